From an optimization exercise on the open Yosys and OpenROAD flow, aimed at small area; shortcuts taken in it are not production practice. Where RTL was checked, it was by simulation tests only, not by an equivalence proof against the original. Order is by start time. A run may have started before the one above it ended, and the first run may already hold edits. The series may have gaps, and a smaller design here may also do less where the tests do not look. No functional check of the RTL was part of runs 3, 6 and 12. The flow treats the clock pin as an ideal source, which a real chip does not have. Power and IR drop assume default switching activity.

[design/flow/config.mk]
export PLATFORM = sky130hd
export DESIGN_NAME = alu_wb_top
export DESIGN_NICKNAME = alu_wb_top
export VERILOG_FILES = /design/flow/design.v
export SDC_FILE = /design/flow/constraint.sdc
export NUM_CORES = 4
export LEC_CHECK = 0
export CAP_MARGIN = 20
export CORE_MARGIN = 2
export CORE_UTILIZATION = 40
export SLEW_MARGIN = 20
[design/flow/design.v]
`default_nettype none
package exe_pkg;
	localparam int DATA_W     = 32;                  
	localparam int REG_AW     = 5;                   
	localparam int SHAMT_W    = 5;                   
	localparam int WB_CREDITS = 2;                   
	localparam int CREDIT_W   = 2;                   
	localparam int BUF_AW     = 1;                   
	typedef enum logic [3:0] {
		OP_ADD  = 4'd0,
		OP_SUB  = 4'd1,
		OP_AND  = 4'd2,
		OP_OR   = 4'd3,
		OP_XOR  = 4'd4,
		OP_SLL  = 4'd5,
		OP_SRL  = 4'd6,
		OP_SRA  = 4'd7,
		OP_SLT  = 4'd8,
		OP_SLTU = 4'd9
	} alu_op_e;
	typedef enum logic [1:0] {
		EXC_NONE       = 2'd0,
		EXC_ILLEGAL_OP = 2'd1
	} exc_code_e;
endpackage
`default_nettype wire
`default_nettype none
import exe_pkg::*;
module alu_unit (
	input  logic                clk,
	input  logic                reset_,
	input  logic                flush,
	input  logic                issue_valid,
	input  exe_pkg::alu_op_e             issue_op,
	input  logic [DATA_W-1:0]   issue_a,
	input  logic [DATA_W-1:0]   issue_b,
	input  logic [REG_AW-1:0]   issue_rd,
	output logic                issue_ready,
	input  logic                credit_return,
	output logic                res_valid,
	output logic [REG_AW-1:0]   res_rd,
	output logic [DATA_W-1:0]   res_data,
	output exe_pkg::exc_code_e           res_exc
);
	logic [CREDIT_W-1:0]  credit_cnt;
	logic                 accept;
	logic [SHAMT_W-1:0]   shamt;
	logic [DATA_W-1:0]    alu_data;
	exe_pkg::exc_code_e            alu_exc;
	assign issue_ready = (credit_cnt != '0);                  
	assign accept      = issue_valid && issue_ready && !flush;
	assign shamt       = issue_b[SHAMT_W-1:0];
	always_comb begin
		alu_data = '0;
		alu_exc  = EXC_NONE;
		case (issue_op)
			OP_ADD:  alu_data = issue_a + issue_b;               
			OP_SUB:  alu_data = issue_a - issue_b;
			OP_AND:  alu_data = issue_a & issue_b;
			OP_OR:   alu_data = issue_a | issue_b;
			OP_XOR:  alu_data = issue_a ^ issue_b;
			OP_SLL:  alu_data = issue_a << shamt;
			OP_SRL:  alu_data = issue_a >> shamt;
			OP_SRA:  alu_data = $signed(issue_a) >>> shamt;    
			OP_SLT: begin
				alu_data = {{(DATA_W-1){1'b0}}, ($signed(issue_a) < $signed(issue_b))};
			end
			OP_SLTU: begin
				alu_data = {{(DATA_W-1){1'b0}}, (issue_a < issue_b)};
			end
			default: begin
				alu_exc  = EXC_ILLEGAL_OP;                      
				alu_data = '0;
			end
		endcase
	end
	always_ff @(posedge clk or negedge reset_) begin
		if (!reset_) begin
			res_valid <= 1'b0;
		end else if (flush) begin
			res_valid <= 1'b0;                                   
		end else begin
			res_valid <= accept;                                 
		end
	end
	always_ff @(posedge clk) begin
		if (accept) begin
			res_rd   <= issue_rd;
			res_data <= alu_data;
			res_exc  <= alu_exc;
		end
	end
	always_ff @(posedge clk or negedge reset_) begin
		if (!reset_) begin
			credit_cnt <= CREDIT_W'(WB_CREDITS);
		end else if (flush) begin
			credit_cnt <= CREDIT_W'(WB_CREDITS);                
		end else begin
			case ({accept, credit_return})
				2'b10:   credit_cnt <= credit_cnt - CREDIT_W'(1);
				2'b01:   credit_cnt <= credit_cnt + CREDIT_W'(1);
				default: credit_cnt <= credit_cnt;               
			endcase
		end
	end
endmodule
`default_nettype wire
`default_nettype none
import exe_pkg::*;
module wb_buffer (
	input  logic                clk,
	input  logic                reset_,
	input  logic                flush,
	input  logic                res_valid,
	input  logic [REG_AW-1:0]   res_rd,
	input  logic [DATA_W-1:0]   res_data,
	input  exe_pkg::exc_code_e           res_exc,
	output logic                credit_return,
	output logic                wb_valid,
	output logic [REG_AW-1:0]   wb_rd,
	output logic [DATA_W-1:0]   wb_data,
	output exe_pkg::exc_code_e           wb_exc,
	input  logic                wb_ack
);
	logic [REG_AW-1:0]    mem_rd   [WB_CREDITS];
	logic [DATA_W-1:0]    mem_data [WB_CREDITS];
	exe_pkg::exc_code_e            mem_exc  [WB_CREDITS];
	logic [BUF_AW-1:0]    wr_ptr;
	logic [BUF_AW-1:0]    rd_ptr;
	logic [CREDIT_W-1:0]  count;
	logic [CREDIT_W-1:0]  count_next;
	logic                 push;
	logic                 pop;
	function automatic logic [BUF_AW-1:0] ptr_inc(input logic [BUF_AW-1:0] ptr);
		if (ptr == BUF_AW'(WB_CREDITS - 1)) begin
			ptr_inc = {BUF_AW{1'b0}};
		end else begin
			ptr_inc = ptr + BUF_AW'(1);
		end
	endfunction
	assign push = res_valid && !flush;
	assign pop  = wb_valid && wb_ack;                         
	always_comb begin
		case ({push, pop})
			2'b10:   count_next = count + CREDIT_W'(1);
			2'b01:   count_next = count - CREDIT_W'(1);
			default: count_next = count;
		endcase
	end
	assign wb_rd   = mem_rd[rd_ptr];
	assign wb_data = mem_data[rd_ptr];
	assign wb_exc  = mem_exc[rd_ptr];
	always_ff @(posedge clk) begin
		if (push) begin
			mem_rd[wr_ptr]   <= res_rd;
			mem_data[wr_ptr] <= res_data;
			mem_exc[wr_ptr]  <= res_exc;
		end
	end
	always_ff @(posedge clk or negedge reset_) begin
		if (!reset_) begin
			wr_ptr        <= '0;
			rd_ptr        <= '0;
			count         <= '0;
			wb_valid      <= 1'b0;
			credit_return <= 1'b0;
		end else if (flush) begin
			wr_ptr        <= '0;
			rd_ptr        <= '0;
			count         <= '0;
			wb_valid      <= 1'b0;
			credit_return <= 1'b0;                               
		end else begin
			if (push) begin
				wr_ptr <= ptr_inc(wr_ptr);
			end
			if (pop) begin
				rd_ptr <= ptr_inc(rd_ptr);
			end
			count         <= count_next;
			wb_valid      <= (count_next != '0);                 
			credit_return <= pop;                                
		end
	end
endmodule
`default_nettype wire
`default_nettype none
import exe_pkg::*;
module reg_writeback (
	input  logic                clk,
	input  logic                reset_,
	input  logic                wb_valid,
	input  logic [REG_AW-1:0]   wb_rd,
	input  logic [DATA_W-1:0]   wb_data,
	input  exe_pkg::exc_code_e           wb_exc,
	output logic                wb_ack,
	input  logic                ext_valid,
	input  logic [REG_AW-1:0]   ext_rd,
	input  logic [DATA_W-1:0]   ext_data,
	output logic                commit_valid,
	output logic [REG_AW-1:0]   commit_rd,
	output logic [DATA_W-1:0]   commit_data,
	output logic                exc_valid,
	output exe_pkg::exc_code_e           exc_code,
	input  logic [REG_AW-1:0]   reg_raddr,
	output logic [DATA_W-1:0]   reg_rdata
);
	logic [DATA_W-1:0]  rf [2**REG_AW];
	logic               buf_wr;
	logic               buf_exc;
	logic               wr_en;
	logic [REG_AW-1:0]  wr_rd;
	logic [DATA_W-1:0]  wr_data;
	assign wb_ack  = wb_valid && !ext_valid;
	assign buf_wr  = wb_ack && (wb_exc == EXC_NONE);
	assign buf_exc = wb_ack && (wb_exc != EXC_NONE);           
	assign wr_en   = ext_valid || buf_wr;
	assign wr_rd   = ext_valid ? ext_rd : wb_rd;
	assign wr_data = ext_valid ? ext_data : wb_data;
	assign reg_rdata = rf[reg_raddr];                          
	always_ff @(posedge clk or negedge reset_) begin
		if (!reset_) begin
			for (int i = 0; i < 2**REG_AW; i++) begin
				rf[i] <= '0;
			end
		end else if (wr_en && (wr_rd != '0)) begin
			rf[wr_rd] <= wr_data;
		end
	end
	always_ff @(posedge clk or negedge reset_) begin
		if (!reset_) begin
			commit_valid <= 1'b0;
			exc_valid    <= 1'b0;
		end else begin
			commit_valid <= wr_en;                               
			exc_valid    <= buf_exc;
		end
	end
	always_ff @(posedge clk) begin
		if (wr_en) begin
			commit_rd   <= wr_rd;
			commit_data <= wr_data;
		end
		if (buf_exc) begin
			exc_code <= wb_exc;
		end
	end
endmodule
`default_nettype wire
`default_nettype none
import exe_pkg::*;
module alu_wb_top (
	input  logic                clk,
	input  logic                reset_,
	input  logic                flush,
	input  logic                issue_valid,
	input  logic [3:0]          issue_op,
	input  logic [31:0]         issue_a,
	input  logic [31:0]         issue_b,
	input  logic [4:0]          issue_rd,
	output logic                issue_ready,
	input  logic                ext_valid,
	input  logic [4:0]          ext_rd,
	input  logic [31:0]         ext_data,
	output logic                commit_valid,
	output logic [4:0]          commit_rd,
	output logic [31:0]         commit_data,
	output logic                exc_valid,
	output logic [1:0]          exc_code,
	input  logic [4:0]          reg_raddr,
	output logic [31:0]         reg_rdata
);
	logic                res_valid;                           
	logic [REG_AW-1:0]   res_rd;
	logic [DATA_W-1:0]   res_data;
	exe_pkg::exc_code_e           res_exc;
	logic                credit_return;
	logic                wb_valid;                            
	logic [REG_AW-1:0]   wb_rd;
	logic [DATA_W-1:0]   wb_data;
	exe_pkg::exc_code_e           wb_exc;
	logic                wb_ack;
	alu_unit u_alu (
		.clk           (clk),
		.reset_        (reset_),
		.flush         (flush),
		.issue_valid   (issue_valid),
		.issue_op      (issue_op),
		.issue_a       (issue_a),
		.issue_b       (issue_b),
		.issue_rd      (issue_rd),
		.issue_ready   (issue_ready),
		.credit_return (credit_return),
		.res_valid     (res_valid),
		.res_rd        (res_rd),
		.res_data      (res_data),
		.res_exc       (res_exc)
	);
	wb_buffer u_buf (
		.clk           (clk),
		.reset_        (reset_),
		.flush         (flush),
		.res_valid     (res_valid),
		.res_rd        (res_rd),
		.res_data      (res_data),
		.res_exc       (res_exc),
		.credit_return (credit_return),
		.wb_valid      (wb_valid),
		.wb_rd         (wb_rd),
		.wb_data       (wb_data),
		.wb_exc        (wb_exc),
		.wb_ack        (wb_ack)
	);
	reg_writeback u_wb (
		.clk           (clk),
		.reset_        (reset_),
		.wb_valid      (wb_valid),
		.wb_rd         (wb_rd),
		.wb_data       (wb_data),
		.wb_exc        (wb_exc),
		.wb_ack        (wb_ack),
		.ext_valid     (ext_valid),
		.ext_rd        (ext_rd),
		.ext_data      (ext_data),
		.commit_valid  (commit_valid),
		.commit_rd     (commit_rd),
		.commit_data   (commit_data),
		.exc_valid     (exc_valid),
		.exc_code      (exc_code),
		.reg_raddr     (reg_raddr),
		.reg_rdata     (reg_rdata)
	);
endmodule
`default_nettype wire
[design/flow/constraint.sdc]
create_clock -name core_clock -period 7.0 [get_ports {clk}]
set_input_delay 1.4000 -clock core_clock [delete_from_list [all_inputs] [get_ports {clk}]]
set_output_delay 1.4000 -clock core_clock [all_outputs]
set_load 0.01 [all_outputs]
[design/flow/run.sh]
#!/bin/bash
# synth_recipe.tcl (not shown) runs the flow's synth.tcl, then flattens the netlist and writes it again
# the make line also repeats each setting of config.mk as NAME=value (left out here)
make -C /OpenROAD-flow-scripts/flow DESIGN_CONFIG=/design/flow/config.mk WORK_HOME=/design/flow/orfs CLKGATE_MAP_FILE= SYNTH_SCRIPT=/design/flow/synth_recipe.tcl finish
==> flow_summary.toml, run 1 <==
[placed_design]
gp_congestion = 0.948
place_ws_ns = 0.603
place_hpwl_um = 132000
io_buffers = 192

[sta]
period_needed_ns = 6.50
timing.final.crit_share = 0.929
hold_viol_final = 0
slew_headroom = 0.230
timing.final.ws_setup_ns = 0.499
fmax_ghz = 0.154
maxSlewViolCount = 0
worst_pin_slew_ns = 1.15
finalSetupViolCount = 0
setup-tns-final_ns = 0
rsz0062_at_grt = "false"
skew_ns = 0.0449

[detailed_routing]
drc = 0
wl_per_cell_um = 28.0
vias = 46600
vias_per_cell = 6.10
first_pass_iters = 5
first_iter_violations = 5125
drt-total-wl_um = 214000
ant_nets = 0

[die]
dieArea_sq_mm = 0.142
fp-row-count = 136
core_sq_mm = 0.138
die_w_um = 377
die_h_um = 377
start_util = 0.404
ioPinCount = 194

[cells_and_area]
fill_cells = 13100
final_util = 0.463
drive_above_1_share = 0.0940
area_growth_pct = 14.7
fin_nets = 5958

[critical_path]
arrival_ns = 5.10
cpMaxStageDelayCell = "nor2_4"
crit_type = "primary input to output pin"
r2r_setup_slack_ns = 2.68
cp-start-kind = "primary input"
crit_family = "simple AND/OR/NAND/NOR gates"
cp_max_fo = 20
cp.required_ns = 5.60
crit_top_cell = "clkdlybuf4s50_1"
crit_path_end_kind = "output pin"
crit_buf_inv = 3
crit_chain = "clkdlybuf4s50_1 > nand3b_1 > nor2_4 > buf_4 > a22o_1 > a221oi_1 > nand4_1 > o32a_1 > clkdlybuf4s50_1"
slowest_delay_ns = 0.99

[clock_tree]
postCtsHoldBufs = 0
clk_path_buf_depth = 3
root_buffer = "clkbuf_16"
clk_pin_slew_ns = 0.06
cts_setup_buffers = 0
cts-resized-gates = 0
cts_num_sinks = 1187
cts_inserted_buffers = 119
clock_latency_ns = 0.76
cts_max_level = 3
cts_tree = "done"

[grt]
grt_pass1_vias = 44800
track_usage = 0.298
grt_pass1_wl_um = 313000
antenna_found_initial = 8
grt_max_degree = 170
overflow = 0

[synth]
ys_seq_area_frac = 0.548
synth_area_leaders = "dfrtp_1 47%, o21ai_0 9.9%, edfxtp_1 8.2%, nand2_1 7.6%, clkbuf_1 3.1%"
ys_types = 88
syn_avg_cell_area_sq_um = 9.63
synth_fp_nets = 5997
synth.largest_area_cell = "dfrtp_1"
ys_ff_latch = 1187
yosysWarnings = 4
synth_edf_count = 152
synthFlopType = "dfrtp_1"
synthArstFlopShare = 0.872
yosysTopAreaCellShare = 0.465
synthCells = 5774
synth_area_sq_mm = 0.0556

[pwr]
p_per_area_mw_per_mm2 = 307
p_leak_nw = 27.6
vdd_drop_max_mv = 0.225

[flow_run]
maxCapViolCount = 0

[hold_path]
hp-class = "flip-flop to flip-flop"

[run_status]
outcome = "timing/DRC/antenna clean"
## cell usage after synthesis, drive strengths merged, types with 19 or more instances
master  count
o32a       32
nand2    1121
clkbuf    467
ha        101
nor2      265
o21ai    1111
mux2i      80
a221oi    179
nor3       31
o22ai      19
inv       135
a22o      165
edfxtp    152
nand3      55
mux4       37
nand4      71
buf        65
dfrtp    1034
o211ai     21
a22oi     178
a21oi     197
a21o       19
## per-layer routing
layer | global-route usage | up-vias | routed length [um]
li1 | - | 20500 | -
met1 | 0.408 | 23200 | 89300
met2 | 0.475 | 2334 | 98200
met3 | 0.0510 | 467 | 17700
met4 | 0.112 | 12 | 8370
met5 | 0 | - | 76
## power by group
part | internal [mW] | switching, mW | leakage (nW) | total, mW
clock network | 3.72 | 2.82 | 1.97 | 6.53
logic | 1.22 | 1.98 | 10.6 | 3.20
registers | 8.78 | 1.06 | 15.0 | 9.84
## state kept, by name, indices dropped and copies added (netlist names)
| name | flops |
|---|---|
| u_buf.rd_ptr | 1 |
| u_buf.mem_data | 64 |
| u_buf.wb_valid | 1 |
| u_buf.wr_ptr | 1 |
| u_wb.commit_rd | 5 |
| u_alu.res_exc | 1 |
| u_wb.commit_data | 32 |
| u_buf.count | 2 |
| u_alu.res_rd | 5 |
| u_wb.rf | 1024 |
| u_buf.mem_exc | 2 |
| u_alu.res_valid | 1 |
| u_buf.mem_rd | 10 |
| u_alu.credit_cnt | 2 |
| u_wb.commit_valid | 1 |
| u_buf.credit_return | 1 |
| u_wb.exc_valid | 1 |
| u_alu.res_data | 32 |
| u_wb.exc_code | 1 |
## final timing paths
path | startpoint | endpoint | cells past startpoint
worst max-delay path | reg_raddr[2] | reg_rdata[26] | 9
worst min-delay path | u_wb.rf[0][5] | u_wb.rf[0][5] | 0
worst max register to register | u_buf.rd_ptr | u_wb.rf[20][15] | 8
worst min register to register | u_wb.rf[0][5] | u_wb.rf[0][5] | 0
max in group asynchronous | reset_ | u_wb.rf[1][26] | 2
min in group asynchronous | reset_ | u_wb.rf[10][9] | 1
## cell families (layout without fill, tap and decap cells)
group / after synthesis / after routing / synth area share
compound gates: 2058 / 2058 / 0.231
xor+xnor: 14 / 14 / 0.00220
simple gates: 1618 / 1618 / 0.118
mux: 123 / 123 / 0.0306
other cells: 1 / 4 / 0.0000674
buf+inv: 670 / 728 / 0.0465
flops: 1187 / 1187 / 0.548
fa+ha+maj: 103 / 103 / 0.0234
## cell usage in the layout, fill, tap and decap left out, types with 22 or more instances in the layout
| master | netlist | layout |
|---|---|---|
| a21oi_2 | 0 | 32 |
| a21oi_1 | 197 | 165 |
| edfxtp_1 | 152 | 152 |
| clkbuf_8 | 0 | 25 |
| mux4_2 | 37 | 37 |
| inv_1 | 134 | 134 |
| nor2_1 | 265 | 231 |
| nand4_1 | 71 | 71 |
| o32a_1 | 32 | 32 |
| nor3_1 | 30 | 28 |
| nor2_4 | 0 | 34 |
| buf_4 | 6 | 166 |
| a22o_1 | 165 | 165 |
| clkbuf_16 | 0 | 121 |
| clkdlybuf4s50_1 | 0 | 186 |
| dfrtp_1 | 1034 | 1033 |
| o21ai_0 | 1104 | 1104 |
| nand2_2 | 0 | 22 |
| mux2i_1 | 80 | 80 |
| a22oi_1 | 178 | 178 |
| nand2_1 | 1121 | 1090 |
| a221oi_1 | 178 | 178 |
| nand3_1 | 55 | 55 |
| ha_1 | 101 | 101 |
| clkbuf_1 | 466 | 25 |
## final cells by class
cell class	instances	area, sq um	share of cell area
flip-flops and latches	1187	30500	0.478
clock inverters	44	494	0.00775
repair buffers	372	3450	0.0542
inverters	138	518	0.00812
well taps	1794	2240	0.0352
diodes	3	7.51	0.000118
multi-input cells	3917	23100	0.362
clock buffers	174	3490	0.0547
## stage by stage
step	hold WS, ns	cell area, sq um	cells	total power, mW
CTS	0.382	63700	7625	19.6
global placement	0.366	59800	7407	13.0
finish	0.380	63800	7629	19.6
floorplan	0.421	55600	5774	11.6
detailed placement	0.367	59800	7407	13.1
global route	0.389	63800	7626	20.5
==> run 2: changes to the inputs <==
==> design/flow/design.v (replaced) <==
`default_nettype none
package exe_pkg;
	localparam int DATA_W  = 32;                     
	localparam int REG_AW  = 5;                      
	localparam int NREGS   = 2**REG_AW;
endpackage
`default_nettype wire
`default_nettype none
import exe_pkg::*;
module alu_unit (
	input  logic [3:0]          op,
	input  logic [DATA_W-1:0]   a,
	input  logic [DATA_W-1:0]   b,
	output logic [DATA_W-1:0]   y,
	output logic                illegal
);
	logic                sub;
	logic [DATA_W-1:0]   sum;
	logic                lt;
	logic [DATA_W-1:0]   shr_in;
	logic [DATA_W-1:0]   shr;
	logic [DATA_W-1:0]   shl;
	logic                fill;
	assign illegal = op[3] & (op[2] | op[1]);
	assign sub = op[0] | op[3];
	assign sum = a + (b ^ {DATA_W{sub}}) + {{(DATA_W-1){1'b0}}, sub};
	assign lt = (a[DATA_W-1] ^ b[DATA_W-1]) ? (op[0] ? b[DATA_W-1] : a[DATA_W-1]) : sum[DATA_W-1];
	always_comb begin
		for (int i = 0; i < DATA_W; i++) begin
			shr_in[i] = op[1] ? a[i] : a[DATA_W-1-i];
		end
	end
	assign fill = (op[1:0] == 2'b11) & a[DATA_W-1];
	assign shr  = DATA_W'($signed({fill, shr_in}) >>> b[4:0]);
	always_comb begin
		for (int i = 0; i < DATA_W; i++) begin
			shl[i] = shr[DATA_W-1-i];
		end
	end
	always_comb begin
		if (op[3]) begin
			y = {{(DATA_W-1){1'b0}}, lt};
		end else begin
			case (op[2:0])
				3'd0, 3'd1: y = sum;
				3'd2:       y = a & b;
				3'd3:       y = a | b;
				3'd4:       y = a ^ b;
				3'd5:       y = shl;
				default:    y = shr;
			endcase
		end
	end
endmodule
`default_nettype wire
`default_nettype none
import exe_pkg::*;
module wb_buffer (
	input  logic                clk,
	input  logic                reset_,
	input  logic                flush,
	input  logic                issue_valid,
	input  logic [REG_AW-1:0]   issue_rd,
	input  logic [DATA_W-1:0]   alu_y,
	input  logic                alu_illegal,
	output logic                issue_ready,
	input  logic                ext_valid,
	output logic                head_valid,
	output logic [REG_AW-1:0]   head_rd,
	output logic [DATA_W-1:0]   head_data,
	output logic                head_exc
);
	localparam int SW = DATA_W + REG_AW + 1;
	logic [SW-1:0]  slot [2];
	logic [SW-1:0]  slot_in;
	logic [SW-1:0]  head;
	logic           res_v;         
	logic           cnt1;          
	logic           cnt2;          
	logic           cred_ret;      
	logic           wp;
	logic           rp;
	logic           accept;
	logic           pop;
	logic [1:0]     cnt_next;
	assign issue_ready = !(cnt2 | (cnt1 & (res_v | cred_ret)) | (res_v & cred_ret));
	assign accept      = issue_valid & issue_ready & !flush;
	assign head_valid  = cnt1;
	assign pop         = cnt1 & !ext_valid;
	assign cnt_next    = {1'b0, cnt1} + {1'b0, cnt2} + {1'b0, res_v} - {1'b0, pop};
	assign slot_in = {alu_y, issue_rd, alu_illegal};
	assign head    = rp ? slot[1] : slot[0];
	assign {head_data, head_rd, head_exc} = head;
	always_ff @(posedge clk) begin
		for (int s = 0; s < 2; s++) begin
			if (accept && (wp == s[0])) begin
				slot[s] <= slot_in;
			end
		end
	end
	always_ff @(posedge clk or negedge reset_) begin
		if (!reset_) begin
			res_v    <= 1'b0;
			cnt1     <= 1'b0;
			cnt2     <= 1'b0;
			cred_ret <= 1'b0;
			wp       <= 1'b0;
			rp       <= 1'b0;
		end else if (flush) begin
			res_v    <= 1'b0;
			cnt1     <= 1'b0;
			cnt2     <= 1'b0;
			cred_ret <= 1'b0;
			wp       <= 1'b0;
			rp       <= 1'b0;
		end else begin
			res_v    <= accept;
			cnt1     <= (cnt_next != 2'd0);
			cnt2     <= cnt_next[1];
			cred_ret <= pop;
			wp       <= wp ^ accept;
			rp       <= rp ^ pop;
		end
	end
endmodule
`default_nettype wire
`default_nettype none
import exe_pkg::*;
module reg_writeback (
	input  logic                clk,
	input  logic                reset_,
	input  logic                head_valid,
	input  logic [REG_AW-1:0]   head_rd,
	input  logic [DATA_W-1:0]   head_data,
	input  logic                head_exc,
	input  logic                ext_valid,
	input  logic [REG_AW-1:0]   ext_rd,
	input  logic [DATA_W-1:0]   ext_data,
	output logic                commit_valid,
	output logic [REG_AW-1:0]   commit_rd,
	output logic [DATA_W-1:0]   commit_data,
	output logic                exc_valid,
	input  logic [REG_AW-1:0]   reg_raddr,
	output logic [DATA_W-1:0]   reg_rdata
);
	logic [DATA_W-1:0]  rf [1:NREGS-1];
	logic [NREGS-1:1]   written;
	logic [NREGS-1:1]   we;
	logic               wr_en;
	logic [REG_AW-1:0]  wr_rd;
	logic [DATA_W-1:0]  wr_data;
	assign wr_en   = ext_valid | (head_valid & !head_exc);
	assign wr_rd   = ext_valid ? ext_rd : head_rd;
	assign wr_data = ext_valid ? ext_data : head_data;
	always_comb begin
		for (int i = 1; i < NREGS; i++) begin
			we[i] = wr_en & (wr_rd == REG_AW'(i));
		end
	end
	always_ff @(posedge clk) begin
		for (int i = 1; i < NREGS; i++) begin
			if (we[i]) begin
				rf[i] <= wr_data;
			end
		end
	end
	always_ff @(posedge clk or negedge reset_) begin
		if (!reset_) begin
			written <= '0;
		end else begin
			written <= written | we;
		end
	end
	always_comb begin
		reg_rdata = '0;
		for (int i = 1; i < NREGS; i++) begin
			if (reg_raddr == REG_AW'(i) && written[i]) begin
				reg_rdata = rf[i];
			end
		end
	end
	always_ff @(posedge clk or negedge reset_) begin
		if (!reset_) begin
			commit_valid <= 1'b0;
			exc_valid    <= 1'b0;
		end else begin
			commit_valid <= wr_en;                               
			exc_valid    <= head_valid & !ext_valid & head_exc;
		end
	end
	always_ff @(posedge clk) begin
		commit_rd   <= wr_rd;
		commit_data <= wr_data;
	end
endmodule
`default_nettype wire
`default_nettype none
import exe_pkg::*;
module alu_wb_top (
	input  logic                clk,
	input  logic                reset_,
	input  logic                flush,
	input  logic                issue_valid,
	input  logic [3:0]          issue_op,
	input  logic [31:0]         issue_a,
	input  logic [31:0]         issue_b,
	input  logic [4:0]          issue_rd,
	output logic                issue_ready,
	input  logic                ext_valid,
	input  logic [4:0]          ext_rd,
	input  logic [31:0]         ext_data,
	output logic                commit_valid,
	output logic [4:0]          commit_rd,
	output logic [31:0]         commit_data,
	output logic                exc_valid,
	output logic [1:0]          exc_code,
	input  logic [4:0]          reg_raddr,
	output logic [31:0]         reg_rdata
);
	logic [DATA_W-1:0]   alu_y;
	logic                alu_illegal;
	logic                head_valid;
	logic [REG_AW-1:0]   head_rd;
	logic [DATA_W-1:0]   head_data;
	logic                head_exc;
	assign exc_code = 2'd1;
	alu_unit u_alu (
		.op            (issue_op),
		.a             (issue_a),
		.b             (issue_b),
		.y             (alu_y),
		.illegal       (alu_illegal)
	);
	wb_buffer u_buf (
		.clk           (clk),
		.reset_        (reset_),
		.flush         (flush),
		.issue_valid   (issue_valid),
		.issue_rd      (issue_rd),
		.alu_y         (alu_y),
		.alu_illegal   (alu_illegal),
		.issue_ready   (issue_ready),
		.ext_valid     (ext_valid),
		.head_valid    (head_valid),
		.head_rd       (head_rd),
		.head_data     (head_data),
		.head_exc      (head_exc)
	);
	reg_writeback u_wb (
		.clk           (clk),
		.reset_        (reset_),
		.head_valid    (head_valid),
		.head_rd       (head_rd),
		.head_data     (head_data),
		.head_exc      (head_exc),
		.ext_valid     (ext_valid),
		.ext_rd        (ext_rd),
		.ext_data      (ext_data),
		.commit_valid  (commit_valid),
		.commit_rd     (commit_rd),
		.commit_data   (commit_data),
		.exc_valid     (exc_valid),
		.reg_raddr     (reg_raddr),
		.reg_rdata     (reg_rdata)
	);
endmodule
`default_nettype wire
==> flow_summary.toml, run 2 <==
[run_status]
outcome = "timing/DRC/antenna clean"

[cells_and_area]
area_growth_pct = 18.3
finalInstanceArea_sq_mm = 0.0580
drive_above_1_share = 0.148
final_common_cell = "edfxtp_1"
largest_register_ffs = 992
layout_common_cells = "1068 x edfxtp_1, 192 x nor2_1, 191 x nand2_1, 184 x clkdlybuf4s50_1, 182 x a22oi_1"
stdcell_count = 5450
reg_top3 = "u_wb.rf x992, u_buf.slot x76, u_wb.commit_data x32"
fin_nets = 3947
fill_cells = 10500
regMostFlops = "u_wb.rf"

[sta]
timing.final.crit_share = 0.980
skew_ns = 0.0319
fmax_ghz = 0.146
period_needed_ns = 6.86
rsz0062_at_grt = "false"
finalSetupViolCount = 0
maxSlewViolCount = 0
hold_viol_final = 0
slew_headroom = 0.255
timing.final.ws_setup_ns = 0.141
worst_pin_slew_ns = 1.12

[detailed_routing]
vias = 32200
first_pass_iters = 6
drc = 0
wl_per_cell_um = 26.6
first_iter_violations = 3651
vias_per_cell = 5.91
drt-total-wl_um = 145000
ant_nets = 0

[critical_path]
arrival_ns = 5.46
crit_chain = "clkdlybuf4s50_1 > nor2b_1 > buf_4 > nand3_1 > buf_4 > nand3_1 > buf_4 > a2111oi_0 > a21oi_1 > a2111oi_1 > o21ai_1 > clkdlybuf4s50_1"
cpMaxStageDelayCell = "clkdlybuf4s50_1"
cp_max_fo = 22
slowest_delay_ns = 0.73
cp-start-kind = "primary input"
crit_top_cell = "buf_4"
cp.required_ns = 5.60
crit_path_end_kind = "output pin"
crit_type = "primary input to output pin"

[flow_run]
maxCapViolCount = 0

[synth]
synth_comb_area_leader = "compound AO/OA/AOI/OAI gates"
synthCells = 3440
synth_edf_count = 1068
synthArstFlopShare = 0.0341
synth_common_cells = "1068 x edfxtp_1, 224 x nor2_1, 191 x nand2_1"
yosysTopAreaCellShare = 0.654
synth_mux_area_frac = 0.0441
synthFlopType = "edfxtp_1"
synth_xor_area_frac = 0.00947
synthAdderAreaFrac = 0.0255
synth.most_common_cell = "edfxtp_1"
synth_area_leaders = "edfxtp_1 65%, a22oi_1 2.8%, ha_1 2.4%, dfrtp_1 2.0%, mux4_2 2.0%"
synth_compound_area_frac = 0.131
yosys.area_share.simple = 0.0738
synth_fp_nets = 3658
syn_avg_cell_area_sq_um = 14.3
ys_seq_area_frac = 0.689
synth_area_sq_mm = 0.0490
synth.largest_area_cell = "edfxtp_1"
ys_types = 86
yosysWarnings = 5
ys_ff_latch = 1144

[pwr]
p_leak_nw = 19.6
vdd_drop_max_mv = 0.198
p_per_area_mw_per_mm2 = 272
p_total_mw = 15.8

[grt]
grt_max_degree = 55
track_usage = 0.226
grt_pass1_vias = 31000
grt_pass1_wl_um = 211000
overflow = 0
antenna_found_initial = 3

[die]
dieArea_sq_mm = 0.125
core_sq_mm = 0.122
start_util = 0.403
die_h_um = 354
fp-row-count = 128
ioPinCount = 194
die_w_um = 354

[clock_tree]
postCtsHoldBufs = 0
cts_tree = "done"
root_buffer = "clkbuf_16"
cts_num_sinks = 1144
clk_pin_slew_ns = 0.07
clock_latency_ns = 0.69
clk_path_buf_depth = 3
cts_max_level = 3
cts_inserted_buffers = 107

[placed_design]
gp_congestion = 0.937
placed_area_sq_mm = 0.0540
place_ws_ns = -0.0348
placed_cells = 5234
io_buffers = 191
place_hpwl_um = 97900

[hold_path]
hp-class = "flip-flop to flip-flop"
-- run 2: timing repair --
action	4_1_cts	5_1_grt
setup buffers	0	0
resized for setup	1	0
setup endpoints to repair	1	0
-- run 2: through the flow --
| step | util | setup TNS (ns) | hold WS (ns) |
|---|---|---|---|
| 3_5_place_dp | 0.444 | -0.0348 | 0.446 |
| 3_3_place_gp | 0.442 | -0.0911 | 0.445 |
| 5_1_grt | 0.477 | 0 | 0.473 |
| 6_report | 0.477 | 0 | 0.465 |
| 4_1_cts | 0.475 | 0 | 0.465 |
| 2_1_floorplan | - | 0 | 0.430 |
-- run 2: area by class of cell --
class / instances / area [sq um] / area share
antenna: 3 / 7.51 / 0.000129
clock buffer: 137 / 2940 / 0.0507
clock inverter: 65 / 818 / 0.0141
inverter: 93 / 349 / 0.00602
multi-input combinational: 1998 / 14400 / 0.248
sequential: 1144 / 33800 / 0.582
tap: 1625 / 2030 / 0.0350
timing repair buffer: 385 / 3710 / 0.0640
-- run 2: metal layers --
| layer | GRT usage | vias up | wire, um |
|---|---|---|---|
| li1 | - | 14200 | - |
| met1 | 0.307 | 16400 | 59700 |
| met2 | 0.384 | 1376 | 71800 |
| met3 | 0.0237 | 181 | 9840 |
| met4 | 0.0675 | 0 | 3830 |
| met5 | 0 | - | 0 |
-- run 2: path summary, 6_finish.rpt --
path / from / end / slack [ns] / cells after the start
max in group asynchronous: reset_ / u_buf.rp / 5.76 / 1
worst min-delay path: u_wb.written[11] / u_wb.written[11] / 0.46 / 1
min in group asynchronous: reset_ / u_wb.written[3] / 0.74 / 1
worst max-delay path: reg_raddr[1] / reg_rdata[10] / 0.14 / 12
worst max register to register: u_buf.rp / u_wb.rf[5][9] / 2.99 / 7
worst min register to register: u_wb.written[11] / u_wb.written[11] / 0.46 / 1
-- run 2: power breakdown --
part           switching (mW)  internal [mW]  total [mW]
clock network            2.54           3.61        6.14
logic                    1.15          0.708        1.86
registers              0.0677           7.73        7.80
total                    3.75           12.0        15.8
-- run 2: cells by family (layout without fill, tap and decap cells) --
logic type	Yosys count	after routing
fa+ha+maj	99	99
compound gates	942	942
xor+xnor	53	53
flops	1144	1144
simple gates	754	754
buf+inv	298	680
mux	148	148
other cells	2	5
-- run 2: worst max-delay path: cells and delay by family --
kind	cells	cell delay [ns]
AOI/OAI and AO/OA	4	1.49
buffers and inverters	5	2.00
and+or+nand+nor	3	0.55
==> run 3: changes to the inputs <==
--- a/design/flow/design.v
+++ b/design/flow/design.v
@@ -128,2 +128,31 @@
 import exe_pkg::*;
+module rf_store (
+	input  logic                        clk,
+	input  logic [(NREGS-1)*DATA_W-1:0] d,
+	output logic [(NREGS-1)*DATA_W-1:0] q
+);
+	always_ff @(posedge clk) begin
+		q <= d;
+	end
+endmodule
+module rf_bit_next (
+	input  logic q,
+	input  logic we_n,
+	input  logic wd_n,
+	output logic d
+);
+	assign d = ~((we_n | wd_n) & ~(we_n & q));
+endmodule
+module rf_read (
+	input  logic [(NREGS-1)*DATA_W-1:0] q,
+	input  logic [NREGS-1:1]            sel,
+	output logic [DATA_W-1:0]           y
+);
+	always_comb begin
+		y = '0;
+		for (int i = 1; i < NREGS; i++) begin
+			y = y | (q[(i-1)*DATA_W +: DATA_W] & {DATA_W{sel[i]}});
+		end
+	end
+endmodule
 module reg_writeback (
@@ -145,5 +174,7 @@
 );
-	logic [DATA_W-1:0]  rf [1:NREGS-1];
-	logic [NREGS-1:1]   written;
-	logic [NREGS-1:1]   we;
+	logic [(NREGS-1)*DATA_W-1:0]  rf_q;
+	logic [(NREGS-1)*DATA_W-1:0]  rf_d;
+	logic [NREGS-1:1]             written;
+	logic [NREGS-1:1]             we;
+	logic [NREGS-1:1]             rsel;
 	logic               wr_en;
@@ -156,12 +187,26 @@
 		for (int i = 1; i < NREGS; i++) begin
-			we[i] = wr_en & (wr_rd == REG_AW'(i));
-		end
-	end
-	always_ff @(posedge clk) begin
-		for (int i = 1; i < NREGS; i++) begin
-			if (we[i]) begin
-				rf[i] <= wr_data;
-			end
-		end
-	end
+			we[i]   = wr_en & (wr_rd == REG_AW'(i));
+			rsel[i] = written[i] & (reg_raddr == REG_AW'(i));
+		end
+	end
+	for (genvar i = 1; i < NREGS; i++) begin : g_row
+		for (genvar j = 0; j < DATA_W; j++) begin : g_bit
+			rf_bit_next u_next (
+				.q    (rf_q[(i-1)*DATA_W + j]),
+				.we_n (!we[i]),
+				.wd_n (!wr_data[j]),
+				.d    (rf_d[(i-1)*DATA_W + j])
+			);
+		end
+	end
+	rf_store u_store (
+		.clk  (clk),
+		.d    (rf_d),
+		.q    (rf_q)
+	);
+	rf_read u_read (
+		.q    (rf_q),
+		.sel  (rsel),
+		.y    (reg_rdata)
+	);
 	always_ff @(posedge clk or negedge reset_) begin
@@ -171,10 +216,2 @@
 			written <= written | we;
-		end
-	end
-	always_comb begin
-		reg_rdata = '0;
-		for (int i = 1; i < NREGS; i++) begin
-			if (reg_raddr == REG_AW'(i) && written[i]) begin
-				reg_rdata = rf[i];
-			end
 		end
--- a/design/flow/config.mk
+++ b/design/flow/config.mk
@@ -11 +11,2 @@
 export SLEW_MARGIN = 20
+export SYNTH_HIERARCHICAL = 1
==> flow_summary.toml, run 3 <==
[placed_design]
io_buffers = 191
place_hpwl_um = 102000
place_ws_ns = 0.795
gp_congestion = 0.969
placed_area_sq_mm = 0.0515

[synth]
ys_ff_latch = 1144
yosysWarnings = 12
ys_seq_area_frac = 0.508
yosys.area_share.simple = 0.136
synth_comb_area_leader = "compound AO/OA/AOI/OAI gates"
synth_compound_area_frac = 0.244
synth_mux_area_frac = 0.0460
synth.largest_area_cell = "dfxtp_1"
ys_types = 94
synth_common_cells = "1104 x nand2_1, 1029 x dfxtp_1, 1008 x o21ai_1"
yosysTopAreaCellShare = 0.438
synth.most_common_cell = "nand2_1"
synth_area_sq_mm = 0.0470
synth_area_leaders = "dfxtp_1 44%, o21ai_1 11%, nand2_1 8.8%, a22oi_1 6.2%, edfxtp_1 4.9%"
synthArstFlopShare = 0.0341
syn_avg_cell_area_sq_um = 9.22
synthAdderAreaFrac = 0.0285
synthCells = 5098
synth_edf_count = 76
synth_xor_area_frac = 0.0101
synth_fp_nets = 5323
synthFlopType = "dfxtp_1"

[sta]
worst_pin_slew_ns = 1.26
finalSetupViolCount = 0
maxSlewViolCount = 0
hold_viol_final = 0
setup-tns-final_ns = 0
timing.final.ws_setup_ns = 0.732
slew_headroom = 0.160
timing.final.crit_share = 0.895
fmax_ghz = 0.160
rsz0062_at_grt = "false"
period_needed_ns = 6.27
hold_ws_ns = 0.446
skew_ns = 0.0261

[cells_and_area]
regMostFlops = "u_wb.u_store.q"
reg_top3 = "u_wb.u_store.q x992, u_buf.slot x76, u_wb.commit_data x32"
layout_common_cells = "1100 x nand2_1, 1029 x dfxtp_1, 1008 x o21ai_1, 389 x a22oi_1, 186 x clkdlybuf4s50_1"
area_growth_pct = 18.9
drive_above_1_share = 0.0989
final_util = 0.480
fin_nets = 5527
finalInstanceArea_sq_mm = 0.0559
largest_register_ffs = 992
final_common_cell = "nand2_1"

[grt]
overflow = 0
antenna_found_initial = 5
grt_pass1_wl_um = 240000
track_usage = 0.261
grt_pass1_vias = 37000
grt_max_degree = 72

[critical_path]
crit_top_cell = "clkdlybuf4s50_1"
cpMaxStageDelayCell = "and3_2"
cp.required_ns = 5.60
cp_max_fo = 32
crit_type = "primary input to output pin"
crit_chain = "clkdlybuf4s50_1 > nor3b_1 > and3_2 > a22oi_1 > nand4_1 > or4_1 > clkdlybuf4s50_1"
crit_path_end_kind = "output pin"
slowest_delay_ns = 1.02
cp-start-kind = "primary input"
r2r_setup_slack_ns = 2.85
arrival_ns = 4.87
worstRegToRegCells = 8

[clock_tree]
cts_setup_buffers = 0
root_buffer = "clkbuf_16"
cts_num_sinks = 1144
cts-resized-gates = 0
cts_tree = "done"
postCtsHoldBufs = 0
clk_pin_slew_ns = 0.06
clock_latency_ns = 0.71
cts_max_level = 3
clk_path_buf_depth = 3
cts_inserted_buffers = 118

[detailed_routing]
wl_met2_um = 72500
top_layer = "met5"
ant_nets = 0
first_iter_violations = 3913
first_pass_iters = 6
drt-total-wl_um = 161000
met3_length_um = 11600
wl_met1_um = 71100
vias_per_cell = 5.77
drc = 0
wl_per_cell_um = 23.3
vias = 40000

[die]
start_util = 0.404
die_w_um = 347
ioPinCount = 194
dieArea_sq_mm = 0.120
core_sq_mm = 0.116
die_h_um = 347
fp-row-count = 125

[pwr]
p_per_area_mw_per_mm2 = 334
vdd_drop_max_mv = 0.202
p_leak_nw = 21.9

[run_status]
outcome = "timing/DRC/antenna clean"

[hold_path]
whs_path_depth = 2
hp-class = "flip-flop to flip-flop"

[flow_run]
maxCapViolCount = 0
[run 3: cell types whose count changed after synthesis, sizes merged, moves of 38 or more]
cell and delta:
dfxtp +992, o22ai -122, o21ai +892, nand4 +49, a21oi -68, edfxtp -992
nor2 -135, nor3 -38, nand2 +913, a22oi +208
[run 3: power by group]
| group | switching, mW | total, mW | internal [mW] |
|---|---|---|---|
| Combinational | 1.65 | 2.87 | 1.23 |
| Sequential | 0.837 | 9.07 | 8.23 |
| Clock | 2.68 | 6.75 | 4.06 |
[run 3: area by class of cell]
cell class | count | area, sq um
timing repair buffer | 267 | 2750
tap | 1524 | 1910
fill | 11100 | 60500
inverter | 117 | 439
clock buffer | 176 | 3590
multi-input combinational | 3654 | 22700
antenna | 2 | 5.00
sequential | 1144 | 23900
clock inverter | 42 | 664
[run 3: logic make-up after synthesis]
| family | Yosys count |
|---|---|
| AO/OA/AOI/OAI | 1835 |
| XOR/XNOR | 54 |
| adder cells (fa/ha/maj) | 106 |
| buffers and inverters | 300 |
| flip-flops | 1144 |
| multiplexers | 155 |
| other | 2 |
| AND/OR/NAND/NOR | 1502 |
[run 3: layer usage]
metal	GRT usage	up-vias
met4	0.0877	6
met2	0.417	1518
li1	-	19400
met1	0.359	18800
met5	0	-
met3	0.0403	309
[run 3: Yosys stat by module (local to each module, per instance)]
module         copies in the design  cells  cell area, sq um
alu_unit                          1    947              6890
alu_wb_top                        1      4              22.5
reg_writeback                     1    297              3150
rf_bit_next                     992      2              8.76
rf_read                           1    733              5330
rf_store                          1    992             19900
wb_buffer                         1    141              3060
[run 3: final timing paths]
check / startpoint / endpoint
setup / recovery: reg_raddr[1] / reg_rdata[30]
hold / removal: u_wb.u_store.q[541] / u_wb.u_store.q[541]
setup reg to reg: u_buf.rp / u_wb.u_store.q[738]
hold reg to reg: u_wb.u_store.q[541] / u_wb.u_store.q[541]
max in group asynchronous: reset_ / u_wb.written[5]
min in group asynchronous: reset_ / u_buf.wp
[run 3: worst max-delay path: cells and delay by family]
family          cells  cell delay, ns
simple gates        4            1.92
compound gates      1            0.33
buf+inv             2            1.20
[run 3: per-stage QoR]
stage	total power [mW]	std cells
after CTS	18.8	6919
final	18.7	6926
after detailed placement	12.0	6701
after floorplan	10.9	5098
after global placement	11.9	6692
after global routing	19.6	6924
==> run 4: changes to the inputs <==
--- a/design/flow/design.v
+++ b/design/flow/design.v
@@ -9,2 +9,54 @@
 import exe_pkg::*;
+module alu_add (
+	input  logic [DATA_W-1:0]   a,
+	input  logic [DATA_W-1:0]   b,
+	input  logic                cin,
+	output logic [DATA_W-1:0]   sum,
+	output logic [DATA_W-1:0]   g,
+	output logic [DATA_W-1:0]   p
+);
+	localparam int NG = DATA_W / 4;
+	logic [NG:0]        gc;           
+	logic [DATA_W-1:0]  c;            
+	logic [NG-1:0]      gg;
+	logic [NG-1:0]      gp;
+	assign g = a & b;
+	assign p = a ^ b;
+	always_comb begin
+		gc[0] = cin;
+		for (int k = 0; k < NG; k++) begin
+			gg[k] = g[4*k+3] | (p[4*k+3] & g[4*k+2]) | (p[4*k+3] & p[4*k+2] & g[4*k+1])
+			      | (p[4*k+3] & p[4*k+2] & p[4*k+1] & g[4*k]);
+			gp[k] = p[4*k+3] & p[4*k+2] & p[4*k+1] & p[4*k];
+			gc[k+1] = gg[k] | (gp[k] & gc[k]);
+			c[4*k]   = gc[k];
+			c[4*k+1] = g[4*k] | (p[4*k] & gc[k]);
+			c[4*k+2] = g[4*k+1] | (p[4*k+1] & g[4*k]) | (p[4*k+1] & p[4*k] & gc[k]);
+			c[4*k+3] = g[4*k+2] | (p[4*k+2] & g[4*k+1]) | (p[4*k+2] & p[4*k+1] & g[4*k])
+			         | (p[4*k+2] & p[4*k+1] & p[4*k] & gc[k]);
+		end
+	end
+	assign sum = p ^ c;
+endmodule
+module alu_shr (
+	input  logic [DATA_W-1:0]   x,
+	input  logic                fill,
+	input  logic [4:0]          sh,
+	output logic [DATA_W-1:0]   y
+);
+	logic [DATA_W-1:0] st [6];
+	always_comb begin
+		st[0] = x;
+		for (int s = 0; s < 5; s++) begin
+			for (int i = 0; i < DATA_W; i++) begin
+				if (i + (1 << s) < DATA_W) begin
+					st[s+1][i] = sh[s] ? st[s][i + (1 << s)] : st[s][i];
+				end else begin
+					st[s+1][i] = sh[s] ? fill : st[s][i];
+				end
+			end
+		end
+	end
+	assign y = st[5];
+endmodule
 module alu_unit (
@@ -13,3 +65,3 @@
 	input  logic [DATA_W-1:0]   b,
-	output logic [DATA_W-1:0]   y,
+	output logic [DATA_W-1:0]   y_n,                
 	output logic                illegal
@@ -17,3 +69,6 @@
 	logic                sub;
+	logic [DATA_W-1:0]   bx;
 	logic [DATA_W-1:0]   sum;
+	logic [DATA_W-1:0]   g;
+	logic [DATA_W-1:0]   p;
 	logic                lt;
@@ -21,7 +76,16 @@
 	logic [DATA_W-1:0]   shr;
-	logic [DATA_W-1:0]   shl;
 	logic                fill;
+	logic                s_add, s_g, s_p, s_sll, s_sr;
+	logic [DATA_W-1:0]   y;
 	assign illegal = op[3] & (op[2] | op[1]);
-	assign sub = op[0] | op[3];
-	assign sum = a + (b ^ {DATA_W{sub}}) + {{(DATA_W-1){1'b0}}, sub};
+	assign sub = op[3] | (op[2:0] == 3'd1);
+	assign bx  = b ^ {DATA_W{sub}};
+	alu_add u_add (
+		.a    (a),
+		.b    (bx),
+		.cin  (sub),
+		.sum  (sum),
+		.g    (g),
+		.p    (p)
+	);
 	assign lt = (a[DATA_W-1] ^ b[DATA_W-1]) ? (op[0] ? b[DATA_W-1] : a[DATA_W-1]) : sum[DATA_W-1];
@@ -32,23 +96,22 @@
 	end
-	assign fill = (op[1:0] == 2'b11) & a[DATA_W-1];
-	assign shr  = DATA_W'($signed({fill, shr_in}) >>> b[4:0]);
+	assign fill = op[1] & op[0] & a[DATA_W-1];
+	alu_shr u_shr (
+		.x    (shr_in),
+		.fill (fill),
+		.sh   (b[4:0]),
+		.y    (shr)
+	);
+	assign s_add = (op[3:1] == 3'd0);
+	assign s_g   = (op[3:1] == 3'd1);                        
+	assign s_p   = (op == 4'd3) | (op == 4'd4);              
+	assign s_sll = (op == 4'd5);
+	assign s_sr  = (op[3:1] == 3'd3);
 	always_comb begin
 		for (int i = 0; i < DATA_W; i++) begin
-			shl[i] = shr[DATA_W-1-i];
-		end
-	end
-	always_comb begin
-		if (op[3]) begin
-			y = {{(DATA_W-1){1'b0}}, lt};
-		end else begin
-			case (op[2:0])
-				3'd0, 3'd1: y = sum;
-				3'd2:       y = a & b;
-				3'd3:       y = a | b;
-				3'd4:       y = a ^ b;
-				3'd5:       y = shl;
-				default:    y = shr;
-			endcase
+			y[i] = (s_add & sum[i]) | (s_g & g[i]) | (s_p & p[i])
+			     | (s_sll & shr[DATA_W-1-i]) | (s_sr & shr[i]);
 		end
+		y[0] = y[0] | (op[3] & lt);
 	end
+	assign y_n = ~y;
 endmodule
@@ -57,2 +120,11 @@
 import exe_pkg::*;
+module slot_store (
+	input  logic                clk,
+	input  logic [2*DATA_W-1:0] d,
+	output logic [2*DATA_W-1:0] q
+);
+	always_ff @(posedge clk) begin
+		q <= d;
+	end
+endmodule
 module wb_buffer (
@@ -63,3 +135,3 @@
 	input  logic [REG_AW-1:0]   issue_rd,
-	input  logic [DATA_W-1:0]   alu_y,
+	input  logic [DATA_W-1:0]   alu_y_n,            
 	input  logic                alu_illegal,
@@ -68,10 +140,9 @@
 	output logic                head_valid,
-	output logic [REG_AW-1:0]   head_rd,
-	output logic [DATA_W-1:0]   head_data,
-	output logic                head_exc
-);
-	localparam int SW = DATA_W + REG_AW + 1;
-	logic [SW-1:0]  slot [2];
-	logic [SW-1:0]  slot_in;
-	logic [SW-1:0]  head;
+	output logic                head_sel,           
+	output logic [2*REG_AW-1:0] slot_rd,
+	output logic [2*DATA_W-1:0] slot_data,
+	output logic [1:0]          slot_exc
+);
+	logic [2*DATA_W-1:0]  data_d;
+	logic [1:0]           slot_we;
 	logic           res_v;         
@@ -90,9 +161,24 @@
 	assign cnt_next    = {1'b0, cnt1} + {1'b0, cnt2} + {1'b0, res_v} - {1'b0, pop};
-	assign slot_in = {alu_y, issue_rd, alu_illegal};
-	assign head    = rp ? slot[1] : slot[0];
-	assign {head_data, head_rd, head_exc} = head;
+	assign head_sel = rp;
+	assign slot_we  = {accept & wp, accept & !wp};
+	for (genvar s = 0; s < 2; s++) begin : g_slot
+		for (genvar j = 0; j < DATA_W; j++) begin : g_bit
+			rf_bit_next u_next (
+				.q    (slot_data[s*DATA_W + j]),
+				.we_n (!slot_we[s]),
+				.wd_n (alu_y_n[j]),
+				.d    (data_d[s*DATA_W + j])
+			);
+		end
+	end
+	slot_store u_store (
+		.clk  (clk),
+		.d    (data_d),
+		.q    (slot_data)
+	);
 	always_ff @(posedge clk) begin
 		for (int s = 0; s < 2; s++) begin
-			if (accept && (wp == s[0])) begin
-				slot[s] <= slot_in;
+			if (slot_we[s]) begin
+				slot_rd[s*REG_AW +: REG_AW] <= issue_rd;
+				slot_exc[s]                 <= alu_illegal;
 			end
@@ -145,2 +231,9 @@
 endmodule
+module rf_aoi3 (
+	input  logic [2:0] s,
+	input  logic [2:0] d,
+	output logic       y_n
+);
+	assign y_n = ~|(s & d);
+endmodule
 module rf_read (
@@ -150,7 +243,28 @@
 );
-	always_comb begin
-		y = '0;
-		for (int i = 1; i < NREGS; i++) begin
-			y = y | (q[(i-1)*DATA_W +: DATA_W] & {DATA_W{sel[i]}});
+	localparam int NGRP = (NREGS - 1 + 2) / 3;
+	logic [NGRP-1:0] grp_n [DATA_W];
+	for (genvar j = 0; j < DATA_W; j++) begin : g_bit
+		for (genvar k = 0; k < NGRP; k++) begin : g_grp
+			logic [2:0] s3;
+			logic [2:0] d3;
+			for (genvar t = 0; t < 3; t++) begin : g_term
+				if (3*k + t + 1 < NREGS) begin : g_on
+					assign s3[t] = sel[3*k + t + 1];
+					assign d3[t] = q[(3*k + t)*DATA_W + j];
+				end else begin : g_off
+					assign s3[t] = 1'b0;
+					assign d3[t] = 1'b0;
+				end
+			end
+			if (3*k + 3 < NREGS) begin : g_full
+				rf_aoi3 u_aoi (
+					.s   (s3),
+					.d   (d3),
+					.y_n (grp_n[j][k])
+				);
+			end else begin : g_part
+				assign grp_n[j][k] = ~|(s3 & d3);
+			end
 		end
+		assign y[j] = ~&grp_n[j];
 	end
@@ -161,5 +275,6 @@
 	input  logic                head_valid,
-	input  logic [REG_AW-1:0]   head_rd,
-	input  logic [DATA_W-1:0]   head_data,
-	input  logic                head_exc,
+	input  logic                head_sel,
+	input  logic [2*REG_AW-1:0] slot_rd,
+	input  logic [2*DATA_W-1:0] slot_data,
+	input  logic [1:0]          slot_exc,
 	input  logic                ext_valid,
@@ -179,2 +294,3 @@
 	logic [NREGS-1:1]             rsel;
+	logic               head_exc;
 	logic               wr_en;
@@ -182,5 +298,8 @@
 	logic [DATA_W-1:0]  wr_data;
-	assign wr_en   = ext_valid | (head_valid & !head_exc);
-	assign wr_rd   = ext_valid ? ext_rd : head_rd;
-	assign wr_data = ext_valid ? ext_data : head_data;
+	assign head_exc = head_sel ? slot_exc[1] : slot_exc[0];
+	assign wr_en    = ext_valid | (head_valid & !head_exc);
+	assign wr_rd    = ext_valid ? ext_rd
+	                : head_sel  ? slot_rd[REG_AW +: REG_AW] : slot_rd[0 +: REG_AW];
+	assign wr_data  = ext_valid ? ext_data
+	                : head_sel  ? slot_data[DATA_W +: DATA_W] : slot_data[0 +: DATA_W];
 	always_comb begin
@@ -256,8 +375,9 @@
 );
-	logic [DATA_W-1:0]   alu_y;
+	logic [DATA_W-1:0]   alu_y_n;
 	logic                alu_illegal;
 	logic                head_valid;
-	logic [REG_AW-1:0]   head_rd;
-	logic [DATA_W-1:0]   head_data;
-	logic                head_exc;
+	logic                head_sel;
+	logic [2*REG_AW-1:0] slot_rd;
+	logic [2*DATA_W-1:0] slot_data;
+	logic [1:0]          slot_exc;
 	assign exc_code = 2'd1;
@@ -267,3 +387,3 @@
 		.b             (issue_b),
-		.y             (alu_y),
+		.y_n           (alu_y_n),
 		.illegal       (alu_illegal)
@@ -276,3 +396,3 @@
 		.issue_rd      (issue_rd),
-		.alu_y         (alu_y),
+		.alu_y_n       (alu_y_n),
 		.alu_illegal   (alu_illegal),
@@ -281,5 +401,6 @@
 		.head_valid    (head_valid),
-		.head_rd       (head_rd),
-		.head_data     (head_data),
-		.head_exc      (head_exc)
+		.head_sel      (head_sel),
+		.slot_rd       (slot_rd),
+		.slot_data     (slot_data),
+		.slot_exc      (slot_exc)
 	);
@@ -289,5 +410,6 @@
 		.head_valid    (head_valid),
-		.head_rd       (head_rd),
-		.head_data     (head_data),
-		.head_exc      (head_exc),
+		.head_sel      (head_sel),
+		.slot_rd       (slot_rd),
+		.slot_data     (slot_data),
+		.slot_exc      (slot_exc),
 		.ext_valid     (ext_valid),
--- a/design/flow/config.mk
+++ b/design/flow/config.mk
@@ -7,6 +7,9 @@
 export LEC_CHECK = 0
-export CAP_MARGIN = 20
+export CAP_MARGIN = 0
 export CORE_MARGIN = 2
-export CORE_UTILIZATION = 40
-export SLEW_MARGIN = 20
+export CORE_UTILIZATION = 65
+export CTS_BUF_LIST = sky130_fd_sc_hd__clkbuf_8
+export CTS_CLUSTER_DIAMETER = 60
+export CTS_CLUSTER_SIZE = 16
+export SLEW_MARGIN = 0
 export SYNTH_HIERARCHICAL = 1
==> flow_summary.toml, run 4 <==
[detailed_routing]
first_iter_violations = 5379
vias = 38400
vias_per_cell = 6.59
wl_per_cell_um = 23.6
drt-total-wl_um = 138000
first_pass_iters = 14
drc = 0
ant_nets = 0

[placed_design]
place_hpwl_um = 89500
placed_cells = 5724
placed_area_sq_mm = 0.0475
io_buffers = 191
gp_congestion = 0.979

[synth]
synth_fp_nets = 4812
ys_seq_area_frac = 0.526
synthArstFlopShare = 0.0341
synth_area_leaders = "dfxtp_1 50%, o21ai_1 12%, nand2_1 10%, a222oi_1 7.3%, dfrtp_1 2.2%"
synth_edf_count = 12
synth.largest_area_cell = "dfxtp_1"
synthCells = 4647
synthFlopType = "dfxtp_1"
ys_types = 81
synth.most_common_cell = "nand2_1"
yosysTopAreaCellShare = 0.495
ys_ff_latch = 1144
syn_avg_cell_area_sq_um = 9.51
synth_area_sq_mm = 0.0442
synth_common_cells = "1182 x nand2_1, 1093 x dfxtp_1, 1058 x o21ai_1"
yosysWarnings = 17

[clock_tree]
root_buffer = "clkbuf_8"
clock_latency_ns = 0.74
cts_num_sinks = 1144
clk_pin_slew_ns = 0.09
postCtsHoldBufs = 0
cts_setup_buffers = 0
cts-resized-gates = 0
clk_path_buf_depth = 3
cts_inserted_buffers = 82
cts_tree = "done"
cts_max_level = 3

[sta]
hold_viol_final = 0
timing.final.crit_share = 0.903
period_needed_ns = 6.32
rsz0062_at_grt = "false"
finalSetupViolCount = 0
setup-tns-final_ns = 0
slew_headroom = 0.207
fmax_ghz = 0.158
maxSlewViolCount = 0
skew_ns = 0.0507
worst_pin_slew_ns = 1.18

[die]
core_sq_mm = 0.0673
ioPinCount = 194
fp-row-count = 95
dieArea_sq_mm = 0.0701
start_util = 0.657
die_h_um = 265
die_w_um = 265

[pwr]
switching_share = 0.308
power_switching_mw = 4.70
intPower_mw = 10.6
vdd_drop_max_mv = 0.273
p_leak_nw = 18.7
comb_power_share = 0.194
power.share.sequential = 0.598
p_per_area_mw_per_mm2 = 313
power.share.clock = 0.207

[critical_path]
crit_family = "buffers and inverters"
crit_buf_inv = 3
arrival_ns = 4.92
cp_max_fo = 18
crit_type = "primary input to output pin"
cp.required_ns = 5.60
cp-start-kind = "primary input"
crit_chain = "clkdlybuf4s50_1 > nor2_1 > and3_1 > buf_4 > a222oi_1 > nand4_1 > a2111o_1 > clkdlybuf4s50_1"
crit_path_end_kind = "output pin"
slowest_delay_ns = 0.70
cpMaxStageDelayCell = "clkdlybuf4s50_1"
crit_top_cell = "clkdlybuf4s50_1"

[grt]
grt_pass1_vias = 35900
use_met1 = 0.507
gr-usage-met3 = 0.0781
antenna_found_initial = 4
track_usage = 0.384
overflow = 0
met2_usage = 0.613
grt_max_degree = 65
grt_pass1_wl_um = 209000
grt.busiest_layer = "met2"

[cells_and_area]
drive_above_1_share = 0.0729
layout_common_cells = "1151 x nand2_1, 1093 x dfxtp_1, 1058 x o21ai_1, 323 x a222oi_1, 186 x clkdlybuf4s50_1"
reg_top3 = "u_wb.u_store.q x992, u_buf.u_store.q x64, u_wb.commit_data x32"
regMostFlops = "u_wb.u_store.q"
fin_nets = 5100
final_common_cell = "nand2_1"
largest_register_ffs = 992
multi_input_area_sq_mm = 0.0203
fill_cells = 5313
ff_latch_area_sq_mm = 0.0232
stdcell_count = 5829
finalInstanceArea_sq_mm = 0.0488
area_growth_pct = 10.4

[flow_run]
maxCapViolCount = 0

[run_status]
outcome = "timing/DRC/antenna clean"

[hold_path]
hp-class = "flip-flop to flip-flop"
-- run 4: changes by cell type after synthesis, moves of 64 or more --
| cell | delta |
|---|---|
| a22oi_1 | -380 |
| a222oi_1 | +289 |
| nand3_1 | -96 |
| clkbuf_1 | -91 |
| nand2_1 | +78 |
| ha_1 | -67 |
| dfxtp_1 | +64 |
| edfxtp_1 | -64 |
-- run 4: logic make-up (layout without fill, tap and decap cells) --
logic type,Yosys count,after routing,share of synthesized area
muxes,183,183,0.0538
AOI/OAI and AO/OA,1691,1691,0.247
and+or+nand+nor,1386,1386,0.131
DFF,1144,1144,0.526
buffers and inverters,138,444,0.0164
other,2,5,0.000170
xor gates and xnor gates,55,55,0.0109
adders and majority gates,48,48,0.0150
-- run 4: final timing paths --
| kind | startpoint | end | slack [ns] | depth (start not counted) |
|---|---|---|---|---|
| worst max-delay path | reg_raddr[1] | reg_rdata[25] | 0.68 | 8 |
| worst min-delay path | u_wb.u_store.q[34] | u_wb.u_store.q[34] | 0.45 | 2 |
| worst max register to register | u_buf.rp | u_wb.u_store.q[898] | 3.12 | 8 |
| worst min register to register | u_wb.u_store.q[34] | u_wb.u_store.q[34] | 0.45 | 2 |
| max in group asynchronous | reset_ | u_buf.rp | 5.64 | 1 |
| min in group asynchronous | reset_ | u_wb.commit_valid | 0.76 | 1 |
-- run 4: final cells by class --
class                   count  area share
diodes                      3    0.000154
well taps                 873      0.0224
repair buffers            284      0.0536
clock buffers              85      0.0240
flip-flops and latches   1144       0.476
inverters                  58     0.00462
multi-input cells        3365       0.417
clock inverters            17     0.00205
-- run 4: through the flow --
| stage | power, mW | hold slack, ns | util | setup slack (ns) |
|---|---|---|---|---|
| finish | 15.3 | 0.451 | 0.725 | 0.679 |
| global route | 16.1 | 0.465 | 0.725 | 0.670 |
| CTS | 15.2 | 0.454 | 0.725 | 0.887 |
| detailed placement | 12.2 | 0.440 | 0.706 | 0.826 |
| global placement | 12.0 | 0.434 | 0.706 | 0.911 |
| floorplan | 11.0 | 0.420 | - | 1.62 |
-- run 4: tightest hold or removal path, delay by kind of cell (launching register included) --
family | cells | cell delay, ns
compound gates | 1 | 0.05
flops | 1 | 0.32
simple gates | 1 | 0.05
-- run 4: modules after synthesis (local to each module, per instance) --
module | flip-flops and latches | area, sq um
reg_writeback | 70 | 3470
rf_aoi3 | 0 | 10.0
alu_wb_top | 0 | 22.5
alu_unit | 0 | 1940
alu_shr | 0 | 2260
wb_buffer | 18 | 673
rf_read | 0 | 915
rf_store | 992 | 19900
alu_add | 0 | 1310
rf_bit_next | 0 | 8.76
slot_store | 64 | 1280
-- run 4: per-layer routing --
layer,share of wire,vias up
met1,0.41,17800
met4,0.045,4
met2,0.45,1946
li1,-,18200
met5,0.00015,-
met3,0.098,375
-- run 4: power groups by stage --
stage               combinational, mW  sequential, mW  clock, mW
finish                           2.97            9.15       3.17
global route                     3.34            9.30       3.45
CTS                              2.93            9.11       3.20
detailed placement               2.92            9.25          0
global placement                 2.79            9.21          0
floorplan                        2.02            8.97          0
==> run 5: changes to the inputs <==
--- a/design/flow/design.v
+++ b/design/flow/design.v
@@ -40,2 +40,29 @@
 endmodule
+module alu_sel4 (
+	input  logic [3:0] s,
+	input  logic [3:0] d,
+	output logic       y
+);
+	assign y = |(s & d);
+endmodule
+module alu_shr4 #(
+	parameter int STEP = 1
+) (
+	input  logic [DATA_W-1:0]   x,
+	input  logic                fill,
+	input  logic [3:0]          sel,
+	output logic [DATA_W-1:0]   y
+);
+	for (genvar i = 0; i < DATA_W; i++) begin : g_bit
+		logic [3:0] src;
+		for (genvar k = 0; k < 4; k++) begin : g_src
+			if (i + k*STEP < DATA_W) begin : g_in
+				assign src[k] = x[i + k*STEP];
+			end else begin : g_fill
+				assign src[k] = fill;
+			end
+		end
+		alu_sel4 u_sel (.s(sel), .d(src), .y(y[i]));
+	end
+endmodule
 module alu_shr (
@@ -46,16 +73,19 @@
 );
-	logic [DATA_W-1:0] st [6];
+	logic [DATA_W-1:0] st1;
+	logic [DATA_W-1:0] st2;
+	logic [3:0]        sel1;
+	logic [3:0]        sel2;
 	always_comb begin
-		st[0] = x;
-		for (int s = 0; s < 5; s++) begin
-			for (int i = 0; i < DATA_W; i++) begin
-				if (i + (1 << s) < DATA_W) begin
-					st[s+1][i] = sh[s] ? st[s][i + (1 << s)] : st[s][i];
-				end else begin
-					st[s+1][i] = sh[s] ? fill : st[s][i];
-				end
-			end
+		for (int k = 0; k < 4; k++) begin
+			sel1[k] = (sh[1:0] == 2'(k));
+			sel2[k] = (sh[3:2] == 2'(k));
+		end
+	end
+	alu_shr4 #(.STEP(1)) u_st1 (.x(x),   .fill(fill), .sel(sel1), .y(st1));
+	alu_shr4 #(.STEP(4)) u_st2 (.x(st1), .fill(fill), .sel(sel2), .y(st2));
+	always_comb begin
+		for (int i = 0; i < DATA_W; i++) begin
+			y[i] = (i + 16 < DATA_W) ? (sh[4] ? st2[i + 16] : st2[i]) : (sh[4] ? fill : st2[i]);
 		end
 	end
-	assign y = st[5];
 endmodule
==> design/flow/flow/run.sh (new file) <==
#!/bin/bash
# The standard layout, with plain buf_1 cells as the port buffers.
export BUFFER_PORTS_ARGS="-buffer_cell sky130_fd_sc_hd__buf_1"
bash standard.sh > standard.log 2>&1
==> design/flow/standard.sh (new file) <==
#!/bin/bash
# synth_recipe.tcl (not shown) runs the flow's synth.tcl, then flattens the netlist and writes it again
# the make line also repeats each setting of config.mk as NAME=value (left out here)
make -C /OpenROAD-flow-scripts/flow DESIGN_CONFIG=/design/flow/config.mk WORK_HOME=/design/flow/orfs CLKGATE_MAP_FILE= SYNTH_SCRIPT=/design/flow/synth_recipe.tcl "${@:-finish}"
removed: design/flow/run.sh
==> flow_summary.toml, run 5 <==
[run_status]
outcome = "timing/DRC/antenna clean"

[detailed_routing]
drc = 0
vias_per_cell = 6.57
ant_nets = 0
drt-total-wl_um = 140000
vias = 38500
first_pass_iters = 7
wl_per_cell_um = 24.0
first_iter_violations = 5183

[sta]
setup-tns-final_ns = 0
hold_viol_final = 0
skew_ns = 0.0521
maxSlewViolCount = 0
finalSetupViolCount = 0
rsz0062_at_grt = "false"
worst_pin_slew_ns = 1.41
period_needed_ns = 5.82
hold_ws_ns = 0.453
fmax_ghz = 0.172
timing.final.ws_setup_ns = 1.18
timing.final.crit_share = 0.831
slew_headroom = 0.0633

[critical_path]
crit_buf_inv = 3
cp_max_fo = 18
cpMaxStageDelayCell = "and3_1"
crit_family = "simple AND/OR/NAND/NOR gates"
r2r_setup_slack_ns = 3.17
cp.required_ns = 5.60
slowest_delay_ns = 1.11
arrival_ns = 4.42
crit_path_end_kind = "output pin"
crit_type = "primary input to output pin"
cp-start-kind = "primary input"
crit_chain = "buf_1 > and3_1 > and3_1 > buf_4 > a222oi_1 > nand4_1 > a2111o_1 > buf_1"

[die]
start_util = 0.653
core_sq_mm = 0.0669
fp-row-count = 95
dieArea_sq_mm = 0.0693
die_w_um = 263
die_h_um = 263
ioPinCount = 194

[synth]
synth_area_sq_mm = 0.0437
synth_edf_count = 12
synthCells = 4654
synth.largest_area_cell = "dfxtp_1"
synth_common_cells = "1225 x nand2_1, 1093 x dfxtp_1, 1058 x o21ai_1"
synth.most_common_cell = "nand2_1"
yosysWarnings = 16
yosysTopAreaCellShare = 0.501
synthFlopType = "dfxtp_1"
synth_fp_nets = 4819
synthArstFlopShare = 0.0341
ys_ff_latch = 1144
synth_area_leaders = "dfxtp_1 50%, o21ai_1 12%, nand2_1 11%, a222oi_1 7.3%, dfrtp_1 2.2%"
ys_seq_area_frac = 0.531
syn_avg_cell_area_sq_um = 9.39
ys_types = 67

[cells_and_area]
ff_latch_area_sq_mm = 0.0232
stdcell_count = 5853
fill_cells = 5561
multi_input_area_sq_mm = 0.0200
drive_above_1_share = 0.0699
layout_common_cells = "1194 x nand2_1, 1093 x dfxtp_1, 1058 x o21ai_1, 320 x a222oi_1, 187 x buf_1"
fin_nets = 5120
final_common_cell = "nand2_1"
finalInstanceArea_sq_mm = 0.0473
largest_register_ffs = 992
reg_top3 = "u_wb.u_store.q x992, u_buf.u_store.q x64, u_wb.commit_data x32"
regMostFlops = "u_wb.u_store.q"
final_util = 0.706
area_growth_pct = 8.15

[grt]
overflow = 0
antenna_found_initial = 4
grt_pass1_wl_um = 211000
grt_max_degree = 66
grt_pass1_vias = 35400
track_usage = 0.395

[clock_tree]
root_buffer = "clkbuf_8"
cts_max_level = 3
clk_pin_slew_ns = 0.10
cts-resized-gates = 0
cts_num_sinks = 1144
cts_tree = "done"
cts_setup_buffers = 0
postCtsHoldBufs = 0
cts_inserted_buffers = 83
clk_path_buf_depth = 3
clock_latency_ns = 0.74

[placed_design]
placed_cells = 5743
placed_area_sq_mm = 0.0459
io_buffers = 191
place_hpwl_um = 84400
gp_congestion = 0.971
place_ws_ns = 1.04

[flow_run]
maxCapViolCount = 0

[pwr]
vdd_drop_max_mv = 0.218
p_per_area_mw_per_mm2 = 319
p_leak_nw = 18.2
p_total_mw = 15.1

[hold_path]
hp-class = "flip-flop to flip-flop"
## run 5: report_power, final
part | total (mW) | leakage (nW) | internal [mW] | switching, mW
Clock | 3.26 | 0.724 | 1.17 | 2.09
Combinational | 2.79 | 7.87 | 1.10 | 1.69
Sequential | 9.04 | 9.60 | 8.21 | 0.836
## run 5: kinds of logic (layout without fill, tap and decap cells)
logic type / Yosys count / in the layout / synth area share
flops: 1144 / 1144 / 0.531
buf+inv: 114 / 439 / 0.0136
fa+ha+maj: 48 / 48 / 0.0151
xor+xnor: 55 / 55 / 0.0110
compound gates: 1752 / 1752 / 0.261
other cells: 2 / 3 / 0.000172
mux: 134 / 134 / 0.0351
simple gates: 1405 / 1405 / 0.133
## run 5: per-layer routing
| metal | GRT usage | share of wire | up-vias |
|---|---|---|---|
| met1 | 0.507 | 0.39 | 17800 |
| li1 | - | - | 18300 |
| met4 | 0.226 | 0.061 | 4 |
| met2 | 0.637 | 0.45 | 1907 |
| met5 | 0 | 0.00020 | - |
| met3 | 0.0618 | 0.092 | 490 |
## run 5: path summary, 6_finish.rpt
| check | start | to | cells after the start |
|---|---|---|---|
| worst min-delay path | u_wb.u_store.q[234] | u_wb.u_store.q[234] | 2 |
| worst max register to register | u_buf.rp | u_wb.u_store.q[470] | 9 |
| worst max-delay path | reg_raddr[1] | reg_rdata[21] | 8 |
| min in group asynchronous | reset_ | u_buf.wp | 1 |
| max in group asynchronous | reset_ | u_buf.rp | 1 |
| worst min register to register | u_wb.u_store.q[234] | u_wb.u_store.q[234] | 2 |
## run 5: modules after synthesis (local to each module, per instance), excerpt
module / cells / area [sq um] / flip-flops and latches / copies in the design
alu_add: 155 / 1310 / 0 / 1
rf_aoi3: 1 / 10.0 / 0 / 320
alu_wb_top: 4 / 22.5 / 0 / 1
slot_store: 64 / 1280 / 64 / 1
wb_buffer: 39 / 673 / 18 / 1
rf_read: 131 / 915 / 0 / 1
alu_unit: 241 / 1940 / 0 / 1
reg_writeback: 359 / 3470 / 70 / 1
alu_shr: 45 / 594 / 0 / 1
alu_sel4: 3 / 18.8 / 0 / 64
rf_store: 992 / 19900 / 992 / 1
## run 5: tightest hold or removal path, cell delays in order, from the launching register on
cell     delay, ns
dfxtp_1       0.32
nand2_1       0.05
o21ai_1       0.05
## run 5: final cells by class
| cell class | count | share of cell area |
|---|---|---|
| Sequential cell | 1144 | 0.491 |
| Multi-Input combinational cell | 3396 | 0.424 |
| Clock inverter | 24 | 0.00384 |
| Timing Repair Buffer | 277 | 0.0290 |
| Tap cell | 873 | 0.0231 |
| Clock buffer | 85 | 0.0247 |
| Inverter | 53 | 0.00437 |
| Antenna cell | 1 | 0.0000529 |
==> run 6: changes to the inputs <==
--- a/design/flow/design.v
+++ b/design/flow/design.v
@@ -91,2 +91,9 @@
 endmodule
+module alu_ybit (
+	input  logic [4:0] s,
+	input  logic [4:0] d,
+	output logic       y_n
+);
+	assign y_n = ~|(s & d);
+endmodule
 module alu_unit (
@@ -108,3 +115,2 @@
 	logic                s_add, s_g, s_p, s_sll, s_sr;
-	logic [DATA_W-1:0]   y;
 	assign illegal = op[3] & (op[2] | op[1]);
@@ -138,10 +144,14 @@
 	assign s_sr  = (op[3:1] == 3'd3);
-	always_comb begin
-		for (int i = 0; i < DATA_W; i++) begin
-			y[i] = (s_add & sum[i]) | (s_g & g[i]) | (s_p & p[i])
-			     | (s_sll & shr[DATA_W-1-i]) | (s_sr & shr[i]);
+	for (genvar i = 0; i < DATA_W; i++) begin : g_y
+		if (i == 0) begin : g_lt
+			assign y_n[i] = ~((s_add & sum[i]) | (s_g & g[i]) | (s_p & p[i])
+			                | (s_sll & shr[DATA_W-1-i]) | (s_sr & shr[i]) | (op[3] & lt));
+		end else begin : g_plain
+			alu_ybit u_y (
+				.s   ({s_add, s_g, s_p, s_sll, s_sr}),
+				.d   ({sum[i], g[i], p[i], shr[DATA_W-1-i], shr[i]}),
+				.y_n (y_n[i])
+			);
 		end
-		y[0] = y[0] | (op[3] & lt);
 	end
-	assign y_n = ~y;
 endmodule
@@ -328,2 +338,4 @@
 	logic [DATA_W-1:0]  wr_data;
+	logic [DATA_W-1:0]  wr_data_n;
+	logic [2:0]         wd_sel;
 	assign head_exc = head_sel ? slot_exc[1] : slot_exc[0];
@@ -332,4 +344,11 @@
 	                : head_sel  ? slot_rd[REG_AW +: REG_AW] : slot_rd[0 +: REG_AW];
-	assign wr_data  = ext_valid ? ext_data
-	                : head_sel  ? slot_data[DATA_W +: DATA_W] : slot_data[0 +: DATA_W];
+	assign wd_sel = {ext_valid, !ext_valid & head_sel, !ext_valid & !head_sel};
+	for (genvar j = 0; j < DATA_W; j++) begin : g_wd
+		rf_aoi3 u_wd (
+			.s   (wd_sel),
+			.d   ({ext_data[j], slot_data[DATA_W + j], slot_data[j]}),
+			.y_n (wr_data_n[j])
+		);
+	end
+	assign wr_data = ~wr_data_n;
 	always_comb begin
@@ -345,3 +364,3 @@
 				.we_n (!we[i]),
-				.wd_n (!wr_data[j]),
+				.wd_n (wr_data_n[j]),
 				.d    (rf_d[(i-1)*DATA_W + j])
==> design/flow/flow/run.sh (replaced) <==
#!/bin/bash
# The standard layout, with plain buf_1 cells as the port buffers and a
# power-recovery (downsizing) pass on non-critical cells after CTS.
export BUFFER_PORTS_ARGS="-buffer_cell sky130_fd_sc_hd__buf_1"
export POST_CTS_TCL="$PWD/flow/post_cts.tcl"
bash standard.sh > standard.log 2>&1
==> design/flow/flow/post_cts.tcl (new file) <==
# Downsize cells that have slack to spare, fix any slew or capacitance
# that leaves too high, then legalize again.
estimate_parasitics -placement
report_design_area
repair_timing -setup -recover_power 100 -verbose
repair_design -slew_margin 10 -cap_margin 10 -verbose
detailed_placement
check_placement -verbose
report_design_area
report_worst_slack -max
report_check_types -max_slew -max_capacitance -violators
==> flow_summary.toml, run 6 <==
[run_status]
outcome = "timing/DRC/antenna clean"

[synth]
synthAdderAreaFrac = 0.0149
synth_common_cells = "1263 x nand2_1, 1093 x dfxtp_1, 1058 x o21ai_1"
yosysTopAreaCellShare = 0.508
synth_compound_area_frac = 0.259
synthFlopType = "dfxtp_1"
synth_fp_nets = 4729
synth_comb_area_leader = "compound AO/OA/AOI/OAI gates"
ys_ff_latch = 1144
synth_area_leaders = "dfxtp_1 51%, o21ai_1 12%, nand2_1 11%, a222oi_1 8.9%, dfrtp_1 2.3%"
synth.largest_area_cell = "dfxtp_1"
synth_mux_area_frac = 0.0210
ys_seq_area_frac = 0.539
ys_types = 70
synthCells = 4564
synthArstFlopShare = 0.0341
synth_area_sq_mm = 0.0430
yosys.area_share.simple = 0.143
synth_edf_count = 12
synth_xor_area_frac = 0.0116
synth.most_common_cell = "nand2_1"
yosysWarnings = 15
syn_avg_cell_area_sq_um = 9.43

[sta]
timing.final.ws_setup_ns = 1.32
finalSetupViolCount = 0
timing.final.crit_share = 0.812
setup-tns-final_ns = 0
hold_ws_ns = 0.453
slew_headroom = 0.0966
worst_pin_slew_ns = 1.36
maxSlewViolCount = 0
skew_ns = 0.0529
period_needed_ns = 5.68
fmax_ghz = 0.176
rsz0062_at_grt = "false"
hold_viol_final = 0

[placed_design]
placed_cells = 5683
place_hpwl_um = 81900
gp_congestion = 0.966
io_buffers = 191
place_ws_ns = 1.26
placed_area_sq_mm = 0.0455

[hold_path]
min_from = "u_buf.u_store.q[51]"
whs_path_depth = 2
hp-class = "flip-flop to flip-flop"
min_to = "u_buf.u_store.q[51]"

[cells_and_area]
stdcell_count = 5830
layout_common_cells = "1236 x nand2_1, 1093 x dfxtp_1, 970 x o21ai_0, 383 x a222oi_1, 183 x buf_1"
regMostFlops = "u_wb.u_store.q"
finalInstanceArea_sq_mm = 0.0471
reg_top3 = "u_wb.u_store.q x992, u_buf.u_store.q x64, u_wb.commit_data x32"
fill_cells = 5250
fin_nets = 5109
largest_register_ffs = 992
final_util = 0.718
drive_above_1_share = 0.0707
final_common_cell = "nand2_1"
area_growth_pct = 9.50

[die]
die_w_um = 261
dieArea_sq_mm = 0.0683
fp-row-count = 94
ioPinCount = 194
start_util = 0.656
die_h_um = 261
core_sq_mm = 0.0656

[clock_tree]
cts_num_sinks = 1144
cts_tree = "done"
clock_latency_ns = 0.76
clk_pin_slew_ns = 0.10

[critical_path]
worstRegToRegCells = 7
crit_path_end_kind = "output pin"
reg2reg_to = "u_wb.u_store.q[896]"
r2r_setup_slack_ns = 2.70
crit_type = "primary input to output pin"
cp-start-kind = "primary input"
critPathLaunch = "reg_raddr[1]"
arrival_ns = 4.28
rr_startpoint = "u_buf.rp"
cp_max_fo = 32
cp.required_ns = 5.60

[pwr]
comb_power_share = 0.171
p_total_mw = 14.6
power_switching_mw = 4.45
p_per_area_mw_per_mm2 = 311
switching_share = 0.304
power.share.clock = 0.218
p_leak_nw = 18.3
intPower_mw = 10.2
power.share.sequential = 0.611
vdd_drop_max_mv = 0.287

[grt]
antenna_found_initial = 6
overflow = 0
met2_usage = 0.629
track_usage = 0.394
grt_pass1_wl_um = 206000
grt_max_degree = 65
gr-usage-met3 = 0.0738
grt_pass1_vias = 34700
use_met1 = 0.520
grt.busiest_layer = "met2"

[detailed_routing]
first_pass_iters = 14
drc = 0
drt-total-wl_um = 138000
first_iter_violations = 5356
vias_per_cell = 6.53
vias = 38100
ant_nets = 0
wl_per_cell_um = 23.7

[flow_run]
maxCapViolCount = 0
## run 6: area by class of cell
type	instances	area, sq um	area share
Antenna cell	3	7.51	0.000159
Sequential cell	1144	23200	0.493
Tap cell	864	1080	0.0229
Multi-Input combinational cell	3338	19300	0.410
Clock buffer	84	1160	0.0245
Inverter	52	199	0.00422
Timing Repair Buffer	326	2000	0.0424
Clock inverter	19	136	0.00289
## run 6: how the worst max path moves through the flow
| stage | end | cells past startpoint |
|---|---|---|
| 3_5_place_dp | u_buf.u_store.q[0] | 17 |
| 2_1_floorplan | u_buf.u_store.q[0] | 17 |
| 3_3_place_gp | u_buf.u_store.q[0] | 17 |
| 6_report | reg_rdata[7] | 7 |
| 5_1_grt | reg_rdata[18] | 7 |
## run 6: worst max-delay path, stage by stage
cell,delay (ns)
buf_1,0.41
nor2_1,0.20
and3_2,0.65
a222oi_1,0.48
nand4_1,0.40
a2111o_1,0.57
buf_1,0.17
## run 6: modules after synthesis (local to each module, per instance), excerpt
module | flip-flops and latches | cell area [sq um] | cells
slot_store | 64 | 1280 | 64
wb_buffer | 18 | 673 | 39
alu_sel4 | 0 | 18.8 | 3
rf_bit_next | 0 | 8.76 | 2
rf_store | 992 | 19900 | 992
reg_writeback | 70 | 2790 | 257
alu_unit | 0 | 896 | 99
rf_aoi3 | 0 | 10.0 | 1
alu_add | 0 | 1310 | 153
alu_wb_top | 0 | 22.5 | 4
alu_ybit | 0 | 23.8 | 4
alu_shr | 0 | 594 | 45
rf_read | 0 | 915 | 131
## run 6: cell families after synthesis
kind of cell / after synthesis
buf+inv: 82
simple gates: 1471
other cells: 2
xor+xnor: 57
mux: 71
fa+ha+maj: 46
compound gates: 1691
flops: 1144
## run 6: routing by layer
layer / routed length [um] / up-vias
li1: - / 17900
met1: 55000 / 17800
met2: 61900 / 1971
met3: 14400 / 398
met4: 6760 / 6
met5: 32 / -
## run 6: power groups by stage
stage               combinational, mW  sequential (mW)  clock, mW
floorplan                        1.88             8.86          0
global placement                 2.51             9.01          0
detailed placement               2.62             9.06          0
global route                     2.84             9.11       3.43
finish                           2.50             8.95       3.19
==> run 7: changes to the inputs <==
--- a/design/flow/design.v
+++ b/design/flow/design.v
@@ -70,3 +70,3 @@
 	input  logic                fill,
-	input  logic [4:0]          sh,
+	input  logic [3:0]          sh,
 	output logic [DATA_W-1:0]   y
@@ -74,3 +74,2 @@
 	logic [DATA_W-1:0] st1;
-	logic [DATA_W-1:0] st2;
 	logic [3:0]        sel1;
@@ -84,12 +83,14 @@
 	alu_shr4 #(.STEP(1)) u_st1 (.x(x),   .fill(fill), .sel(sel1), .y(st1));
-	alu_shr4 #(.STEP(4)) u_st2 (.x(st1), .fill(fill), .sel(sel2), .y(st2));
-	always_comb begin
-		for (int i = 0; i < DATA_W; i++) begin
-			y[i] = (i + 16 < DATA_W) ? (sh[4] ? st2[i + 16] : st2[i]) : (sh[4] ? fill : st2[i]);
-		end
-	end
+	alu_shr4 #(.STEP(4)) u_st2 (.x(st1), .fill(fill), .sel(sel2), .y(y));
+endmodule
+module alu_ybit6 (
+	input  logic [5:0] s,
+	input  logic [5:0] d,
+	output logic       y_n
+);
+	assign y_n = ~|(s & d);
 endmodule
-module alu_ybit (
-	input  logic [4:0] s,
-	input  logic [4:0] d,
+module alu_ybit7 (
+	input  logic [6:0] s,
+	input  logic [6:0] d,
 	output logic       y_n
@@ -115,2 +116,3 @@
 	logic                s_add, s_g, s_p, s_sll, s_sr;
+	logic                s_sr0, s_sr1, s_sl0, s_sl1;
 	assign illegal = op[3] & (op[2] | op[1]);
@@ -136,3 +138,3 @@
 		.fill (fill),
-		.sh   (b[4:0]),
+		.sh   (b[3:0]),
 		.y    (shr)
@@ -144,10 +146,23 @@
 	assign s_sr  = (op[3:1] == 3'd3);
+	assign s_sr0 = s_sr & !b[4];
+	assign s_sr1 = s_sr & b[4];
+	assign s_sl0 = s_sll & !b[4];
+	assign s_sl1 = s_sll & b[4];
 	for (genvar i = 0; i < DATA_W; i++) begin : g_y
 		if (i == 0) begin : g_lt
-			assign y_n[i] = ~((s_add & sum[i]) | (s_g & g[i]) | (s_p & p[i])
-			                | (s_sll & shr[DATA_W-1-i]) | (s_sr & shr[i]) | (op[3] & lt));
-		end else begin : g_plain
-			alu_ybit u_y (
-				.s   ({s_add, s_g, s_p, s_sll, s_sr}),
-				.d   ({sum[i], g[i], p[i], shr[DATA_W-1-i], shr[i]}),
+			alu_ybit7 u_y (
+				.s   ({s_add, s_g, s_p, s_sr0, s_sr1, s_sl0, op[3]}),
+				.d   ({sum[i], g[i], p[i], shr[i], shr[i+16], shr[DATA_W-1-i], lt}),
+				.y_n (y_n[i])
+			);
+		end else if (i < 16) begin : g_lo
+			alu_ybit6 u_y (
+				.s   ({s_add, s_g, s_p, s_sr0, s_sr1, s_sl0}),
+				.d   ({sum[i], g[i], p[i], shr[i], shr[i+16], shr[DATA_W-1-i]}),
+				.y_n (y_n[i])
+			);
+		end else begin : g_hi
+			alu_ybit7 u_y (
+				.s   ({s_add, s_g, s_p, s_sr0, s_sr1, s_sl0, s_sl1}),
+				.d   ({sum[i], g[i], p[i], shr[i], fill, shr[DATA_W-1-i], shr[DATA_W-1-i+16]}),
 				.y_n (y_n[i])
==> design/flow/flow/run.sh (replaced) <==
#!/bin/bash
# The standard layout, with plain buf_1 cells as the port buffers.
export BUFFER_PORTS_ARGS="-buffer_cell sky130_fd_sc_hd__buf_1"
bash standard.sh > standard.log 2>&1
removed: design/flow/flow/post_cts.tcl
==> flow_summary.toml, run 7 <==
[cells_and_area]
regMostFlops = "u_wb.u_store.q"
area_growth_pct = 9.01
fin_nets = 5056
finalInstanceArea_sq_mm = 0.0466
reg_top3 = "u_wb.u_store.q x992, u_buf.u_store.q x64, u_wb.commit_data x32"
final_common_cell = "nand2_1"
drive_above_1_share = 0.0661
stdcell_count = 5785
layout_common_cells = "1173 x nand2_1, 1093 x dfxtp_1, 1062 x o21ai_1, 369 x a222oi_1, 207 x a22oi_1"
largest_register_ffs = 992
fill_cells = 5354

[clock_tree]
cts_num_sinks = 1144
cts_tree = "done"
cts-resized-gates = 0
cts_max_level = 3
clk_path_buf_depth = 3
postCtsHoldBufs = 0
root_buffer = "clkbuf_8"
clock_latency_ns = 0.72
cts_inserted_buffers = 83
cts_setup_buffers = 0
clk_pin_slew_ns = 0.09

[sta]
fmax_ghz = 0.171
hold_ws_ns = 0.451
setup-tns-final_ns = 0
hold_viol_final = 0
maxSlewViolCount = 0
skew_ns = 0.0484
finalSetupViolCount = 0
slew_headroom = 0.0903
rsz0062_at_grt = "false"
timing.final.crit_share = 0.836
period_needed_ns = 5.85
worst_pin_slew_ns = 1.36

[synth]
synthFlopType = "dfxtp_1"
synth_area_leaders = "dfxtp_1 51%, o21ai_1 12%, nand2_1 11%, a222oi_1 8.6%, a22oi_1 3.6%"
yosysTopAreaCellShare = 0.512
ys_seq_area_frac = 0.543
synth.largest_area_cell = "dfxtp_1"
yosysWarnings = 15
syn_avg_cell_area_sq_um = 9.41
synth_common_cells = "1204 x nand2_1, 1093 x dfxtp_1, 1062 x o21ai_1"
synth_edf_count = 12
synthCells = 4543
ys_types = 71
ys_ff_latch = 1144
synth.most_common_cell = "nand2_1"
synth_fp_nets = 4708
synth_area_sq_mm = 0.0427
synthArstFlopShare = 0.0341

[critical_path]
cp.required_ns = 5.60
crit_type = "primary input to output pin"
arrival_ns = 4.45
critPathLaunch = "reg_raddr[1]"
crit_path_end_kind = "output pin"
rr_startpoint = "u_buf.rp"
cp-start-kind = "primary input"
cp_max_fo = 15

[flow_run]
maxCapViolCount = 0

[detailed_routing]
first_iter_violations = 6346
vias = 38500
first_pass_iters = 11
ant_nets = 0
drt-total-wl_um = 140000
vias_per_cell = 6.66
drc = 0
wl_per_cell_um = 24.3

[placed_design]
gp_congestion = 0.955
place_hpwl_um = 89600
placed_cells = 5670
placed_area_sq_mm = 0.0452
io_buffers = 191

[die]
ioPinCount = 194
dieArea_sq_mm = 0.0678
die_w_um = 260
die_h_um = 260
core_sq_mm = 0.0654
start_util = 0.654
fp-row-count = 94

[pwr]
p_leak_nw = 17.7
vdd_drop_max_mv = 0.321
p_per_area_mw_per_mm2 = 319

[grt]
grt_pass1_vias = 34400
antenna_found_initial = 8
grt_pass1_wl_um = 209000
grt_max_degree = 65
overflow = 0
track_usage = 0.401

[hold_path]
min_from = "u_wb.u_store.q[148]"
hp-class = "flip-flop to flip-flop"

[run_status]
outcome = "timing/DRC/antenna clean"
run 7: cell types whose count changed after synthesis, moves of 4 or more:
cell,previous run,this run
a22oi_1,129,207
nand2_1,1263,1204
mux2_4,30,0
a222oi_1,383,369
nor2b_1,15,9
o21ai_0,5,11
and2b_2,0,4
inv_1,49,53
nor2_1,22,26
o21ai_1,1058,1062
xnor2_1,44,40
run 7: logic make-up after synthesis:
family | Yosys count | synth area share
muxes | 37 | 0.00957
and+or+nand+nor | 1414 | 0.139
adders and majority gates | 47 | 0.0153
xor gates and xnor gates | 55 | 0.0114
DFF | 1144 | 0.543
other | 2 | 0.000176
AOI/OAI and AO/OA | 1765 | 0.272
buffers and inverters | 79 | 0.00913
run 7: through the flow:
step	util	worst slack, ns	total power, mW
2_1_floorplan	-	2.10	10.7
3_3_place_gp	0.692	1.30	11.5
3_5_place_dp	0.692	1.24	11.7
4_1_cts	0.712	1.42	14.8
5_1_grt	0.712	1.13	15.6
6_report	0.712	1.15	14.9
run 7: worst paths after layout:
path,endpoint,slack (ns),cells after the start
worst max-delay path,reg_rdata[23],1.15,7
worst min-delay path,u_wb.u_store.q[148],0.45,2
worst max register to register,u_wb.u_store.q[439],3.18,8
worst min register to register,u_wb.u_store.q[148],0.45,2
max in group asynchronous,u_wb.written[11],5.47,1
min in group asynchronous,u_buf.cnt2,0.84,1
run 7: per-layer routing:
layer | up-vias | global-route usage | wire length (um)
met2 | 2180 | 0.622 | 61400
met3 | 392 | 0.0922 | 16200
met4 | 2 | 0.169 | 6430
li1 | 18200 | - | -
met1 | 17800 | 0.541 | 56200
met5 | - | 0 | 13
run 7: modules after synthesis (local to each module, per instance), excerpt:
module	area, sq um	copies in the design	cells inside	flip-flops and latches
alu_add	1360	1	167	0
alu_sel4	18.8	64	3	0
alu_shr	57.6	1	8	0
alu_unit	842	1	97	0
alu_wb_top	22.5	1	4	0
alu_ybit6	28.8	15	4	0
alu_ybit7	31.3	17	4	0
reg_writeback	2790	1	257	70
rf_aoi3	10.0	352	1	0
rf_bit_next	8.76	1056	2	0
rf_read	915	1	131	0
rf_store	19900	1	992	992
slot_store	1280	1	64	64
wb_buffer	673	1	39	18
run 7: worst max-delay path, cell delays in order:
cell and delay, ns:
buf_1 0.24, and3b_1 0.30, and3_1 0.52, a222oi_1 0.92, nand4_1 0.50, a2111o_1 0.42
buf_1 0.13
run 7: area by class of cell:
cell class / instances / area, sq um / share of cell area
sequential: 1144 / 23200 / 0.498
multi-input combinational: 3320 / 19300 / 0.414
timing repair buffer: 286 / 1430 / 0.0308
clock buffer: 87 / 1200 / 0.0257
tap: 864 / 1080 / 0.0232
inverter: 56 / 220 / 0.00473
clock inverter: 21 / 151 / 0.00325
antenna: 7 / 17.5 / 0.000376
run 7: power breakdown:
part,leakage [nW],switching [mW],internal [mW],total [mW]
Sequential,9.59,0.849,8.13,8.98
Clock,0.737,2.06,1.18,3.24
Combinational,7.33,1.64,1.01,2.65
Total,17.7,4.55,10.3,14.9
==> run 8: changes to the inputs <==
--- a/design/flow/config.mk
+++ b/design/flow/config.mk
@@ -10,5 +10,5 @@
 export CORE_UTILIZATION = 65
-export CTS_BUF_LIST = sky130_fd_sc_hd__clkbuf_8
-export CTS_CLUSTER_DIAMETER = 60
-export CTS_CLUSTER_SIZE = 16
+export CTS_BUF_LIST = sky130_fd_sc_hd__clkbuf_16
+export CTS_CLUSTER_DIAMETER = 100
+export CTS_CLUSTER_SIZE = 30
 export SLEW_MARGIN = 0
==> flow_summary.toml, run 8 <==
[run_status]
outcome = "timing/DRC/antenna clean"

[die]
die_h_um = 260
ioPinCount = 194
die_w_um = 260
dieArea_sq_mm = 0.0678
core_sq_mm = 0.0654
fp-row-count = 94
start_util = 0.654

[critical_path]
crit_path_end_kind = "output pin"
cp-start-kind = "primary input"
crit_type = "primary input to output pin"
cp_max_fo = 15
arrival_ns = 4.49
r2r_setup_slack_ns = 3.20
cp.required_ns = 5.60

[detailed_routing]
vias = 38300
ant_nets = 0
first_pass_iters = 10
drt-total-wl_um = 141000
vias_per_cell = 6.68
wl_per_cell_um = 24.5
first_iter_violations = 6108
drc = 0

[clock_tree]
cts-resized-gates = 0
cts_inserted_buffers = 44
cts_max_level = 2
cts_setup_buffers = 0
clk_pin_slew_ns = 0.11
cts_tree = "done"
root_buffer = "clkbuf_16"
postCtsHoldBufs = 0
cts_num_sinks = 1144
clock_latency_ns = 0.65
clk_path_buf_depth = 3

[synth]
synth_xor_area_frac = 0.0114
ys_ff_latch = 1144
synth_area_leaders = "dfxtp_1 51%, o21ai_1 12%, nand2_1 11%, a222oi_1 8.6%, a22oi_1 3.6%"
ys_types = 71
synthArstFlopShare = 0.0341
yosysTopAreaCellShare = 0.512
synth_common_cells = "1204 x nand2_1, 1093 x dfxtp_1, 1062 x o21ai_1"
synthAdderAreaFrac = 0.0153
synth_fp_nets = 4708
synth.most_common_cell = "nand2_1"
ys_seq_area_frac = 0.543
synth.largest_area_cell = "dfxtp_1"
syn_avg_cell_area_sq_um = 9.41
synthFlopType = "dfxtp_1"
yosys.area_share.simple = 0.139
synth_comb_area_leader = "compound AO/OA/AOI/OAI gates"
synthCells = 4543
synth_area_sq_mm = 0.0427
synth_compound_area_frac = 0.272
yosysWarnings = 15
synth_mux_area_frac = 0.00957
synth_edf_count = 12

[cells_and_area]
largest_register_ffs = 992
fin_nets = 5017
regMostFlops = "u_wb.u_store.q"
drive_above_1_share = 0.0570
stdcell_count = 5733
final_common_cell = "nand2_1"
layout_common_cells = "1173 x nand2_1, 1093 x dfxtp_1, 1062 x o21ai_1, 369 x a222oi_1, 207 x a22oi_1"
reg_top3 = "u_wb.u_store.q x992, u_buf.u_store.q x64, u_wb.commit_data x32"
area_growth_pct = 8.72

[pwr]
vdd_drop_max_mv = 0.302
p_total_mw = 14.8
p_per_area_mw_per_mm2 = 319
p_leak_nw = 17.5

[sta]
timing.final.ws_setup_ns = 1.11
slew_headroom = 0.0852
finalSetupViolCount = 0
skew_ns = 0.0472
fmax_ghz = 0.170
period_needed_ns = 5.89
maxSlewViolCount = 0
hold_viol_final = 0
timing.final.crit_share = 0.841
hold_ws_ns = 0.453
rsz0062_at_grt = "false"
worst_pin_slew_ns = 1.37
setup-tns-final_ns = 0

[placed_design]
placed_cells = 5670
place_ws_ns = 1.24
gp_congestion = 0.955
io_buffers = 191
place_hpwl_um = 89600

[flow_run]
maxCapViolCount = 0

[grt]
grt_pass1_wl_um = 208000
antenna_found_initial = 7
grt_pass1_vias = 34200
track_usage = 0.400
overflow = 0
grt_max_degree = 65

[hold_path]
hp-class = "flip-flop to flip-flop"
run 8: cell count changes in the layout (fill, tap and decap cells not counted), moves of 2 or more:
cell,delta
clkinv_4,-2
clkbuf_16,+46
clkinv_2,-2
inv_1,-3
clkbuf_8,-87
run 8: worst paths after layout:
check | start | end | cells after the start
setup / recovery | reg_raddr[1] | reg_rdata[23] | 7
hold / removal | u_wb.u_store.q[728] | u_wb.u_store.q[728] | 2
setup reg to reg | u_buf.rp | u_wb.u_store.q[418] | 8
hold reg to reg | u_wb.u_store.q[728] | u_wb.u_store.q[728] | 2
max in group asynchronous | reset_ | u_wb.written[16] | 1
min in group asynchronous | reset_ | u_buf.rp | 1
run 8: final cells by class:
type	count	area, sq um
Multi-Input combinational cell	3320	19300
Antenna cell	6	15.0
Clock inverter	11	75.1
Timing Repair Buffer	286	1430
Tap cell	864	1080
Fill cell	5344	18900
Inverter	56	220
Sequential cell	1144	23200
Clock buffer	46	1150
run 8: kinds of logic (layout without fill, tap and decap cells):
| family | count (synthesis) | after routing |
|---|---|---|
| other cells | 2 | 8 |
| fa+ha+maj | 47 | 47 |
| compound gates | 1765 | 1765 |
| mux | 37 | 37 |
| buf+inv | 79 | 399 |
| simple gates | 1414 | 1414 |
| xor+xnor | 55 | 55 |
| flops | 1144 | 1144 |
run 8: per-layer routing:
metal | GRT usage | part of all wire | vias to the layer above | wire length (um)
met5 | 0 | 0.000092 | - | 13
met4 | 0.185 | 0.051 | 2 | 7140
met3 | 0.0810 | 0.11 | 382 | 15700
met2 | 0.619 | 0.44 | 2137 | 61500
met1 | 0.543 | 0.40 | 17700 | 56200
li1 | - | - | 18100 | -
run 8: per-module statistics from Yosys, one instance, submodules excluded, excerpt:
module,area [sq um],flip-flops and latches
alu_add,1360,0
rf_read,915,0
reg_writeback,2790,70
alu_wb_top,22.5,0
wb_buffer,673,18
alu_unit,842,0
rf_store,19900,992
rf_aoi3,10.0,0
alu_sel4,18.8,0
rf_bit_next,8.76,0
slot_store,1280,64
alu_ybit6,28.8,0
alu_shr,57.6,0
alu_ybit7,31.3,0
run 8: worst max-delay path, cell delays in order:
cell	delay [ns]
buf_1	0.23
and3b_1	0.30
and3_1	0.52
a222oi_1	0.94
nand4_1	0.52
a2111o_1	0.43
buf_1	0.13
run 8: where the power goes:
part / switching, mW / internal (mW) / total [mW]
clock: 1.97 / 1.21 / 3.17
combinational: 1.65 / 1.01 / 2.66
sequential: 0.854 / 8.13 / 8.98
run 8: stage by stage:
step	area (sq um)	util
6_report	46500	0.711
3_3_place_gp	45200	0.692
2_1_floorplan	42700	-
3_5_place_dp	45200	0.692
5_1_grt	46500	0.710
4_1_cts	46400	0.710
==> run 9: changes to the inputs <==
==> design/flow/flow/run.sh (replaced) <==
#!/bin/bash
# The standard layout, with plain buf_1 cells as the port buffers and a
# power-recovery (downsizing) pass on non-critical cells after CTS.
export BUFFER_PORTS_ARGS="-buffer_cell sky130_fd_sc_hd__buf_1"
export POST_CTS_TCL="$PWD/flow/post_cts.tcl"
bash standard.sh > standard.log 2>&1
==> design/flow/flow/post_cts.tcl (new file) <==
# Downsize cells that have slack to spare, fix any slew or capacitance
# that leaves too high, then legalize again.
estimate_parasitics -placement
report_design_area
repair_timing -setup -recover_power 100 -verbose
repair_design -slew_margin 10 -cap_margin 10 -verbose
detailed_placement
check_placement -verbose
report_design_area
report_worst_slack -max
report_check_types -max_slew -max_capacitance -violators
--- a/design/flow/config.mk
+++ b/design/flow/config.mk
@@ -10,5 +10,5 @@
 export CORE_UTILIZATION = 65
-export CTS_BUF_LIST = sky130_fd_sc_hd__clkbuf_16
-export CTS_CLUSTER_DIAMETER = 100
-export CTS_CLUSTER_SIZE = 30
+export CTS_BUF_LIST = sky130_fd_sc_hd__clkbuf_8
+export CTS_CLUSTER_DIAMETER = 60
+export CTS_CLUSTER_SIZE = 16
 export SLEW_MARGIN = 0
==> flow_summary.toml, run 9 <==
[run_status]
outcome = "timing/DRC/antenna clean"

[critical_path]
cpMaxStageDelayCell = "a222oi_1"
rr_startpoint = "u_buf.rp"
cp-start-kind = "primary input"
crit_type = "primary input to output pin"
arrival_ns = 4.51
cp_max_fo = 15
crit_chain = "clkbuf_1 > and3b_1 > and3_1 > a222oi_1 > nand4_1 > a2111o_1 > buf_1"
critPathLaunch = "reg_raddr[1]"
cp.required_ns = 5.60
crit_family = "compound AO/OA/AOI/OAI gates"
crit_buf_inv = 2
crit_path_end_kind = "output pin"
slowest_delay_ns = 0.96

[cells_and_area]
area_growth_pct = 9.15
drive_above_1_share = 0.0645
final_common_cell = "nand2_1"
ff_latch_area_sq_mm = 0.0232
layout_common_cells = "1185 x nand2_1, 1093 x dfxtp_1, 1005 x o21ai_0, 369 x a222oi_1, 207 x a22oi_1"
finalInstanceArea_sq_mm = 0.0466
reg_top3 = "u_wb.u_store.q x992, u_buf.u_store.q x64, u_wb.commit_data x32"
fill_cells = 5368
fin_nets = 5074
multi_input_area_sq_mm = 0.0191
regMostFlops = "u_wb.u_store.q"
stdcell_count = 5800
largest_register_ffs = 992
final_util = 0.713

[hold_path]
hp-class = "flip-flop to flip-flop"
min_from = "u_wb.u_store.q[983]"

[detailed_routing]
wl_per_cell_um = 24.4
vias_per_cell = 6.62
first_iter_violations = 6048
drc = 0
vias = 38400
ant_nets = 0
drt-total-wl_um = 142000
first_pass_iters = 13

[synth]
ys_seq_area_frac = 0.543
synthCells = 4543
yosysTopAreaCellShare = 0.512
synth.most_common_cell = "nand2_1"
synth_fp_nets = 4708
synth.largest_area_cell = "dfxtp_1"
synth_area_leaders = "dfxtp_1 51%, o21ai_1 12%, nand2_1 11%, a222oi_1 8.6%, a22oi_1 3.6%"
synth_common_cells = "1204 x nand2_1, 1093 x dfxtp_1, 1062 x o21ai_1"
synthArstFlopShare = 0.0341
synth_edf_count = 12
yosysWarnings = 15
syn_avg_cell_area_sq_um = 9.41
synth_area_sq_mm = 0.0427
ys_ff_latch = 1144
ys_types = 71
synthFlopType = "dfxtp_1"

[grt]
grt_pass1_vias = 34400
grt_max_degree = 65
track_usage = 0.404
overflow = 0
grt_pass1_wl_um = 210000
antenna_found_initial = 9

[placed_design]
placed_cells = 5670
io_buffers = 191
place_ws_ns = 1.24
placed_area_sq_mm = 0.0452
place_hpwl_um = 89600
gp_congestion = 0.955

[flow_run]
maxCapViolCount = 0

[die]
start_util = 0.654
fp-row-count = 94
dieArea_sq_mm = 0.0678
core_sq_mm = 0.0654
die_h_um = 260
die_w_um = 260
ioPinCount = 194

[sta]
rsz0062_at_grt = "false"
hold_viol_final = 0
worst_pin_slew_ns = 1.39
setup-tns-final_ns = 0
maxSlewViolCount = 0
finalSetupViolCount = 0
timing.final.ws_setup_ns = 1.09
skew_ns = 0.0475
fmax_ghz = 0.169
period_needed_ns = 5.91
slew_headroom = 0.0700
timing.final.crit_share = 0.844

[pwr]
vdd_drop_max_mv = 0.321
p_per_area_mw_per_mm2 = 315
p_leak_nw = 18.0

[clock_tree]
cts_num_sinks = 1144
clk_pin_slew_ns = 0.10
cts_tree = "done"
clock_latency_ns = 0.72
[run 9: cell counts after synthesis]
No cell type changed its count.
[run 9: worst paths after layout]
kind | end | slack, ns | depth (start not counted)
worst max-delay path | reg_rdata[23] | 1.09 | 7
worst min-delay path | u_wb.u_store.q[983] | 0.46 | 2
worst max register to register | u_wb.u_store.q[986] | 2.39 | 7
worst min register to register | u_wb.u_store.q[983] | 0.46 | 2
max in group asynchronous | u_wb.written[10] | 5.98 | 2
min in group asynchronous | u_wb.exc_valid | 0.53 | 1
[run 9: worst min-delay path, stage by stage (launching register included)]
cell and delay (ns):
dfxtp_1 0.32, nand2_1 0.05, o21ai_1 0.05
[run 9: per-layer routing]
metal | routed length (um) | global-route usage | part of all wire | up-vias
met2 | 62500 | 0.632 | 0.44 | 2240
met1 | 56200 | 0.543 | 0.40 | 17900
li1 | - | - | - | 17900
met3 | 16300 | 0.0901 | 0.12 | 385
met5 | 55 | 0 | 0.00039 | -
met4 | 6460 | 0.166 | 0.046 | 8
[run 9: final cells by class]
| type | instances | share of cell area |
|---|---|---|
| clock inverters | 21 | 0.00325 |
| repair buffers | 304 | 0.0348 |
| diodes | 4 | 0.000215 |
| flip-flops and latches | 1144 | 0.498 |
| multi-input cells | 3320 | 0.410 |
| clock buffers | 87 | 0.0257 |
| well taps | 864 | 0.0232 |
| inverters | 56 | 0.00472 |
[run 9: cell families (layout without fill, tap and decap cells)]
logic type | count (synthesis) | in the layout | share of synthesized area
buffers and inverters | 79 | 468 | 0.00913
muxes | 37 | 37 | 0.00957
adders and majority gates | 47 | 47 | 0.0153
xor gates and xnor gates | 55 | 55 | 0.0114
DFF | 1144 | 1144 | 0.543
AOI/OAI and AO/OA | 1765 | 1765 | 0.272
other | 2 | 6 | 0.000176
and+or+nand+nor | 1414 | 1414 | 0.139
[run 9: power breakdown]
group,total (mW),leakage (nW),internal (mW),switching (mW)
registers,8.99,9.59,8.13,0.853
logic,2.48,7.63,0.911,1.57
clock network,3.25,0.737,1.18,2.06
[run 9: per-module statistics from Yosys (local to each module, per instance), a selection]
| module | flip-flops and latches | cells | times used | area, sq um |
|---|---|---|---|---|
| alu_add | 0 | 167 | 1 | 1360 |
| alu_sel4 | 0 | 3 | 64 | 18.8 |
| alu_shr | 0 | 8 | 1 | 57.6 |
| alu_unit | 0 | 97 | 1 | 842 |
| alu_ybit6 | 0 | 4 | 15 | 28.8 |
| reg_writeback | 70 | 257 | 1 | 2790 |
| rf_bit_next | 0 | 2 | 1056 | 8.76 |
| slot_store | 64 | 64 | 1 | 1280 |
| wb_buffer | 18 | 39 | 1 | 673 |
[run 9: per-stage QoR]
| stage | power [mW] | hold WS (ns) |
|---|---|---|
| 2_1_floorplan | 10.7 | 0.420 |
| 3_3_place_gp | 11.5 | 0.435 |
| 3_5_place_dp | 11.7 | 0.437 |
| 5_1_grt | 15.4 | 0.473 |
| 6_report | 14.7 | 0.455 |
==> run 10: changes to the inputs <==
--- a/design/flow/design.v
+++ b/design/flow/design.v
@@ -210,3 +210,4 @@
 	logic           pop;
-	logic [1:0]     cnt_next;
+	logic           inc;
+	logic           dec;
 	assign issue_ready = !(cnt2 | (cnt1 & (res_v | cred_ret)) | (res_v & cred_ret));
@@ -215,5 +216,6 @@
 	assign pop         = cnt1 & !ext_valid;
-	assign cnt_next    = {1'b0, cnt1} + {1'b0, cnt2} + {1'b0, res_v} - {1'b0, pop};
+	assign inc = res_v & !pop;
+	assign dec = pop & !res_v;
 	assign head_sel = rp;
-	assign slot_we  = {accept & wp, accept & !wp};
+	assign slot_we  = {issue_ready & wp, issue_ready & !wp};
 	for (genvar s = 0; s < 2; s++) begin : g_slot
@@ -258,4 +260,4 @@
 			res_v    <= accept;
-			cnt1     <= (cnt_next != 2'd0);
-			cnt2     <= cnt_next[1];
+			cnt1     <= cnt2 | (cnt1 & !dec) | inc;
+			cnt2     <= (cnt2 & !dec) | (cnt1 & inc);
 			cred_ret <= pop;
==> design/flow/flow/run.sh (replaced) <==
#!/bin/bash
# The standard layout, with plain buf_1 cells as the port buffers.
export BUFFER_PORTS_ARGS="-buffer_cell sky130_fd_sc_hd__buf_1"
bash standard.sh > standard.log 2>&1
--- a/design/flow/config.mk
+++ b/design/flow/config.mk
@@ -9,6 +9,6 @@
 export CORE_MARGIN = 2
-export CORE_UTILIZATION = 65
-export CTS_BUF_LIST = sky130_fd_sc_hd__clkbuf_8
-export CTS_CLUSTER_DIAMETER = 60
-export CTS_CLUSTER_SIZE = 16
+export CORE_UTILIZATION = 72
+export CTS_BUF_LIST = sky130_fd_sc_hd__clkbuf_16
+export CTS_CLUSTER_DIAMETER = 100
+export CTS_CLUSTER_SIZE = 30
 export SLEW_MARGIN = 0
removed: design/flow/flow/post_cts.tcl
==> flow_summary.toml, run 10 <==
[clock_tree]
clock_latency_ns = 0.66
postCtsHoldBufs = 0
cts_setup_buffers = 0
root_buffer = "clkbuf_16"
cts_inserted_buffers = 44
cts_tree = "done"
clk_path_buf_depth = 3
cts-resized-gates = 0
clk_pin_slew_ns = 0.10
cts_max_level = 2
cts_num_sinks = 1144

[critical_path]
crit_type = "primary input to output pin"
arrival_ns = 4.56
crit_family = "simple AND/OR/NAND/NOR gates"
r2r_setup_slack_ns = 3.08
reg2reg_to = "u_wb.u_store.q[57]"
crit_top_cell = "buf_1"
cpMaxStageDelayCell = "and3_1"
slowest_delay_ns = 1.11
cp.required_ns = 5.60
crit_buf_inv = 3
crit_path_end_kind = "output pin"
cp_max_fo = 23
rr_startpoint = "u_buf.rp"
crit_chain = "buf_1 > and3b_1 > and3_1 > buf_4 > a222oi_1 > nand4_1 > a2111o_1 > buf_1"
cp-start-kind = "primary input"
worstRegToRegCells = 7

[cells_and_area]
layout_common_cells = "1164 x nand2_1, 1093 x dfxtp_1, 1057 x o21ai_1, 369 x a222oi_1, 208 x a22oi_1"
final_common_cell = "nand2_1"
area_growth_pct = 8.37
multi_input_area_sq_mm = 0.0192
largest_register_ffs = 992
reg_top3 = "u_wb.u_store.q x992, u_buf.u_store.q x64, u_wb.commit_data x32"
drive_above_1_share = 0.0570
ff_latch_area_sq_mm = 0.0232
fill_cells = 4249
finalInstanceArea_sq_mm = 0.0462
regMostFlops = "u_wb.u_store.q"
final_util = 0.786
fin_nets = 4994

[die]
ioPinCount = 194
dieArea_sq_mm = 0.0612
die_w_um = 247
die_h_um = 247
fp-row-count = 89
start_util = 0.726
core_sq_mm = 0.0588

[synth]
yosysWarnings = 15
synthCells = 4529
synthArstFlopShare = 0.0341
synth.most_common_cell = "nand2_1"
ys_types = 73
synth.largest_area_cell = "dfxtp_1"
synth_fp_nets = 4689
synth_common_cells = "1196 x nand2_1, 1093 x dfxtp_1, 1057 x o21ai_1"
syn_avg_cell_area_sq_um = 9.42
synthFlopType = "dfxtp_1"
synth_area_leaders = "dfxtp_1 51%, o21ai_1 12%, nand2_1 11%, a222oi_1 8.7%, a22oi_1 3.7%"
yosysTopAreaCellShare = 0.513
synth_edf_count = 12
synth_area_sq_mm = 0.0427
ys_ff_latch = 1144
ys_seq_area_frac = 0.544

[pwr]
p_total_mw = 15.5
p_leak_nw = 17.6
p_per_area_mw_per_mm2 = 336
vdd_drop_max_mv = 0.336

[detailed_routing]
vias = 39600
vias_per_cell = 7.04
first_iter_violations = 6090
wl_per_cell_um = 25.8
ant_nets = 0
drt-total-wl_um = 145000
first_pass_iters = 11
drc = 0

[hold_path]
min_to = "u_wb.u_store.q[728]"
min_from = "u_wb.u_store.q[728]"
whs_path_depth = 2
hp-class = "flip-flop to flip-flop"

[sta]
maxSlewViolCount = 0
setup-tns-final_ns = 0
rsz0062_at_grt = "false"
hold_ws_ns = 0.453
timing.final.crit_share = 0.852
worst_pin_slew_ns = 1.38
fmax_ghz = 0.168
slew_headroom = 0.0779
finalSetupViolCount = 0
hold_viol_final = 0
skew_ns = 0.0364
period_needed_ns = 5.96

[grt]
grt_pass1_vias = 36700
antenna_found_initial = 11
grt_pass1_wl_um = 215000
track_usage = 0.461
grt_max_degree = 66
overflow = 0

[run_status]
outcome = "timing/DRC/antenna clean"

[flow_run]
maxCapViolCount = 0

[placed_design]
io_buffers = 191
placed_area_sq_mm = 0.0450
place_hpwl_um = 88900
gp_congestion = 1.04
## run 10: area by class of cell
cell class,count,share of cell area
Antenna cell,7,0.000379
Multi-Input combinational cell,3312,0.416
Clock inverter,11,0.00170
Tap cell,773,0.0209
Timing Repair Buffer,282,0.0304
Clock buffer,45,0.0244
Sequential cell,1144,0.502
Inverter,50,0.00428
## run 10: worst max path at each step
stage | depth (start not counted) | to | start | slack [ns]
2_1_floorplan | 18 | u_buf.u_store.q[61] | issue_op[1] | 1.82
3_3_place_gp | 17 | u_buf.u_store.q[61] | issue_op[3] | 0.89
3_5_place_dp | 17 | u_buf.u_store.q[29] | issue_op[3] | 0.81
4_1_cts | 8 | reg_rdata[17] | reg_raddr[1] | 1.24
5_1_grt | 8 | reg_rdata[17] | reg_raddr[1] | 1.01
6_report | 8 | reg_rdata[17] | reg_raddr[1] | 1.04
## run 10: cell families (layout without fill, tap and decap cells)
group,Yosys count,after routing,share of synthesized area
adders and majority gates,42,42,0.0136
DFF,1144,1144,0.544
other,2,9,0.000176
and+or+nand+nor,1415,1415,0.140
muxes,37,37,0.00959
AOI/OAI and AO/OA,1761,1761,0.273
buffers and inverters,73,388,0.00862
xor gates and xnor gates,55,55,0.0115
## run 10: power by group
part           total (mW)  internal [mW]  switching [mW]
Combinational        2.99           1.14            1.85
Sequential           9.41           8.42           0.981
Clock                3.15           1.19            1.96
Total                15.5           10.8            4.80
## run 10: modules after synthesis (local to each module, per instance), a selection
module	cell area [sq um]	times used	cells
alu_wb_top	22.5	1	4
alu_unit	842	1	97
alu_add	1330	1	155
alu_ybit7	31.3	17	4
alu_sel4	18.8	64	3
wb_buffer	632	1	37
rf_store	19900	1	992
alu_shr	57.6	1	8
alu_ybit6	28.8	15	4
slot_store	1280	1	64
reg_writeback	2790	1	257
rf_read	915	1	131
## run 10: metrics by stage
| stage | setup slack, ns | cells |
|---|---|---|
| CTS | 1.24 | 5617 |
| detailed placement | 0.810 | 5561 |
| floorplan | 1.82 | 4529 |
| global placement | 0.894 | 5561 |
| global route | 1.01 | 5620 |
| finish | 1.04 | 5624 |
## run 10: worst reg2reg max path, cell delays in order, from the launching register on
cell and delay, ns:
dfrtp_1 0.65, mux2i_1 0.32, o21ai_2 0.17, nor2_1 1.06
nand2_2 0.81, buf_4 0.55, nand2_1 0.16, o21ai_1 0.07
## run 10: per-layer routing
layer | up-vias | global-route usage | share of wire
li1 | 18000 | - | -
met1 | 18200 | 0.578 | 0.36
met3 | 692 | 0.134 | 0.14
met2 | 2651 | 0.694 | 0.43
met4 | 12 | 0.305 | 0.074
met5 | - | 0 | 0.00062
==> run 11: changes to the inputs <==
--- a/design/flow/config.mk
+++ b/design/flow/config.mk
@@ -9,3 +9,3 @@
 export CORE_MARGIN = 2
-export CORE_UTILIZATION = 72
+export CORE_UTILIZATION = 65
 export CTS_BUF_LIST = sky130_fd_sc_hd__clkbuf_16
==> flow_summary.toml, run 11 <==
[grt]
antenna_found_initial = 6
grt_max_degree = 66
track_usage = 0.405
grt_pass1_vias = 35200
overflow = 0
grt_pass1_wl_um = 211000

[cells_and_area]
final_util = 0.716
fin_nets = 4994
layout_common_cells = "1164 x nand2_1, 1093 x dfxtp_1, 1057 x o21ai_1, 369 x a222oi_1, 208 x a22oi_1"
regMostFlops = "u_wb.u_store.q"
reg_top3 = "u_wb.u_store.q x992, u_buf.u_store.q x64, u_wb.commit_data x32"
final_common_cell = "nand2_1"
fill_cells = 5319
drive_above_1_share = 0.0576
largest_register_ffs = 992
area_growth_pct = 8.55
finalInstanceArea_sq_mm = 0.0463

[die]
core_sq_mm = 0.0647
die_h_um = 260
start_util = 0.659
die_w_um = 260
dieArea_sq_mm = 0.0677
fp-row-count = 93
ioPinCount = 194

[synth]
ys_seq_area_frac = 0.544
synthFlopType = "dfxtp_1"
syn_avg_cell_area_sq_um = 9.42
yosysWarnings = 15
synth.largest_area_cell = "dfxtp_1"
ys_types = 73
synth_edf_count = 12
ys_ff_latch = 1144
synth.most_common_cell = "nand2_1"
synthArstFlopShare = 0.0341
synth_area_sq_mm = 0.0427
synth_area_leaders = "dfxtp_1 51%, o21ai_1 12%, nand2_1 11%, a222oi_1 8.7%, a22oi_1 3.7%"
synthCells = 4529
yosysTopAreaCellShare = 0.513
synth_fp_nets = 4689
synth_common_cells = "1196 x nand2_1, 1093 x dfxtp_1, 1057 x o21ai_1"

[detailed_routing]
vias = 38400
first_iter_violations = 5977
wl_per_cell_um = 24.6
drc = 0
ant_nets = 0
drt-total-wl_um = 140000
vias_per_cell = 6.74
first_pass_iters = 13

[clock_tree]
clk_pin_slew_ns = 0.11
clk_path_buf_depth = 3
clock_latency_ns = 0.65
cts_inserted_buffers = 44
cts_max_level = 2
root_buffer = "clkbuf_16"
cts_setup_buffers = 0
cts_tree = "done"
postCtsHoldBufs = 0
cts_num_sinks = 1144
cts-resized-gates = 0

[placed_design]
place_hpwl_um = 85700
io_buffers = 191
placed_area_sq_mm = 0.0451
gp_congestion = 0.976
place_ws_ns = 1.00

[sta]
finalSetupViolCount = 0
period_needed_ns = 5.87
timing.final.ws_setup_ns = 1.13
setup-tns-final_ns = 0
fmax_ghz = 0.170
maxSlewViolCount = 0
worst_pin_slew_ns = 1.26
slew_headroom = 0.156
rsz0062_at_grt = "false"
hold_viol_final = 0
timing.final.crit_share = 0.839
skew_ns = 0.0457

[critical_path]
crit_path_end_kind = "output pin"
cp_max_fo = 17
cpMaxStageDelayCell = "and3_1"
arrival_ns = 4.47
r2r_setup_slack_ns = 3.45
crit_chain = "buf_1 > and3b_1 > and3_1 > buf_4 > a222oi_1 > nand4_1 > a2111o_1 > buf_1"
crit_type = "primary input to output pin"
cp.required_ns = 5.60
worstRegToRegCells = 8
cp-start-kind = "primary input"
slowest_delay_ns = 0.95
rr_startpoint = "u_buf.rp"
reg2reg_to = "u_wb.u_store.q[80]"
crit_top_cell = "buf_1"

[pwr]
p_leak_nw = 17.6
p_per_area_mw_per_mm2 = 334
vdd_drop_max_mv = 0.288

[hold_path]
min_from = "u_wb.u_store.q[157]"
min_to = "u_wb.u_store.q[157]"
hp-class = "flip-flop to flip-flop"
whs_path_depth = 2

[run_status]
outcome = "timing/DRC/antenna clean"

[flow_run]
maxCapViolCount = 0
## run 11: per-layer routing
layer	vias to the layer above	GRT usage	share of wire
li1	18100	-	-
met2	2111	0.637	0.44
met3	412	0.0807	0.11
met4	6	0.181	0.049
met1	17800	0.544	0.40
met5	-	0	0.00029
## run 11: kinds of logic (layout without fill, tap and decap cells)
kind of cell,after synthesis,count (layout),synth area share
muxes,37,37,0.00959
AOI/OAI and AO/OA,1761,1761,0.273
adders and majority gates,42,42,0.0136
xor gates and xnor gates,55,55,0.0115
DFF,1144,1144,0.544
other,2,4,0.000176
and+or+nand+nor,1415,1415,0.140
buffers and inverters,73,386,0.00862
## run 11: final cells by class
class                   count  area, sq um  share of cell area
multi-input cells        3312        19200               0.415
repair buffers            282         1400              0.0303
inverters                  50          198             0.00427
flip-flops and latches   1144        23200               0.501
clock inverters             9         71.3             0.00154
well taps                 855         1070              0.0231
diodes                      2         5.00            0.000108
clock buffers              45         1130              0.0243
## run 11: per-module statistics from Yosys (local to each module, per instance), a selection
module / cells / cell area, sq um
rf_aoi3: 1 / 10.0
rf_bit_next: 2 / 8.76
rf_read: 131 / 915
alu_add: 155 / 1330
alu_unit: 97 / 842
reg_writeback: 257 / 2790
wb_buffer: 37 / 632
alu_wb_top: 4 / 22.5
alu_ybit7: 4 / 31.3
## run 11: worst max-delay path by stage
stage            startpoint                   to  slack, ns  cells after the start
3_3_place_gp    issue_op[2]  u_buf.u_store.q[29]       1.05                     17
2_1_floorplan   issue_op[1]  u_buf.u_store.q[61]       1.82                     18
6_report       reg_raddr[1]        reg_rdata[12]       1.13                      8
5_1_grt        reg_raddr[1]        reg_rdata[17]       1.15                      8
4_1_cts        reg_raddr[1]        reg_rdata[17]       1.36                      8
3_5_place_dp    issue_op[2]  u_buf.u_store.q[61]       1.00                     17
## run 11: metrics by stage
step	hold slack [ns]	total power, mW	std cells
floorplan	0.420	11.3	4529
global placement	0.430	12.2	5643
detailed placement	0.436	12.4	5643
CTS	0.456	15.4	5697
global route	0.467	16.3	5697
finish	0.454	15.5	5699
## run 11: critical path, delay by kind of cell
kind	cells	cell delay [ns]
AND/OR/NAND/NOR	3	1.61
AO/OA/AOI/OAI	2	0.41
buffers and inverters	3	1.03
## run 11: power breakdown
group          total (mW)  switching (mW)  leakage [nW]  internal [mW]
combinational        2.95            1.80          7.36           1.14
clock                3.15            1.97         0.611           1.19
sequential           9.39           0.967          9.60           8.42
total                15.5            4.74          17.6           10.8
==> run 12: changes to the inputs <==
--- a/design/flow/design.v
+++ b/design/flow/design.v
@@ -41,3 +41,3 @@
 module alu_sel4 (
-	input  logic [3:0] s,
+	input  logic [3:0] s_n,
 	input  logic [3:0] d,
@@ -45,3 +45,6 @@
 );
-	assign y = |(s & d);
+	logic [1:0] h;
+	assign h[0] = ~((s_n[0] | d[0]) & (s_n[1] | d[1]));
+	assign h[1] = ~((s_n[2] | d[2]) & (s_n[3] | d[3]));
+	assign y    = ~|h;
 endmodule
@@ -52,3 +55,3 @@
 	input  logic                fill,
-	input  logic [3:0]          sel,
+	input  logic [3:0]          sel_n,              
 	output logic [DATA_W-1:0]   y
@@ -64,3 +67,3 @@
 		end
-		alu_sel4 u_sel (.s(sel), .d(src), .y(y[i]));
+		alu_sel4 u_sel (.s_n(sel_n), .d(src), .y(y[i]));
 	end
@@ -74,12 +77,12 @@
 	logic [DATA_W-1:0] st1;
-	logic [3:0]        sel1;
-	logic [3:0]        sel2;
+	logic [3:0]        sel1_n;
+	logic [3:0]        sel2_n;
 	always_comb begin
 		for (int k = 0; k < 4; k++) begin
-			sel1[k] = (sh[1:0] == 2'(k));
-			sel2[k] = (sh[3:2] == 2'(k));
+			sel1_n[k] = (sh[1:0] != 2'(k));
+			sel2_n[k] = (sh[3:2] != 2'(k));
 		end
 	end
-	alu_shr4 #(.STEP(1)) u_st1 (.x(x),   .fill(fill), .sel(sel1), .y(st1));
-	alu_shr4 #(.STEP(4)) u_st2 (.x(st1), .fill(fill), .sel(sel2), .y(y));
+	alu_shr4 #(.STEP(1)) u_st1 (.x(x),   .fill(fill), .sel_n(sel1_n), .y(st1));
+	alu_shr4 #(.STEP(4)) u_st2 (.x(st1), .fill(fill), .sel_n(sel2_n), .y(y));
 endmodule
==> flow_summary.toml, run 12 <==
[critical_path]
r2r_setup_slack_ns = 3.11
cp-start-kind = "primary input"
cp.required_ns = 5.60
crit_path_end_kind = "output pin"
crit_type = "primary input to output pin"
cp_max_fo = 20
arrival_ns = 4.55

[die]
die_w_um = 260
start_util = 0.658
ioPinCount = 194
die_h_um = 260
fp-row-count = 93
dieArea_sq_mm = 0.0674
core_sq_mm = 0.0646

[detailed_routing]
vias = 38400
drc = 0
drt-total-wl_um = 141000
vias_per_cell = 6.73
first_iter_violations = 6201
first_pass_iters = 9
wl_per_cell_um = 24.7
ant_nets = 0

[hold_path]
hp-class = "flip-flop to flip-flop"

[placed_design]
placed_area_sq_mm = 0.0449
place_hpwl_um = 88200
gp_congestion = 0.996
io_buffers = 191

[synth]
synth_edf_count = 12
synthArstFlopShare = 0.0341
synth.most_common_cell = "nand2_1"
yosysWarnings = 15
synth_area_leaders = "dfxtp_1 51%, o21ai_1 12%, nand2_1 10%, a222oi_1 8.7%, dfrtp_1 2.3%"
syn_avg_cell_area_sq_um = 9.38
synthFlopType = "dfxtp_1"
ys_types = 72
synth_common_cells = "1134 x nand2_1, 1093 x dfxtp_1, 1057 x o21ai_1"
synthCells = 4529
synth_fp_nets = 4689
synth_area_sq_mm = 0.0425
ys_ff_latch = 1144
yosysTopAreaCellShare = 0.515
synth.largest_area_cell = "dfxtp_1"
ys_seq_area_frac = 0.546

[cells_and_area]
final_common_cell = "nand2_1"
regMostFlops = "u_wb.u_store.q"
largest_register_ffs = 992
fin_nets = 4994
ff_latch_area_sq_mm = 0.0232
multi_input_area_sq_mm = 0.0190
finalInstanceArea_sq_mm = 0.0462
fill_cells = 5217
drive_above_1_share = 0.0564
final_util = 0.715
area_growth_pct = 8.67
reg_top3 = "u_wb.u_store.q x992, u_buf.u_store.q x64, u_wb.commit_data x32"
layout_common_cells = "1102 x nand2_1, 1093 x dfxtp_1, 1057 x o21ai_1, 369 x a222oi_1, 188 x buf_1"

[clock_tree]
cts_inserted_buffers = 44
cts_tree = "done"
postCtsHoldBufs = 0
clk_path_buf_depth = 3
cts_setup_buffers = 0
cts-resized-gates = 0
clock_latency_ns = 0.66
cts_max_level = 2
cts_num_sinks = 1144
clk_pin_slew_ns = 0.09
root_buffer = "clkbuf_16"

[pwr]
power.share.clock = 0.202
p_leak_nw = 17.4
p_per_area_mw_per_mm2 = 339
power_switching_mw = 4.79
intPower_mw = 10.9
p_total_mw = 15.6
power.share.sequential = 0.604
vdd_drop_max_mv = 0.314
switching_share = 0.306
comb_power_share = 0.193

[grt]
antenna_found_initial = 7
overflow = 0
grt_pass1_wl_um = 208000
grt_pass1_vias = 34500
grt_max_degree = 66
track_usage = 0.405

[run_status]
outcome = "timing/DRC/antenna clean"

[sta]
hold_ws_ns = 0.453
period_needed_ns = 5.95
timing.final.crit_share = 0.850
slew_headroom = 0.184
worst_pin_slew_ns = 1.22
skew_ns = 0.0527
finalSetupViolCount = 0
rsz0062_at_grt = "false"
fmax_ghz = 0.168
hold_viol_final = 0
maxSlewViolCount = 0
setup-tns-final_ns = 0

[flow_run]
maxCapViolCount = 0
==> run 12: cell types whose count changed after synthesis <==
cell	before	now
a22oi_1	208	80
o22ai_1	1	129
nand2_1	1196	1134
nor2_1	28	90
and2b_2	4	0
nand2b_1	6	10
and2_2	2	0
or2_1	0	2
==> run 12: worst max-delay path: stages <==
cell and delay (ns):
buf_1 0.44, nor3b_1 0.13, and3_1 0.52, buf_4 0.41
a222oi_1 0.43, nand4_1 0.51, a2111o_1 0.54, buf_1 0.16
==> run 12: per-layer routing <==
metal / part of all wire / vias to the layer above / GRT usage
met2: 0.44 / 2134 / 0.625
met1: 0.39 / 17800 / 0.543
met4: 0.051 / 2 / 0.192
met5: 0.000099 / - / 0
met3: 0.12 / 404 / 0.0867
li1: - / 18100 / -
==> run 12: final timing paths <==
check,from,to,depth (start not counted)
setup / recovery,reg_raddr[1],reg_rdata[16],8
hold reg to reg,u_buf.u_store.q[40],u_buf.u_store.q[40],2
hold / removal,u_buf.u_store.q[40],u_buf.u_store.q[40],2
min in group asynchronous,reset_,u_wb.written[22],1
max in group asynchronous,reset_,u_wb.written[13],1
setup reg to reg,u_buf.rp,u_wb.u_store.q[405],8
==> run 12: cell type report <==
type | count | share of cell area
timing repair buffer | 282 | 0.0304
sequential | 1144 | 0.503
clock inverter | 8 | 0.00144
inverter | 50 | 0.00428
multi-input combinational | 3312 | 0.413
clock buffer | 46 | 0.0249
antenna | 9 | 0.000488
tap | 855 | 0.0232
==> run 12: logic make-up (layout without fill, tap and decap cells) <==
group,after synthesis,in the layout,share of synthesized area
buffers and inverters,73,386,0.00866
XOR/XNOR,55,55,0.0115
other,2,11,0.000177
flip-flops,1144,1144,0.546
AO/OA/AOI/OAI,1761,1761,0.270
AND/OR/NAND/NOR,1415,1415,0.140
adder cells (fa/ha/maj),42,42,0.0137
multiplexers,37,37,0.00963
==> run 12: per-stage QoR <==
| stage | worst slack (ns) | cells |
|---|---|---|
| 3_3_place_gp | 0.976 | 5643 |
| 6_report | 1.05 | 5706 |
| 4_1_cts | 1.31 | 5697 |
| 2_1_floorplan | 1.82 | 4529 |
| 5_1_grt | 1.16 | 5701 |
| 3_5_place_dp | 0.912 | 5643 |
==> run 12: per-module statistics from Yosys (local to each module, per instance), excerpt <==
| module | copies in the design | flops+latches |
|---|---|---|
| reg_writeback | 1 | 70 |
| rf_bit_next | 1056 | 0 |
| alu_sel4 | 64 | 0 |
| alu_unit | 1 | 0 |
| alu_add | 1 | 0 |
| alu_ybit7 | 17 | 0 |
| alu_shr | 1 | 0 |
| rf_store | 1 | 992 |
==> run 12: power by group through the flow <==
stage               combinational, mW  clock, mW  sequential [mW]
global placement                 2.82          0             9.49
floorplan                        2.12          0             9.32
detailed placement               2.97          0             9.56
finish                           3.03       3.16             9.46
global route                     3.40       3.40             9.65
CTS                              2.97       3.18             9.42
==> run 13: changes to the inputs <==
--- a/design/flow/design.v
+++ b/design/flow/design.v
@@ -88,2 +88,9 @@
 endmodule
+module alu_sel2 (
+	input  logic [1:0] s,
+	input  logic [1:0] d,
+	output logic       y
+);
+	assign y = |(s & d);
+endmodule
 module alu_ybit6 (
@@ -132,6 +139,8 @@
 	assign lt = (a[DATA_W-1] ^ b[DATA_W-1]) ? (op[0] ? b[DATA_W-1] : a[DATA_W-1]) : sum[DATA_W-1];
-	always_comb begin
-		for (int i = 0; i < DATA_W; i++) begin
-			shr_in[i] = op[1] ? a[i] : a[DATA_W-1-i];
-		end
+	for (genvar i = 0; i < DATA_W; i++) begin : g_rev
+		alu_sel2 u_rev (
+			.s   ({op[1], !op[1]}),
+			.d   ({a[i], a[DATA_W-1-i]}),
+			.y   (shr_in[i])
+		);
 	end
==> design/flow/flow/run.sh (replaced) <==
#!/bin/bash
# The standard layout, with plain buf_1 cells as the port buffers and no
# dummy loads added by clock tree synthesis.
export BUFFER_PORTS_ARGS="-buffer_cell sky130_fd_sc_hd__buf_1"
export CTS_ARGS="-sink_clustering_enable -repair_clock_nets -sink_clustering_size 30 -sink_clustering_max_diameter 100 -buf_list sky130_fd_sc_hd__clkbuf_16 -dont_use_dummy_load"
bash standard.sh > standard.log 2>&1
==> flow_summary.toml, run 13 <==
[run_status]
outcome = "timing/DRC/antenna clean"

[grt]
grt_pass1_vias = 34100
overflow = 0
grt_pass1_wl_um = 206000
grt_max_degree = 66
track_usage = 0.400
antenna_found_initial = 8

[critical_path]
slowest_delay_ns = 0.63
cpMaxStageDelayCell = "and3_2"
crit_path_end_kind = "output pin"
cp-start-kind = "primary input"
crit_top_cell = "buf_1"
arrival_ns = 4.20
crit_chain = "buf_1 > nor2_1 > and3_2 > a222oi_1 > nand4_1 > a2111o_1 > buf_1"
cp.required_ns = 5.60
crit_type = "primary input to output pin"
cp_max_fo = 32
r2r_setup_slack_ns = 3.25

[sta]
period_needed_ns = 5.60
skew_ns = 0.124
slew_headroom = 0.168
maxSlewViolCount = 0
fmax_ghz = 0.179
rsz0062_at_grt = "false"
hold_viol_final = 0
finalSetupViolCount = 0
worst_pin_slew_ns = 1.24
setup-tns-final_ns = 0
timing.final.crit_share = 0.800

[die]
ioPinCount = 194
die_w_um = 259
core_sq_mm = 0.0645
dieArea_sq_mm = 0.0673
fp-row-count = 93
die_h_um = 259
start_util = 0.658

[clock_tree]
postCtsHoldBufs = 0
cts_tree = "done"
clk_path_buf_depth = 3
cts_inserted_buffers = 44
clock_latency_ns = 0.64
cts_num_sinks = 1144
cts_setup_buffers = 0
clk_pin_slew_ns = 0.04
root_buffer = "clkbuf_16"
cts_max_level = 2
cts-resized-gates = 0

[synth]
synth.most_common_cell = "nand2_1"
ys_ff_latch = 1144
synth_edf_count = 12
synthFlopType = "dfxtp_1"
yosysTopAreaCellShare = 0.516
ys_types = 68
synthArstFlopShare = 0.0341
ys_seq_area_frac = 0.548
synth_area_leaders = "dfxtp_1 52%, o21ai_1 12%, nand2_1 10%, a222oi_1 8.7%, dfrtp_1 2.3%"
synth_fp_nets = 4685
synth.largest_area_cell = "dfxtp_1"
synth_area_sq_mm = 0.0424
synthCells = 4525
yosysWarnings = 14
syn_avg_cell_area_sq_um = 9.37
synth_common_cells = "1135 x nand2_1, 1093 x dfxtp_1, 1057 x o21ai_1"

[placed_design]
place_hpwl_um = 84500
io_buffers = 191
gp_congestion = 0.959

[pwr]
comb_power_share = 0.194
power.share.clock = 0.196
vdd_drop_max_mv = 0.278
switching_share = 0.305
intPower_mw = 10.8
power.share.sequential = 0.609
power_switching_mw = 4.73
p_leak_nw = 17.3
p_per_area_mw_per_mm2 = 337

[flow_run]
maxCapViolCount = 0

[detailed_routing]
wl_per_cell_um = 24.4
drc = 0
vias_per_cell = 6.74
first_iter_violations = 6406
ant_nets = 0
first_pass_iters = 8
vias = 38300
drt-total-wl_um = 139000

[hold_path]
hp-class = "flip-flop to flip-flop"

[cells_and_area]
fill_cells = 5162
area_growth_pct = 8.42
fin_nets = 4992
final_common_cell = "nand2_1"
regMostFlops = "u_wb.u_store.q"
drive_above_1_share = 0.0489
layout_common_cells = "1103 x nand2_1, 1093 x dfxtp_1, 1057 x o21ai_1, 369 x a222oi_1, 189 x buf_1"
final_util = 0.713
reg_top3 = "u_wb.u_store.q x992, u_buf.u_store.q x64, u_wb.commit_data x32"
largest_register_ffs = 992
## run 13: cell count changes after synthesis, sizes merged, moves of 3 or more
| cell | delta |
|---|---|
| buf | -5 |
| nor2b | +4 |
| nor2 | -3 |
| a22o | +32 |
| mux2 | -31 |
## run 13: cells by family (layout without fill, tap and decap cells)
group / after synthesis / after routing / synth area share
and+or+nand+nor: 1419 / 1419 / 0.141
DFF: 1144 / 1144 / 0.548
other: 2 / 6 / 0.000177
adders and majority gates: 42 / 42 / 0.0137
xor gates and xnor gates: 55 / 55 / 0.0114
muxes: 6 / 6 / 0.00142
buffers and inverters: 69 / 374 / 0.00829
AOI/OAI and AO/OA: 1788 / 1788 / 0.276
## run 13: per-module statistics from Yosys (local to each module, per instance), a selection
| module | copies in the design | cell area (sq um) |
|---|---|---|
| reg_writeback | 1 | 2790 |
| alu_wb_top | 1 | 22.5 |
| alu_sel2 | 32 | 8.76 |
| rf_read | 1 | 915 |
| rf_aoi3 | 352 | 10.0 |
| rf_store | 1 | 19900 |
| alu_unit | 1 | 468 |
| alu_shr | 1 | 45.0 |
| alu_sel4 | 64 | 16.3 |
## run 13: final timing paths
kind	from	end	depth (start not counted)
worst max-delay path	reg_raddr[1]	reg_rdata[23]	7
worst min-delay path	u_buf.u_store.q[58]	u_buf.u_store.q[58]	2
worst max register to register	u_buf.rp	u_wb.u_store.q[549]	7
worst min register to register	u_buf.u_store.q[58]	u_buf.u_store.q[58]	2
max in group asynchronous	reset_	u_wb.written[21]	1
min in group asynchronous	reset_	u_wb.commit_valid	1
## run 13: area by class of cell
| type | count | area (sq um) | area share |
|---|---|---|---|
| inverters | 51 | 201 | 0.00438 |
| multi-input cells | 3312 | 19000 | 0.413 |
| diodes | 4 | 10.0 | 0.000218 |
| flip-flops and latches | 1144 | 23200 | 0.505 |
| repair buffers | 279 | 1380 | 0.0300 |
| clock buffers | 44 | 1100 | 0.0240 |
| well taps | 855 | 1070 | 0.0233 |
## run 13: worst max-delay path: cells and delay by family
family | cells | cell delay [ns]
and+or+nand+nor | 3 | 1.27
AOI/OAI and AO/OA | 2 | 0.96
buffers and inverters | 2 | 0.56
## run 13: power by group through the flow
stage | registers (mW) | logic, mW | clock network [mW]
floorplan | 9.32 | 2.11 | 0
finish | 9.45 | 3.01 | 3.05
global placement | 9.50 | 2.81 | 0
CTS | 9.41 | 2.95 | 3.07
detailed placement | 9.55 | 2.95 | 0
global route | 9.64 | 3.41 | 3.29
## run 13: through the flow
stage                     area (sq um)  power (mW)  instances  setup WS, ns  hold slack, ns
after floorplan                  42400        11.4       4525          1.23           0.420
after global placement           44900        12.3       5641          1.27           0.430
after detailed placement         44900        12.5       5641          1.11           0.437
after CTS                        46000        15.4       5685          1.58           0.448
after global routing             46000        16.3       5688          1.28           0.463
final                            46000        15.5       5689          1.40           0.451
## run 13: layer usage
metal	share of wire	vias to the layer above	global-route usage
li1	-	18100	-
met1	0.39	17600	0.552
met2	0.43	2209	0.613
met3	0.12	379	0.0798
met4	0.048	8	0.173
met5	0.0010	-	0.0114
==> run 14: changes to the inputs <==
==> design/flow/flow/run.sh (replaced) <==
#!/bin/bash
# The standard layout, with plain buf_1 cells as the port buffers and no
# dummy loads added by clock tree synthesis.
export BUFFER_PORTS_ARGS="-buffer_cell sky130_fd_sc_hd__buf_1"
export CTS_ARGS="-sink_clustering_enable -repair_clock_nets -sink_clustering_size 34 -sink_clustering_max_diameter 80 -buf_list sky130_fd_sc_hd__clkbuf_16 -dont_use_dummy_load"
bash standard.sh > standard.log 2>&1
--- a/design/flow/config.mk
+++ b/design/flow/config.mk
@@ -11,4 +11,4 @@
 export CTS_BUF_LIST = sky130_fd_sc_hd__clkbuf_16
-export CTS_CLUSTER_DIAMETER = 100
-export CTS_CLUSTER_SIZE = 30
+export CTS_CLUSTER_DIAMETER = 80
+export CTS_CLUSTER_SIZE = 34
 export SLEW_MARGIN = 0
==> flow_summary.toml, run 14 <==
[critical_path]
cp.required_ns = 5.60
crit_type = "primary input to output pin"
cp_max_fo = 32
cp-start-kind = "primary input"
crit_path_end_kind = "output pin"
rr_startpoint = "u_buf.rp"
arrival_ns = 4.25
r2r_setup_slack_ns = 3.27
worstRegToRegCells = 7
reg2reg_to = "u_wb.u_store.q[549]"

[cells_and_area]
final_common_cell = "nand2_1"
final_util = 0.712
largest_register_ffs = 992
fin_nets = 4989
regMostFlops = "u_wb.u_store.q"
stdcell_count = 5684
area_growth_pct = 8.23
layout_common_cells = "1103 x nand2_1, 1093 x dfxtp_1, 1057 x o21ai_1, 369 x a222oi_1, 189 x buf_1"
reg_top3 = "u_wb.u_store.q x992, u_buf.u_store.q x64, u_wb.commit_data x32"
finalInstanceArea_sq_mm = 0.0459
drive_above_1_share = 0.0483

[pwr]
p_total_mw = 15.4
vdd_drop_max_mv = 0.326
p_per_area_mw_per_mm2 = 336
p_leak_nw = 17.2

[clock_tree]
root_buffer = "clkbuf_16"
clk_pin_slew_ns = 0.10
cts_setup_buffers = 0
cts_tree = "done"
cts_max_level = 2
postCtsHoldBufs = 0
clock_latency_ns = 0.64
cts_inserted_buffers = 41
cts_num_sinks = 1144
clk_path_buf_depth = 3
cts-resized-gates = 0

[synth]
synthFlopType = "dfxtp_1"
yosysTopAreaCellShare = 0.516
synth_common_cells = "1135 x nand2_1, 1093 x dfxtp_1, 1057 x o21ai_1"
synthArstFlopShare = 0.0341
syn_avg_cell_area_sq_um = 9.37
synth_area_leaders = "dfxtp_1 52%, o21ai_1 12%, nand2_1 10%, a222oi_1 8.7%, dfrtp_1 2.3%"
synth.most_common_cell = "nand2_1"
ys_types = 68
synth_area_sq_mm = 0.0424
synthCells = 4525
ys_seq_area_frac = 0.548
ys_ff_latch = 1144
synth.largest_area_cell = "dfxtp_1"
yosysWarnings = 14
synth_fp_nets = 4685
synth_edf_count = 12

[flow_run]
maxCapViolCount = 0

[detailed_routing]
ant_nets = 0
first_pass_iters = 14
drc = 0
vias = 38000
wl_per_cell_um = 24.3
vias_per_cell = 6.69
first_iter_violations = 6208
drt-total-wl_um = 138000

[placed_design]
io_buffers = 191
place_ws_ns = 1.11
placed_cells = 5641
placed_area_sq_mm = 0.0449
place_hpwl_um = 84500
gp_congestion = 0.959

[die]
dieArea_sq_mm = 0.0673
fp-row-count = 93
die_w_um = 259
core_sq_mm = 0.0645
start_util = 0.658
ioPinCount = 194
die_h_um = 259

[sta]
maxSlewViolCount = 0
worst_pin_slew_ns = 1.22
fmax_ghz = 0.177
rsz0062_at_grt = "false"
period_needed_ns = 5.65
hold_viol_final = 0
slew_headroom = 0.185
setup-tns-final_ns = 0
timing.final.crit_share = 0.807
hold_ws_ns = 0.453
timing.final.ws_setup_ns = 1.35
finalSetupViolCount = 0
skew_ns = 0.0920

[grt]
overflow = 0
grt_max_degree = 66
grt_pass1_wl_um = 205000
track_usage = 0.399
grt_pass1_vias = 33900
antenna_found_initial = 7

[hold_path]
whs_path_depth = 2
min_to = "u_wb.u_store.q[814]"
hp-class = "flip-flop to flip-flop"
min_from = "u_wb.u_store.q[814]"

[run_status]
outcome = "timing/DRC/antenna clean"
-- run 14: layout make-up --
type                            instances  area, sq um
Antenna cell                            2         5.00
Clock buffer                           41         1030
Fill cell                            5181        18600
Inverter                               51          201
Multi-Input combinational cell       3312        19000
Sequential cell                      1144        23200
Tap cell                              855         1070
Timing Repair Buffer                  279         1380
-- run 14: worst max-delay path: stages --
cell	delay, ns
buf_1	0.41
nor2_1	0.18
and3_2	0.62
a222oi_1	0.54
nand4_1	0.48
a2111o_1	0.45
buf_1	0.14
-- run 14: power breakdown --
part | leakage [nW] | switching, mW | total, mW | internal [mW]
Combinational | 7.13 | 1.84 | 3.01 | 1.17
Sequential | 9.61 | 0.975 | 9.44 | 8.47
Clock | 0.505 | 1.89 | 2.96 | 1.07
-- run 14: per-module statistics from Yosys (local to each module, per instance), excerpt --
| module | flops+latches | copies in the design |
|---|---|---|
| reg_writeback | 70 | 1 |
| slot_store | 64 | 1 |
| alu_wb_top | 0 | 1 |
| alu_sel4 | 0 | 64 |
| rf_read | 0 | 1 |
| rf_aoi3 | 0 | 352 |
| rf_store | 992 | 1 |
| alu_ybit7 | 0 | 17 |
| alu_unit | 0 | 1 |
| wb_buffer | 18 | 1 |
| alu_ybit6 | 0 | 15 |
| alu_shr | 0 | 1 |
| rf_bit_next | 0 | 1056 |
-- run 14: how the worst max path moves through the flow --
stage / startpoint / to / slack, ns / cells after the start
after floorplan: issue_op[1] / u_buf.u_store.q[49] / 1.23 / 9
after global placement: issue_op[2] / u_buf.u_store.q[32] / 1.27 / 20
after detailed placement: issue_op[2] / u_buf.u_store.q[32] / 1.11 / 20
after CTS: reg_raddr[1] / reg_rdata[11] / 1.57 / 7
after global routing: issue_op[2] / u_buf.u_store.q[32] / 1.25 / 20
final: reg_raddr[1] / reg_rdata[23] / 1.35 / 7
-- run 14: layer usage --
metal,routed length [um],vias to the layer above,GRT usage
met5,45,-,0
met2,59600,2105,0.609
li1,-,18000,-
met4,6600,8,0.172
met1,55900,17500,0.554
met3,16100,352,0.0759
-- run 14: logic make-up (layout without fill, tap and decap cells) --
family / after synthesis / count (layout) / share of synthesized area
simple gates: 1419 / 1419 / 0.141
xor+xnor: 55 / 55 / 0.0114
compound gates: 1788 / 1788 / 0.276
fa+ha+maj: 42 / 42 / 0.0137
mux: 6 / 6 / 0.00142
flops: 1144 / 1144 / 0.548
buf+inv: 69 / 371 / 0.00829
other cells: 2 / 4 / 0.000177
==> run 15: changes to the inputs <==
==> design/flow/flow/run.sh (replaced) <==
#!/bin/bash
# The standard layout, with plain buf_1 cells as the port buffers and no
# dummy loads added by clock tree synthesis.
export BUFFER_PORTS_ARGS="-buffer_cell sky130_fd_sc_hd__buf_1"
export CTS_ARGS="-sink_clustering_enable -repair_clock_nets -sink_clustering_size 30 -sink_clustering_max_diameter 100 -buf_list sky130_fd_sc_hd__clkbuf_16 -dont_use_dummy_load"
bash standard.sh > standard.log 2>&1
--- a/design/flow/config.mk
+++ b/design/flow/config.mk
@@ -11,4 +11,5 @@
 export CTS_BUF_LIST = sky130_fd_sc_hd__clkbuf_16
-export CTS_CLUSTER_DIAMETER = 80
-export CTS_CLUSTER_SIZE = 34
+export CTS_CLUSTER_DIAMETER = 100
+export CTS_CLUSTER_SIZE = 30
+export PLACE_DENSITY = 0.85
 export SLEW_MARGIN = 0
==> flow_summary.toml, run 15 <==
[critical_path]
crit_path_end_kind = "output pin"
rr_startpoint = "u_buf.rp"
reg2reg_to = "u_wb.u_store.q[384]"
cp.required_ns = 5.60
endpoint = "reg_rdata[1]"
cp_max_fo = 32
r2r_setup_slack_ns = 3.36
crit_type = "primary input to output pin"
worstRegToRegCells = 8
critPathLaunch = "reg_raddr[1]"
cp-start-kind = "primary input"
arrival_ns = 4.43

[pwr]
p_leak_nw = 17.4
power_switching_mw = 4.81
intPower_mw = 10.8
power.share.sequential = 0.608
comb_power_share = 0.197
power.share.clock = 0.195
switching_share = 0.309
p_per_area_mw_per_mm2 = 339
vdd_drop_max_mv = 0.217

[cells_and_area]
ff_latch_area_sq_mm = 0.0232
fin_nets = 5004
multi_input_area_sq_mm = 0.0190
finalInstanceArea_sq_mm = 0.0460
layout_common_cells = "1103 x nand2_1, 1093 x dfxtp_1, 1057 x o21ai_1, 369 x a222oi_1, 189 x buf_1"
regMostFlops = "u_wb.u_store.q"
reg_top3 = "u_wb.u_store.q x992, u_buf.u_store.q x64, u_wb.commit_data x32"
largest_register_ffs = 992
fill_cells = 4978
drive_above_1_share = 0.0483
final_common_cell = "nand2_1"
area_growth_pct = 8.58

[synth]
yosysWarnings = 14
syn_avg_cell_area_sq_um = 9.37
ys_seq_area_frac = 0.548
synth_area_sq_mm = 0.0424
synthArstFlopShare = 0.0341
synth_edf_count = 12
yosysTopAreaCellShare = 0.516
synthFlopType = "dfxtp_1"
synth_area_leaders = "dfxtp_1 52%, o21ai_1 12%, nand2_1 10%, a222oi_1 8.7%, dfrtp_1 2.3%"
synth_fp_nets = 4685
synth_common_cells = "1135 x nand2_1, 1093 x dfxtp_1, 1057 x o21ai_1"
synthCells = 4525
synth.most_common_cell = "nand2_1"
synth.largest_area_cell = "dfxtp_1"
ys_ff_latch = 1144
ys_types = 68

[sta]
skew_ns = 0.0761
fmax_ghz = 0.172
setup-tns-final_ns = 0
rsz0062_at_grt = "false"
maxSlewViolCount = 0
finalSetupViolCount = 0
timing.final.crit_share = 0.832
period_needed_ns = 5.83
hold_viol_final = 0
slew_headroom = 0.184
hold_ws_ns = 0.451
worst_pin_slew_ns = 1.22

[grt]
grt_pass1_wl_um = 208000
antenna_found_initial = 7
track_usage = 0.396
grt_pass1_vias = 36400
grt_max_degree = 66
overflow = 0

[detailed_routing]
vias = 39300
first_pass_iters = 10
first_iter_violations = 6708
wl_per_cell_um = 24.1
drc = 0
drt-total-wl_um = 137000
ant_nets = 0
vias_per_cell = 6.89

[clock_tree]
cts_inserted_buffers = 44
cts_max_level = 2
cts_num_sinks = 1144
cts-resized-gates = 0
clk_path_buf_depth = 3
clk_pin_slew_ns = 0.07
cts_setup_buffers = 0
cts_tree = "done"
postCtsHoldBufs = 0
root_buffer = "clkbuf_16"
clock_latency_ns = 0.63

[die]
die_w_um = 259
start_util = 0.658
dieArea_sq_mm = 0.0673
ioPinCount = 194
die_h_um = 259
core_sq_mm = 0.0645
fp-row-count = 93

[hold_path]
hp-class = "flip-flop to flip-flop"

[run_status]
outcome = "timing/DRC/antenna clean"

[flow_run]
maxCapViolCount = 0

[placed_design]
placed_area_sq_mm = 0.0449
place_hpwl_um = 85200
io_buffers = 191
gp_congestion = 1.01
-- run 15: cells by family after synthesis --
kind of cell | after synthesis | synth area share
other cells | 2 | 0.000177
mux | 6 | 0.00142
simple gates | 1419 | 0.141
compound gates | 1788 | 0.276
flops | 1144 | 0.548
fa+ha+maj | 42 | 0.0137
buf+inv | 69 | 0.00829
xor+xnor | 55 | 0.0114
-- run 15: area by class of cell --
cell class / count / area share
timing repair buffer: 291 / 0.0319
sequential: 1144 / 0.504
multi-input combinational: 3312 / 0.412
antenna: 3 / 0.000163
inverter: 51 / 0.00438
clock buffer: 44 / 0.0239
tap: 855 / 0.0232
-- run 15: per-stage QoR --
| stage | worst slack (ns) | power [mW] | utilization | std cells |
|---|---|---|---|---|
| 3_3_place_gp | 1.36 | 12.3 | 0.697 | 5653 |
| 6_report | 1.17 | 15.6 | 0.714 | 5700 |
| 3_5_place_dp | 1.26 | 12.6 | 0.697 | 5653 |
| 2_1_floorplan | 1.23 | 11.4 | - | 4525 |
| 4_1_cts | 1.56 | 15.5 | 0.714 | 5697 |
| 5_1_grt | 1.12 | 16.4 | 0.714 | 5698 |
-- run 15: worst min-delay path by stage --
stage,startpoint,depth (start not counted),endpoint
2_1_floorplan,u_wb.written[11],1,u_wb.written[11]
3_3_place_gp,u_wb.written[19],1,u_wb.written[19]
3_5_place_dp,u_wb.written[18],1,u_wb.written[18]
4_1_cts,u_buf.u_store.q[32],2,u_buf.u_store.q[32]
5_1_grt,u_wb.u_store.q[249],2,u_wb.u_store.q[249]
6_report,u_buf.u_store.q[32],2,u_buf.u_store.q[32]
-- run 15: critical path, cell delays in order --
cell and delay, ns:
buf_1 0.40, nor2_1 0.19, and3_2 0.62, a222oi_1 0.51
nand4_1 0.52, a2111o_1 0.61, buf_1 0.16
-- run 15: per-module statistics from Yosys, one instance, submodules excluded, excerpt --
module | copies in the design | flip-flops and latches
alu_ybit7 | 17 | 0
rf_bit_next | 1056 | 0
alu_shr | 1 | 0
alu_unit | 1 | 0
alu_wb_top | 1 | 0
rf_aoi3 | 352 | 0
alu_sel4 | 64 | 0
rf_store | 1 | 992
alu_sel2 | 32 | 0
rf_read | 1 | 0
slot_store | 1 | 64
reg_writeback | 1 | 70
alu_add | 1 | 0
wb_buffer | 1 | 18
-- run 15: power groups by stage --
stage | Combinational [mW] | Sequential, mW | Clock (mW)
global route | 3.44 | 9.67 | 3.28
global placement | 2.81 | 9.48 | 0
detailed placement | 2.98 | 9.57 | 0
CTS | 3.00 | 9.44 | 3.04
finish | 3.07 | 9.49 | 3.04
floorplan | 2.11 | 9.32 | 0
-- run 15: layer usage --
layer  vias to the layer above  share of wire  track usage
met5                         -        0.00039            0
met4                         8          0.062        0.228
met3                       514           0.13       0.0888
met2                      2571           0.44        0.611
met1                     18100           0.37        0.513
li1                      18100              -            -

what the ideal ports hide:
No port has a modelled driver above. Below, the same layouts with a new extraction and two added sets of constraints. Step 1: set_driving_cell puts a clkbuf_16 on clk and a buf_2 on each other input, an assumption about the parent block. Step 2 also shifts input and output timing later by t, the mid clock arrival at the registers, as if the neighbouring blocks saw the same clock. Slacks: no drivers / after step 1 / after step 2; pairs: no drivers / after step 1.
run	t, ns	setup WS [ns]	worst setup path at the end	latest minus earliest clock arrival (ns)	worst slew at a driven data input, ns
run 1	0.815	0.499 / 0.468 / 0.468	input to output	0.048 / 0.048	0.10
run 2	0.729	0.141 / 0.119 / 0.119	input to output	0.039 / 0.038	0.08
run 3	0.771	0.732 / 0.638 / 0.638	input to output	0.034 / 0.034	0.12
run 4	0.785	0.679 / 0.556 / 0.556	input to output	0.054 / 0.055	0.20
run 5	0.786	1.180 / 0.980 / 0.980	input to output	0.058 / 0.058	0.21
run 6	0.793	1.315 / 1.177 / 0.896	input to register	0.059 / 0.059	0.16
run 7	0.770	1.149 / 1.068 / 1.068	input to output	0.053 / 0.053	0.17
run 8	0.689	1.112 / 1.033 / 1.033	input to output	0.048 / 0.048	0.15
run 9	0.768	1.094 / 1.010 / 1.010	input to output	0.052 / 0.053	0.16
run 10	0.710	1.037 / 0.949 / 0.706	input to register	0.038 / 0.039	0.19
run 11	0.701	1.126 / 1.009 / 0.932	input to register	0.046 / 0.046	0.20
run 12	0.703	1.047 / 0.960 / 0.802	input to register	0.054 / 0.053	0.18
run 13	0.653	1.398 / 1.314 / 0.998	input to register	0.124 / 0.124	0.16
run 14	0.665	1.353 / 1.268 / 0.964	input to register	0.099 / 0.098	0.16
run 15	0.661	1.173 / 1.042 / 1.042	input to output	0.076 / 0.076	0.13
After both steps every run listed still meets setup and hold. For run 6, which loses most, drivers alone change the setup slack by -0.138 ns; drivers and shift together by -0.419 ns.
